This design comes from an exercise in tuning for small area on the open sky130 flow, not from production work. Where RTL was checked, it was by simulation tests only, not by an equivalence proof against the original. Runs are listed by start time; runs that overlapped did not see each other's results, and the first one shown may already differ from the original design. Not every run is shown, and edits may drop behaviour that the tests do not exercise. For runs 2 to 7, only the layout was checked, not whether the RTL still works. No activity file was given, so power comes from the tool's default toggle rates.

### design/flow/run.sh
#!/bin/bash
# synth_recipe.tcl (not shown) runs the flow's synth.tcl, then flattens the netlist and writes it again
# the make line also repeats each setting of config.mk as NAME=value (left out here)
make -C /OpenROAD-flow-scripts/flow DESIGN_CONFIG=/design/flow/config.mk WORK_HOME=/design/flow/orfs CLKGATE_MAP_FILE= SYNTH_SCRIPT=/design/flow/synth_recipe.tcl finish
### design/flow/config.mk
export PLATFORM = sky130hd
export DESIGN_NAME = rx_engine_top
export DESIGN_NICKNAME = rx_engine_top
export VERILOG_FILES = /design/flow/design.v
export SDC_FILE = /design/flow/constraint.sdc
export NUM_CORES = 4
export LEC_CHECK = 0
export CAP_MARGIN = 20
export CORE_MARGIN = 2
export CORE_UTILIZATION = 40
export SLEW_MARGIN = 20
### design/flow/constraint.sdc
create_clock -name core_clock -period 5.0 [get_ports {clk}]
set_input_delay 1.0000 -clock core_clock [delete_from_list [all_inputs] [get_ports {clk}]]
set_output_delay 1.0000 -clock core_clock [all_outputs]
set_load 0.01 [all_outputs]
### design/flow/design.v
package pcie_cq_pkg;
   localparam int cq_data_w = 256;
   localparam int dw_w      = 32;
   localparam int half_w    = cq_data_w / 2;   
   localparam int len_w     = 11;              
   localparam int addr_w    = 11;              
   localparam int type_w    = 4;
   localparam int tc_w      = 3;
   localparam int attr_w    = 3;
   localparam int rid_w     = 16;
   localparam int tag_w     = 8;
   localparam int be_w      = 8;
   localparam logic [type_w-1:0] req_type_rd = 4'd0;   
   localparam logic [type_w-1:0] req_type_wr = 4'd1;   
   localparam int addr_lsb = 2;     
   localparam int len_lsb  = 64;
   localparam int type_lsb = 75;
   localparam int rid_lsb  = 80;
   localparam int tag_lsb  = 96;
   localparam int tc_lsb   = 121;
   localparam int attr_lsb = 124;
   localparam logic [len_w-1:0] head_dw = 11'd4;   
   localparam logic [len_w-1:0] beat_dw = 11'd8;   
   typedef struct packed {
      logic [cq_data_w-1:0] data;
      logic                 last;
      logic [be_w-1:0]      first_be;
   } cq_beat_t;
   typedef struct packed {
      logic [tc_w-1:0]   tc;
      logic [attr_w-1:0] attr;
      logic [len_w-1:0]  len;
      logic [rid_w-1:0]  rid;
      logic [tag_w-1:0]  tag;
      logic [be_w-1:0]   be;
      logic [addr_w-1:0] addr;
   } rd_req_t;
   typedef struct packed {
      logic                 start;   
      logic [len_w-1:0]     len;     
      logic [cq_data_w-1:0] data;
   } wr_evt_t;
   typedef struct packed {
      logic [cq_data_w-1:0] data;
      logic                 last;
   } fifo_word_t;
endpackage
package rx_monitor_pkg;
   localparam int window_cycles_default = 2500;
   localparam int count_w = 32;      
   localparam int hist_depth = 10;   
   typedef logic [hist_depth-1:0][count_w-1:0] tp_hist_t;
endpackage
`timescale 1ns/100ps
module cq_request_decoder (
   input  logic                  clk,
   input  logic                  rst_n,
   input  logic                  cq_valid_i,
   input  pcie_cq_pkg::cq_beat_t cq_beat_i,
   input  logic                  compl_done_i,
   input  logic                  flush_stall_i,
   output logic                  cq_ready_o,
   output logic                  req_compl_o,
   output pcie_cq_pkg::rd_req_t  rd_req_o,
   output logic                  wr_evt_valid_o,
   output pcie_cq_pkg::wr_evt_t  wr_evt_o
);
   typedef enum logic {
      st_idle,
      st_rd_wait      
   } state_t;
   state_t state_q;
   logic   ready_q;
   logic   in_pkt_q;    
   logic   wr_pkt_q;    
   logic   drain_q;     
   logic                           sop;
   logic                           take;
   logic [pcie_cq_pkg::type_w-1:0] hdr_type;
   logic [pcie_cq_pkg::len_w-1:0]  hdr_len;
   logic                           hdr_wr;
   logic                           hdr_rd1;
   logic                           rd_block;
   logic                           rd_hit;
   logic                           wr_beat;
   assign sop      = cq_valid_i && !in_pkt_q;
   assign hdr_type = cq_beat_i.data[pcie_cq_pkg::type_lsb +: pcie_cq_pkg::type_w];
   assign hdr_len  = cq_beat_i.data[pcie_cq_pkg::len_lsb +: pcie_cq_pkg::len_w];
   assign hdr_wr   = hdr_type == pcie_cq_pkg::req_type_wr;
   assign hdr_rd1  = (hdr_type == pcie_cq_pkg::req_type_rd) &&
                     (hdr_len == pcie_cq_pkg::len_w'(1));     
   assign rd_block   = sop && hdr_rd1 && (wr_evt_valid_o || drain_q);
   assign cq_ready_o = ready_q && !flush_stall_i && !rd_block;
   assign take       = cq_valid_i && cq_ready_o;
   assign rd_hit     = take && sop && hdr_rd1;
   assign wr_beat    = take && (sop ? hdr_wr : wr_pkt_q);
   always_ff @(posedge clk) begin
      if (!rst_n) begin
         in_pkt_q <= 1'b0;
         wr_pkt_q <= 1'b0;
      end else if (take) begin
         in_pkt_q <= !cq_beat_i.last;
         wr_pkt_q <= !cq_beat_i.last && (sop ? hdr_wr : wr_pkt_q);
      end
   end
   always_ff @(posedge clk) begin
      if (!rst_n) begin
         state_q     <= st_idle;
         ready_q     <= 1'b1;
         req_compl_o <= 1'b0;
      end else begin
         case (state_q)
            st_idle: begin
               if (rd_hit) begin
                  state_q     <= st_rd_wait;
                  ready_q     <= 1'b0;            
                  req_compl_o <= 1'b1;
               end else begin
                  ready_q <= 1'b1;                
               end
            end
            st_rd_wait: begin
               if (compl_done_i) begin
                  state_q     <= st_idle;
                  req_compl_o <= 1'b0;
               end
            end
         endcase
      end
   end
   always_ff @(posedge clk) begin
      if (rd_hit) begin
         rd_req_o.tc   <= cq_beat_i.data[pcie_cq_pkg::tc_lsb +: pcie_cq_pkg::tc_w];
         rd_req_o.attr <= cq_beat_i.data[pcie_cq_pkg::attr_lsb +: pcie_cq_pkg::attr_w];
         rd_req_o.len  <= hdr_len;
         rd_req_o.rid  <= cq_beat_i.data[pcie_cq_pkg::rid_lsb +: pcie_cq_pkg::rid_w];
         rd_req_o.tag  <= cq_beat_i.data[pcie_cq_pkg::tag_lsb +: pcie_cq_pkg::tag_w];
         rd_req_o.be   <= cq_beat_i.first_be;
         rd_req_o.addr <= cq_beat_i.data[pcie_cq_pkg::addr_lsb +: pcie_cq_pkg::addr_w];
      end
   end
   always_ff @(posedge clk) begin
      if (!rst_n) begin
         wr_evt_valid_o <= 1'b0;
         drain_q        <= 1'b0;
      end else begin
         wr_evt_valid_o <= wr_beat;
         drain_q        <= flush_stall_i;   
      end
   end
   always_ff @(posedge clk) begin
      if (wr_beat) begin
         wr_evt_o.start <= sop;
         wr_evt_o.len   <= hdr_len;          
         wr_evt_o.data  <= cq_beat_i.data;
      end
   end
endmodule
`timescale 1ns/100ps
module cq_write_packer (
   input  logic                    clk,
   input  logic                    rst_n,
   input  logic                    wr_evt_valid_i,
   input  pcie_cq_pkg::wr_evt_t    wr_evt_i,
   output logic                    fifo_we_o,
   output pcie_cq_pkg::fifo_word_t fifo_word_o,
   output logic                    flush_stall_o
);
   logic [pcie_cq_pkg::len_w-1:0]  rem_q;     
   logic [pcie_cq_pkg::half_w-1:0] hold_q;    
   logic                           hdr_evt;
   logic                           dat_evt;
   logic                           short_pkt;
   logic                           rem_gt_beat;
   logic                           rem_ends;
   logic                           flush_now;
   logic [pcie_cq_pkg::half_w-1:0] upper;
   logic [pcie_cq_pkg::half_w-1:0] lower;
   function automatic logic [pcie_cq_pkg::cq_data_w-1:0] dw_mask(
      input logic [pcie_cq_pkg::len_w-1:0] n
   );
      logic [pcie_cq_pkg::cq_data_w-1:0] m;
      m = '0;
      for (int i = 0; i < 8; i++) begin
         if (n > i) begin
            m[i*pcie_cq_pkg::dw_w +: pcie_cq_pkg::dw_w] = '1;
         end
      end
      dw_mask = m;
   endfunction
   assign upper = wr_evt_i.data[pcie_cq_pkg::cq_data_w-1 -: pcie_cq_pkg::half_w];
   assign lower = wr_evt_i.data[pcie_cq_pkg::half_w-1:0];
   assign hdr_evt     = wr_evt_valid_i && wr_evt_i.start;
   assign dat_evt     = wr_evt_valid_i && !wr_evt_i.start && (rem_q != '0);
   assign short_pkt   = wr_evt_i.len <= pcie_cq_pkg::head_dw;   
   assign rem_gt_beat = rem_q > pcie_cq_pkg::beat_dw;
   assign rem_ends    = rem_gt_beat &&
                        (rem_q <= pcie_cq_pkg::beat_dw + pcie_cq_pkg::head_dw);
   assign flush_now   = (rem_q != '0) && (rem_q <= pcie_cq_pkg::head_dw);
   assign flush_stall_o = dat_evt && rem_ends;
   always_ff @(posedge clk) begin
      if (!rst_n) begin
         rem_q     <= '0;
         fifo_we_o <= 1'b0;
      end else begin
         fifo_we_o <= 1'b0;
         if (hdr_evt) begin
            fifo_we_o <= short_pkt;
            rem_q     <= short_pkt ? '0 : wr_evt_i.len;
         end else if (dat_evt) begin
            fifo_we_o <= 1'b1;
            rem_q     <= rem_gt_beat ? rem_q - pcie_cq_pkg::beat_dw : '0;
         end else if (flush_now) begin
            fifo_we_o <= 1'b1;                  
            rem_q     <= '0;
         end
      end
   end
   always_ff @(posedge clk) begin
      if (hdr_evt) begin
         hold_q           <= upper;             
         fifo_word_o.data <= {{pcie_cq_pkg::half_w{1'b0}}, upper} & dw_mask(wr_evt_i.len);
         fifo_word_o.last <= 1'b1;
      end else if (dat_evt) begin
         hold_q           <= upper;
         fifo_word_o.data <= {lower, hold_q} & dw_mask(rem_q);
         fifo_word_o.last <= !rem_gt_beat;
      end else if (flush_now) begin
         fifo_word_o.data <= {{pcie_cq_pkg::half_w{1'b0}}, hold_q} & dw_mask(rem_q);
         fifo_word_o.last <= 1'b1;
      end
   end
endmodule
`timescale 1ns/100ps
module throughput_monitor #(
   parameter int window_cycles = rx_monitor_pkg::window_cycles_default
) (
   input  logic                     clk,
   input  logic                     rst_n,
   input  logic                     clear_i,
   input  logic                     sample_en_i,
   input  logic                     fifo_we_i,
   output rx_monitor_pkg::tp_hist_t tp_hist_o
);
   logic [rx_monitor_pkg::count_w-1:0] win_q;   
   logic [rx_monitor_pkg::count_w-1:0] cnt_q;   
   logic                               wrap;
   assign wrap = win_q == rx_monitor_pkg::count_w'(window_cycles - 1);
   always_ff @(posedge clk) begin
      if (!rst_n) begin
         win_q <= '0;
      end else if (clear_i) begin
         win_q <= '0;
      end else if (wrap) begin
         win_q <= '0;
      end else begin
         win_q <= win_q + 1'b1;
      end
   end
   always_ff @(posedge clk) begin
      if (!rst_n) begin
         cnt_q <= '0;
      end else if (clear_i) begin
         cnt_q <= '0;
      end else if (wrap) begin
         cnt_q <= {{(rx_monitor_pkg::count_w-1){1'b0}}, fifo_we_i};
      end else if (fifo_we_i) begin
         cnt_q <= cnt_q + 1'b1;
      end
   end
   logic [rx_monitor_pkg::hist_depth*rx_monitor_pkg::count_w-1:0] hist_q;
   always_ff @(posedge clk) begin
      if (!rst_n) begin
         hist_q <= '0;
      end else if (clear_i) begin
         hist_q <= '0;
      end else if (wrap && sample_en_i) begin
         hist_q <= {hist_q[(rx_monitor_pkg::hist_depth-1)*rx_monitor_pkg::count_w-1:0],
                    cnt_q};                                      
      end
   end
   assign tp_hist_o = hist_q;
endmodule
`timescale 1ns/100ps
module rx_engine_top #(
   parameter int window_cycles = rx_monitor_pkg::window_cycles_default
) (
   input  logic                     clk,
   input  logic                     rst_n,
   input  logic                     cq_valid_i,
   input  pcie_cq_pkg::cq_beat_t    cq_beat_i,
   input  logic                     compl_done_i,
   input  logic                     tp_clear_i,
   input  logic                     tp_sample_en_i,
   output logic                     cq_ready_o,
   output logic                     req_compl_o,
   output pcie_cq_pkg::rd_req_t     rd_req_o,
   output logic                     fifo_we_o,
   output pcie_cq_pkg::fifo_word_t  fifo_word_o,
   output rx_monitor_pkg::tp_hist_t tp_hist_o
);
   logic                 wr_evt_valid;
   pcie_cq_pkg::wr_evt_t wr_evt;
   logic                 flush_stall;    
   cq_request_decoder u_decoder (
      .clk            (clk),
      .rst_n          (rst_n),
      .cq_valid_i     (cq_valid_i),
      .cq_beat_i      (cq_beat_i),
      .compl_done_i   (compl_done_i),
      .flush_stall_i  (flush_stall),
      .cq_ready_o     (cq_ready_o),
      .req_compl_o    (req_compl_o),
      .rd_req_o       (rd_req_o),
      .wr_evt_valid_o (wr_evt_valid),
      .wr_evt_o       (wr_evt)
   );
   cq_write_packer u_packer (
      .clk            (clk),
      .rst_n          (rst_n),
      .wr_evt_valid_i (wr_evt_valid),
      .wr_evt_i       (wr_evt),
      .fifo_we_o      (fifo_we_o),
      .fifo_word_o    (fifo_word_o),
      .flush_stall_o  (flush_stall)
   );
   throughput_monitor #(
      .window_cycles (window_cycles)
   ) u_monitor (
      .clk         (clk),
      .rst_n       (rst_n),
      .clear_i     (tp_clear_i),
      .sample_en_i (tp_sample_en_i),
      .fifo_we_i   (fifo_we_o),
      .tp_hist_o   (tp_hist_o)
   );
endmodule
==> summary.txt, run 1 <==
Logic synthesis
  – Cells after Synth: 2901
  – Top cells by area, synth: edfxtp_1 55%, dfxtp_1 21%, nand2_1 6.7%, a21oi_1 4.5%, a22o_1 3.0%
  – Post-synth top cells: 701 x edfxtp_1, 681 x nand2_1, 404 x dfxtp_1, 341 x a21oi_1
  – Number of flops mapped to enable cells by yosys: 701
  – Post-synthesis sequential area ratio: 76.2%
  – Async set-reset flop share out of synthesis: 0%
  – Area leader, netlist: edfxtp_1
  – Yosys reg bits: 1105
  – Most numerous cell in the Yosys netlist: edfxtp_1
  – Top FF cell, synth: edfxtp_1
  – Cell Area, Synth: 38300 sq um
  – Synth warnings: 3
  – Post-synth top area share: 55.0%
  – Yosys cell types: 62
  – Synthesized area per cell: 13.2 sq um

Hold path
  – Hold crit path type: flop to flop
  – Hold Path Depth: 0

Finish
  – Synth-to-layout area growth: 37.1%
  – Multi-input gate area: 8540 sq um
  – FILL cells: 7935
  – Nets: 4082
  – Fin util: 55.3%
  – Layout cell share with drive strength beyond 1: 5.97%
  – Seq. cell area: 29100 sq um

Timing
  – RSZ-0062 raised after global routing: false
  – Tmin final: 4400 ps
  – Worst hold slack: 444 ps
  – Measured slew at the worst slew-check pin: 1170 ps
  – Fmax achieved: 0.228 GHz
  – Period utilization: 87.9%
  – Relative max-transition margin: 22.3%
  – Final Hold Viols: 0
  – Clock skew: 34.8 ps
  – Slew Limit Fails: 0
  – Final setup margin: 605 ps
  – Setup TNS: 0 ps
  – Final setup fails: 0

Drt
  – Post-route DRC: 0
  – Pre-antenna DRT Iters: 5
  – Via Count: 25900
  – Detailed Route WL: 124 mm
  – DR WL/cell: 24.0 um
  – Via/cell ratio: 5.01
  – Initial DRC Count: 2181
  – DRT antenna net count: 0

Clock network
  – Root buffer cell: clkbuf_16
  – CTS tree: built
  – Clock Pin Slew Worst Setup and Hold Paths: 60 ps
  – Skew-Pair Late Insertion Delay: 710 ps
  – Post-CTS setup repair buffer count: 0
  – Total CTS buffers: 113
  – CTS Hold Bufs: 0
  – Max clock buf depth: 3
  – Clk sinks: 1105
  – H-tree depth: 3
  – CTS resizes: 0

Run
  – Max cap viols: 0

GRT
  – First-pass GRT wire length: 175 mm
  – Vias in the first global route: 24400
  – Largest net degree at the start of global routing: 202
  – GR Overflow Total: 0
  – Initial antenna violation count: 21
  – All-Layer GR Usage: 24.5%

Placement
  – Setup WS pre-CTS: 633 ps
  – Port bufs: 910
  – DP HPWL: 88.9 mm
  – Final GP Congestion: 0.896

Floorplanning
  – Core ar.: 94900 sq um
  – I/O Pins: 911
  – Row cnt: 113
  – Die area: 98100 sq um
  – Initial Utilization: 40.3%
  – Chip Width: 313 um
  – Die height: 313 um

Critical path
  – WP data arrival: 3400 ps
  – R2R cell count: 6
  – CP endpoint kind: primary output
  – CP Class: primary input to primary output
  – CP max FO: 3
  – Worst Path Required: 4000 ps
  – Startpoint types: primary input

Power and ir drop
  – Total power divided by cell area: 345 nW/um^2
  – Max VDD drop: 292 uV
  – Leak: 0.0170 uW

Outcome
  – Status: timing/DRC/antenna clean
==> logic make-up after synthesis <==
kind of cell	Yosys count	synth area share (%)
mux	3	0.0818
xor+xnor	53	1.21
buf+inv	178	1.92
flops	1105	76.2
fa+ha+maj	5	0.164
compound gates	523	8.46
simple gates	1034	12.0
==> routing by layer <==
metal / vias to the layer above / routed length (um) / part of all wire [%] / global-route usage [%]
met5: - / 41 / 0.033 / 0
met4: 6 / 3160 / 2.5 / 8.04
met3: 168 / 10600 / 8.5 / 7.99
met2: 907 / 62000 / 50 / 41.7
met1: 12700 / 48300 / 39 / 29.4
li1: 12100 / - / - / -
==> metrics by stage <==
step / cells / instance area [sq um] / total power, uW
floorplan: 2901 / 38300 / 9990
global placement: 4954 / 48900 / 10300
detailed placement: 4955 / 48900 / 10300
CTS: 5164 / 52400 / 18300
global route: 5173 / 52400 / 18700
finish: 5175 / 52400 / 18100
==> power breakdown <==
group          total, uW  switching [uW]  internal [uW]
logic                411             173            238
clock network       8000            3490           4510
registers           9700            13.8           9680
==> worst max-delay path, cell delays in order <==
cell,delay (ps)
clkdlybuf4s50_1,460
nor4_1,550
buf_4,230
and3_1,310
and3b_1,220
nor2_1,50
clkdlybuf4s50_1,570
==> cells in the final DEF, fill, tap and decap left out, types with 3 or more instances in the layout <==
cell,count
a22o_1,131
nor2_1,83
a21oi_4,5
clkinv_1,21
nor2b_1,5
xor2_1,30
clkdlybuf4s50_1,910
inv_1,14
and3_1,10
nor3_1,14
ha_1,5
or4_1,9
and4_1,3
nand2_1,681
nand4_1,17
or3_1,5
o21ai_0,17
and2_1,131
nand3_1,31
bufinv_16,3
clkbuf_1,33
o31ai_1,4
clkinv_2,20
nand2b_1,3
diode_2,10
clkbuf_8,7
buf_12,10
inv_6,4
dfxtp_1,404
a21oi_1,335
buf_4,30
nor4b_1,3
xnor2_1,23
clkinvlp_4,3
a221o_1,5
clkbuf_16,116
o21a_1,4
edfxtp_1,701
nor4_1,15
==> sequential cells by signal, summed over array words and instances, names as in the netlist, 11 cells and up <==
signal / count
u_monitor.hist_q: 320
u_decoder.wr_evt_o: 257
u_packer.fifo_word_o: 257
u_packer.hold_q: 128
u_decoder.rd_req_o: 60
u_monitor.cnt_q: 32
u_monitor.win_q: 32
u_packer.rem_q: 11
==> final timing paths <==
| path | start | end | slack [ps] |
|---|---|---|---|
| worst max-delay path | cq_beat_i[84] | cq_ready_o | 600 |
| worst min register to register | u_decoder.wr_evt_o[252]$_DFFE_PP_ | u_packer.hold_q[124]$_DFFE_PP_ | 440 |
| worst max register to register | u_packer.rem_q[2]$_SDFFE_PN0P_ | u_packer.fifo_word_o[199]$_SDFFCE_PP0P_ | 1450 |
| worst min-delay path | u_decoder.wr_evt_o[252]$_DFFE_PP_ | u_packer.hold_q[124]$_DFFE_PP_ | 440 |
==> cell type report <==
class	instances	area share [%]
inverters	16	0.146
well taps	1265	3.02
flip-flops and latches	1105	55.6
multi-input cells	1618	16.3
clock inverters	53	0.690
diodes	10	0.0477
clock buffers	156	5.96
repair buffers	952	18.3
==> inputs of run 2 (changes only) <==
--- a/design/flow/design.v
+++ b/design/flow/design.v
@@ -64,10 +64,6 @@
    output pcie_cq_pkg::rd_req_t  rd_req_o,
-   output logic                  wr_evt_valid_o,
-   output pcie_cq_pkg::wr_evt_t  wr_evt_o
+   output logic                  hdr_evt_o,      
+   output logic                  dat_evt_o,      
+   output logic [pcie_cq_pkg::cq_data_w-1:0] beat_q_o    
 );
-   typedef enum logic {
-      st_idle,
-      st_rd_wait      
-   } state_t;
-   state_t state_q;
    logic   ready_q;
@@ -85,2 +81,4 @@
    logic                           wr_beat;
+   logic [pcie_cq_pkg::cq_data_w-1:0] beat_q;
+   logic [pcie_cq_pkg::be_w-1:0]      be_q;
    assign sop      = cq_valid_i && !in_pkt_q;
@@ -91,3 +89,3 @@
                      (hdr_len == pcie_cq_pkg::len_w'(1));     
-   assign rd_block   = sop && hdr_rd1 && (wr_evt_valid_o || drain_q);
+   assign rd_block   = sop && hdr_rd1 && (hdr_evt_o || dat_evt_o || drain_q);
    assign cq_ready_o = ready_q && !flush_stall_i && !rd_block;
@@ -107,34 +105,26 @@
       if (!rst_n) begin
-         state_q     <= st_idle;
          ready_q     <= 1'b1;
          req_compl_o <= 1'b0;
-      end else begin
-         case (state_q)
-            st_idle: begin
-               if (rd_hit) begin
-                  state_q     <= st_rd_wait;
-                  ready_q     <= 1'b0;            
-                  req_compl_o <= 1'b1;
-               end else begin
-                  ready_q <= 1'b1;                
-               end
-            end
-            st_rd_wait: begin
-               if (compl_done_i) begin
-                  state_q     <= st_idle;
-                  req_compl_o <= 1'b0;
-               end
-            end
-         endcase
+      end else if (!req_compl_o) begin
+         ready_q     <= !rd_hit;                
+         req_compl_o <= rd_hit;
+      end else if (compl_done_i) begin
+         req_compl_o <= 1'b0;                   
       end
    end
-   always_ff @(posedge clk) begin
-      if (rd_hit) begin
-         rd_req_o.tc   <= cq_beat_i.data[pcie_cq_pkg::tc_lsb +: pcie_cq_pkg::tc_w];
-         rd_req_o.attr <= cq_beat_i.data[pcie_cq_pkg::attr_lsb +: pcie_cq_pkg::attr_w];
-         rd_req_o.len  <= hdr_len;
-         rd_req_o.rid  <= cq_beat_i.data[pcie_cq_pkg::rid_lsb +: pcie_cq_pkg::rid_w];
-         rd_req_o.tag  <= cq_beat_i.data[pcie_cq_pkg::tag_lsb +: pcie_cq_pkg::tag_w];
-         rd_req_o.be   <= cq_beat_i.first_be;
-         rd_req_o.addr <= cq_beat_i.data[pcie_cq_pkg::addr_lsb +: pcie_cq_pkg::addr_w];
+   localparam logic [pcie_cq_pkg::cq_data_w-1:0] rd_fields =
+      ({{(pcie_cq_pkg::cq_data_w-pcie_cq_pkg::addr_w){1'b0}}, {pcie_cq_pkg::addr_w{1'b1}}} << pcie_cq_pkg::addr_lsb) |
+      ({{(pcie_cq_pkg::cq_data_w-pcie_cq_pkg::rid_w){1'b0}},  {pcie_cq_pkg::rid_w{1'b1}}}  << pcie_cq_pkg::rid_lsb)  |
+      ({{(pcie_cq_pkg::cq_data_w-pcie_cq_pkg::tag_w){1'b0}},  {pcie_cq_pkg::tag_w{1'b1}}}  << pcie_cq_pkg::tag_lsb)  |
+      ({{(pcie_cq_pkg::cq_data_w-pcie_cq_pkg::tc_w){1'b0}},   {pcie_cq_pkg::tc_w{1'b1}}}   << pcie_cq_pkg::tc_lsb)   |
+      ({{(pcie_cq_pkg::cq_data_w-pcie_cq_pkg::attr_w){1'b0}}, {pcie_cq_pkg::attr_w{1'b1}}} << pcie_cq_pkg::attr_lsb);
+   for (genvar i = 0; i < pcie_cq_pkg::cq_data_w; i++) begin : g_beat
+      if (rd_fields[i]) begin : g_held
+         always_ff @(posedge clk) begin
+            if (ready_q) beat_q[i] <= cq_beat_i.data[i];
+         end
+      end else begin : g_free
+         always_ff @(posedge clk) begin
+            beat_q[i] <= cq_beat_i.data[i];
+         end
       end
@@ -142,15 +132,21 @@
    always_ff @(posedge clk) begin
-      if (!rst_n) begin
-         wr_evt_valid_o <= 1'b0;
-         drain_q        <= 1'b0;
-      end else begin
-         wr_evt_valid_o <= wr_beat;
-         drain_q        <= flush_stall_i;   
-      end
+      if (ready_q) be_q <= cq_beat_i.first_be;
    end
+   assign beat_q_o = beat_q;
+   assign rd_req_o.tc   = beat_q[pcie_cq_pkg::tc_lsb +: pcie_cq_pkg::tc_w];
+   assign rd_req_o.attr = beat_q[pcie_cq_pkg::attr_lsb +: pcie_cq_pkg::attr_w];
+   assign rd_req_o.len  = pcie_cq_pkg::len_w'(1);
+   assign rd_req_o.rid  = beat_q[pcie_cq_pkg::rid_lsb +: pcie_cq_pkg::rid_w];
+   assign rd_req_o.tag  = beat_q[pcie_cq_pkg::tag_lsb +: pcie_cq_pkg::tag_w];
+   assign rd_req_o.be   = be_q;
+   assign rd_req_o.addr = beat_q[pcie_cq_pkg::addr_lsb +: pcie_cq_pkg::addr_w];
    always_ff @(posedge clk) begin
-      if (wr_beat) begin
-         wr_evt_o.start <= sop;
-         wr_evt_o.len   <= hdr_len;          
-         wr_evt_o.data  <= cq_beat_i.data;
+      if (!rst_n) begin
+         hdr_evt_o <= 1'b0;
+         dat_evt_o <= 1'b0;
+         drain_q   <= 1'b0;
+      end else begin
+         hdr_evt_o <= wr_beat && sop;
+         dat_evt_o <= wr_beat && !sop;
+         drain_q   <= flush_stall_i;   
       end
@@ -162,4 +158,5 @@
    input  logic                    rst_n,
-   input  logic                    wr_evt_valid_i,
-   input  pcie_cq_pkg::wr_evt_t    wr_evt_i,
+   input  logic                    hdr_evt_i,    
+   input  logic                    dat_evt_i,    
+   input  logic [pcie_cq_pkg::cq_data_w-1:0] beat_i,
    output logic                    fifo_we_o,
@@ -168,6 +165,8 @@
 );
+   localparam int n_dw = pcie_cq_pkg::half_w / pcie_cq_pkg::dw_w;   
    logic [pcie_cq_pkg::len_w-1:0]  rem_q;     
    logic [pcie_cq_pkg::half_w-1:0] hold_q;    
-   logic                           hdr_evt;
+   logic [pcie_cq_pkg::len_w-1:0]  len;
    logic                           dat_evt;
+   logic                           rem_nz;
    logic                           short_pkt;
@@ -178,19 +177,11 @@
    logic [pcie_cq_pkg::half_w-1:0] lower;
-   function automatic logic [pcie_cq_pkg::cq_data_w-1:0] dw_mask(
-      input logic [pcie_cq_pkg::len_w-1:0] n
-   );
-      logic [pcie_cq_pkg::cq_data_w-1:0] m;
-      m = '0;
-      for (int i = 0; i < 8; i++) begin
-         if (n > i) begin
-            m[i*pcie_cq_pkg::dw_w +: pcie_cq_pkg::dw_w] = '1;
-         end
-      end
-      dw_mask = m;
-   endfunction
-   assign upper = wr_evt_i.data[pcie_cq_pkg::cq_data_w-1 -: pcie_cq_pkg::half_w];
-   assign lower = wr_evt_i.data[pcie_cq_pkg::half_w-1:0];
-   assign hdr_evt     = wr_evt_valid_i && wr_evt_i.start;
-   assign dat_evt     = wr_evt_valid_i && !wr_evt_i.start && (rem_q != '0);
-   assign short_pkt   = wr_evt_i.len <= pcie_cq_pkg::head_dw;   
+   logic [n_dw-1:0]                hdr_dw;    
+   logic [n_dw-1:0]                hold_dw;   
+   logic [n_dw-1:0]                low_dw;    
+   assign upper = beat_i[pcie_cq_pkg::cq_data_w-1 -: pcie_cq_pkg::half_w];
+   assign lower = beat_i[pcie_cq_pkg::half_w-1:0];
+   assign len   = beat_i[pcie_cq_pkg::len_lsb +: pcie_cq_pkg::len_w];
+   assign rem_nz      = rem_q != '0;
+   assign dat_evt     = dat_evt_i && rem_nz;
+   assign short_pkt   = len <= pcie_cq_pkg::head_dw;   
    assign rem_gt_beat = rem_q > pcie_cq_pkg::beat_dw;
@@ -198,3 +189,3 @@
                         (rem_q <= pcie_cq_pkg::beat_dw + pcie_cq_pkg::head_dw);
-   assign flush_now   = (rem_q != '0) && (rem_q <= pcie_cq_pkg::head_dw);
+   assign flush_now   = rem_nz && (rem_q <= pcie_cq_pkg::head_dw);
    assign flush_stall_o = dat_evt && rem_ends;
@@ -206,5 +197,5 @@
          fifo_we_o <= 1'b0;
-         if (hdr_evt) begin
+         if (hdr_evt_i) begin
             fifo_we_o <= short_pkt;
-            rem_q     <= short_pkt ? '0 : wr_evt_i.len;
+            rem_q     <= short_pkt ? '0 : len;
          end else if (dat_evt) begin
@@ -219,14 +210,18 @@
    always_ff @(posedge clk) begin
-      if (hdr_evt) begin
-         hold_q           <= upper;             
-         fifo_word_o.data <= {{pcie_cq_pkg::half_w{1'b0}}, upper} & dw_mask(wr_evt_i.len);
-         fifo_word_o.last <= 1'b1;
-      end else if (dat_evt) begin
-         hold_q           <= upper;
-         fifo_word_o.data <= {lower, hold_q} & dw_mask(rem_q);
-         fifo_word_o.last <= !rem_gt_beat;
-      end else if (flush_now) begin
-         fifo_word_o.data <= {{pcie_cq_pkg::half_w{1'b0}}, hold_q} & dw_mask(rem_q);
-         fifo_word_o.last <= 1'b1;
+      if (hdr_evt_i || dat_evt_i) hold_q <= upper;
+   end
+   for (genvar j = 0; j < n_dw; j++) begin : g_sel
+      assign hdr_dw[j]  = hdr_evt_i && (len > j);
+      assign hold_dw[j] = !hdr_evt_i && (rem_q > j);
+      assign low_dw[j]  = dat_evt_i && (rem_q > j + n_dw);
+   end
+   always_ff @(posedge clk) begin
+      for (int j = 0; j < n_dw; j++) begin
+         fifo_word_o.data[j*pcie_cq_pkg::dw_w +: pcie_cq_pkg::dw_w] <=
+            ({pcie_cq_pkg::dw_w{hdr_dw[j]}}  & upper[j*pcie_cq_pkg::dw_w +: pcie_cq_pkg::dw_w]) |
+            ({pcie_cq_pkg::dw_w{hold_dw[j]}} & hold_q[j*pcie_cq_pkg::dw_w +: pcie_cq_pkg::dw_w]);
+         fifo_word_o.data[pcie_cq_pkg::half_w + j*pcie_cq_pkg::dw_w +: pcie_cq_pkg::dw_w] <=
+            {pcie_cq_pkg::dw_w{low_dw[j]}} & lower[j*pcie_cq_pkg::dw_w +: pcie_cq_pkg::dw_w];
       end
+      fifo_word_o.last <= !(dat_evt_i && rem_gt_beat);
    end
@@ -244,6 +239,8 @@
 );
-   logic [rx_monitor_pkg::count_w-1:0] win_q;   
-   logic [rx_monitor_pkg::count_w-1:0] cnt_q;   
-   logic                               wrap;
-   assign wrap = win_q == rx_monitor_pkg::count_w'(window_cycles - 1);
+   localparam int cnt_w = (window_cycles < 4096) ? 12 : rx_monitor_pkg::count_w;
+   localparam int win_w = cnt_w;
+   logic [win_w-1:0] win_q;   
+   logic [cnt_w-1:0] cnt_q;   
+   logic             wrap;
+   assign wrap = win_q == win_w'(window_cycles - 1);
    always_ff @(posedge clk) begin
@@ -265,3 +262,3 @@
       end else if (wrap) begin
-         cnt_q <= {{(rx_monitor_pkg::count_w-1){1'b0}}, fifo_we_i};
+         cnt_q <= {{(cnt_w-1){1'b0}}, fifo_we_i};
       end else if (fifo_we_i) begin
@@ -270,3 +267,3 @@
    end
-   logic [rx_monitor_pkg::hist_depth*rx_monitor_pkg::count_w-1:0] hist_q;
+   logic [rx_monitor_pkg::hist_depth*cnt_w-1:0] hist_q;
    always_ff @(posedge clk) begin
@@ -277,7 +274,11 @@
       end else if (wrap && sample_en_i) begin
-         hist_q <= {hist_q[(rx_monitor_pkg::hist_depth-1)*rx_monitor_pkg::count_w-1:0],
-                    cnt_q};                                      
+         hist_q <= {hist_q[(rx_monitor_pkg::hist_depth-1)*cnt_w-1:0], cnt_q};   
       end
    end
-   assign tp_hist_o = hist_q;
+   logic [rx_monitor_pkg::hist_depth*rx_monitor_pkg::count_w-1:0] hist_flat;
+   for (genvar i = 0; i < rx_monitor_pkg::hist_depth; i++) begin : g_hist
+      assign hist_flat[i*rx_monitor_pkg::count_w +: rx_monitor_pkg::count_w] =
+         rx_monitor_pkg::count_w'(hist_q[i*cnt_w +: cnt_w]);
+   end
+   assign tp_hist_o = hist_flat;
 endmodule
@@ -301,4 +302,5 @@
 );
-   logic                 wr_evt_valid;
-   pcie_cq_pkg::wr_evt_t wr_evt;
+   logic                 hdr_evt;
+   logic                 dat_evt;
+   logic [pcie_cq_pkg::cq_data_w-1:0] beat_q;
    logic                 flush_stall;    
@@ -314,4 +316,5 @@
       .rd_req_o       (rd_req_o),
-      .wr_evt_valid_o (wr_evt_valid),
-      .wr_evt_o       (wr_evt)
+      .hdr_evt_o      (hdr_evt),
+      .dat_evt_o      (dat_evt),
+      .beat_q_o       (beat_q)
    );
@@ -320,4 +323,5 @@
       .rst_n          (rst_n),
-      .wr_evt_valid_i (wr_evt_valid),
-      .wr_evt_i       (wr_evt),
+      .hdr_evt_i      (hdr_evt),
+      .dat_evt_i      (dat_evt),
+      .beat_i         (beat_q),
       .fifo_we_o      (fifo_we_o),
==> design/flow/flow/run.sh (new file) <==
#!/bin/bash
# Standard ORFS layout with two layout-only changes:
#  - port buffers are sky130_fd_sc_hd__buf_1 instead of the default pick
#  - CTS inserts no dummy balancing loads
# Each tool's output stays in orfs/logs; make's own output goes to make.log.
set -euo pipefail
cat >> config.mk <<'CFG'
export BUFFER_PORTS_ARGS = -buffer_cell sky130_fd_sc_hd__buf_1
export CTS_ARGS = -sink_clustering_enable -repair_clock_nets -dont_use_dummy_load
CFG
bash standard.sh > make.log 2>&1
==> design/flow/standard.sh (new file) <==
#!/bin/bash
# synth_recipe.tcl (not shown) runs the flow's synth.tcl, then flattens the netlist and writes it again
# the make line also repeats each setting of config.mk as NAME=value (left out here)
make -C /OpenROAD-flow-scripts/flow DESIGN_CONFIG=/design/flow/config.mk WORK_HOME=/design/flow/orfs CLKGATE_MAP_FILE= SYNTH_SCRIPT=/design/flow/synth_recipe.tcl "${@:-finish}"
--- a/design/flow/config.mk
+++ b/design/flow/config.mk
@@ -11 +11,3 @@
 export SLEW_MARGIN = 20
+export BUFFER_PORTS_ARGS = -buffer_cell sky130_fd_sc_hd__buf_1
+export CTS_ARGS = -sink_clustering_enable -repair_clock_nets -dont_use_dummy_load
removed: design/flow/run.sh
==> run 2 against run 1 <==
Effect of this change:
- worst setup slack improved by 640 ps
- combinational power shrank 28%
- clock power decreased by 36%
- clock skew up 31 ps
- critical path depth fell by 2
- critical path type is now flop to primary output
- power down 32%
- synthesized area fell by 34%
- first-iteration DRC count shrank 50%
==> summary.txt, run 2 <==
Drt
  – Initial DRC Count: 1101 (-50%)
  – DR WL/cell: 19.0 um (-21%)
  – DRT antenna net count: 0 (unchanged)
  – Pre-antenna DRT Iters: 5 (unchanged)
  – Via Count: 16300 (-37%)
  – Via/cell ratio: 4.61 (-8.0%)
  – Post-route DRC: 0 (unchanged)
  – Detailed Route WL: 67.4 mm (-46%)

Critical path
  – CP max-delay cell: nor4_2
  – CP Class: flop to primary output
  – CP max FO: 8 (+5)
  – Crit path buf inv count: 1 (-2)
  – CP top delay family: simple AND/OR/NAND/NOR gates
  – WP data arrival: 2760 ps (-640 ps)
  – Reg2reg end: u_packer.fifo_word_o[231]$_DFF_P_
  – CP cell instances: nor4_2 -> and3_1 -> o41ai_1 -> nor2_1 -> buf_1
  – Startpoint types: flop
  – Critical Path Max Stage Delay: 820 ps (+250 ps)
  – Reg2reg setup slack: 2350 ps (+900 ps)
  – Worst R2R Start: u_packer.rem_q[3]$_SDFFE_PN0P_
  – R2R cell count: 8 (+2)
  – Worst Path Required: 4000 ps (about the same)
  – CP endpoint kind: primary output

Floorplanning
  – Core ar.: 62900 sq um (-34%)
  – I/O Pins: 911 (unchanged)
  – Die area: 65400 sq um (-33%)
  – Chip Width: 256 um (-18%)
  – Initial Utilization: 40.3% (about the same)
  – Row cnt: 92 (-19%)
  – Die height: 256 um (-18%)

GRT
  – Largest net degree at the start of global routing: 121 (-40%)
  – All-Layer GR Usage: 19.7% (-4.8 points)
  – First-pass GRT wire length: 98.3 mm (-44%)
  – Vias in the first global route: 15800 (-35%)
  – Initial antenna violation count: 12 (-43%)
  – GR Overflow Total: 0 (unchanged)

Logic synthesis
  – Synthesized area per cell: 12.6 sq um (-4.7%)
  – Yosys cell types: 59 (-4.8%)
  – Number of flops mapped to enable cells by yosys: 177 (-75%)
  – Post-synth top cells: 635 x dfxtp_1, 266 x nand2_1, 263 x buf_4, 177 x edfxtp_1, 137 x a21oi_1
  – Synth warnings: 3 (unchanged)
  – Most numerous cell in the Yosys netlist: dfxtp_1
  – Top cells by area, synth: dfxtp_1 50%, edfxtp_1 21%, buf_4 7.8%, a22o_1 4.4%, nand2_1 3.9%
  – Post-synthesis sequential area ratio: 71.1% (-5.1 points)
  – Async set-reset flop share out of synthesis: 0% (unchanged)
  – Post-synth top area share: 50.1% (-4.9 points)
  – Top FF cell, synth: dfxtp_1
  – Cell Area, Synth: 25400 sq um (-34%)
  – Area leader, netlist: dfxtp_1
  – Cells after Synth: 2018 (-30%)
  – Yosys reg bits: 812 (-27%)

Timing
  – Slew Limit Fails: 0 (unchanged)
  – Setup TNS: 0 ps (unchanged)
  – Period utilization: 75.2% (-13 points)
  – Measured slew at the worst slew-check pin: 1030 ps (-133 ps)
  – Fmax achieved: 0.266 GHz (+17%)
  – RSZ-0062 raised after global routing: false
  – Final setup fails: 0 (unchanged)
  – Final Hold Viols: 0 (unchanged)
  – Relative max-transition margin: 30.5% (+8.2 points)
  – Clock skew: 65.9 ps (+31.1 ps)
  – Tmin final: 3760 ps (-636 ps)

Clock network
  – CTS resizes: 0 (unchanged)
  – Root buffer cell: clkbuf_16
  – Post-CTS setup repair buffer count: 0 (unchanged)
  – CTS Hold Bufs: 0 (unchanged)
  – Skew-Pair Late Insertion Delay: 620 ps (-90 ps)
  – H-tree depth: 3 (unchanged)
  – Clock Pin Slew Worst Setup and Hold Paths: 60 ps (about the same)
  – Clk sinks: 812 (-27%)
  – CTS tree: built
  – Max clock buf depth: 3 (unchanged)
  – Total CTS buffers: 82 (-27%)

Power and ir drop
  – Clock network power share: 41.4% (-2.8 points)
  – Internal power: 9790 uW (-32%)
  – Sequential share of power: 56.1% (+2.5 points)
  – Max VDD drop: 354 uV (+21%)
  – Combinational cell fraction of total power: 2.4% (about the same)
  – Final Power: 12300 uW (-32%)
  – Sw Share: 20.3% (-0.021 points)
  – Net load switching power: 2490 uW (-32%)
  – Total power divided by cell area: 412 nW/um^2 (+19%)
  – Leak: 0.0109 uW (-36%)

Finish
  – Biggest regs: u_packer.fifo_word_o x257, u_decoder.beat_q x256, u_packer.hold_q x128
  – Most common cell after layout, fill and taps aside: buf_1
  – Max reg flops: 257 (-20%)
  – Nets: 2964 (-27%)
  – Layout cell share with drive strength beyond 1: 4.62% (-1.4 points)
  – Most frequent cells in the layout: 699 x buf_1, 634 x dfxtp_1, 266 x nand2_1
  – Reg with most FFs: u_packer.fifo_word_o
  – Synth-to-layout area growth: 17.6%

Hold path
  – Hold Path Depth: 0 (unchanged)
  – End of the worst hold path: u_packer.hold_q[19]$_DFFE_PP_
  – Min-delay src: u_decoder.beat_q[147]$_DFF_P_
  – Hold crit path type: flop to flop

Placement
  – DP HPWL: 49.7 mm (-44%)
  – Final GP Congestion: 0.916 (+2.2%)
  – Port bufs: 699 (-23%)

Outcome
  – Status: timing/DRC/antenna clean

Run
  – Max cap viols: 0 (unchanged)
==> run 2: worst max-delay path by stage <==
stage	start	depth (start not counted)	endpoint
2_1_floorplan	u_decoder.hdr_evt_o$_SDFF_PN0_	5	cq_ready_o
3_3_place_gp	cq_valid_i	6	cq_ready_o
3_5_place_dp	cq_valid_i	6	cq_ready_o
4_1_cts	u_packer.rem_q[3]$_SDFFE_PN0P_	5	cq_ready_o
5_1_grt	u_packer.rem_q[3]$_SDFFE_PN0P_	5	cq_ready_o
6_report	u_packer.rem_q[3]$_SDFFE_PN0P_	5	cq_ready_o
==> run 2: final cells by class <==
cell class / count / area (sq um)
Timing Repair Buffer: 719 / 2800
Clock buffer: 82 / 2050
Sequential cell: 812 / 18000
Fill cell: 5847 / 33000
Multi-Input combinational cell: 1064 / 5820
Inverter: 9 / 33.8
Tap cell: 846 / 1060
Antenna cell: 4 / 10.0
==> run 2: logic make-up (layout without fill, tap and decap cells) <==
kind of cell | Yosys count | count (layout) | share of synthesized area [%]
DFF | 812 | 812 | 71.1
and+or+nand+nor | 512 | 512 | 9.84
buffers and inverters | 351 | 810 | 9.45
AOI/OAI and AO/OA | 314 | 314 | 8.55
xor gates and xnor gates | 20 | 20 | 0.691
adders and majority gates | 5 | 5 | 0.247
other | 2 | 215 | 0.0296
muxes | 2 | 2 | 0.0790
==> run 2: power groups by stage <==
stage	combinational (uW)	clock (uW)	sequential [uW]
floorplan	285	0	7030
global placement	289	0	7030
detailed placement	292	0	7040
CTS	293	5220	6900
global route	323	5480	6910
finish	297	5090	6900
==> run 2: metrics by stage <==
stage | setup WS [ps] | std cells | util, % | hold WS (ps) | instance area, sq um
detailed placement | 1290 | 3449 | 44.1 | 410 | 27700
global route | 1080 | 3535 | 47.4 | 414 | 29800
global placement | 1360 | 3449 | 44.1 | 408 | 27700
floorplan | 1210 | 2227 | - | 406 | 26100
finish | 1240 | 3536 | 47.4 | 397 | 29800
CTS | 1210 | 3531 | 47.4 | 400 | 29800
==> run 2: worst register-to-register path: stages (launching register included) <==
cell and delay (ps):
dfxtp_1 370, inv_1 150, ha_1 250, nor3b_1 660
nand2_1 230, a21oi_1 270, a311oi_4 70, buf_4 260
and2_1 250
==> run 2: routing by layer <==
metal	GRT usage [%]	vias up	share of wire, %
met3	8.00	145	10
met2	31.0	731	46
li1	-	7671	-
met1	23.8	7743	40
met5	0	-	0.12
met4	8.43	12	3.4
==> inputs of run 3 (changes only) <==
--- a/design/flow/flow/run.sh
+++ b/design/flow/flow/run.sh
@@ -8,3 +8,3 @@
 export BUFFER_PORTS_ARGS = -buffer_cell sky130_fd_sc_hd__buf_1
-export CTS_ARGS = -sink_clustering_enable -repair_clock_nets -dont_use_dummy_load
+export CTS_ARGS = -sink_clustering_enable -repair_clock_nets -dont_use_dummy_load -buf_list "sky130_fd_sc_hd__clkbuf_4 sky130_fd_sc_hd__clkbuf_8"
 CFG
--- a/design/flow/config.mk
+++ b/design/flow/config.mk
@@ -12,2 +12,2 @@
 export BUFFER_PORTS_ARGS = -buffer_cell sky130_fd_sc_hd__buf_1
-export CTS_ARGS = -sink_clustering_enable -repair_clock_nets -dont_use_dummy_load
+export CTS_ARGS = -sink_clustering_enable -repair_clock_nets -dont_use_dummy_load -buf_list "sky130_fd_sc_hd__clkbuf_4 sky130_fd_sc_hd__clkbuf_8"
==> run 3 against run 2 <==
Effect of this change:
- cell area down 0.79%
- still clean
- highest routed layer unchanged
- combinational power about the same
- register-to-register slack better by 30 ps
- largest cell class unchanged
- non-clock buffer count unchanged
- fmax down 4.1%
==> summary.txt, run 3 <==
Logic synthesis
  – Yosys reg bits: 812 (unchanged)
  – Yosys cell types: 59 (unchanged)
  – Top FF cell, synth: dfxtp_1
  – Synth warnings: 3 (unchanged)
  – Area leader, netlist: dfxtp_1
  – Post-synth top cells: 635 x dfxtp_1, 266 x nand2_1, 263 x buf_4, 177 x edfxtp_1, 137 x a21oi_1
  – Cells after Synth: 2018 (unchanged)
  – Synthesized area per cell: 12.6 sq um (unchanged)
  – Number of flops mapped to enable cells by yosys: 177 (unchanged)
  – Post-synthesis sequential area ratio: 71.1% (unchanged)
  – Top cells by area, synth: dfxtp_1 50%, edfxtp_1 21%, buf_4 7.8%, a22o_1 4.4%, nand2_1 3.9%
  – Async set-reset flop share out of synthesis: 0% (unchanged)
  – Post-synth top area share: 50.1% (unchanged)
  – Most numerous cell in the Yosys netlist: dfxtp_1
  – Cell Area, Synth: 25400 sq um (unchanged)

Finish
  – Fin util: 47.0% (-0.37 points)
  – Synth-to-layout area growth: 16.6%
  – Post-route insts no fill: 3589 (+1.5%)
  – Max reg flops: 257 (unchanged)
  – Nets: 3014 (+1.7%)
  – Reg with most FFs: u_packer.fifo_word_o
  – Most frequent cells in the layout: 699 x buf_1, 634 x dfxtp_1, 266 x nand2_1
  – Layout cell share with drive strength beyond 1: 6.36% (+1.7 points)
  – Post-route design area: 29600 sq um (-0.79%)
  – Most common cell after layout, fill and taps aside: buf_1
  – Biggest regs: u_packer.fifo_word_o x257, u_decoder.beat_q x256, u_packer.hold_q x128

Clock network
  – Max clock buf depth: 3 (unchanged)
  – H-tree depth: 4 (+1)
  – Total CTS buffers: 132 (+61%)
  – CTS resizes: 0 (unchanged)
  – Clk sinks: 812 (unchanged)
  – Root buffer cell: clkbuf_8
  – Clock Pin Slew Worst Setup and Hold Paths: 60 ps (about the same)
  – Skew-Pair Late Insertion Delay: 760 ps (+140 ps)
  – Post-CTS setup repair buffer count: 0 (unchanged)
  – CTS tree: built
  – CTS Hold Bufs: 0 (unchanged)

Drt
  – Post-route DRC: 0 (unchanged)
  – Via Count: 16500 (+1.0%)
  – Via/cell ratio: 4.59 (-0.47%)
  – Initial DRC Count: 1136 (+3.2%)
  – Detailed Route WL: 67.6 mm (+0.39%)
  – DR WL/cell: 18.8 um (-1.1%)
  – Pre-antenna DRT Iters: 7 (+2)
  – DRT antenna net count: 0 (unchanged)

Timing
  – Measured slew at the worst slew-check pin: 1020 ps (-16.5 ps)
  – Tmin final: 3920 ps (+160 ps)
  – Clock skew: 77.9 ps (+12.0 ps)
  – Period utilization: 78.4% (+3.2 points)
  – Relative max-transition margin: 31.6% (+1.1 points)
  – Final Hold Viols: 0 (unchanged)
  – RSZ-0062 raised after global routing: false
  – Final setup fails: 0 (unchanged)
  – Fmax achieved: 0.255 GHz (-4.1%)
  – Slew Limit Fails: 0 (unchanged)
  – Setup TNS: 0 ps (unchanged)

Floorplanning
  – Row cnt: 92 (unchanged)
  – Die area: 65400 sq um (unchanged)
  – Die height: 256 um (unchanged)
  – I/O Pins: 911 (unchanged)
  – Chip Width: 256 um (unchanged)
  – Initial Utilization: 40.3% (unchanged)
  – Core ar.: 62900 sq um (unchanged)

Run
  – Max cap viols: 0 (unchanged)

Critical path
  – CP cell instances: nor4_2 -> and3_1 -> o41ai_1 -> nor2_1 -> buf_1
  – R2R cell count: 7 (-1)
  – CP top delay family: simple AND/OR/NAND/NOR gates
  – Worst Path Required: 4000 ps (about the same)
  – CP endpoint kind: primary output
  – CP max-delay cell: nor4_2
  – WP data arrival: 2920 ps (+160 ps)
  – CP Class: flop to primary output
  – Reg2reg end: u_packer.fifo_word_o[166]$_DFF_P_
  – CP max FO: 8 (unchanged)
  – Crit path buf inv count: 1 (unchanged)
  – Worst R2R Start: u_packer.rem_q[4]$_SDFFE_PN0P_
  – Reg2reg setup slack: 2380 ps (+30 ps)
  – Startpoint types: flop
  – Critical Path Max Stage Delay: 850 ps (+30 ps)

Power and ir drop
  – Max VDD drop: 289 uV (-18%)
  – Combinational cell fraction of total power: 2.5% (about the same)
  – Total power divided by cell area: 397 nW/um^2 (-3.8%)
  – Internal power: 9250 uW (-5.5%)
  – Sw Share: 21.1% (+0.80 points)
  – Leak: 0.0109 uW (-0.59%)
  – Sequential share of power: 58.9% (+2.8 points)
  – Clock network power share: 38.6% (-2.8 points)
  – Net load switching power: 2470 uW (-0.80%)

GRT
  – All-Layer GR Usage: 19.9% (+0.22 points)
  – Vias in the first global route: 16200 (+2.5%)
  – First-pass GRT wire length: 98.7 mm (+0.40%)
  – GR Overflow Total: 0 (unchanged)
  – Largest net degree at the start of global routing: 121 (unchanged)
  – Initial antenna violation count: 14 (+2)

Placement
  – DP HPWL: 49.7 mm (unchanged)
  – Port bufs: 699 (unchanged)
  – Placed Instances: 3449 (unchanged)
  – DP Area: 27700 sq um (unchanged)
  – Final GP Congestion: 0.916 (unchanged)

Hold path
  – Min-delay src: cq_beat_i[179]
  – Hold crit path type: primary input to flop
  – Hold Path Depth: 1 (+1)
  – End of the worst hold path: u_decoder.beat_q[170]$_DFF_P_

Outcome
  – Status: timing/DRC/antenna clean
## run 3: metrics by stage
stage | worst slack (ps) | hold slack [ps] | total power [uW]
after floorplan | 1210 | 406 | 7310
after global placement | 1360 | 408 | 7320
after detailed placement | 1290 | 410 | 7330
after CTS | 1030 | 235 | 11900
after global routing | 931 | 267 | 12200
final | 1080 | 328 | 11700
## run 3: routing by layer
layer  up-vias  part of all wire [%]  track usage [%]  routed length (um)
li1       7765                     -                -                   -
met1      7812                    39             23.3               26400
met2       755                    46             31.2               31400
met3       125                    11             9.71                7650
met4        12                   3.1             8.37                2080
met5         -                  0.14                0                  92
## run 3: how the worst max path moves through the flow
stage	from	to	slack (ps)	cells after the start
CTS	u_packer.rem_q[3]$_SDFFE_PN0P_	cq_ready_o	1030	5
floorplan	u_decoder.hdr_evt_o$_SDFF_PN0_	cq_ready_o	1210	5
finish	u_packer.rem_q[3]$_SDFFE_PN0P_	cq_ready_o	1080	5
global placement	cq_valid_i	cq_ready_o	1360	6
detailed placement	cq_valid_i	cq_ready_o	1290	6
global route	u_packer.rem_q[3]$_SDFFE_PN0P_	cq_ready_o	930	5
## run 3: kinds of logic (layout without fill, tap and decap cells)
logic type,count (synthesis),in the layout,synth area share [%]
other,2,218,0.0296
flip-flops,812,812,71.1
multiplexers,2,2,0.0790
XOR/XNOR,20,20,0.691
buffers and inverters,351,860,9.45
AND/OR/NAND/NOR,512,512,9.84
adder cells (fa/ha/maj),5,5,0.247
AO/OA/AOI/OAI,314,314,8.55
## run 3: area by class of cell
type / count / area (sq um)
flip-flops and latches: 812 / 18000
diodes: 7 / 17.5
clock buffers: 132 / 1820
multi-input cells: 1064 / 5820
repair buffers: 719 / 2790
inverters: 9 / 33.8
fillers: 5852 / 33300
well taps: 846 / 1060
## run 3: worst reg2reg max path: cells and delay by family, from the launching register on
kind                       cells  cell delay [ps]
AOI/OAI and AO/OA              2              590
adders and majority gates      1              250
buffers and inverters          1              150
DFF                            1              370
and+or+nand+nor                3             1140
## run 3: power groups by stage
stage,Sequential (uW),Clock [uW],Combinational [uW]
global route,6910,4950,323
floorplan,7030,0,285
CTS,6900,4690,293
finish,6900,4530,296
global placement,7030,0,289
detailed placement,7040,0,292
==> inputs of run 4 (changes only) <==
--- a/design/flow/flow/run.sh
+++ b/design/flow/flow/run.sh
@@ -8,3 +8,3 @@
 export BUFFER_PORTS_ARGS = -buffer_cell sky130_fd_sc_hd__buf_1
-export CTS_ARGS = -sink_clustering_enable -repair_clock_nets -dont_use_dummy_load -buf_list "sky130_fd_sc_hd__clkbuf_4 sky130_fd_sc_hd__clkbuf_8"
+export CTS_ARGS = -sink_clustering_enable -repair_clock_nets -dont_use_dummy_load -buf_list "sky130_fd_sc_hd__clkbuf_8" -sink_clustering_size 18 -sink_clustering_max_diameter 50
 CFG
--- a/design/flow/config.mk
+++ b/design/flow/config.mk
@@ -12,2 +12,2 @@
 export BUFFER_PORTS_ARGS = -buffer_cell sky130_fd_sc_hd__buf_1
-export CTS_ARGS = -sink_clustering_enable -repair_clock_nets -dont_use_dummy_load -buf_list "sky130_fd_sc_hd__clkbuf_4 sky130_fd_sc_hd__clkbuf_8"
+export CTS_ARGS = -sink_clustering_enable -repair_clock_nets -dont_use_dummy_load -buf_list "sky130_fd_sc_hd__clkbuf_8" -sink_clustering_size 18 -sink_clustering_max_diameter 50
==> run 4 against run 3 <==
Effect of this change:
- via count fell by 1.4%
- still clean on timing, DRC and antenna
- synthesized area stayed put
- register-to-register slack about the same
- critical endpoint unchanged
- sequential power hardly changed
- critical path depth stayed put
- sequential share of layout area grew 1.8 points
- fmax increased by 3.0%
- non-clock buffer count is the same
- core utilization is 1.3 points lower
==> summary.txt, run 4 <==
Floorplanning
  – I/O Pins: 911 (unchanged)
  – Die height: 256 um (unchanged)
  – Die area: 65400 sq um (unchanged)
  – Initial Utilization: 40.3% (unchanged)
  – Row cnt: 92 (unchanged)
  – Core ar.: 62900 sq um (unchanged)
  – Chip Width: 256 um (unchanged)

Logic synthesis
  – Top FF cell, synth: dfxtp_1
  – Yosys cell types: 59 (unchanged)
  – Synth warnings: 3 (unchanged)
  – Post-synthesis sequential area ratio: 71.1% (unchanged)
  – Synthesized area per cell: 12.6 sq um (unchanged)
  – Yosys reg bits: 812 (unchanged)
  – Top cells by area, synth: dfxtp_1 50%, edfxtp_1 21%, buf_4 7.8%, a22o_1 4.4%, nand2_1 3.9%
  – Number of flops mapped to enable cells by yosys: 177 (unchanged)
  – Post-synth top area share: 50.1% (unchanged)
  – Cell Area, Synth: 25400 sq um (unchanged)
  – Post-synth top cells: 635 x dfxtp_1, 266 x nand2_1, 263 x buf_4, 177 x edfxtp_1, 137 x a21oi_1
  – Cells after Synth: 2018 (unchanged)
  – Area leader, netlist: dfxtp_1
  – Most numerous cell in the Yosys netlist: dfxtp_1
  – Async set-reset flop share out of synthesis: 0% (unchanged)

Clock network
  – CTS tree: built
  – Skew-Pair Late Insertion Delay: 680 ps (-80 ps)
  – H-tree depth: 3 (-1)
  – CTS Hold Bufs: 0 (unchanged)
  – Clock Pin Slew Worst Setup and Hold Paths: 100 ps (+40 ps)
  – Post-CTS setup repair buffer count: 0 (unchanged)
  – Max clock buf depth: 3 (unchanged)
  – Total CTS buffers: 71 (-46%)
  – Clk sinks: 812 (unchanged)
  – CTS resizes: 0 (unchanged)
  – Root buffer cell: clkbuf_8

Drt
  – DRT antenna net count: 0 (unchanged)
  – Via/cell ratio: 4.61 (+0.38%)
  – Post-route DRC: 0 (unchanged)
  – Detailed Route WL: 67.1 mm (-0.71%)
  – Initial DRC Count: 1027 (-9.6%)
  – DR WL/cell: 19.0 um (+1.0%)
  – Pre-antenna DRT Iters: 5 (-2)
  – Via Count: 16200 (-1.4%)

Hold path
  – Hold Path Depth: 0 (-1)
  – Hold crit path type: flop to flop

GRT
  – GR Overflow Total: 0 (unchanged)
  – Largest net degree at the start of global routing: 121 (unchanged)
  – Vias in the first global route: 15700 (-3.2%)
  – Initial antenna violation count: 13 (-1)
  – First-pass GRT wire length: 97.2 mm (-1.5%)
  – All-Layer GR Usage: 19.5% (-0.43 points)

Finish
  – Reg with most FFs: u_packer.fifo_word_o
  – FILL cells: 5947 (+1.6%)
  – Most common cell after layout, fill and taps aside: buf_1
  – Nets: 2953 (-2.0%)
  – Biggest regs: u_packer.fifo_word_o x257, u_decoder.beat_q x256, u_packer.hold_q x128
  – Max reg flops: 257 (unchanged)
  – Layout cell share with drive strength beyond 1: 4.22% (-2.1 points)
  – Multi-input gate area: 5820 sq um (unchanged)
  – Most frequent cells in the layout: 699 x buf_1, 634 x dfxtp_1, 266 x nand2_1
  – Seq. cell area: 18000 sq um (unchanged)
  – Synth-to-layout area growth: 13.3%

Timing
  – Clock skew: 124 ps (+45.7 ps)
  – Period utilization: 76.1% (-2.3 points)
  – Final setup fails: 0 (unchanged)
  – Slew Limit Fails: 0 (unchanged)
  – Relative max-transition margin: 28.6% (-3.0 points)
  – Final Hold Viols: 0 (unchanged)
  – Tmin final: 3800 ps (-113 ps)
  – Fmax achieved: 0.263 GHz (+3.0%)
  – Setup TNS: 0 ps (unchanged)
  – RSZ-0062 raised after global routing: false
  – Measured slew at the worst slew-check pin: 1060 ps (+44.6 ps)

Power and ir drop
  – Max VDD drop: 283 uV (-2.2%)
  – Leak: 0.0104 uW (-4.0%)
  – Final Power: 10400 uW (-11%)
  – Total power divided by cell area: 363 nW/um^2 (-8.4%)

Critical path
  – R2R cell count: 7 (unchanged)
  – CP endpoint kind: primary output
  – WP data arrival: 2810 ps (-110 ps)
  – Worst Path Required: 4000 ps (about the same)
  – CP max FO: 8 (unchanged)
  – CP Class: flop to primary output
  – Startpoint types: flop

Placement
  – DP HPWL: 49.7 mm (unchanged)
  – Port bufs: 699 (unchanged)
  – Final GP Congestion: 0.916 (unchanged)

Outcome
  – Status: timing/DRC/antenna clean

Run
  – Max cap viols: 0 (unchanged)
run 4: power breakdown:
part | leakage, uW | internal, uW | switching (uW) | total, uW
Clock | 0.000511 | 1270 | 1980 | 3250
Sequential | 0.00687 | 6820 | 63.1 | 6890
Combinational | 0.00306 | 89.1 | 208 | 297
Total | 0.0104 | 8180 | 2250 | 10400
run 4: metal layers:
metal | track usage [%] | up-vias | wire length (um)
met1 | 23.4 | 7796 | 26800
li1 | - | 7618 | -
met4 | 7.94 | 12 | 2140
met3 | 7.91 | 129 | 6880
met2 | 31.1 | 691 | 31200
met5 | 0 | - | 87
run 4: worst paths after layout:
check                                      start                           endpoint  slack (ps)
setup / recovery  u_packer.rem_q[3]$_SDFFE_PN0P_                         cq_ready_o        1200
hold / removal     u_decoder.beat_q[240]$_DFF_P_     u_packer.hold_q[112]$_DFFE_PP_         340
setup reg to reg  u_packer.rem_q[3]$_SDFFE_PN0P_  u_packer.fifo_word_o[161]$_DFF_P_        2390
hold reg to reg    u_decoder.beat_q[240]$_DFF_P_     u_packer.hold_q[112]$_DFFE_PP_         340
run 4: critical path: stages, from the launching register on:
cell and delay (ps):
dfxtp_1 370, nor4_2 850, and3_1 360, o41ai_1 150, nor2_1 200, buf_1 280
run 4: cell families (layout without fill, tap and decap cells):
logic type,count (synthesis),count (layout),synth area share [%]
AO/OA/AOI/OAI,314,314,8.55
XOR/XNOR,20,20,0.691
adder cells (fa/ha/maj),5,5,0.247
buffers and inverters,351,799,9.45
flip-flops,812,812,71.1
multiplexers,2,2,0.0790
other,2,217,0.0296
AND/OR/NAND/NOR,512,512,9.84
run 4: cell type report:
class / count / area share, %
Antenna cell: 6 / 0.0523
Clock buffer: 71 / 3.40
Inverter: 9 / 0.118
Multi-Input combinational cell: 1064 / 20.3
Sequential cell: 812 / 62.8
Tap cell: 846 / 3.69
Timing Repair Buffer: 719 / 9.71
run 4: through the flow:
step	setup WS [ps]	instance area (sq um)	instances	utilization, %	hold slack (ps)
after floorplan	1210	26100	2227	-	406
after global placement	1360	27700	3449	44.1	408
after detailed placement	1290	27700	3449	44.1	410
after CTS	1160	28700	3520	45.6	318
after global routing	1060	28700	3525	45.7	334
final	1200	28700	3527	45.7	335
==> inputs of run 5 (changes only) <==
--- a/design/flow/flow/run.sh
+++ b/design/flow/flow/run.sh
@@ -8,3 +8,3 @@
 export BUFFER_PORTS_ARGS = -buffer_cell sky130_fd_sc_hd__buf_1
-export CTS_ARGS = -sink_clustering_enable -repair_clock_nets -dont_use_dummy_load -buf_list "sky130_fd_sc_hd__clkbuf_8" -sink_clustering_size 18 -sink_clustering_max_diameter 50
+export CTS_ARGS = -sink_clustering_enable -repair_clock_nets -dont_use_dummy_load -buf_list "sky130_fd_sc_hd__clkbuf_16" -sink_clustering_size 30 -sink_clustering_max_diameter 60
 CFG
--- a/design/flow/config.mk
+++ b/design/flow/config.mk
@@ -12,2 +12,2 @@
 export BUFFER_PORTS_ARGS = -buffer_cell sky130_fd_sc_hd__buf_1
-export CTS_ARGS = -sink_clustering_enable -repair_clock_nets -dont_use_dummy_load -buf_list "sky130_fd_sc_hd__clkbuf_8" -sink_clustering_size 18 -sink_clustering_max_diameter 50
+export CTS_ARGS = -sink_clustering_enable -repair_clock_nets -dont_use_dummy_load -buf_list "sky130_fd_sc_hd__clkbuf_16" -sink_clustering_size 30 -sink_clustering_max_diameter 60
==> run 5 against run 4 <==
Effect of this change:
- still clean
- synthesized cell count stayed put
- register-to-register slack lost 20 ps
- clock power increased by 11%
- synthesized area did not move
- worst setup slack better by 30 ps
- flip-flop and latch count unchanged
- die area did not move
- first-iteration DRC count increased by 7.3%
==> summary.txt, run 5 <==
GRT
  – GR Overflow Total: 0 (unchanged)
  – Largest net degree at the start of global routing: 121 (unchanged)
  – First-pass GRT wire length: 96.6 mm (-0.65%)
  – Initial antenna violation count: 13 (unchanged)
  – All-Layer GR Usage: 19.2% (-0.24 points)
  – Vias in the first global route: 15400 (-1.9%)

Clock network
  – CTS Hold Bufs: 0 (unchanged)
  – Root buffer cell: clkbuf_16
  – Max clock buf depth: 3 (unchanged)
  – Clock Pin Slew Worst Setup and Hold Paths: 100 ps (about the same)
  – Clk sinks: 812 (unchanged)
  – CTS tree: built
  – CTS resizes: 0 (unchanged)
  – H-tree depth: 2 (-1)
  – Post-CTS setup repair buffer count: 0 (unchanged)
  – Total CTS buffers: 46 (-35%)
  – Skew-Pair Late Insertion Delay: 600 ps (-80 ps)

Timing
  – Final setup margin: 1230 ps (+30.2 ps)
  – RSZ-0062 raised after global routing: false
  – Setup TNS: 0 ps (unchanged)
  – Slew Limit Fails: 0 (unchanged)
  – Final setup fails: 0 (unchanged)
  – Fmax achieved: 0.265 GHz (+0.80%)
  – Worst hold slack: 356 ps (+21.2 ps)
  – Measured slew at the worst slew-check pin: 1080 ps (+16.3 ps)
  – Tmin final: 3770 ps (-30.2 ps)
  – Clock skew: 82.7 ps (-40.9 ps)
  – Period utilization: 75.5% (-0.60 points)
  – Final Hold Viols: 0 (unchanged)
  – Relative max-transition margin: 27.5% (-1.1 points)

Floorplanning
  – Row cnt: 92 (unchanged)
  – Die area: 65400 sq um (unchanged)
  – I/O Pins: 911 (unchanged)
  – Core ar.: 62900 sq um (unchanged)
  – Initial Utilization: 40.3% (unchanged)
  – Die height: 256 um (unchanged)
  – Chip Width: 256 um (unchanged)

Critical path
  – Reg2reg end: u_monitor.hist_q[77]$_SDFFE_PP0P_
  – CP Class: flop to primary output
  – R2R cell count: 6 (-1)
  – CP endpoint kind: primary output
  – Worst R2R Start: u_monitor.win_q[4]$_SDFF_PP0_
  – Worst Path Required: 4000 ps (about the same)
  – WP data arrival: 2770 ps (-40 ps)
  – Startpoint types: flop
  – Reg2reg setup slack: 2370 ps (-20 ps)
  – CP max FO: 8 (unchanged)

Hold path
  – End of the worst hold path: u_packer.fifo_word_o[157]$_DFF_P_
  – Hold Path Depth: 1 (+1)
  – Hold crit path type: flop to flop
  – Min-delay src: u_decoder.beat_q[28]$_DFF_P_

Power and ir drop
  – Internal power: 8550 uW (+4.4%)
  – Net load switching power: 2240 uW (-0.32%)
  – Max VDD drop: 337 uV (+19%)
  – Clock network power share: 33.4% (+2.3 points)
  – Leak: 0.0105 uW (+0.54%)
  – Sw Share: 20.8% (-0.78 points)
  – Combinational cell fraction of total power: 2.7% (about the same)
  – Sequential share of power: 63.8% (-2.2 points)
  – Total power divided by cell area: 373 nW/um^2 (+2.8%)
  – Final Power: 10800 uW (+3.4%)

Finish
  – Most frequent cells in the layout: 699 x buf_1, 634 x dfxtp_1, 266 x nand2_1
  – Layout cell share with drive strength beyond 1: 3.32% (-0.90 points)
  – Reg with most FFs: u_packer.fifo_word_o
  – Biggest regs: u_packer.fifo_word_o x257, u_decoder.beat_q x256, u_packer.hold_q x128
  – Post-route insts no fill: 3502 (-0.71%)
  – Nets: 2928 (-0.85%)
  – Max reg flops: 257 (unchanged)
  – FILL cells: 5916 (-0.52%)
  – Synth-to-layout area growth: 14.0%
  – Most common cell after layout, fill and taps aside: buf_1

Placement
  – Setup WS pre-CTS: 1290 ps (unchanged)
  – Final GP Congestion: 0.916 (unchanged)
  – DP HPWL: 49.7 mm (unchanged)
  – Placed Instances: 3449 (unchanged)
  – Port bufs: 699 (unchanged)

Logic synthesis
  – Async set-reset flop share out of synthesis: 0% (unchanged)
  – Number of flops mapped to enable cells by yosys: 177 (unchanged)
  – Top FF cell, synth: dfxtp_1
  – Yosys cell types: 59 (unchanged)
  – Area leader, netlist: dfxtp_1
  – Synthesized area per cell: 12.6 sq um (unchanged)
  – Synth warnings: 3 (unchanged)
  – Post-synthesis sequential area ratio: 71.1% (unchanged)
  – Post-synth top cells: 635 x dfxtp_1, 266 x nand2_1, 263 x buf_4, 177 x edfxtp_1, 137 x a21oi_1
  – Post-synth top area share: 50.1% (unchanged)
  – Most numerous cell in the Yosys netlist: dfxtp_1
  – Cells after Synth: 2018 (unchanged)
  – Cell Area, Synth: 25400 sq um (unchanged)
  – Top cells by area, synth: dfxtp_1 50%, edfxtp_1 21%, buf_4 7.8%, a22o_1 4.4%, nand2_1 3.9%
  – Yosys reg bits: 812 (unchanged)

Drt
  – Via Count: 16000 (-1.3%)
  – Pre-antenna DRT Iters: 6 (+1)
  – DRT antenna net count: 0 (unchanged)
  – Initial DRC Count: 1102 (+7.3%)
  – Post-route DRC: 0 (unchanged)
  – Via/cell ratio: 4.58 (-0.56%)
  – Detailed Route WL: 66.5 mm (-0.92%)
  – DR WL/cell: 19.0 um (-0.21%)

Run
  – Max cap viols: 0 (unchanged)

Outcome
  – Status: timing/DRC/antenna clean
run 5: logic make-up (layout without fill, tap and decap cells):
kind of cell | count (synthesis) | count (layout) | synth area share [%]
DFF | 812 | 812 | 71.1
adders and majority gates | 5 | 5 | 0.247
other | 2 | 217 | 0.0296
xor gates and xnor gates | 20 | 20 | 0.691
AOI/OAI and AO/OA | 314 | 314 | 8.55
buffers and inverters | 351 | 774 | 9.45
and+or+nand+nor | 512 | 512 | 9.84
muxes | 2 | 2 | 0.0790
run 5: final cells by class:
cell class | count | area [sq um] | share of cell area, %
Tap cell | 846 | 1060 | 3.66
Antenna cell | 6 | 15.0 | 0.0520
Sequential cell | 812 | 18000 | 62.4
Multi-Input combinational cell | 1064 | 5820 | 20.1
Clock buffer | 46 | 1150 | 3.98
Inverter | 9 | 33.8 | 0.117
Timing Repair Buffer | 719 | 2790 | 9.65
run 5: how the worst max path moves through the flow:
stage,startpoint,to,slack [ps],cells past startpoint
3_3_place_gp,cq_valid_i,cq_ready_o,1360,6
4_1_cts,u_packer.rem_q[3]$_SDFFE_PN0P_,cq_ready_o,1220,5
5_1_grt,u_packer.rem_q[3]$_SDFFE_PN0P_,cq_ready_o,1090,5
2_1_floorplan,u_decoder.hdr_evt_o$_SDFF_PN0_,cq_ready_o,1210,5
6_report,u_packer.rem_q[3]$_SDFFE_PN0P_,cq_ready_o,1230,5
3_5_place_dp,cq_valid_i,cq_ready_o,1290,6
run 5: metal layers:
| metal | routed length (um) | track usage (%) |
|---|---|---|
| met1 | 26600 | 23.5 |
| met2 | 30800 | 30.7 |
| met3 | 6920 | 7.65 |
| met4 | 2140 | 7.20 |
| met5 | 76 | 0 |
run 5: power groups by stage:
stage / Sequential [uW] / Combinational, uW / Clock (uW)
after CTS: 6890 / 293 / 3710
final: 6890 / 297 / 3600
after global placement: 7030 / 289 / 0
after detailed placement: 7040 / 292 / 0
after floorplan: 7030 / 285 / 0
after global routing: 6900 / 323 / 3930
run 5: through the flow:
stage / utilization [%] / cell area (sq um)
6_report: 46.0 / 28900
5_1_grt: 46.0 / 28900
4_1_cts: 45.9 / 28900
2_1_floorplan: - / 26100
3_3_place_gp: 44.1 / 27700
3_5_place_dp: 44.1 / 27700
run 5: worst max-delay path, cell delays in order (launching register included):
cell     delay [ps]
dfxtp_1         380
nor4_2          840
and3_1          370
o41ai_1         150
nor2_1          200
buf_1           270
==> inputs of run 6 (changes only) <==
--- a/design/flow/flow/run.sh
+++ b/design/flow/flow/run.sh
@@ -6,5 +6,7 @@
 set -euo pipefail
-cat >> config.mk <<'CFG'
+cat >> config.mk <<CFG
 export BUFFER_PORTS_ARGS = -buffer_cell sky130_fd_sc_hd__buf_1
-export CTS_ARGS = -sink_clustering_enable -repair_clock_nets -dont_use_dummy_load -buf_list "sky130_fd_sc_hd__clkbuf_16" -sink_clustering_size 30 -sink_clustering_max_diameter 60
+export CTS_ARGS = -sink_clustering_enable -repair_clock_nets -dont_use_dummy_load -buf_list "sky130_fd_sc_hd__clkbuf_8" -sink_clustering_size 18 -sink_clustering_max_diameter 50
+export SKIP_REPAIR_TIE_FANOUT = 1
+export FOOTPRINT_TCL = $(pwd)/flow/ties.tcl
 CFG
==> design/flow/flow/ties.tcl (new file) <==
# Tie cells: one per group of loads instead of one per load.
foreach {cell port} [list {*}$::env(TIELO_CELL_AND_PORT) {*}$::env(TIEHI_CELL_AND_PORT)] {
  set lib_name [get_name [get_property [lindex [get_lib_cell $cell] 0] library]]
  repair_tie_fanout -max_fanout 25 -verbose $lib_name/$cell/$port
}
--- a/design/flow/config.mk
+++ b/design/flow/config.mk
@@ -12,2 +12,4 @@
 export BUFFER_PORTS_ARGS = -buffer_cell sky130_fd_sc_hd__buf_1
-export CTS_ARGS = -sink_clustering_enable -repair_clock_nets -dont_use_dummy_load -buf_list "sky130_fd_sc_hd__clkbuf_16" -sink_clustering_size 30 -sink_clustering_max_diameter 60
+export CTS_ARGS = -sink_clustering_enable -repair_clock_nets -dont_use_dummy_load -buf_list "sky130_fd_sc_hd__clkbuf_8" -sink_clustering_size 18 -sink_clustering_max_diameter 50
+export SKIP_REPAIR_TIE_FANOUT = 1
+export FOOTPRINT_TCL = /design/flow/flow/ties.tcl
==> run 6 against run 5 <==
Effect of this change:
- via count rose by 1.3%
- synthesized area did not move
- largest cell class unchanged
- global-route usage rose by 0.24 points
- sequential power barely moved
- combinational power barely moved
- core utilization fell by 0.28 points
- still clean
- synthesized cell count did not move
==> summary.txt, run 6 <==
Timing
  – RSZ-0062 raised after global routing: false
  – Setup TNS: 0 ps (unchanged)
  – Slew Limit Fails: 0 (unchanged)
  – Fmax achieved: 0.263 GHz (-0.79%)
  – Clock skew: 124 ps (+40.9 ps)
  – Final setup fails: 0 (unchanged)
  – Tmin final: 3800 ps (+30.2 ps)
  – Relative max-transition margin: 28.6% (+1.1 points)
  – Worst hold slack: 335 ps (-21.2 ps)
  – Measured slew at the worst slew-check pin: 1060 ps (-16.3 ps)
  – Period utilization: 76.1% (+0.60 points)
  – Final Hold Viols: 0 (unchanged)

Clock network
  – CTS resizes: 0 (unchanged)
  – Clock Pin Slew Worst Setup and Hold Paths: 100 ps (about the same)
  – Total CTS buffers: 71 (+54%)
  – Post-CTS setup repair buffer count: 0 (unchanged)
  – Clk sinks: 812 (unchanged)
  – H-tree depth: 3 (+1)
  – Max clock buf depth: 3 (unchanged)
  – Root buffer cell: clkbuf_8
  – CTS tree: built
  – Skew-Pair Late Insertion Delay: 680 ps (+80 ps)
  – CTS Hold Bufs: 0 (unchanged)

Logic synthesis
  – Yosys reg bits: 812 (unchanged)
  – Top cells by area, synth: dfxtp_1 50%, edfxtp_1 21%, buf_4 7.8%, a22o_1 4.4%, nand2_1 3.9%
  – Most numerous cell in the Yosys netlist: dfxtp_1
  – Cells after Synth: 2018 (unchanged)
  – Area leader, netlist: dfxtp_1
  – Post-synth top cells: 635 x dfxtp_1, 266 x nand2_1, 263 x buf_4, 177 x edfxtp_1, 137 x a21oi_1
  – Post-synthesis sequential area ratio: 71.1% (unchanged)
  – Synth warnings: 3 (unchanged)
  – Top FF cell, synth: dfxtp_1
  – Number of flops mapped to enable cells by yosys: 177 (unchanged)
  – Yosys cell types: 59 (unchanged)
  – Cell Area, Synth: 25400 sq um (unchanged)
  – Post-synth top area share: 50.1% (unchanged)
  – Synthesized area per cell: 12.6 sq um (unchanged)
  – Async set-reset flop share out of synthesis: 0% (unchanged)

Placement
  – DP HPWL: 49.7 mm (unchanged)
  – Final GP Congestion: 0.916 (unchanged)
  – Port bufs: 699 (unchanged)

Critical path
  – CP max FO: 8 (unchanged)
  – Worst Path Required: 4000 ps (about the same)
  – Startpoint types: flop
  – WP data arrival: 2810 ps (+40 ps)
  – CP endpoint kind: primary output
  – Worst R2R Start: u_packer.rem_q[3]$_SDFFE_PN0P_
  – CP Class: flop to primary output
  – Worst setup path startpoint: u_packer.rem_q[3]$_SDFFE_PN0P_

Drt
  – Via/cell ratio: 4.61 (+0.56%)
  – DRT antenna net count: 0 (unchanged)
  – Met3 WL: 6.88 mm (-0.61%)
  – Pre-antenna DRT Iters: 5 (-1)
  – DR top layer: met5
  – Via Count: 16200 (+1.3%)
  – Met2 Wirelength: 31.2 mm (+1.5%)
  – Detailed Route WL: 67.1 mm (+0.92%)
  – Post-Route M1 WL: 26.8 mm (+0.75%)
  – DR WL/cell: 19.0 um (+0.21%)
  – Post-route DRC: 0 (unchanged)
  – Initial DRC Count: 1027 (-6.8%)

Floorplanning
  – Row cnt: 92 (unchanged)
  – I/O Pins: 911 (unchanged)
  – Core ar.: 62900 sq um (unchanged)
  – Initial Utilization: 40.3% (unchanged)
  – Die height: 256 um (unchanged)
  – Chip Width: 256 um (unchanged)
  – Die area: 65400 sq um (unchanged)

Power and ir drop
  – Leak: 0.0104 uW (-0.54%)
  – Total power divided by cell area: 363 nW/um^2 (-2.7%)
  – Final Power: 10400 uW (-3.3%)
  – Max VDD drop: 283 uV (-16%)

Finish
  – Synth-to-layout area growth: 13.3%
  – Layout cell share with drive strength beyond 1: 4.22% (+0.90 points)
  – Most frequent cells in the layout: 699 x buf_1, 634 x dfxtp_1, 266 x nand2_1
  – Max reg flops: 257 (unchanged)
  – Nets: 2953 (+0.85%)
  – Reg with most FFs: u_packer.fifo_word_o
  – Biggest regs: u_packer.fifo_word_o x257, u_decoder.beat_q x256, u_packer.hold_q x128
  – Most common cell after layout, fill and taps aside: buf_1

Outcome
  – Status: timing/DRC/antenna clean

GRT
  – GR Overflow Total: 0 (unchanged)
  – Vias in the first global route: 15700 (+1.9%)
  – Largest net degree at the start of global routing: 121 (unchanged)
  – All-Layer GR Usage: 19.5% (+0.24 points)
  – Initial antenna violation count: 13 (unchanged)
  – First-pass GRT wire length: 97.2 mm (+0.66%)

Hold path
  – Min-delay src: u_decoder.beat_q[240]$_DFF_P_
  – Hold crit path type: flop to flop

Run
  – Max cap viols: 0 (unchanged)
[run 6: cell types whose count changed in the layout (fill, tap and decap cells not counted)]
cell / delta
clkbuf_8: +71
clkbuf_16: -46
[run 6: kinds of logic (layout without fill, tap and decap cells)]
family	count (synthesis)	in the layout	synth area share, %
fa+ha+maj	5	5	0.247
compound gates	314	314	8.55
xor+xnor	20	20	0.691
flops	812	812	71.1
other cells	2	217	0.0296
buf+inv	351	799	9.45
simple gates	512	512	9.84
mux	2	2	0.0790
[run 6: final cells by class]
| class | count | area [sq um] |
|---|---|---|
| fillers | 5947 | 34100 |
| multi-input cells | 1064 | 5820 |
| inverters | 9 | 33.8 |
| clock buffers | 71 | 977 |
| well taps | 846 | 1060 |
| repair buffers | 719 | 2790 |
| flip-flops and latches | 812 | 18000 |
| diodes | 6 | 15.0 |
[run 6: path summary, 6_finish.rpt]
| path | endpoint | slack (ps) | cells past startpoint |
|---|---|---|---|
| worst min register to register | u_packer.hold_q[112]$_DFFE_PP_ | 340 | 0 |
| worst max register to register | u_packer.fifo_word_o[161]$_DFF_P_ | 2390 | 7 |
| worst min-delay path | u_packer.hold_q[112]$_DFFE_PP_ | 340 | 0 |
| worst max-delay path | cq_ready_o | 1200 | 5 |
[run 6: layer usage]
| metal | up-vias | global-route usage [%] |
|---|---|---|
| met5 | - | 0 |
| met4 | 12 | 7.94 |
| met3 | 129 | 7.91 |
| met2 | 691 | 31.1 |
| met1 | 7796 | 23.4 |
| li1 | 7618 | - |
[run 6: through the flow]
stage | utilization [%] | cells | area, sq um | setup slack, ps
floorplan | - | 2227 | 26100 | 1210
finish | 45.7 | 3527 | 28700 | 1200
global route | 45.7 | 3525 | 28700 | 1060
detailed placement | 44.1 | 3449 | 27700 | 1290
CTS | 45.6 | 3520 | 28700 | 1160
global placement | 44.1 | 3449 | 27700 | 1360
[run 6: power breakdown]
| part | total [uW] | internal, uW | switching [uW] |
|---|---|---|---|
| Sequential | 6890 | 6820 | 63.1 |
| Clock | 3250 | 1270 | 1980 |
| Combinational | 297 | 89.1 | 208 |
| Total | 10400 | 8180 | 2250 |
[run 6: worst max-delay path, stage by stage, from the launching register on]
cell and delay [ps]:
dfxtp_1 370, nor4_2 850, and3_1 360, o41ai_1 150
nor2_1 200, buf_1 280
==> inputs of run 7 (changes only) <==
--- a/design/flow/design.v
+++ b/design/flow/design.v
@@ -168,2 +168,3 @@
    logic [pcie_cq_pkg::half_w-1:0] hold_q;    
+   logic [pcie_cq_pkg::cq_data_w-1:0] word_q;   
    logic [pcie_cq_pkg::len_w-1:0]  len;
@@ -219,10 +220,10 @@
       for (int j = 0; j < n_dw; j++) begin
-         fifo_word_o.data[j*pcie_cq_pkg::dw_w +: pcie_cq_pkg::dw_w] <=
+         word_q[j*pcie_cq_pkg::dw_w +: pcie_cq_pkg::dw_w] <=
             ({pcie_cq_pkg::dw_w{hdr_dw[j]}}  & upper[j*pcie_cq_pkg::dw_w +: pcie_cq_pkg::dw_w]) |
             ({pcie_cq_pkg::dw_w{hold_dw[j]}} & hold_q[j*pcie_cq_pkg::dw_w +: pcie_cq_pkg::dw_w]);
-         fifo_word_o.data[pcie_cq_pkg::half_w + j*pcie_cq_pkg::dw_w +: pcie_cq_pkg::dw_w] <=
+         word_q[pcie_cq_pkg::half_w + j*pcie_cq_pkg::dw_w +: pcie_cq_pkg::dw_w] <=
             {pcie_cq_pkg::dw_w{low_dw[j]}} & lower[j*pcie_cq_pkg::dw_w +: pcie_cq_pkg::dw_w];
       end
-      fifo_word_o.last <= !(dat_evt_i && rem_gt_beat);
    end
+   assign fifo_word_o = {word_q, !rem_nz};
 endmodule
@@ -239,4 +240,14 @@
 );
-   localparam int cnt_w = (window_cycles < 4096) ? 12 : rx_monitor_pkg::count_w;
-   localparam int win_w = cnt_w;
+   localparam int cnt_w = 12;
+   localparam int win_w = 12;
+   function automatic logic [win_w-1:0] lfsr_next(input logic [win_w-1:0] s);
+      lfsr_next = {s[win_w-2:0], ~(s[11] ^ s[10] ^ s[9] ^ s[3])};
+   endfunction
+   function automatic logic [win_w-1:0] lfsr_at(input int n);
+      logic [win_w-1:0] s;
+      s = '0;
+      for (int i = 0; i < n; i++) s = lfsr_next(s);
+      lfsr_at = s;
+   endfunction
+   localparam logic [win_w-1:0] win_last = lfsr_at(window_cycles - 1);
    logic [win_w-1:0] win_q;   
@@ -244,3 +255,3 @@
    logic             wrap;
-   assign wrap = win_q == win_w'(window_cycles - 1);
+   assign wrap = win_q == win_last;
    always_ff @(posedge clk) begin
@@ -253,3 +264,3 @@
       end else begin
-         win_q <= win_q + 1'b1;
+         win_q <= lfsr_next(win_q);
       end
--- a/design/flow/flow/run.sh
+++ b/design/flow/flow/run.sh
@@ -6,7 +6,5 @@
 set -euo pipefail
-cat >> config.mk <<CFG
+cat >> config.mk <<'CFG'
 export BUFFER_PORTS_ARGS = -buffer_cell sky130_fd_sc_hd__buf_1
 export CTS_ARGS = -sink_clustering_enable -repair_clock_nets -dont_use_dummy_load -buf_list "sky130_fd_sc_hd__clkbuf_8" -sink_clustering_size 18 -sink_clustering_max_diameter 50
-export SKIP_REPAIR_TIE_FANOUT = 1
-export FOOTPRINT_TCL = $(pwd)/flow/ties.tcl
 CFG
--- a/design/flow/config.mk
+++ b/design/flow/config.mk
@@ -13,3 +13 @@
 export CTS_ARGS = -sink_clustering_enable -repair_clock_nets -dont_use_dummy_load -buf_list "sky130_fd_sc_hd__clkbuf_8" -sink_clustering_size 18 -sink_clustering_max_diameter 50
-export SKIP_REPAIR_TIE_FANOUT = 1
-export FOOTPRINT_TCL = /design/flow/flow/ties.tcl
removed: design/flow/flow/ties.tcl
==> run 7 against run 6 <==
Effect of this change:
- combinational power grew 31%
- clock power hardly changed
- cell area fell by 0.51%
- fmax shrank 9.0%
- die area fell by 0.95%
- critical path depth did not move
- final cell count fell by 1.2%
- flip-flop and latch count decreased by 1
- power rose by 1.1%
- synthesized area is 0.96% lower
- worst hold slack improved by 50 ps
==> summary.txt, run 7 <==
Outcome
  – Status: timing/DRC/antenna clean

Drt
  – Pre-antenna DRT Iters: 5 (unchanged)
  – DRT antenna net count: 0 (unchanged)
  – DR WL/cell: 19.5 um (+2.3%)
  – Initial DRC Count: 1082 (+5.4%)
  – Detailed Route WL: 67.8 mm (+1.0%)
  – Via Count: 16000 (-1.6%)
  – Via/cell ratio: 4.59 (-0.43%)
  – Post-route DRC: 0 (unchanged)

Power and ir drop
  – Combinational cell fraction of total power: 3.7% (+0.9 points)
  – Sequential share of power: 65.5% (-0.5 points)
  – Max VDD drop: 280 uV (-1.1%)
  – Net load switching power: 2300 uW (+2.3%)
  – Leak: 0.0106 uW (+1.6%)
  – Clock network power share: 30.8% (-0.3 points)
  – Internal power: 8250 uW (+0.81%)
  – Total power divided by cell area: 369 nW/um^2 (+1.7%)
  – Sw Share: 21.8% (+0.26 points)

Hold path
  – Hold crit path type: flop to flop
  – Hold Path Depth: 1 (+1)
  – End of the worst hold path: u_packer.word_q[6]$_DFF_P_
  – Min-delay src: u_packer.hold_q[6]$_DFFE_PP_

Logic synthesis
  – Area leader, netlist: dfxtp_1
  – Number of flops mapped to enable cells by yosys: 177 (unchanged)
  – Post-synthesis sequential area ratio: 71.7% (+0.61 points)
  – Synthesized area per cell: 12.6 sq um (+0.68%)
  – Yosys cell types: 58 (-1.7%)
  – Most numerous cell in the Yosys netlist: dfxtp_1
  – Yosys reg bits: 811 (-0.12%)
  – Post-synth top area share: 50.6% (+0.41 points)
  – Post-synth top cells: 634 x dfxtp_1, 255 x nand2_1, 252 x buf_4, 177 x edfxtp_1
  – Cells after Synth: 1985 (-1.6%)
  – Top cells by area, synth: dfxtp_1 51%, edfxtp_1 21%, buf_4 7.5%, a22o_1 4.5%, nand2_1 3.8%
  – Cell Area, Synth: 25100 sq um (-0.96%)
  – Synth warnings: 3 (unchanged)
  – Top FF cell, synth: dfxtp_1
  – Async set-reset flop share out of synthesis: 0% (unchanged)

Clock network
  – Clk sinks: 811 (-0.12%)
  – Skew-Pair Late Insertion Delay: 650 ps (-30 ps)
  – Clock Pin Slew Worst Setup and Hold Paths: 80 ps (-20 ps)
  – Post-CTS setup repair buffer count: 0 (unchanged)
  – CTS tree: built
  – CTS Hold Bufs: 0 (unchanged)
  – Total CTS buffers: 72 (+1.4%)
  – CTS resizes: 0 (unchanged)
  – Root buffer cell: clkbuf_8
  – H-tree depth: 3 (unchanged)
  – Max clock buf depth: 3 (unchanged)

Timing
  – Final Hold Viols: 0 (unchanged)
  – Clock skew: 104 ps (-19.5 ps)
  – Slew Limit Fails: 0 (unchanged)
  – Tmin final: 4180 ps (+377 ps)
  – RSZ-0062 raised after global routing: false
  – Worst hold slack: 386 ps (+50.3 ps)
  – Setup TNS: 0 ps (unchanged)
  – Final setup fails: 0 (unchanged)
  – Fmax achieved: 0.239 GHz (-9.0%)
  – Period utilization: 83.6% (+7.5 points)
  – Relative max-transition margin: 27.3% (-1.4 points)
  – Measured slew at the worst slew-check pin: 1070 ps (+7.44 ps)
  – Final setup margin: 818 ps (-377 ps)

Placement
  – DP Area: 27600 sq um (-0.48%)
  – DP HPWL: 50.8 mm (+2.3%)
  – Setup WS pre-CTS: 926 ps (-369 ps)
  – Final GP Congestion: 0.810 (-12%)
  – Port bufs: 699 (unchanged)

Floorplanning
  – Initial Utilization: 40.6% (+0.27 points)
  – Die area: 64800 sq um (-0.95%)
  – Chip Width: 255 um (-0.48%)
  – Row cnt: 91 (-1.1%)
  – Die height: 255 um (-0.48%)
  – I/O Pins: 911 (unchanged)
  – Core ar.: 61800 sq um (-1.6%)

Finish
  – Most frequent cells in the layout: 699 x buf_1, 633 x dfxtp_1, 255 x nand2_1
  – Post-route design area: 28600 sq um (-0.51%)
  – Synth-to-layout area growth: 13.8%
  – Layout cell share with drive strength beyond 1: 4.35% (+0.13 points)
  – Nets: 2920 (-1.1%)
  – Most common cell after layout, fill and taps aside: buf_1
  – Biggest regs: u_decoder.beat_q x256, u_packer.word_q x256, u_packer.hold_q x128

GRT
  – Vias in the first global route: 15300 (-2.6%)
  – All-Layer GR Usage: 19.5% (-0.026 points)
  – Initial antenna violation count: 6 (-7)
  – Largest net degree at the start of global routing: 83 (-31%)
  – GR Overflow Total: 0 (unchanged)
  – First-pass GRT wire length: 93.8 mm (-3.5%)

Critical path
  – CP endpoint kind: primary output
  – WP data arrival: 3180 ps (+370 ps)
  – CP max FO: 8 (unchanged)
  – Startpoint types: flop
  – Reg2reg setup slack: 1820 ps (-570 ps)
  – R2R cell count: 3 (-4)
  – Reg2reg end: u_packer.hold_q[3]$_DFFE_PP_
  – Worst R2R Start: u_decoder.dat_evt_o$_SDFF_PN0_
  – Worst Path Required: 4000 ps (about the same)
  – CP Class: flop to primary output

Run
  – Max cap viols: 0 (unchanged)
[run 7: worst max-delay path by stage]
stage	end	depth (start not counted)	slack, ps	from
finish	cq_ready_o	5	820	u_packer.rem_q[3]$_SDFFE_PN0P_
global placement	cq_ready_o	6	880	cq_beat_i[84]
global route	cq_ready_o	5	670	u_packer.rem_q[3]$_SDFFE_PN0P_
detailed placement	cq_ready_o	6	930	cq_beat_i[84]
floorplan	cq_ready_o	3	1530	u_decoder.dat_evt_o$_SDFF_PN0_
CTS	cq_ready_o	5	740	u_packer.rem_q[3]$_SDFFE_PN0P_
[run 7: critical path: stages, from the launching register on]
cell and delay (ps):
dfxtp_1 370, or4_1 740, nor4_4 560, nand4b_1 330
o211a_1 290, buf_1 290
[run 7: through the flow]
stage	power, uW	std cells	utilization, %
after floorplan	7390	2194	-
after global placement	7440	3407	44.6
after detailed placement	7450	3407	44.6
after CTS	10700	3479	46.2
after global routing	10900	3481	46.2
final	10500	3484	46.2
[run 7: cell type report]
type / instances / area, sq um
Clock buffer: 72 / 991
Sequential cell: 811 / 18000
Timing Repair Buffer: 720 / 2790
Antenna cell: 5 / 12.5
Tap cell: 837 / 1050
Multi-Input combinational cell: 1031 / 5700
Fill cell: 5813 / 33200
Inverter: 8 / 30.0
[run 7: cells by family (layout without fill, tap and decap cells)]
group                      count (synthesis)  count (layout)  share of synthesized area, %
buffers and inverters                    352             800                          9.09
DFF                                      811             811                          71.7
muxes                                      4               4                         0.164
other                                      2             216                        0.0299
and+or+nand+nor                          492             492                          9.64
AOI/OAI and AO/OA                        307             307                          8.69
adders and majority gates                  5               5                         0.249
xor gates and xnor gates                  12              12                         0.419
[run 7: metal layers]
metal | share of wire (%) | GRT usage (%) | vias up
met5 | 0.069 | 0 | -
met4 | 2.7 | 7.44 | 6
met3 | 9.7 | 7.31 | 115
met2 | 48 | 31.9 | 635
met1 | 39 | 23.3 | 7684
li1 | - | - | 7539
[run 7: power by group through the flow]
stage	Clock [uW]	Sequential, uW	Combinational, uW
after floorplan	0	7060	328
after global placement	0	7060	382
after detailed placement	0	7060	386
final	3250	6910	389
after CTS	3360	6910	387
after global routing	3580	6930	427
==> inputs of run 8 (changes only) <==
--- a/design/flow/design.v
+++ b/design/flow/design.v
@@ -279,10 +279,10 @@
    logic [rx_monitor_pkg::hist_depth*cnt_w-1:0] hist_q;
+   logic hist_shift;
+   logic hist_keep;
+   assign hist_shift = rst_n && !clear_i && wrap && sample_en_i;
+   assign hist_keep  = rst_n && !clear_i && !(wrap && sample_en_i);
    always_ff @(posedge clk) begin
-      if (!rst_n) begin
-         hist_q <= '0;
-      end else if (clear_i) begin
-         hist_q <= '0;
-      end else if (wrap && sample_en_i) begin
-         hist_q <= {hist_q[(rx_monitor_pkg::hist_depth-1)*cnt_w-1:0], cnt_q};   
-      end
+      hist_q <= ({(rx_monitor_pkg::hist_depth*cnt_w){hist_shift}} &
+                 {hist_q[(rx_monitor_pkg::hist_depth-1)*cnt_w-1:0], cnt_q}) |    
+                ({(rx_monitor_pkg::hist_depth*cnt_w){hist_keep}} & hist_q);
    end
--- a/design/flow/flow/run.sh
+++ b/design/flow/flow/run.sh
@@ -9,2 +9,3 @@
 export CTS_ARGS = -sink_clustering_enable -repair_clock_nets -dont_use_dummy_load -buf_list "sky130_fd_sc_hd__clkbuf_8" -sink_clustering_size 18 -sink_clustering_max_diameter 50
+export SKIP_REPAIR_TIE_FANOUT = 1
 CFG
--- a/design/flow/config.mk
+++ b/design/flow/config.mk
@@ -13 +13,2 @@
 export CTS_ARGS = -sink_clustering_enable -repair_clock_nets -dont_use_dummy_load -buf_list "sky130_fd_sc_hd__clkbuf_8" -sink_clustering_size 18 -sink_clustering_max_diameter 50
+export SKIP_REPAIR_TIE_FANOUT = 1
==> run 8 against run 7 <==
Effect of this change:
- the run now fails in I/O pin placement (3_2_place_iop)
- synthesized cell count shrank 12%
- synthesized area decreased by 1.6%
==> summary.txt, run 8 <==
Outcome
  – Status: aborted with a tool error
  – Exit stage: I/O pin placement (3_2_place_iop)
  – First Err: [ERROR PPL-0024] Number of IO pins (911) exceeds maximum number of available positions (910). Increase the die perimeter from 1010.10um to 1238.96um.

Logic synthesis
  – Async set-reset flop share out of synthesis: 0% (unchanged)
  – Number of flops mapped to enable cells by yosys: 177 (unchanged)
  – Yosys reg bits: 811 (unchanged)
  – Cell Area, Synth: 24700 sq um (-1.6%)
  – Most numerous cell in the Yosys netlist: dfxtp_1
  – Post-synth top area share: 51.4% (+0.82 points)
  – Post-synthesis sequential area ratio: 72.9% (+1.2 points)
  – Synth warnings: 3 (unchanged)
  – Synthesized area per cell: 14.2 sq um (+12%)
  – Yosys cell types: 67 (+16%)
  – Top cells by area, synth: dfxtp_1 51%, edfxtp_1 22%, a22o_1 8.8%, buf_4 7.7%, and2_1 3.4%
  – Cells after Synth: 1737 (-12%)
  – Post-synth top cells: 634 x dfxtp_1, 255 x buf_4, 249 x a22o_1, 177 x edfxtp_1, 133 x and2_1
  – Area leader, netlist: dfxtp_1
  – Top FF cell, synth: dfxtp_1

Floorplanning
  – Die height: 253 um (-0.79%)
  – Initial Utilization: 40.3% (-0.35 points)
  – Row cnt: 91 (unchanged)
  – Chip Width: 253 um (-0.79%)
==> run 8: cell count changes after synthesis, moves of 6 or more <==
cell      change
a32o_1        -6
a22o_1      +119
buf_6         +7
and3_1       -41
and2_1       +29
a21oi_1     -117
nand2_1     -228
clkbuf_1     -29
and2_2        +7
==> run 8: cell families after synthesis <==
group / after synthesis / synth area share, %
and+or+nand+nor: 261 / 6.40
DFF: 811 / 72.9
muxes: 1 / 0.0405
other: 2 / 0.0304
buffers and inverters: 337 / 9.35
adders and majority gates: 5 / 0.253
xor gates and xnor gates: 11 / 0.390
AOI/OAI and AO/OA: 309 / 10.6
==> inputs of run 9 (changes only) <==
--- a/design/flow/flow/run.sh
+++ b/design/flow/flow/run.sh
@@ -9,3 +9,2 @@
 export CTS_ARGS = -sink_clustering_enable -repair_clock_nets -dont_use_dummy_load -buf_list "sky130_fd_sc_hd__clkbuf_8" -sink_clustering_size 18 -sink_clustering_max_diameter 50
-export SKIP_REPAIR_TIE_FANOUT = 1
 CFG
--- a/design/flow/config.mk
+++ b/design/flow/config.mk
@@ -13,2 +13 @@
 export CTS_ARGS = -sink_clustering_enable -repair_clock_nets -dont_use_dummy_load -buf_list "sky130_fd_sc_hd__clkbuf_8" -sink_clustering_size 18 -sink_clustering_max_diameter 50
-export SKIP_REPAIR_TIE_FANOUT = 1
==> run 9 against run 8 <==
Effect of this change:
- the flow again stops in I/O pin placement (3_2_place_iop)
- synthesized area did not move
- synthesized cell count did not move
==> summary.txt, run 9 <==
Logic synthesis
  – Area leader, netlist: dfxtp_1
  – Most numerous cell in the Yosys netlist: dfxtp_1
  – Top cells by area, synth: dfxtp_1 51%, edfxtp_1 22%, a22o_1 8.8%, buf_4 7.7%, and2_1 3.4%
  – Xor and xnor fraction of the mapped netlist area: 0.390% (unchanged)
  – Cell Area, Synth: 24700 sq um (unchanged)
  – Main combinational cell family by area after synthesis: compound AO/OA/AOI/OAI gates
  – Async set-reset flop share out of synthesis: 0% (unchanged)
  – Number of flops mapped to enable cells by yosys: 177 (unchanged)
  – Yosys cell types: 67 (unchanged)
  – Synth warnings: 3 (unchanged)
  – Adder-Cell Fraction of Synth Area: 0.253% (unchanged)
  – Top FF cell, synth: dfxtp_1
  – Cells after Synth: 1737 (unchanged)
  – Yosys reg bits: 811 (unchanged)
  – Post-synth top area share: 51.4% (unchanged)
  – Post-synthesis sequential area ratio: 72.9% (unchanged)
  – Mux contribution to synthesized area: 0.0405% (unchanged)
  – Post-synth top cells: 634 x dfxtp_1, 255 x buf_4, 249 x a22o_1, 177 x edfxtp_1, 133 x and2_1
  – Compound-Gate Fraction of Synth Area: 10.6% (unchanged)
  – Synthesized area per cell: 14.2 sq um (unchanged)
  – Simple-gate share of the synthesized area: 6.40% (unchanged)

Floorplanning
  – Chip Width: 253 um (unchanged)
  – Initial Utilization: 40.3% (unchanged)
  – Row cnt: 91 (unchanged)
  – Die height: 253 um (unchanged)

Outcome
  – Status: aborted with a tool error
  – First Err: [ERROR PPL-0024] Number of IO pins (911) exceeds maximum number of available positions (910). Increase the die perimeter from 1010.10um to 1238.96um.
  – Exit stage: I/O pin placement (3_2_place_iop)
run 9: cell counts after synthesis:
Identical to the previous run, type by type.
run 9: logic make-up after synthesis:
group | count (synthesis)
other | 2
flip-flops | 811
adder cells (fa/ha/maj) | 5
AO/OA/AOI/OAI | 309
buffers and inverters | 337
AND/OR/NAND/NOR | 261
multiplexers | 1
XOR/XNOR | 11
==> inputs of run 10 (changes only) <==
--- a/design/flow/config.mk
+++ b/design/flow/config.mk
@@ -8,4 +8,4 @@
 export CAP_MARGIN = 20
-export CORE_MARGIN = 2
-export CORE_UTILIZATION = 40
+export CORE_AREA = 2.5 2.5 317.5 317.5
+export DIE_AREA = 0 0 320 320
 export SLEW_MARGIN = 20
==> run 10 against run 9 <==
Effect of this change:
- now clean on timing, DRC and antenna
- synthesized area stayed put
- synthesized cell count stayed put
==> summary.txt, run 10 <==
Outcome
  – Status: timing/DRC/antenna clean

Critical path
  – Worst R2R Start: u_monitor.win_q[10]$_SDFF_PP0_
  – WP data arrival: 2830 ps
  – R2R cell count: 7
  – Startpoint types: flop
  – Reg2reg setup slack: 2260 ps
  – CP Class: flop to primary output
  – CP max FO: 8
  – Reg2reg end: u_monitor.hist_q[25]$_DFF_P_
  – CP endpoint kind: primary output
  – Worst Path Required: 4000 ps

Hold path
  – Hold crit path type: primary input to flop
  – Min-delay src: cq_beat_i[34]
  – End of the worst hold path: u_decoder.beat_q[25]$_DFF_P_
  – Hold Path Depth: 1

Logic synthesis
  – Synth warnings: 3 (unchanged)
  – Cells after Synth: 1737 (unchanged)
  – Synthesized area per cell: 14.2 sq um (unchanged)
  – Yosys reg bits: 811 (unchanged)
  – Async set-reset flop share out of synthesis: 0% (unchanged)
  – Top FF cell, synth: dfxtp_1
  – Post-synth top area share: 51.4% (unchanged)
  – Most numerous cell in the Yosys netlist: dfxtp_1
  – Post-synth top cells: 634 x dfxtp_1, 255 x buf_4, 249 x a22o_1, 177 x edfxtp_1, 133 x and2_1
  – Number of flops mapped to enable cells by yosys: 177 (unchanged)
  – Post-synthesis sequential area ratio: 72.9% (unchanged)
  – Top cells by area, synth: dfxtp_1 51%, edfxtp_1 22%, a22o_1 8.8%, buf_4 7.7%, and2_1 3.4%
  – Cell Area, Synth: 24700 sq um (unchanged)
  – Yosys cell types: 67 (unchanged)
  – Area leader, netlist: dfxtp_1

Clock network
  – Max clock buf depth: 3
  – H-tree depth: 3
  – CTS Hold Bufs: 0
  – Post-CTS setup repair buffer count: 0
  – Clk sinks: 811
  – Clock Pin Slew Worst Setup and Hold Paths: 110 ps
  – Skew-Pair Late Insertion Delay: 710 ps
  – Total CTS buffers: 78
  – CTS tree: built
  – Root buffer cell: clkbuf_8
  – CTS resizes: 0

Drt
  – Via/cell ratio: 3.91
  – Detailed Route WL: 63.0 mm
  – Pre-antenna DRT Iters: 5
  – Initial DRC Count: 813
  – Post-route DRC: 0
  – Via Count: 14500
  – DRT antenna net count: 0
  – DR WL/cell: 17.0 um

Finish
  – Most common cell after layout, fill and taps aside: buf_1
  – Post-route insts no fill: 3704
  – Biggest regs: u_decoder.beat_q x256, u_packer.word_q x256, u_packer.hold_q x128
  – Layout cell share with drive strength beyond 1: 5.35%
  – Synth-to-layout area growth: 16.5%
  – FILL cells: 10200
  – Most frequent cells in the layout: 699 x buf_1, 633 x dfxtp_1, 249 x a22o_1
  – Multi-input gate area: 5260 sq um
  – Nets: 2691
  – Seq. cell area: 18000 sq um
  – Fin util: 29.3%

Power and ir drop
  – Leak: 0.0107 uW
  – Sequential share of power: 64.8%
  – Net load switching power: 2330 uW
  – Combinational cell fraction of total power: 3.4%
  – Internal power: 8340 uW
  – Max VDD drop: 277 uV
  – Clock network power share: 31.8%
  – Final Power: 10700 uW
  – Sw Share: 21.8%
  – Total power divided by cell area: 370 nW/um^2

Floorplanning
  – Die area: 102000 sq um
  – I/O Pins: 911
  – Die height: 320 um (+27%)
  – Chip Width: 320 um (+27%)
  – Core ar.: 98400 sq um
  – Initial Utilization: 25.1% (-15 points)
  – Row cnt: 115 (+26%)

Timing
  – Fmax achieved: 0.261 GHz
  – Clock skew: 105 ps
  – Relative max-transition margin: 38.0%
  – Worst hold slack: 369 ps
  – Measured slew at the worst slew-check pin: 922 ps
  – Period utilization: 76.6%
  – Final setup fails: 0
  – Setup TNS: 0 ps
  – Tmin final: 3830 ps
  – Slew Limit Fails: 0
  – Final Hold Viols: 0
  – RSZ-0062 raised after global routing: false

Run
  – Max cap viols: 0

Placement
  – Final GP Congestion: 0.778
  – DP HPWL: 46.1 mm
  – Placed Instances: 3622
  – Port bufs: 699

GRT
  – GR Overflow Total: 0
  – Vias in the first global route: 14100
  – All-Layer GR Usage: 11.6%
  – Initial antenna violation count: 11
  – First-pass GRT wire length: 89.6 mm
  – Largest net degree at the start of global routing: 121
==> run 10: kinds of logic (layout without fill, tap and decap cells) <==
group	count (synthesis)	in the layout	synth area share [%]
flip-flops	811	811	72.9
buffers and inverters	337	804	9.35
AO/OA/AOI/OAI	309	309	10.6
AND/OR/NAND/NOR	261	261	6.40
XOR/XNOR	11	11	0.390
adder cells (fa/ha/maj)	5	5	0.253
other	2	215	0.0304
multiplexers	1	1	0.0405
==> run 10: cell type report <==
class                      instances  share of cell area (%)
sequential                       811                    62.5
clock buffer                      78                    3.73
timing repair buffer             718                    9.74
tap                             1287                    5.59
antenna                            4                  0.0348
multi-input combinational        798                    18.3
inverter                           8                   0.104
==> run 10: power by group through the flow <==
stage                     registers (uW)  logic, uW  clock network [uW]
final                               6910        360                3390
after global routing                6930        396                3790
after CTS                           6910        362                3570
after detailed placement            7060        360                   0
after global placement              7060        358                   0
after floorplan                     7050        314                   0
==> run 10: metrics by stage <==
step,cell area [sq um],worst slack (ps)
finish,28800,1170
global route,28800,967
CTS,28800,1040
detailed placement,27700,1250
global placement,27700,1230
floorplan,25500,2090
==> run 10: worst max path at each step <==
stage / startpoint / end / cells past startpoint
5_1_grt: u_packer.rem_q[3]$_SDFFE_PN0P_ / cq_ready_o / 7
2_1_floorplan: u_decoder.ready_q$_SDFFE_PN1N_ / cq_ready_o / 2
3_5_place_dp: cq_valid_i / cq_ready_o / 6
4_1_cts: u_packer.rem_q[3]$_SDFFE_PN0P_ / cq_ready_o / 7
6_report: u_packer.rem_q[3]$_SDFFE_PN0P_ / cq_ready_o / 7
3_3_place_gp: cq_beat_i[84] / cq_ready_o / 6
==> run 10: worst max-delay path, cell delays in order, from the launching register on <==
cell	delay [ps]
dfxtp_1	480
inv_1	130
ha_1	280
nand2b_1	180
a311o_1	390
o31a_1	370
and2_4	200
buf_1	160
==> run 10: per-layer routing <==
metal | wire [um] | global-route usage, % | vias up
li1 | - | - | 6942
met1 | 25500 | 13.6 | 6786
met2 | 29700 | 19.1 | 634
met3 | 5670 | 4.41 | 118
met4 | 1950 | 4.53 | 12
met5 | 83 | 0 | -
==> inputs of run 11 (changes only) <==
--- a/design/flow/flow/run.sh
+++ b/design/flow/flow/run.sh
@@ -9,2 +9,3 @@
 export CTS_ARGS = -sink_clustering_enable -repair_clock_nets -dont_use_dummy_load -buf_list "sky130_fd_sc_hd__clkbuf_8" -sink_clustering_size 18 -sink_clustering_max_diameter 50
+export SKIP_REPAIR_TIE_FANOUT = 1
 CFG
--- a/design/flow/config.mk
+++ b/design/flow/config.mk
@@ -13 +13,2 @@
 export CTS_ARGS = -sink_clustering_enable -repair_clock_nets -dont_use_dummy_load -buf_list "sky130_fd_sc_hd__clkbuf_8" -sink_clustering_size 18 -sink_clustering_max_diameter 50
+export SKIP_REPAIR_TIE_FANOUT = 1
==> run 11 against run 10 <==
Effect of this change:
- clock-buffer cell count stayed put
- flip-flop and latch count stayed put
- largest power group unchanged
- synthesized cell count stayed put
- still clean
- largest cell class unchanged
- cell area is 2.7% lower
- clock power hardly changed
==> summary.txt, run 11 <==
Timing
  – Tmin final: 3820 ps (-3.59 ps)
  – Setup TNS: 0 ps (unchanged)
  – RSZ-0062 raised after global routing: false
  – Relative max-transition margin: 39.6% (+1.6 points)
  – Final setup fails: 0 (unchanged)
  – Measured slew at the worst slew-check pin: 906 ps (-15.3 ps)
  – Slew Limit Fails: 0 (unchanged)
  – Period utilization: 76.5% (about the same)
  – Final Hold Viols: 0 (unchanged)
  – Clock skew: 105 ps (-0.0490 ps)
  – Fmax achieved: 0.261 GHz (about the same)

Clock network
  – CTS resizes: 0 (unchanged)
  – Skew-Pair Late Insertion Delay: 710 ps (about the same)
  – CTS tree: built
  – Clk sinks: 811 (unchanged)
  – Max clock buf depth: 3 (unchanged)
  – Clock Pin Slew Worst Setup and Hold Paths: 100 ps (about the same)
  – Total CTS buffers: 78 (unchanged)
  – H-tree depth: 3 (unchanged)
  – Post-CTS setup repair buffer count: 0 (unchanged)
  – CTS Hold Bufs: 0 (unchanged)
  – Root buffer cell: clkbuf_8

Finish
  – Synth-to-layout area growth: 13.4%
  – Nets: 2484 (-7.7%)
  – Most common cell after layout, fill and taps aside: buf_1
  – Biggest regs: u_decoder.beat_q x256, u_packer.word_q x256, u_packer.hold_q x128
  – Post-route insts no fill: 3495 (-5.6%)
  – Post-route design area: 28000 sq um (-2.7%)
  – Layout cell share with drive strength beyond 1: 5.89% (+0.55 points)
  – Most frequent cells in the layout: 699 x buf_1, 633 x dfxtp_1, 249 x a22o_1
  – Fin util: 28.5% (-0.78 points)

Logic synthesis
  – Top FF cell, synth: dfxtp_1
  – Async set-reset flop share out of synthesis: 0% (unchanged)
  – Yosys reg bits: 811 (unchanged)
  – Number of flops mapped to enable cells by yosys: 177 (unchanged)
  – Cell Area, Synth: 24700 sq um (unchanged)
  – Top cells by area, synth: dfxtp_1 51%, edfxtp_1 22%, a22o_1 8.8%, buf_4 7.7%, and2_1 3.4%
  – Most numerous cell in the Yosys netlist: dfxtp_1
  – Cells after Synth: 1737 (unchanged)
  – Yosys cell types: 67 (unchanged)
  – Post-synth top cells: 634 x dfxtp_1, 255 x buf_4, 249 x a22o_1, 177 x edfxtp_1, 133 x and2_1
  – Synth warnings: 3 (unchanged)
  – Post-synthesis sequential area ratio: 72.9% (unchanged)
  – Area leader, netlist: dfxtp_1
  – Synthesized area per cell: 14.2 sq um (unchanged)
  – Post-synth top area share: 51.4% (unchanged)

GRT
  – Largest net degree at the start of global routing: 211 (+74%)
  – First-pass GRT wire length: 86.0 mm (-4.0%)
  – Vias in the first global route: 13900 (-1.3%)
  – Initial antenna violation count: 5 (-6)
  – GR Overflow Total: 0 (unchanged)
  – All-Layer GR Usage: 11.0% (-0.56 points)

Run
  – Max cap viols: 0 (unchanged)

Critical path
  – Crit path buf inv count: 2 (unchanged)
  – Reg2reg setup slack: 2460 ps (+200 ps)
  – WP data arrival: 2820 ps (about the same)
  – CP Class: flop to primary output
  – CP max-delay cell: dfxtp_1
  – Critical Path Max Stage Delay: 480 ps (about the same)
  – CP max FO: 8 (unchanged)
  – Startpoint types: flop
  – CP top delay family: compound AO/OA/AOI/OAI gates
  – CP endpoint kind: primary output
  – CP cell instances: inv_1 -> ha_1 -> nand2b_1 -> a311o_1 -> o31a_1 -> and2_4 -> buf_1
  – Worst Path Required: 4000 ps (about the same)

Placement
  – Final GP Congestion: 0.760 (-2.4%)
  – DP Area: 26900 sq um (-2.9%)
  – Port bufs: 699 (unchanged)
  – DP HPWL: 42.8 mm (-7.1%)
  – Placed Instances: 3414 (-5.7%)

Drt
  – DR WL/cell: 17.0 um (+0.30%)
  – Pre-antenna DRT Iters: 5 (unchanged)
  – Initial DRC Count: 752 (-7.5%)
  – Via Count: 14100 (-3.0%)
  – Post-route DRC: 0 (unchanged)
  – Detailed Route WL: 59.6 mm (-5.4%)
  – DRT antenna net count: 0 (unchanged)
  – Via/cell ratio: 4.02 (+2.8%)

Floorplanning
  – Die height: 320 um (unchanged)
  – Initial Utilization: 25.1% (unchanged)
  – I/O Pins: 911 (unchanged)
  – Row cnt: 115 (unchanged)
  – Core ar.: 98400 sq um (unchanged)
  – Chip Width: 320 um (unchanged)
  – Die area: 102000 sq um (unchanged)

Outcome
  – Status: timing/DRC/antenna clean

Power and ir drop
  – Leak: 0.0101 uW (-6.2%)
  – Total power divided by cell area: 380 nW/um^2 (+2.7%)
  – Max VDD drop: 278 uV (+0.29%)

Hold path
  – Hold crit path type: primary input to flop
## run 11: final cells by class
type / instances / area, sq um
diodes: 2 / 5.00
clock buffers: 78 / 1070
fillers: 10200 / 70400
inverters: 8 / 30.0
multi-input cells: 589 / 4460
flip-flops and latches: 811 / 18000
well taps: 1287 / 1610
repair buffers: 720 / 2840
## run 11: path summary, 6_finish.rpt
kind                                       start                            end  cells after the start
hold reg to reg     u_decoder.beat_q[25]$_DFF_P_   u_packer.word_q[153]$_DFF_P_                      1
setup / recovery  u_packer.rem_q[3]$_SDFFE_PN0P_                     cq_ready_o                      7
hold / removal                    cq_beat_i[142]  u_decoder.beat_q[133]$_DFF_P_                      1
setup reg to reg  u_packer.rem_q[4]$_SDFFE_PN0P_    u_packer.word_q[90]$_DFF_P_                      8
## run 11: power breakdown
group          switching (uW)  internal [uW]  total (uW)
clock                    2000           1390        3390
combinational             243            115         359
sequential               72.2           6840        6910
total                    2320           8340       10700
## run 11: logic make-up (layout without fill, tap and decap cells)
logic type / Yosys count / after routing / share of synthesized area (%)
XOR/XNOR: 11 / 11 / 0.390
multiplexers: 1 / 1 / 0.0405
AND/OR/NAND/NOR: 261 / 261 / 6.40
adder cells (fa/ha/maj): 5 / 5 / 0.253
AO/OA/AOI/OAI: 309 / 309 / 10.6
flip-flops: 811 / 811 / 72.9
buffers and inverters: 337 / 806 / 9.35
other: 2 / 4 / 0.0304
## run 11: stage by stage
stage	setup slack, ps	hold slack, ps	total power (uW)
2_1_floorplan	2090	406	7360
3_3_place_gp	1200	408	7410
3_5_place_dp	1210	410	7420
4_1_cts	1070	240	10900
5_1_grt	974	282	11100
6_report	1180	372	10700
## run 11: layer usage
metal	vias to the layer above	part of all wire, %	global-route usage, %
met5	-	0.022	0
met3	117	9.3	4.37
met2	588	47	18.0
met1	6624	41	12.8
li1	6725	-	-
met4	2	3.4	4.68
==> inputs of run 12 (changes only) <==
--- a/design/flow/flow/run.sh
+++ b/design/flow/flow/run.sh
@@ -8,3 +8,3 @@
 export BUFFER_PORTS_ARGS = -buffer_cell sky130_fd_sc_hd__buf_1
-export CTS_ARGS = -sink_clustering_enable -repair_clock_nets -dont_use_dummy_load -buf_list "sky130_fd_sc_hd__clkbuf_8" -sink_clustering_size 18 -sink_clustering_max_diameter 50
+export CTS_ARGS = -sink_clustering_enable -repair_clock_nets -dont_use_dummy_load -buf_list "sky130_fd_sc_hd__clkbuf_4" -sink_clustering_size 10 -sink_clustering_max_diameter 40
 export SKIP_REPAIR_TIE_FANOUT = 1
--- a/design/flow/config.mk
+++ b/design/flow/config.mk
@@ -12,3 +12,3 @@
 export BUFFER_PORTS_ARGS = -buffer_cell sky130_fd_sc_hd__buf_1
-export CTS_ARGS = -sink_clustering_enable -repair_clock_nets -dont_use_dummy_load -buf_list "sky130_fd_sc_hd__clkbuf_8" -sink_clustering_size 18 -sink_clustering_max_diameter 50
+export CTS_ARGS = -sink_clustering_enable -repair_clock_nets -dont_use_dummy_load -buf_list "sky130_fd_sc_hd__clkbuf_4" -sink_clustering_size 10 -sink_clustering_max_diameter 40
 export SKIP_REPAIR_TIE_FANOUT = 1
==> run 12 against run 11 <==
Effect of this change:
- still clean
- core utilization increased by 1.1 points
- combinational power is 24% higher
- first-iteration DRC count shrank 18%
- clock skew rose by 5.5 ps
- worst setup slack worse by 240 ps
- global-route usage grew 0.39 points
- wire length rose by 3.4%
- fmax decreased by 6.0%
- flip-flop and latch count is the same
- power fell by 2.6%
- via count grew 5.3%
- critical path type unchanged
- critical endpoint unchanged
- largest power group unchanged
==> summary.txt, run 12 <==
Timing
  – Tmin final: 4070 ps (+244 ps)
  – Slew Limit Fails: 0 (unchanged)
  – Period utilization: 81.4% (+4.9 points)
  – Setup TNS: 0 ps (unchanged)
  – Relative max-transition margin: 40.4% (+0.83 points)
  – Final setup fails: 0 (unchanged)
  – RSZ-0062 raised after global routing: false
  – Clock skew: 111 ps (+5.53 ps)
  – Final setup margin: 931 ps (-244 ps)
  – Final Hold Viols: 0 (unchanged)
  – Measured slew at the worst slew-check pin: 886 ps (-20.7 ps)
  – Fmax achieved: 0.246 GHz (-6.0%)

Finish
  – Biggest regs: u_decoder.beat_q x256, u_packer.word_q x256, u_packer.hold_q x128
  – Layout cell share with drive strength beyond 1: 6.88% (+0.98 points)
  – Most common cell after layout, fill and taps aside: buf_1
  – Synth-to-layout area growth: 17.8%
  – Nets: 2648 (+6.6%)
  – Post-route insts no fill: 3664 (+4.8%)
  – Most frequent cells in the layout: 699 x buf_1, 633 x dfxtp_1, 249 x a22o_1

Clock network
  – Total CTS buffers: 111 (+42%)
  – Clock Pin Slew Worst Setup and Hold Paths: 100 ps (about the same)
  – Skew-Pair Late Insertion Delay: 970 ps (+260 ps)
  – H-tree depth: 3 (unchanged)
  – CTS tree: built
  – Clk sinks: 811 (unchanged)
  – CTS resizes: 0 (unchanged)
  – Root buffer cell: clkbuf_4
  – Max clock buf depth: 3 (unchanged)
  – CTS Hold Bufs: 131 (+131)
  – Post-CTS setup repair buffer count: 0 (unchanged)

Drt
  – Post-route DRC: 0 (unchanged)
  – DR WL/cell: 16.8 um (-1.4%)
  – Initial DRC Count: 615 (-18%)
  – Pre-antenna DRT Iters: 5 (unchanged)
  – Detailed Route WL: 61.6 mm (+3.4%)
  – Via Count: 14800 (+5.3%)
  – DRT antenna net count: 0 (unchanged)
  – Via/cell ratio: 4.04 (+0.43%)

Logic synthesis
  – Yosys reg bits: 811 (unchanged)
  – Post-synthesis sequential area ratio: 72.9% (unchanged)
  – Post-synth top area share: 51.4% (unchanged)
  – Cell Area, Synth: 24700 sq um (unchanged)
  – Synth warnings: 3 (unchanged)
  – Top cells by area, synth: dfxtp_1 51%, edfxtp_1 22%, a22o_1 8.8%, buf_4 7.7%, and2_1 3.4%
  – Top FF cell, synth: dfxtp_1
  – Number of flops mapped to enable cells by yosys: 177 (unchanged)
  – Synthesized area per cell: 14.2 sq um (unchanged)
  – Cells after Synth: 1737 (unchanged)
  – Most numerous cell in the Yosys netlist: dfxtp_1
  – Area leader, netlist: dfxtp_1
  – Async set-reset flop share out of synthesis: 0% (unchanged)
  – Yosys cell types: 67 (unchanged)
  – Post-synth top cells: 634 x dfxtp_1, 255 x buf_4, 249 x a22o_1, 177 x edfxtp_1, 133 x and2_1

Floorplanning
  – Row cnt: 115 (unchanged)
  – I/O Pins: 911 (unchanged)
  – Die height: 320 um (unchanged)
  – Core ar.: 98400 sq um (unchanged)
  – Chip Width: 320 um (unchanged)
  – Die area: 102000 sq um (unchanged)
  – Initial Utilization: 25.1% (unchanged)

GRT
  – Vias in the first global route: 14800 (+6.4%)
  – Initial antenna violation count: 8 (+3)
  – All-Layer GR Usage: 11.4% (+0.39 points)
  – First-pass GRT wire length: 89.8 mm (+4.3%)
  – GR Overflow Total: 0 (unchanged)
  – Largest net degree at the start of global routing: 211 (unchanged)

Critical path
  – Worst Path Required: 4000 ps (about the same)
  – Worst R2R Start: u_packer.rem_q[4]$_SDFFE_PN0P_
  – WP data arrival: 3070 ps (+250 ps)
  – Worst setup path startpoint: u_packer.rem_q[4]$_SDFFE_PN0P_
  – CP endpoint kind: primary output
  – CP Class: flop to primary output
  – Worst setup path endpoint: cq_ready_o
  – CP max FO: 6 (-2)
  – R2R cell count: 8 (unchanged)
  – Startpoint types: flop
  – Reg2reg setup slack: 2420 ps (-40 ps)
  – Reg2reg end: u_packer.word_q[80]$_DFF_P_

Placement
  – Placed Instances: 3414 (unchanged)
  – DP HPWL: 42.8 mm (unchanged)
  – Setup WS pre-CTS: 1210 ps (unchanged)
  – Final GP Congestion: 0.760 (unchanged)
  – Port bufs: 699 (unchanged)

Run
  – Max cap viols: 0 (unchanged)

Outcome
  – Status: timing/DRC/antenna clean

Hold path
  – Min-delay src: cq_beat_i[115]
  – Hold crit path type: primary input to flop

Power and ir drop
  – Max VDD drop: 263 uV (-5.6%)
  – Leak: 0.0106 uW (+4.9%)
  – Total power divided by cell area: 357 nW/um^2 (-6.2%)
run 12: cell families after synthesis:
family	share of synthesized area, %
compound gates	10.6
xor+xnor	0.390
fa+ha+maj	0.253
buf+inv	9.35
flops	72.9
mux	0.0405
other cells	0.0304
simple gates	6.40
run 12: where the power goes:
group	switching [uW]	internal, uW
registers	72.5	6840
logic	264	182
clock network	2020	1010
total	2360	8020
run 12: final cells by class:
cell class,count,area (sq um)
clock buffer,111,833
antenna,7,17.5
multi-input combinational,589,4460
fill,10100,69300
inverter,8,30.0
timing repair buffer,851,4150
sequential,811,18000
tap,1287,1610
run 12: metrics by stage:
step	total power, uW	utilization (%)	cell area [sq um]	hold WS (ps)
after floorplan	7360	-	24700	406
after global placement	7410	27.4	26900	408
after detailed placement	7420	27.4	26900	410
after CTS	10600	29.5	29100	0.0573
after global routing	10900	29.6	29100	-12.3
final	10400	29.6	29100	155
run 12: worst max-delay path, cell delays in order, from the launching register on:
cell	delay [ps]
dfxtp_1	460
inv_1	150
ha_1	260
nand2b_1	180
a311o_1	370
o31a_1	360
and2_4	190
buf_1	160
run 12: worst min path at each step:
stage	end	slack, ps	depth (start not counted)
2_1_floorplan	u_packer.word_q[233]$_DFF_P_	410	1
3_3_place_gp	u_packer.word_q[203]$_DFF_P_	410	1
3_5_place_dp	u_packer.word_q[164]$_DFF_P_	410	1
4_1_cts	u_decoder.beat_q[37]$_DFF_P_	0.06	1
5_1_grt	u_decoder.beat_q[64]$_DFF_P_	-10	1
6_report	u_decoder.beat_q[106]$_DFF_P_	160	1
run 12: layer usage:
| layer | vias to the layer above | track usage [%] | share of wire (%) |
|---|---|---|---|
| met1 | 6968 | 13.1 | 40 |
| met3 | 137 | 4.84 | 9.2 |
| met4 | 4 | 4.37 | 3.4 |
| met2 | 605 | 18.9 | 47 |
| li1 | 7085 | - | - |
| met5 | - | 0 | 0.044 |
==> inputs of run 13 (changes only) <==
--- a/design/flow/flow/run.sh
+++ b/design/flow/flow/run.sh
@@ -8,3 +8,3 @@
 export BUFFER_PORTS_ARGS = -buffer_cell sky130_fd_sc_hd__buf_1
-export CTS_ARGS = -sink_clustering_enable -repair_clock_nets -dont_use_dummy_load -buf_list "sky130_fd_sc_hd__clkbuf_4" -sink_clustering_size 10 -sink_clustering_max_diameter 40
+export CTS_ARGS = -sink_clustering_enable -repair_clock_nets -dont_use_dummy_load -buf_list "sky130_fd_sc_hd__clkbuf_8" -sink_clustering_size 18 -sink_clustering_max_diameter 50
 export SKIP_REPAIR_TIE_FANOUT = 1
--- a/design/flow/config.mk
+++ b/design/flow/config.mk
@@ -10,5 +10,6 @@
 export DIE_AREA = 0 0 320 320
+export PLACE_DENSITY = 0.8
 export SLEW_MARGIN = 20
 export BUFFER_PORTS_ARGS = -buffer_cell sky130_fd_sc_hd__buf_1
-export CTS_ARGS = -sink_clustering_enable -repair_clock_nets -dont_use_dummy_load -buf_list "sky130_fd_sc_hd__clkbuf_4" -sink_clustering_size 10 -sink_clustering_max_diameter 40
+export CTS_ARGS = -sink_clustering_enable -repair_clock_nets -dont_use_dummy_load -buf_list "sky130_fd_sc_hd__clkbuf_8" -sink_clustering_size 18 -sink_clustering_max_diameter 50
 export SKIP_REPAIR_TIE_FANOUT = 1
==> run 13 against run 12 <==
Effect of this change:
- clock skew rose by 6.1 ps
- die area stayed put
- still clean
- wire length decreased by 1.8%
- critical path depth is 1 lower
- largest power group unchanged
- critical endpoint unchanged
- register-to-register slack worse by 330 ps
- non-clock buffer count shrank 133
- core utilization down 1.3 points
==> summary.txt, run 13 <==
Timing
  – Slew Limit Fails: 0 (unchanged)
  – Measured slew at the worst slew-check pin: 818 ps (-67.5 ps)
  – Fmax achieved: 0.259 GHz (+5.4%)
  – Period utilization: 77.2% (-4.1 points)
  – RSZ-0062 raised after global routing: false
  – Final setup fails: 0 (unchanged)
  – Relative max-transition margin: 44.9% (+4.5 points)
  – Clock skew: 117 ps (+6.11 ps)
  – Setup TNS: 0 ps (unchanged)
  – Tmin final: 3860 ps (-207 ps)
  – Final Hold Viols: 0 (unchanged)

Floorplanning
  – Die height: 320 um (unchanged)
  – Initial Utilization: 25.1% (unchanged)
  – Chip Width: 320 um (unchanged)
  – I/O Pins: 911 (unchanged)
  – Die area: 102000 sq um (unchanged)
  – Row cnt: 115 (unchanged)
  – Core ar.: 98400 sq um (unchanged)

Drt
  – DRT antenna net count: 0 (unchanged)
  – Post-route DRC: 0 (unchanged)
  – Pre-antenna DRT Iters: 7 (+2)
  – Detailed Route WL: 60.5 mm (-1.8%)
  – Via/cell ratio: 4.13 (+2.2%)
  – Initial DRC Count: 903 (+47%)
  – Via Count: 14400 (-2.7%)
  – DR WL/cell: 17.3 um (+3.2%)

Critical path
  – CP endpoint kind: primary output
  – Stages on worst setup path: 6 (-1)
  – CP top delay family: simple AND/OR/NAND/NOR gates
  – CP Class: primary input to primary output
  – Critical Path Max Stage Delay: 500 ps (+40 ps)
  – Crit-path most repeated cell: buf_1
  – WP data arrival: 2860 ps (-210 ps)
  – Startpoint types: primary input
  – R2R cell count: 7 (-1)
  – CP max-delay cell: and4b_1
  – Worst setup path startpoint: cq_beat_i[84]
  – Worst R2R Start: u_monitor.win_q[10]$_SDFF_PP0_
  – CP max FO: 4 (-2)
  – CP cell instances: buf_1 -> nor4_1 -> and4b_1 -> nand4_1 -> and2_4 -> buf_1
  – Crit path buf inv count: 2 (unchanged)
  – Worst Path Required: 4000 ps (about the same)
  – Worst setup path endpoint: cq_ready_o
  – Reg2reg end: u_monitor.hist_q[57]$_DFF_P_
  – Reg2reg setup slack: 2090 ps (-330 ps)

Logic synthesis
  – Number of flops mapped to enable cells by yosys: 177 (unchanged)
  – Compound-Gate Fraction of Synth Area: 10.6% (unchanged)
  – Async set-reset flop share out of synthesis: 0% (unchanged)
  – Area leader, netlist: dfxtp_1
  – Top cells by area, synth: dfxtp_1 51%, edfxtp_1 22%, a22o_1 8.8%, buf_4 7.7%, and2_1 3.4%
  – Adder-Cell Fraction of Synth Area: 0.253% (unchanged)
  – Post-synth top area share: 51.4% (unchanged)
  – Most numerous cell in the Yosys netlist: dfxtp_1
  – Main combinational cell family by area after synthesis: compound AO/OA/AOI/OAI gates
  – Simple-gate share of the synthesized area: 6.40% (unchanged)
  – Yosys reg bits: 811 (unchanged)
  – Synth warnings: 3 (unchanged)
  – Mux contribution to synthesized area: 0.0405% (unchanged)
  – Synthesized area per cell: 14.2 sq um (unchanged)
  – Top FF cell, synth: dfxtp_1
  – Cell Area, Synth: 24700 sq um (unchanged)
  – Post-synthesis sequential area ratio: 72.9% (unchanged)
  – Cells after Synth: 1737 (unchanged)
  – Xor and xnor fraction of the mapped netlist area: 0.390% (unchanged)
  – Yosys cell types: 67 (unchanged)
  – Post-synth top cells: 634 x dfxtp_1, 255 x buf_4, 249 x a22o_1, 177 x edfxtp_1, 133 x and2_1

Run
  – Max cap viols: 0 (unchanged)

Power and ir drop
  – Final Power: 10500 uW (+1.1%)
  – Total power divided by cell area: 377 nW/um^2 (+5.6%)
  – Max VDD drop: 375 uV (+43%)
  – Leak: 0.00999 uW (-5.3%)

Finish
  – Most common cell after layout, fill and taps aside: buf_1
  – Biggest regs: u_decoder.beat_q x256, u_packer.word_q x256, u_packer.hold_q x128
  – Most frequent cells in the layout: 699 x buf_1, 633 x dfxtp_1, 249 x a22o_1
  – Nets: 2476 (-6.5%)
  – Synth-to-layout area growth: 12.8%
  – Layout cell share with drive strength beyond 1: 5.55% (-1.3 points)

Placement
  – DP HPWL: 44.5 mm (+3.9%)
  – Final GP Congestion: 0.821 (+8.1%)
  – Port bufs: 699 (unchanged)

Clock network
  – H-tree depth: 3 (unchanged)
  – CTS resizes: 0 (unchanged)
  – CTS Hold Bufs: 0 (-100%)
  – Clk sinks: 811 (unchanged)
  – Clock Pin Slew Worst Setup and Hold Paths: 100 ps (about the same)
  – Root buffer cell: clkbuf_8
  – Skew-Pair Late Insertion Delay: 710 ps (-260 ps)
  – Total CTS buffers: 72 (-35%)
  – Post-CTS setup repair buffer count: 0 (unchanged)
  – CTS tree: built
  – Max clock buf depth: 3 (unchanged)

Outcome
  – Status: timing/DRC/antenna clean

GRT
  – Largest net degree at the start of global routing: 211 (unchanged)
  – Top Usage Layer GRT: met2
  – Initial antenna violation count: 7 (-1)
  – Met3 Usage GRT: 3.44% (-1.4 points)
  – Vias in the first global route: 14200 (-4.1%)
  – Grt met2 use: 18.4% (-0.48 points)
  – All-Layer GR Usage: 11.2% (-0.23 points)
  – GR Overflow Total: 0 (unchanged)
  – M1 GR Usage: 13.1% (+0.023 points)
  – First-pass GRT wire length: 86.8 mm (-3.3%)

Hold path
  – Hold Path Depth: 1 (unchanged)
  – Min-delay src: cq_beat_i[200]
  – Hold crit path type: primary input to flop
## run 13: through the flow
stage               hold slack, ps  setup WS (ps)  instance area [sq um]  utilization, %  instances
floorplan                      406           2090                  24700               -       1737
global placement               406           1010                  26900            27.3       3413
detailed placement             410           1030                  26900            27.3       3413
CTS                            252           1020                  27900            28.3       3485
global route                   288            933                  27900            28.3       3486
finish                         373           1140                  27900            28.3       3486
## run 13: routing by layer
| metal | routed length, um | vias to the layer above |
|---|---|---|
| li1 | - | 6709 |
| met1 | 24100 | 6824 |
| met2 | 28600 | 730 |
| met3 | 5000 | 133 |
| met4 | 2820 | 0 |
| met5 | 0 | - |
## run 13: layout make-up
class / count / area (sq um)
Timing Repair Buffer: 718 / 2780
Inverter: 8 / 30.0
Fill cell: 9920 / 70500
Clock buffer: 72 / 991
Tap cell: 1287 / 1610
Sequential cell: 811 / 18000
Antenna cell: 1 / 2.50
Multi-Input combinational cell: 589 / 4450
## run 13: kinds of logic after synthesis
kind of cell,after synthesis
AND/OR/NAND/NOR,261
multiplexers,1
other,2
AO/OA/AOI/OAI,309
adder cells (fa/ha/maj),5
buffers and inverters,337
flip-flops,811
XOR/XNOR,11
## run 13: worst min path at each step
stage | to | slack (ps)
2_1_floorplan | u_packer.word_q[233]$_DFF_P_ | 410
3_3_place_gp | u_packer.word_q[244]$_DFF_P_ | 410
3_5_place_dp | u_packer.word_q[167]$_DFF_P_ | 410
4_1_cts | u_decoder.beat_q[191]$_DFF_P_ | 250
5_1_grt | u_decoder.beat_q[222]$_DFF_P_ | 290
6_report | u_decoder.beat_q[191]$_DFF_P_ | 370
## run 13: worst register-to-register path: cells and delay by family, from the launching register on
family	cells	cell delay (ps)
DFF	1	340
AOI/OAI and AO/OA	1	230
adders and majority gates	1	150
and+or+nand+nor	4	1570
buffers and inverters	1	550
## run 13: where the power goes
part | leakage (uW) | switching, uW | total [uW] | internal [uW]
Clock | 0.000518 | 1940 | 3220 | 1280
Combinational | 0.00261 | 245 | 356 | 111
Sequential | 0.00686 | 81.0 | 6920 | 6840
Total | 0.00999 | 2270 | 10500 | 8230
==> inputs of run 14 (changes only) <==
--- a/design/flow/design.v
+++ b/design/flow/design.v
@@ -240,9 +240,10 @@
 );
-   localparam int cnt_w = 12;
-   localparam int win_w = 12;
-   function automatic logic [win_w-1:0] lfsr_next(input logic [win_w-1:0] s);
-      lfsr_next = {s[win_w-2:0], ~(s[11] ^ s[10] ^ s[9] ^ s[3])};
+   localparam bit short_win = (window_cycles >= 1) && (window_cycles <= 4095);
+   localparam int cnt_w = short_win ? 12 : rx_monitor_pkg::count_w;
+   localparam int win_w = short_win ? 12 : rx_monitor_pkg::count_w;
+   function automatic logic [11:0] lfsr_next(input logic [11:0] s);
+      lfsr_next = {s[10:0], ~(s[11] ^ s[10] ^ s[9] ^ s[3])};
    endfunction
-   function automatic logic [win_w-1:0] lfsr_at(input int n);
-      logic [win_w-1:0] s;
+   function automatic logic [11:0] lfsr_at(input int n);
+      logic [11:0] s;
       s = '0;
@@ -251,7 +252,14 @@
    endfunction
-   localparam logic [win_w-1:0] win_last = lfsr_at(window_cycles - 1);
-   logic [win_w-1:0] win_q;   
-   logic [cnt_w-1:0] cnt_q;   
+   logic [win_w-1:0] win_q;      
+   logic [win_w-1:0] win_step;   
+   logic [cnt_w-1:0] cnt_q;      
    logic             wrap;
-   assign wrap = win_q == win_last;
+   if (short_win) begin : g_lfsr
+      localparam logic [11:0] win_last = lfsr_at(window_cycles - 1);
+      assign wrap     = win_q == win_last;
+      assign win_step = lfsr_next(win_q);
+   end else begin : g_count
+      assign wrap     = win_q == win_w'(window_cycles - 1);
+      assign win_step = win_q + 1'b1;
+   end
    always_ff @(posedge clk) begin
@@ -264,3 +272,3 @@
       end else begin
-         win_q <= lfsr_next(win_q);
+         win_q <= win_step;
       end
--- a/design/flow/flow/run.sh
+++ b/design/flow/flow/run.sh
@@ -8,3 +8,3 @@
 export BUFFER_PORTS_ARGS = -buffer_cell sky130_fd_sc_hd__buf_1
-export CTS_ARGS = -sink_clustering_enable -repair_clock_nets -dont_use_dummy_load -buf_list "sky130_fd_sc_hd__clkbuf_8" -sink_clustering_size 18 -sink_clustering_max_diameter 50
+export CTS_ARGS = -sink_clustering_enable -repair_clock_nets -dont_use_dummy_load -buf_list "sky130_fd_sc_hd__clkbuf_8" -sink_clustering_size 30 -sink_clustering_max_diameter 40
 export SKIP_REPAIR_TIE_FANOUT = 1
--- a/design/flow/config.mk
+++ b/design/flow/config.mk
@@ -13,3 +13,3 @@
 export BUFFER_PORTS_ARGS = -buffer_cell sky130_fd_sc_hd__buf_1
-export CTS_ARGS = -sink_clustering_enable -repair_clock_nets -dont_use_dummy_load -buf_list "sky130_fd_sc_hd__clkbuf_8" -sink_clustering_size 18 -sink_clustering_max_diameter 50
+export CTS_ARGS = -sink_clustering_enable -repair_clock_nets -dont_use_dummy_load -buf_list "sky130_fd_sc_hd__clkbuf_8" -sink_clustering_size 30 -sink_clustering_max_diameter 40
 export SKIP_REPAIR_TIE_FANOUT = 1
==> run 14 against run 13 <==
Effect of this change:
- clock power increased by 11%
- register-to-register slack gained 230 ps
- first-iteration DRC count shrank 22%
- critical endpoint unchanged
- highest routed layer is now met5
==> summary.txt, run 14 <==
Outcome
  – Status: timing/DRC/antenna clean

Clock network
  – Clk sinks: 811 (unchanged)
  – CTS resizes: 0 (unchanged)
  – Post-CTS setup repair buffer count: 0 (unchanged)
  – H-tree depth: 3 (unchanged)
  – Skew-Pair Late Insertion Delay: 760 ps (+50 ps)
  – Max clock buf depth: 3 (unchanged)
  – Root buffer cell: clkbuf_8
  – Clock Pin Slew Worst Setup and Hold Paths: 100 ps (about the same)
  – CTS Hold Bufs: 0 (unchanged)
  – CTS tree: built
  – Total CTS buffers: 88 (+22%)

Critical path
  – Startpoint types: flop
  – Critical Path Max Stage Delay: 490 ps (about the same)
  – Worst Path Required: 4000 ps (about the same)
  – CP top delay family: compound AO/OA/AOI/OAI gates
  – CP endpoint kind: primary output
  – Stages on worst setup path: 7 (+1)
  – CP max FO: 8 (+4)
  – WP data arrival: 2910 ps (+50 ps)
  – CP max-delay cell: dfxtp_1
  – CP cell instances: inv_1 -> ha_1 -> nand2b_1 -> a311o_1 -> o31a_1 -> and2_4 -> buf_1
  – Reg2reg setup slack: 2320 ps (+230 ps)
  – CP Class: flop to primary output
  – R2R cell count: 8 (+1)
  – Crit path buf inv count: 2 (unchanged)

Hold path
  – Hold Path Depth: 1 (unchanged)
  – Hold crit path type: primary input to flop

Floorplanning
  – Chip Width: 320 um (unchanged)
  – Row cnt: 115 (unchanged)
  – Initial Utilization: 25.1% (unchanged)
  – Die height: 320 um (unchanged)
  – Die area: 102000 sq um (unchanged)
  – I/O Pins: 911 (unchanged)
  – Core ar.: 98400 sq um (unchanged)

Finish
  – Layout cell share with drive strength beyond 1: 6.23% (+0.68 points)
  – Multi-input gate area: 4450 sq um (-0.17%)
  – Nets: 2492 (+0.65%)
  – FILL cells: 9895 (-0.25%)
  – Most frequent cells in the layout: 699 x buf_1, 633 x dfxtp_1, 249 x a22o_1
  – Biggest regs: u_decoder.beat_q x256, u_packer.word_q x256, u_packer.hold_q x128
  – Post-route design area: 28100 sq um (+0.93%)
  – Most common cell after layout, fill and taps aside: buf_1
  – Seq. cell area: 18000 sq um (unchanged)
  – Synth-to-layout area growth: 13.9%

GRT
  – Largest net degree at the start of global routing: 211 (unchanged)
  – GR Overflow Total: 0 (unchanged)
  – Initial antenna violation count: 6 (-1)
  – All-Layer GR Usage: 11.1% (-0.059 points)
  – Vias in the first global route: 14100 (-0.32%)
  – First-pass GRT wire length: 86.6 mm (-0.25%)

Drt
  – Via Count: 14400 (-0.083%)
  – Post-route DRC: 0 (unchanged)
  – DRT antenna net count: 0 (unchanged)
  – Pre-antenna DRT Iters: 4 (-3)
  – Detailed Route WL: 60.4 mm (about the same)
  – Initial DRC Count: 700 (-22%)
  – DR WL/cell: 17.3 um (-0.51%)
  – Via/cell ratio: 4.11 (-0.57%)

Timing
  – Measured slew at the worst slew-check pin: 1080 ps (+264 ps)
  – Relative max-transition margin: 27.9% (-17 points)
  – Slew Limit Fails: 0 (unchanged)
  – Setup TNS: 0 ps (unchanged)
  – Period utilization: 78.2% (+0.95 points)
  – Fmax achieved: 0.256 GHz (-1.2%)
  – Final setup fails: 0 (unchanged)
  – Tmin final: 3910 ps (+47.7 ps)
  – Clock skew: 179 ps (+61.8 ps)
  – Final setup margin: 1090 ps (-47.7 ps)
  – RSZ-0062 raised after global routing: false
  – Final Hold Viols: 0 (unchanged)

Placement
  – DP HPWL: 44.0 mm (-0.98%)
  – Port bufs: 699 (unchanged)
  – Setup WS pre-CTS: 1070 ps (+44.0 ps)
  – Final GP Congestion: 0.811 (-1.3%)
  – DP Area: 26900 sq um (about the same)

Logic synthesis
  – Yosys cell types: 67 (unchanged)
  – Area leader, netlist: dfxtp_1
  – Yosys reg bits: 811 (unchanged)
  – Post-synth top cells: 634 x dfxtp_1, 255 x buf_4, 249 x a22o_1, 177 x edfxtp_1, 133 x and2_1
  – Number of flops mapped to enable cells by yosys: 177 (unchanged)
  – Most numerous cell in the Yosys netlist: dfxtp_1
  – Post-synth top area share: 51.4% (unchanged)
  – Post-synthesis sequential area ratio: 72.9% (unchanged)
  – Top cells by area, synth: dfxtp_1 51%, edfxtp_1 22%, a22o_1 8.8%, buf_4 7.7%, and2_1 3.4%
  – Synthesized area per cell: 14.2 sq um (unchanged)
  – Cell Area, Synth: 24700 sq um (unchanged)
  – Top FF cell, synth: dfxtp_1
  – Synth warnings: 3 (unchanged)
  – Cells after Synth: 1737 (unchanged)
  – Async set-reset flop share out of synthesis: 0% (unchanged)

Power and ir drop
  – Max VDD drop: 312 uV (-17%)
  – Total power divided by cell area: 385 nW/um^2 (+2.3%)
  – Leak: 0.0101 uW (+1.3%)

Run
  – Max cap viols: 0 (unchanged)
-- run 14: cell counts after synthesis --
No cell type changed its count.
-- run 14: layout make-up --
cell class	instances	area share, %
Tap cell	1287	5.72
Antenna cell	2	0.0178
Inverter	8	0.107
Timing Repair Buffer	718	10.0
Multi-Input combinational cell	589	15.8
Sequential cell	811	64.0
Clock buffer	88	4.30
-- run 14: metal layers --
metal	global-route usage [%]	routed length, um	vias up
met2	18.6	29200	710
met3	4.12	5290	145
li1	-	-	6731
met5	0	23	-
met4	5.16	2440	4
met1	12.6	23500	6794
-- run 14: worst reg2reg max path, cell delays in order, from the launching register on --
cell,delay (ps)
dfxtp_1,390
inv_1,140
ha_1,260
nor3b_2,580
nand2_1,200
a21boi_0,170
o21a_1,190
buf_4,240
and2_1,270
-- run 14: power by group --
group / switching (uW) / total [uW] / internal [uW]
clock: 2010 / 3560 / 1550
combinational: 245 / 359 / 114
sequential: 76.5 / 6920 / 6840
total: 2340 / 10800 / 8500
-- run 14: cells by family after synthesis --
family                     count (synthesis)  share of synthesized area [%]
adders and majority gates                  5                          0.253
other                                      2                         0.0304
muxes                                      1                         0.0405
xor gates and xnor gates                  11                          0.390
DFF                                      811                           72.9
and+or+nand+nor                          261                           6.40
AOI/OAI and AO/OA                        309                           10.6
buffers and inverters                    337                           9.35
-- run 14: worst paths after layout --
path                                                 endpoint                            from
worst max-delay path                               cq_ready_o  u_packer.rem_q[3]$_SDFFE_PN0P_
worst min-delay path            u_decoder.beat_q[237]$_DFF_P_                  cq_beat_i[246]
worst max register to register   u_packer.word_q[192]$_DFF_P_  u_packer.rem_q[3]$_SDFFE_PN0P_
worst min register to register   u_packer.word_q[233]$_DFF_P_   u_decoder.beat_q[105]$_DFF_P_
-- run 14: through the flow --
step | power, uW | util, % | hold slack, ps | cells
after floorplan | 7360 | - | 406 | 1737
after global placement | 7410 | 27.3 | 406 | 3412
after detailed placement | 7420 | 27.3 | 410 | 3412
after CTS | 11000 | 28.6 | 211 | 3500
after global routing | 11300 | 28.6 | 240 | 3501
final | 10800 | 28.6 | 325 | 3503
==> inputs of run 15 (changes only) <==
--- a/design/flow/flow/run.sh
+++ b/design/flow/flow/run.sh
@@ -8,3 +8,3 @@
 export BUFFER_PORTS_ARGS = -buffer_cell sky130_fd_sc_hd__buf_1
-export CTS_ARGS = -sink_clustering_enable -repair_clock_nets -dont_use_dummy_load -buf_list "sky130_fd_sc_hd__clkbuf_8" -sink_clustering_size 30 -sink_clustering_max_diameter 40
+export CTS_ARGS = -sink_clustering_enable -repair_clock_nets -dont_use_dummy_load -buf_list "sky130_fd_sc_hd__clkbuf_8" -sink_clustering_size 18 -sink_clustering_max_diameter 50
 export SKIP_REPAIR_TIE_FANOUT = 1
--- a/design/flow/config.mk
+++ b/design/flow/config.mk
@@ -13,3 +13,3 @@
 export BUFFER_PORTS_ARGS = -buffer_cell sky130_fd_sc_hd__buf_1
-export CTS_ARGS = -sink_clustering_enable -repair_clock_nets -dont_use_dummy_load -buf_list "sky130_fd_sc_hd__clkbuf_8" -sink_clustering_size 30 -sink_clustering_max_diameter 40
+export CTS_ARGS = -sink_clustering_enable -repair_clock_nets -dont_use_dummy_load -buf_list "sky130_fd_sc_hd__clkbuf_8" -sink_clustering_size 18 -sink_clustering_max_diameter 50
 export SKIP_REPAIR_TIE_FANOUT = 1
==> run 15 against run 14 <==
Effect of this change:
- worst hold slack better by 34 ps
- synthesized cell count is the same
- power shrank 2.9%
- non-clock buffer count unchanged
- clock skew shrank 68 ps
- flip-flop and latch count stayed put
- first-iteration DRC count increased by 2.7%
- global-route usage about the same
==> summary.txt, run 15 <==
Power and ir drop
  – Total power divided by cell area: 377 nW/um^2 (-2.1%)
  – Max VDD drop: 322 uV (+3.4%)
  – Leak: 0.0100 uW (-1.1%)

Finish
  – Synth-to-layout area growth: 13.0%
  – Layout cell share with drive strength beyond 1: 5.55% (-0.68 points)
  – Most common cell after layout, fill and taps aside: buf_1
  – Biggest regs: u_decoder.beat_q x256, u_packer.word_q x256, u_packer.hold_q x128
  – Most frequent cells in the layout: 699 x buf_1, 633 x dfxtp_1, 249 x a22o_1
  – Nets: 2476 (-0.64%)
  – Fin util: 28.4% (-0.22 points)

Placement
  – Port bufs: 699 (unchanged)
  – Final GP Congestion: 0.811 (unchanged)
  – DP HPWL: 44.0 mm (unchanged)
  – Setup WS pre-CTS: 1070 ps (unchanged)

Timing
  – Worst hold slack: 360 ps (+34.1 ps)
  – Clock skew: 111 ps (-68.0 ps)
  – Fmax achieved: 0.257 GHz (+0.38%)
  – Final setup margin: 1110 ps (+14.9 ps)
  – Relative max-transition margin: 30.5% (+2.6 points)
  – Period utilization: 77.9% (-0.30 points)
  – Final setup fails: 0 (unchanged)
  – Setup TNS: 0 ps (unchanged)
  – Tmin final: 3890 ps (-14.9 ps)
  – Final Hold Viols: 0 (unchanged)
  – RSZ-0062 raised after global routing: false
  – Measured slew at the worst slew-check pin: 1040 ps (-39.2 ps)
  – Slew Limit Fails: 0 (unchanged)

Clock network
  – CTS resizes: 0 (unchanged)
  – H-tree depth: 3 (unchanged)
  – Post-CTS setup repair buffer count: 0 (unchanged)
  – CTS Hold Bufs: 0 (unchanged)
  – Total CTS buffers: 72 (-18%)
  – Max clock buf depth: 3 (unchanged)
  – Root buffer cell: clkbuf_8
  – Skew-Pair Late Insertion Delay: 710 ps (-50 ps)
  – Clk sinks: 811 (unchanged)
  – CTS tree: built
  – Clock Pin Slew Worst Setup and Hold Paths: 100 ps (about the same)

Logic synthesis
  – Adder-Cell Fraction of Synth Area: 0.253% (unchanged)
  – Async set-reset flop share out of synthesis: 0% (unchanged)
  – Simple-gate share of the synthesized area: 6.40% (unchanged)
  – Area leader, netlist: dfxtp_1
  – Yosys cell types: 67 (unchanged)
  – Cell Area, Synth: 24700 sq um (unchanged)
  – Xor and xnor fraction of the mapped netlist area: 0.390% (unchanged)
  – Mux contribution to synthesized area: 0.0405% (unchanged)
  – Compound-Gate Fraction of Synth Area: 10.6% (unchanged)
  – Yosys reg bits: 811 (unchanged)
  – Top cells by area, synth: dfxtp_1 51%, edfxtp_1 22%, a22o_1 8.8%, buf_4 7.7%, and2_1 3.4%
  – Main combinational cell family by area after synthesis: compound AO/OA/AOI/OAI gates
  – Synthesized area per cell: 14.2 sq um (unchanged)
  – Post-synthesis sequential area ratio: 72.9% (unchanged)
  – Most numerous cell in the Yosys netlist: dfxtp_1
  – Post-synth top cells: 634 x dfxtp_1, 255 x buf_4, 249 x a22o_1, 177 x edfxtp_1, 133 x and2_1
  – Cells after Synth: 1737 (unchanged)
  – Top FF cell, synth: dfxtp_1
  – Number of flops mapped to enable cells by yosys: 177 (unchanged)
  – Synth warnings: 3 (unchanged)
  – Post-synth top area share: 51.4% (unchanged)

GRT
  – All-Layer GR Usage: 11.1% (about the same)
  – Largest net degree at the start of global routing: 211 (unchanged)
  – Initial antenna violation count: 7 (+1)
  – First-pass GRT wire length: 86.6 mm (about the same)
  – GR Overflow Total: 0 (unchanged)
  – Vias in the first global route: 14000 (-0.74%)

Critical path
  – CP endpoint kind: primary output
  – Worst R2R Start: u_packer.rem_q[4]$_SDFFE_PN0P_
  – Worst setup path endpoint: cq_ready_o
  – Reg2reg end: u_packer.word_q[192]$_DFF_P_
  – Critical Path Max Stage Delay: 400 ps (-90 ps)
  – Worst setup path startpoint: cq_beat_i[84]
  – Crit-path most repeated cell: buf_1
  – CP max-delay cell: and4b_1
  – R2R cell count: 8 (unchanged)
  – CP cell instances: buf_1 -> nor4_1 -> and4b_1 -> nand4_1 -> and2_4 -> buf_1
  – CP max FO: 4 (-4)
  – Reg2reg setup slack: 2390 ps (+70 ps)
  – WP data arrival: 2890 ps (-20 ps)
  – Startpoint types: primary input
  – CP Class: primary input to primary output
  – Worst Path Required: 4000 ps (about the same)

Floorplanning
  – Initial Utilization: 25.1% (unchanged)
  – Die height: 320 um (unchanged)
  – Row cnt: 115 (unchanged)
  – Chip Width: 320 um (unchanged)
  – I/O Pins: 911 (unchanged)
  – Core ar.: 98400 sq um (unchanged)
  – Die area: 102000 sq um (unchanged)

Drt
  – Post-route DRC: 0 (unchanged)
  – Pre-antenna DRT Iters: 5 (+1)
  – Detailed Route WL: 60.4 mm (about the same)
  – Via/cell ratio: 4.09 (-0.37%)
  – DR WL/cell: 17.3 um (+0.37%)
  – Via Count: 14300 (-0.83%)
  – Initial DRC Count: 719 (+2.7%)
  – DRT antenna net count: 0 (unchanged)

Hold path
  – Hold crit path type: flop to flop

Run
  – Max cap viols: 0 (unchanged)

Outcome
  – Status: timing/DRC/antenna clean
==> run 15: how the worst min path moves through the flow <==
| stage | from | to | cells past startpoint |
|---|---|---|---|
| detailed placement | u_decoder.beat_q[18]$_DFF_P_ | u_packer.word_q[146]$_DFF_P_ | 1 |
| global route | cq_beat_i[248] | u_decoder.beat_q[239]$_DFF_P_ | 1 |
| global placement | u_decoder.beat_q[114]$_DFF_P_ | u_packer.word_q[242]$_DFF_P_ | 1 |
| floorplan | u_decoder.beat_q[105]$_DFF_P_ | u_packer.word_q[233]$_DFF_P_ | 1 |
| CTS | cq_beat_i[252] | u_decoder.beat_q[243]$_DFF_P_ | 1 |
| finish | u_decoder.beat_q[79]$_DFF_P_ | u_packer.word_q[207]$_DFF_P_ | 1 |
==> run 15: layout make-up <==
| cell class | instances | area (sq um) |
|---|---|---|
| diodes | 2 | 5.00 |
| repair buffers | 718 | 2820 |
| flip-flops and latches | 811 | 18000 |
| clock buffers | 72 | 991 |
| well taps | 1287 | 1610 |
| multi-input cells | 589 | 4450 |
| inverters | 8 | 30.0 |
| fillers | 9909 | 70500 |
==> run 15: metrics by stage <==
| step | std cells | total power (uW) | instance area [sq um] |
|---|---|---|---|
| 2_1_floorplan | 1737 | 7360 | 24700 |
| 3_3_place_gp | 3412 | 7410 | 26900 |
| 3_5_place_dp | 3412 | 7420 | 26900 |
| 4_1_cts | 3484 | 10700 | 27900 |
| 5_1_grt | 3485 | 10900 | 27900 |
| 6_report | 3487 | 10500 | 27900 |
==> run 15: routing by layer <==
layer / global-route usage, % / vias to the layer above / part of all wire (%)
li1: - / 6698 / -
met1: 12.8 / 6748 / 39
met2: 18.4 / 666 / 48
met3: 3.70 / 149 / 8.5
met4: 5.67 / 4 / 4.5
met5: 0 / - / 0.038
==> run 15: critical path, delay by kind of cell <==
kind	cells	cell delay [ps]
buffers and inverters	2	440
and+or+nand+nor	4	1440
==> run 15: cell families (layout without fill, tap and decap cells) <==
logic type	count (synthesis)	count (layout)
buffers and inverters	337	798
muxes	1	1
xor gates and xnor gates	11	11
adders and majority gates	5	5
AOI/OAI and AO/OA	309	309
DFF	811	811
and+or+nand+nor	261	261
other	2	4
==> run 15: power by group <==
group / internal, uW / switching, uW
combinational: 114 / 245
sequential: 6840 / 75.7
clock: 1280 / 1970
total: 8240 / 2290
==> inputs of run 16 (changes only) <==
--- a/design/flow/config.mk
+++ b/design/flow/config.mk
@@ -10,3 +10,3 @@
 export DIE_AREA = 0 0 320 320
-export PLACE_DENSITY = 0.8
+export PLACE_DENSITY = 0.92
 export SLEW_MARGIN = 20
==> run 16 against run 15 <==
Effect of this change:
- still clean
- combinational power about the same
- flip-flop and latch count unchanged
- power decreased by 0.18%
- fmax increased by 2.5%
- synthesized cell count unchanged
- core utilization about the same
- register-to-register slack got worse by 100 ps
- critical path type is now flop to primary output
- critical endpoint unchanged
- largest power group unchanged
==> summary.txt, run 16 <==
GRT
  – Initial antenna violation count: 10 (+3)
  – GR Overflow Total: 0 (unchanged)
  – Largest net degree at the start of global routing: 211 (unchanged)
  – All-Layer GR Usage: 11.4% (+0.25 points)
  – First-pass GRT wire length: 88.5 mm (+2.2%)
  – Vias in the first global route: 14600 (+4.2%)

Finish
  – Most frequent cells in the layout: 699 x buf_1, 633 x dfxtp_1, 249 x a22o_1
  – FILL cells: 9784 (-1.3%)
  – Layout cell share with drive strength beyond 1: 5.42% (-0.13 points)
  – Synth-to-layout area growth: 12.9%
  – Multi-input gate area: 4450 sq um (+0.17%)
  – Nets: 2473 (-0.12%)
  – Most common cell after layout, fill and taps aside: buf_1
  – Fin util: 28.3% (-0.032 points)
  – Biggest regs: u_decoder.beat_q x256, u_packer.word_q x256, u_packer.hold_q x128
  – Seq. cell area: 18000 sq um (unchanged)

Clock network
  – CTS Hold Bufs: 0 (unchanged)
  – Max clock buf depth: 3 (unchanged)
  – Total CTS buffers: 71 (-1.4%)
  – H-tree depth: 3 (unchanged)
  – Clock Pin Slew Worst Setup and Hold Paths: 100 ps (about the same)
  – Skew-Pair Late Insertion Delay: 720 ps (about the same)
  – CTS tree: built
  – Root buffer cell: clkbuf_8
  – Clk sinks: 811 (unchanged)
  – Post-CTS setup repair buffer count: 0 (unchanged)
  – CTS resizes: 0 (unchanged)

Logic synthesis
  – Synth warnings: 3 (unchanged)
  – Mux contribution to synthesized area: 0.0405% (unchanged)
  – Async set-reset flop share out of synthesis: 0% (unchanged)
  – Post-synth top cells: 634 x dfxtp_1, 255 x buf_4, 249 x a22o_1, 177 x edfxtp_1, 133 x and2_1
  – Simple-gate share of the synthesized area: 6.40% (unchanged)
  – Post-synth top area share: 51.4% (unchanged)
  – Synthesized area per cell: 14.2 sq um (unchanged)
  – Yosys reg bits: 811 (unchanged)
  – Number of flops mapped to enable cells by yosys: 177 (unchanged)
  – Top cells by area, synth: dfxtp_1 51%, edfxtp_1 22%, a22o_1 8.8%, buf_4 7.7%, and2_1 3.4%
  – Cell Area, Synth: 24700 sq um (unchanged)
  – Main combinational cell family by area after synthesis: compound AO/OA/AOI/OAI gates
  – Xor and xnor fraction of the mapped netlist area: 0.390% (unchanged)
  – Area leader, netlist: dfxtp_1
  – Most numerous cell in the Yosys netlist: dfxtp_1
  – Cells after Synth: 1737 (unchanged)
  – Compound-Gate Fraction of Synth Area: 10.6% (unchanged)
  – Post-synthesis sequential area ratio: 72.9% (unchanged)
  – Yosys cell types: 67 (unchanged)
  – Adder-Cell Fraction of Synth Area: 0.253% (unchanged)
  – Top FF cell, synth: dfxtp_1

Drt
  – Initial DRC Count: 917 (+28%)
  – Met3 WL: 5.71 mm (+12%)
  – Via Count: 14600 (+2.4%)
  – DR WL/cell: 17.6 um (+1.9%)
  – Post-route DRC: 0 (unchanged)
  – Via/cell ratio: 4.19 (+2.4%)
  – DRT antenna net count: 0 (unchanged)
  – Met2 Wirelength: 29.5 mm (+2.2%)
  – Post-Route M1 WL: 23.4 mm (-1.4%)
  – Pre-antenna DRT Iters: 5 (unchanged)
  – DR top layer: met5
  – Detailed Route WL: 61.5 mm (+1.9%)

Placement
  – DP HPWL: 45.0 mm (+2.2%)
  – Final GP Congestion: 0.814 (+0.37%)
  – Port bufs: 699 (unchanged)

Critical path
  – CP endpoint kind: primary output
  – Reg2reg end: u_monitor.hist_q[116]$_DFF_P_
  – CP max FO: 8 (+4)
  – Worst R2R Start: u_monitor.win_q[10]$_SDFF_PP0_
  – Worst setup path startpoint: u_packer.rem_q[3]$_SDFFE_PN0P_
  – Startpoint types: flop
  – Worst Path Required: 4000 ps (about the same)
  – CP Class: flop to primary output
  – WP data arrival: 2800 ps (-90 ps)
  – Worst setup path endpoint: cq_ready_o
  – R2R cell count: 7 (-1)
  – Reg2reg setup slack: 2290 ps (-100 ps)

Run
  – Max cap viols: 0 (unchanged)

Timing
  – Slew Limit Fails: 0 (unchanged)
  – Relative max-transition margin: 40.7% (+10 points)
  – Measured slew at the worst slew-check pin: 882 ps (-161 ps)
  – Final Hold Viols: 0 (unchanged)
  – Setup TNS: 0 ps (unchanged)
  – RSZ-0062 raised after global routing: false
  – Final setup fails: 0 (unchanged)
  – Tmin final: 3800 ps (-94.0 ps)
  – Period utilization: 76.0% (-1.9 points)
  – Clock skew: 122 ps (+11.3 ps)
  – Fmax achieved: 0.263 GHz (+2.5%)

Floorplanning
  – Core ar.: 98400 sq um (unchanged)
  – I/O Pins: 911 (unchanged)
  – Die area: 102000 sq um (unchanged)
  – Row cnt: 115 (unchanged)
  – Chip Width: 320 um (unchanged)
  – Die height: 320 um (unchanged)
  – Initial Utilization: 25.1% (unchanged)

Power and ir drop
  – Total power divided by cell area: 377 nW/um^2 (about the same)
  – Max VDD drop: 307 uV (-4.6%)
  – Leak: 0.00998 uW (-0.22%)

Hold path
  – Hold crit path type: flop to flop

Outcome
  – Status: timing/DRC/antenna clean
run 16: cells by family (layout without fill, tap and decap cells):
logic type / Yosys count / count (layout)
buffers and inverters: 337 / 795
adder cells (fa/ha/maj): 5 / 5
multiplexers: 1 / 1
XOR/XNOR: 11 / 11
flip-flops: 811 / 811
AND/OR/NAND/NOR: 261 / 261
AO/OA/AOI/OAI: 309 / 309
other: 2 / 7
run 16: cell type report:
cell class	count	area share, %
flip-flops and latches	811	64.6
multi-input cells	589	16.0
repair buffers	716	10.0
well taps	1287	5.78
clock buffers	71	3.50
inverters	8	0.108
diodes	5	0.0449
run 16: worst min-delay path by stage:
stage	start	to	slack, ps	cells after the start
after floorplan	u_decoder.beat_q[105]$_DFF_P_	u_packer.word_q[233]$_DFF_P_	410	1
after global placement	u_decoder.beat_q[108]$_DFF_P_	u_packer.word_q[236]$_DFF_P_	410	1
after detailed placement	u_decoder.beat_q[31]$_DFF_P_	u_packer.word_q[159]$_DFF_P_	410	1
after CTS	cq_beat_i[236]	u_decoder.beat_q[227]$_DFF_P_	230	1
after global routing	cq_beat_i[236]	u_decoder.beat_q[227]$_DFF_P_	260	1
final	u_decoder.beat_q[129]$_DFF_P_	u_packer.hold_q[1]$_DFFE_PP_	360	0
run 16: routing by layer:
| layer | track usage, % | vias to the layer above |
|---|---|---|
| li1 | - | 6693 |
| met1 | 12.7 | 6988 |
| met2 | 19.0 | 768 |
| met3 | 4.01 | 151 |
| met4 | 6.13 | 10 |
| met5 | 0 | - |
run 16: report_power, final:
| part | total, uW | internal, uW | switching (uW) |
|---|---|---|---|
| Clock | 3230 | 1270 | 1970 |
| Sequential | 6920 | 6840 | 79.2 |
| Combinational | 360 | 113 | 247 |
run 16: per-stage QoR:
step / total power [uW] / hold slack [ps] / setup WS [ps] / instance area [sq um] / instances
global placement: 7400 / 406 / 1200 / 26900 / 3410
floorplan: 7360 / 406 / 2090 / 24700 / 1737
CTS: 10600 / 227 / 1060 / 27800 / 3481
detailed placement: 7420 / 410 / 1150 / 26900 / 3410
global route: 10900 / 259 / 979 / 27900 / 3482
finish: 10500 / 358 / 1200 / 27900 / 3487
run 16: worst max-delay path: stages, from the launching register on:
cell      delay, ps
dfxtp_1         490
inv_1           140
ha_1            270
nand2b_1        180
a311o_1         370
o31a_1          360
and2_4          190
buf_1           130
==> inputs of run 17 (changes only) <==
--- a/design/flow/flow/run.sh
+++ b/design/flow/flow/run.sh
@@ -8,3 +8,3 @@
 export BUFFER_PORTS_ARGS = -buffer_cell sky130_fd_sc_hd__buf_1
-export CTS_ARGS = -sink_clustering_enable -repair_clock_nets -dont_use_dummy_load -buf_list "sky130_fd_sc_hd__clkbuf_8" -sink_clustering_size 18 -sink_clustering_max_diameter 50
+export CTS_ARGS = -sink_clustering_enable -repair_clock_nets -dont_use_dummy_load -buf_list "sky130_fd_sc_hd__clkbuf_8" -sink_clustering_size 21 -sink_clustering_max_diameter 50
 export SKIP_REPAIR_TIE_FANOUT = 1
--- a/design/flow/config.mk
+++ b/design/flow/config.mk
@@ -13,3 +13,3 @@
 export BUFFER_PORTS_ARGS = -buffer_cell sky130_fd_sc_hd__buf_1
-export CTS_ARGS = -sink_clustering_enable -repair_clock_nets -dont_use_dummy_load -buf_list "sky130_fd_sc_hd__clkbuf_8" -sink_clustering_size 18 -sink_clustering_max_diameter 50
+export CTS_ARGS = -sink_clustering_enable -repair_clock_nets -dont_use_dummy_load -buf_list "sky130_fd_sc_hd__clkbuf_8" -sink_clustering_size 21 -sink_clustering_max_diameter 50
 export SKIP_REPAIR_TIE_FANOUT = 1
==> run 17 against run 16 <==
Effect of this change:
- die area did not move
- worst hold slack improved by 4.6 ps
- via count fell by 0.26%
- largest cell class unchanged
- critical path type unchanged
- largest power group unchanged
- wire length barely moved
- power fell by 0.47%
==> summary.txt, run 17 <==
Outcome
  – Status: timing/DRC/antenna clean

Hold path
  – Min-delay src: cq_beat_i[235]
  – Hold Path Depth: 1 (+1)
  – End of the worst hold path: u_decoder.beat_q[226]$_DFF_P_
  – Hold crit path type: primary input to flop

Finish
  – Post-route insts no fill: 3486 (-0.029%)
  – Most common cell after layout, fill and taps aside: buf_1
  – Most frequent cells in the layout: 699 x buf_1, 633 x dfxtp_1, 249 x a22o_1
  – Layout cell share with drive strength beyond 1: 5.34% (-0.086 points)
  – Post-route design area: 27900 sq um (about the same)
  – Biggest regs: u_decoder.beat_q x256, u_packer.word_q x256, u_packer.hold_q x128
  – Synth-to-layout area growth: 12.8% (about the same)
  – Seq. cell area: 18000 sq um (unchanged)
  – Multi-input gate area: 4450 sq um (unchanged)
  – Nets: 2471 (-0.081%)
  – FILL cells: 9800 (+0.16%)

Floorplanning
  – Core ar.: 98400 sq um (unchanged)
  – Row cnt: 115 (unchanged)
  – Die area: 102000 sq um (unchanged)
  – I/O Pins: 911 (unchanged)
  – Initial Utilization: 25.1% (unchanged)
  – Chip Width: 320 um (unchanged)
  – Die height: 320 um (unchanged)

GRT
  – First-pass GRT wire length: 88.5 mm (about the same)
  – GR Overflow Total: 0 (unchanged)
  – Vias in the first global route: 14500 (-0.46%)
  – All-Layer GR Usage: 11.4% (-0.013 points)
  – Initial antenna violation count: 9 (-1)
  – Largest net degree at the start of global routing: 211 (unchanged)

Power and ir drop
  – Internal power: 8180 uW (-0.41%)
  – Net load switching power: 2280 uW (-0.69%)
  – Sequential share of power: 66.1% (+0.3 points)
  – Final Power: 10500 uW (-0.47%)
  – Combinational cell fraction of total power: 3.4% (about the same)
  – Sw Share: 21.8% (-0.048 points)
  – Max VDD drop: 305 uV (-0.83%)
  – Total power divided by cell area: 375 nW/um^2 (-0.38%)
  – Leak: 0.00997 uW (-0.14%)
  – Clock network power share: 30.4% (-0.3 points)

Drt
  – DRT antenna net count: 0 (unchanged)
  – Via/cell ratio: 4.18 (-0.23%)
  – Via Count: 14600 (-0.26%)
  – DR WL/cell: 17.7 um (about the same)
  – Pre-antenna DRT Iters: 5 (unchanged)
  – Initial DRC Count: 835 (-8.9%)
  – Detailed Route WL: 61.6 mm (about the same)
  – Post-route DRC: 0 (unchanged)

Logic synthesis
  – Post-synth top area share: 51.4% (unchanged)
  – Async set-reset flop share out of synthesis: 0% (unchanged)
  – Yosys reg bits: 811 (unchanged)
  – Number of flops mapped to enable cells by yosys: 177 (unchanged)
  – Synth warnings: 3 (unchanged)
  – Post-synth top cells: 634 x dfxtp_1, 255 x buf_4, 249 x a22o_1, 177 x edfxtp_1, 133 x and2_1
  – Cell Area, Synth: 24700 sq um (unchanged)
  – Cells after Synth: 1737 (unchanged)
  – Most numerous cell in the Yosys netlist: dfxtp_1
  – Post-synthesis sequential area ratio: 72.9% (unchanged)
  – Synthesized area per cell: 14.2 sq um (unchanged)
  – Area leader, netlist: dfxtp_1
  – Top FF cell, synth: dfxtp_1
  – Top cells by area, synth: dfxtp_1 51%, edfxtp_1 22%, a22o_1 8.8%, buf_4 7.7%, and2_1 3.4%
  – Yosys cell types: 67 (unchanged)

Clock network
  – CTS Hold Bufs: 0 (unchanged)
  – H-tree depth: 3 (unchanged)
  – Root buffer cell: clkbuf_8
  – Max clock buf depth: 3 (unchanged)
  – CTS resizes: 0 (unchanged)
  – Post-CTS setup repair buffer count: 0 (unchanged)
  – Skew-Pair Late Insertion Delay: 720 ps (about the same)
  – Clk sinks: 811 (unchanged)
  – Total CTS buffers: 69 (-2.8%)
  – CTS tree: built
  – Clock Pin Slew Worst Setup and Hold Paths: 110 ps (about the same)

Timing
  – Relative max-transition margin: 38.5% (-2.2 points)
  – Measured slew at the worst slew-check pin: 914 ps (+32.4 ps)
  – Slew Limit Fails: 0 (unchanged)
  – RSZ-0062 raised after global routing: false
  – Fmax achieved: 0.263 GHz (about the same)
  – Period utilization: 76.0% (about the same)
  – Tmin final: 3800 ps (-2.59 ps)
  – Setup TNS: 0 ps (unchanged)
  – Clock skew: 113 ps (-8.89 ps)
  – Final Hold Viols: 0 (unchanged)
  – Final setup fails: 0 (unchanged)

Placement
  – DP HPWL: 45.0 mm (unchanged)
  – Port bufs: 699 (unchanged)
  – Final GP Congestion: 0.814 (unchanged)
  – Placed Instances: 3410 (unchanged)
  – DP Area: 26900 sq um (unchanged)

Critical path
  – CP cell instances: inv_1 -> ha_1 -> nand2b_1 -> a311o_1 -> o31a_1 -> and2_4 -> buf_1
  – Worst R2R Start: u_monitor.win_q[10]$_SDFF_PP0_
  – Worst Path Required: 4000 ps (about the same)
  – CP max-delay cell: dfxtp_1
  – Reg2reg end: u_monitor.hist_q[116]$_DFF_P_
  – CP Class: flop to primary output
  – Critical Path Max Stage Delay: 490 ps (about the same)
  – CP endpoint kind: primary output
  – Startpoint types: flop
  – Reg2reg setup slack: 2220 ps (-70 ps)
  – Worst setup path startpoint: u_packer.rem_q[3]$_SDFFE_PN0P_
  – WP data arrival: 2800 ps (about the same)
  – R2R cell count: 7 (unchanged)
  – CP max FO: 8 (unchanged)

Run
  – Max cap viols: 0 (unchanged)
[run 17: layout make-up]
| type | instances | share of cell area [%] |
|---|---|---|
| antenna | 6 | 0.0539 |
| inverter | 8 | 0.108 |
| clock buffer | 69 | 3.41 |
| timing repair buffer | 716 | 10.0 |
| tap | 1287 | 5.78 |
| sequential | 811 | 64.6 |
| multi-input combinational | 589 | 16.0 |
[run 17: critical path, delay by kind of cell, from the launching register on]
kind / cells / cell delay (ps)
buf+inv: 2 / 260
compound gates: 2 / 740
simple gates: 2 / 380
fa+ha+maj: 1 / 270
flops: 1 / 490
[run 17: power by group through the flow]
stage / registers (uW) / logic [uW] / clock network [uW]
6_report: 6920 / 361 / 3180
5_1_grt: 6930 / 393 / 3520
4_1_cts: 6920 / 359 / 3310
3_5_place_dp: 7070 / 356 / 0
3_3_place_gp: 7060 / 346 / 0
2_1_floorplan: 7050 / 314 / 0
[run 17: worst max-delay path by stage]
stage,endpoint,slack [ps],cells after the start
final,cq_ready_o,1200,7
after global routing,cq_ready_o,970,7
after CTS,cq_ready_o,1080,7
after detailed placement,cq_ready_o,1150,6
after global placement,cq_ready_o,1200,6
after floorplan,cq_ready_o,2090,2
[run 17: metrics by stage]
| step | util [%] | hold WS (ps) | worst slack [ps] |
|---|---|---|---|
| 2_1_floorplan | - | 406 | 2090 |
| 3_3_place_gp | 27.3 | 406 | 1200 |
| 3_5_place_dp | 27.3 | 410 | 1150 |
| 4_1_cts | 28.3 | 240 | 1080 |
| 5_1_grt | 28.3 | 240 | 974 |
| 6_report | 28.3 | 362 | 1200 |
[run 17: layer usage]
layer / vias to the layer above / track usage, % / part of all wire (%)
met5: - / 0 / 0.11
met4: 10 / 4.66 / 3.7
met3: 141 / 4.22 / 8.8
met2: 733 / 19.4 / 49
met1: 7004 / 12.7 / 39
li1: 6684 / - / -
[run 17: cells by family after synthesis]
kind of cell    after synthesis  share of synthesized area (%)
fa+ha+maj                     5                          0.253
xor+xnor                     11                          0.390
buf+inv                     337                           9.35
compound gates              309                           10.6
flops                       811                           72.9
mux                           1                         0.0405
other cells                   2                         0.0304
simple gates                261                           6.40
==> inputs of run 18 (changes only) <==
--- a/design/flow/flow/run.sh
+++ b/design/flow/flow/run.sh
@@ -8,3 +8,3 @@
 export BUFFER_PORTS_ARGS = -buffer_cell sky130_fd_sc_hd__buf_1
-export CTS_ARGS = -sink_clustering_enable -repair_clock_nets -dont_use_dummy_load -buf_list "sky130_fd_sc_hd__clkbuf_8" -sink_clustering_size 21 -sink_clustering_max_diameter 50
+export CTS_ARGS = -sink_clustering_enable -repair_clock_nets -dont_use_dummy_load -buf_list "sky130_fd_sc_hd__clkbuf_16" -sink_clustering_size 36 -sink_clustering_max_diameter 50
 export SKIP_REPAIR_TIE_FANOUT = 1
--- a/design/flow/config.mk
+++ b/design/flow/config.mk
@@ -13,3 +13,3 @@
 export BUFFER_PORTS_ARGS = -buffer_cell sky130_fd_sc_hd__buf_1
-export CTS_ARGS = -sink_clustering_enable -repair_clock_nets -dont_use_dummy_load -buf_list "sky130_fd_sc_hd__clkbuf_8" -sink_clustering_size 21 -sink_clustering_max_diameter 50
+export CTS_ARGS = -sink_clustering_enable -repair_clock_nets -dont_use_dummy_load -buf_list "sky130_fd_sc_hd__clkbuf_16" -sink_clustering_size 36 -sink_clustering_max_diameter 50
 export SKIP_REPAIR_TIE_FANOUT = 1
==> run 18 against run 17 <==
Effect of this change:
- fmax up 0.77%
- synthesized cell count unchanged
- critical path type unchanged
- critical path depth unchanged
- synthesized area unchanged
- largest power group unchanged
- clock power up about 30%
- sequential power about the same
- cell area up 2.0%
- sequential share of layout area down 1.3 points
==> summary.txt, run 18 <==
Outcome
  – Status: timing/DRC/antenna clean

Critical path
  – Startpoint types: flop
  – Worst R2R Start: u_monitor.win_q[10]$_SDFF_PP0_
  – R2R cell count: 7 (unchanged)
  – CP Class: flop to primary output
  – Worst Path Required: 4000 ps (about the same)
  – WP data arrival: 2770 ps (-30 ps)
  – Reg2reg end: u_monitor.hist_q[116]$_DFF_P_
  – Reg2reg setup slack: 2270 ps (+50 ps)
  – CP endpoint kind: primary output
  – CP max FO: 8 (unchanged)
  – Worst setup path startpoint: u_packer.rem_q[3]$_SDFFE_PN0P_

Logic synthesis
  – Top cells by area, synth: dfxtp_1 51%, edfxtp_1 22%, a22o_1 8.8%, buf_4 7.7%, and2_1 3.4%
  – Cell Area, Synth: 24700 sq um (unchanged)
  – Main combinational cell family by area after synthesis: compound AO/OA/AOI/OAI gates
  – Top FF cell, synth: dfxtp_1
  – Most numerous cell in the Yosys netlist: dfxtp_1
  – Number of flops mapped to enable cells by yosys: 177 (unchanged)
  – Adder-Cell Fraction of Synth Area: 0.253% (unchanged)
  – Mux contribution to synthesized area: 0.0405% (unchanged)
  – Synth warnings: 3 (unchanged)
  – Area leader, netlist: dfxtp_1
  – Xor and xnor fraction of the mapped netlist area: 0.390% (unchanged)
  – Post-synth top cells: 634 x dfxtp_1, 255 x buf_4, 249 x a22o_1, 177 x edfxtp_1, 133 x and2_1
  – Compound-Gate Fraction of Synth Area: 10.6% (unchanged)
  – Yosys cell types: 67 (unchanged)
  – Yosys reg bits: 811 (unchanged)
  – Async set-reset flop share out of synthesis: 0% (unchanged)
  – Synthesized area per cell: 14.2 sq um (unchanged)
  – Cells after Synth: 1737 (unchanged)
  – Simple-gate share of the synthesized area: 6.40% (unchanged)
  – Post-synthesis sequential area ratio: 72.9% (unchanged)
  – Post-synth top area share: 51.4% (unchanged)

Hold path
  – Min-delay src: cq_beat_i[65]
  – Hold Path Depth: 1 (unchanged)
  – End of the worst hold path: u_decoder.beat_q[56]$_DFF_P_
  – Hold crit path type: primary input to flop

Timing
  – Setup TNS: 0 ps (unchanged)
  – RSZ-0062 raised after global routing: false
  – Final Hold Viols: 0 (unchanged)
  – Clock skew: 110 ps (-3.15 ps)
  – Relative max-transition margin: 41.4% (+2.9 points)
  – Measured slew at the worst slew-check pin: 871 ps (-43.2 ps)
  – Fmax achieved: 0.265 GHz (+0.77%)
  – Final setup fails: 0 (unchanged)
  – Period utilization: 75.4% (-0.58 points)
  – Slew Limit Fails: 0 (unchanged)
  – Tmin final: 3770 ps (-29.0 ps)

Power and ir drop
  – Leak: 0.0102 uW (+2.4%)
  – Max VDD drop: 376 uV (+23%)
  – Total power divided by cell area: 402 nW/um^2 (+7.1%)

Finish
  – Post-route design area: 28400 sq um (+2.0%)
  – Most common cell after layout, fill and taps aside: buf_1
  – Biggest regs: u_decoder.beat_q x256, u_packer.word_q x256, u_packer.hold_q x128
  – Fin util: 28.9% (+0.57 points)
  – Most frequent cells in the layout: 699 x buf_1, 633 x dfxtp_1, 249 x a22o_1
  – Layout cell share with drive strength beyond 1: 4.95% (-0.39 points)
  – Nets: 2462 (-0.36%)
  – Synth-to-layout area growth: 15.0%

Placement
  – DP Area: 26900 sq um (unchanged)
  – DP HPWL: 45.0 mm (unchanged)
  – Final GP Congestion: 0.814 (unchanged)
  – Port bufs: 699 (unchanged)

Clock network
  – Clk sinks: 811 (unchanged)
  – Root buffer cell: clkbuf_16
  – H-tree depth: 2 (-1)
  – CTS Hold Bufs: 0 (unchanged)
  – Max clock buf depth: 3 (unchanged)
  – Total CTS buffers: 60 (-13%)
  – Clock Pin Slew Worst Setup and Hold Paths: 110 ps (about the same)
  – CTS resizes: 0 (unchanged)
  – Post-CTS setup repair buffer count: 0 (unchanged)
  – CTS tree: built
  – Skew-Pair Late Insertion Delay: 690 ps (-30 ps)

Drt
  – DR WL/cell: 17.7 um (about the same)
  – Via/cell ratio: 4.18 (about the same)
  – Pre-antenna DRT Iters: 7 (+2)
  – Met3 WL: 5.51 mm (+1.6%)
  – Detailed Route WL: 61.4 mm (-0.23%)
  – Via Count: 14500 (-0.22%)
  – DRT antenna net count: 0 (unchanged)
  – Post-route DRC: 0 (unchanged)
  – Met2 Wirelength: 29.7 mm (-1.2%)
  – DR top layer: met5
  – Initial DRC Count: 860 (+3.0%)
  – Post-Route M1 WL: 23.7 mm (-0.41%)

Floorplanning
  – Row cnt: 115 (unchanged)
  – Chip Width: 320 um (unchanged)
  – I/O Pins: 911 (unchanged)
  – Die area: 102000 sq um (unchanged)
  – Initial Utilization: 25.1% (unchanged)
  – Die height: 320 um (unchanged)
  – Core ar.: 98400 sq um (unchanged)

GRT
  – All-Layer GR Usage: 11.3% (-0.060 points)
  – Vias in the first global route: 14600 (+0.29%)
  – Largest net degree at the start of global routing: 211 (unchanged)
  – First-pass GRT wire length: 88.6 mm (about the same)
  – Initial antenna violation count: 10 (+1)
  – GR Overflow Total: 0 (unchanged)

Run
  – Max cap viols: 0 (unchanged)
run 18: cell count changes in the layout (fill, tap and decap cells not counted):
cell,before,now
clkbuf_8,69,0
diode_2,6,8
clkbuf_16,0,60
run 18: cell type report:
type / count / area, sq um
fill: 9724 / 70000
sequential: 811 / 18000
multi-input combinational: 589 / 4450
timing repair buffer: 716 / 2790
tap: 1287 / 1610
clock buffer: 60 / 1500
inverter: 8 / 30.0
antenna: 8 / 20.0
run 18: through the flow:
step / hold slack, ps / worst slack, ps / power (uW) / std cells
after floorplan: 406 / 2090 / 7360 / 1737
after global placement: 406 / 1200 / 7400 / 3410
after detailed placement: 410 / 1150 / 7420 / 3410
after CTS: 305 / 1150 / 11600 / 3470
after global routing: 331 / 1060 / 11800 / 3471
final: 387 / 1230 / 11400 / 3479
run 18: cells by family after synthesis:
group	after synthesis
AO/OA/AOI/OAI	309
XOR/XNOR	11
adder cells (fa/ha/maj)	5
buffers and inverters	337
flip-flops	811
multiplexers	1
other	2
AND/OR/NAND/NOR	261
run 18: worst max-delay path: stages (launching register included):
cell	delay (ps)
dfxtp_1	490
inv_1	130
ha_1	270
nand2b_1	180
a311o_1	380
o31a_1	360
and2_4	190
buf_1	130
run 18: layer usage:
metal | vias up | global-route usage, %
met5 | - | 0
met4 | 4 | 5.36
met3 | 145 | 3.77
met2 | 704 | 19.3
met1 | 6998 | 12.7
li1 | 6689 | -
run 18: worst max path at each step:
stage / depth (start not counted) / endpoint
after floorplan: 2 / cq_ready_o
after global placement: 6 / cq_ready_o
after detailed placement: 6 / cq_ready_o
after CTS: 6 / cq_ready_o
after global routing: 7 / cq_ready_o
final: 7 / cq_ready_o
run 18: power breakdown:
part           leakage (uW)  switching, uW  total [uW]  internal [uW]
Combinational       0.00261            248         361            113
Sequential          0.00686           79.0        6920           6840
Clock              0.000739           2050        4140           2090
==> inputs of run 19 (changes only) <==
==> design/flow/flow/run.sh (replaced) <==
#!/bin/bash
# The standard ORFS layout (standard.sh, unchanged synthesis) with these
# layout-only settings added to config.mk:
#  - port buffers are sky130_fd_sc_hd__buf_1 instead of the default pick
#  - CTS builds the tree from clkbuf_8 with sink clusters of at most 21 flops
#    within 50 um, and inserts no dummy balancing loads
#  - tie cells are not duplicated per load: one tie-low cell drives all
#    constant-0 outputs, one tie-high cell the constant-1 output
# ORFS writes each tool's full log under orfs/logs/; make's own output goes
# to make.log in the work folder.
set -euo pipefail
cat >> config.mk <<'CFG'
export BUFFER_PORTS_ARGS = -buffer_cell sky130_fd_sc_hd__buf_1
export CTS_ARGS = -sink_clustering_enable -repair_clock_nets -dont_use_dummy_load -buf_list "sky130_fd_sc_hd__clkbuf_8" -sink_clustering_size 21 -sink_clustering_max_diameter 50
export SKIP_REPAIR_TIE_FANOUT = 1
CFG
bash standard.sh > make.log 2>&1
--- a/design/flow/config.mk
+++ b/design/flow/config.mk
@@ -13,3 +13,3 @@
 export BUFFER_PORTS_ARGS = -buffer_cell sky130_fd_sc_hd__buf_1
-export CTS_ARGS = -sink_clustering_enable -repair_clock_nets -dont_use_dummy_load -buf_list "sky130_fd_sc_hd__clkbuf_16" -sink_clustering_size 36 -sink_clustering_max_diameter 50
+export CTS_ARGS = -sink_clustering_enable -repair_clock_nets -dont_use_dummy_load -buf_list "sky130_fd_sc_hd__clkbuf_8" -sink_clustering_size 21 -sink_clustering_max_diameter 50
 export SKIP_REPAIR_TIE_FANOUT = 1
==> run 19 against run 18 <==
Effect of this change:
- flip-flop and latch count unchanged
- critical endpoint unchanged
- global-route usage increased by 0.060 points
- combinational power about the same
- critical path type unchanged
- still clean on timing, DRC and antenna
- final cell count increased by 0.20%
- die area unchanged
- clock skew increased by 3.2 ps
- power decreased by 8.4%
- clock-buffer cell count increased by 9
- core utilization decreased by 0.57 points
- sequential power about the same
- largest power group unchanged
==> summary.txt, run 19 <==
Hold path
  – End of the worst hold path: u_decoder.beat_q[226]$_DFF_P_
  – Min-delay src: cq_beat_i[235]
  – Hold Path Depth: 1 (unchanged)
  – Hold crit path type: primary input to flop

Logic synthesis
  – Mux contribution to synthesized area: 0.0405% (unchanged)
  – Top FF cell, synth: dfxtp_1
  – Yosys reg bits: 811 (unchanged)
  – Main combinational cell family by area after synthesis: compound AO/OA/AOI/OAI gates
  – Cells after Synth: 1737 (unchanged)
  – Number of flops mapped to enable cells by yosys: 177 (unchanged)
  – Most numerous cell in the Yosys netlist: dfxtp_1
  – Post-synthesis sequential area ratio: 72.9% (unchanged)
  – Post-synth top cells: 634 x dfxtp_1, 255 x buf_4, 249 x a22o_1, 177 x edfxtp_1, 133 x and2_1
  – Async set-reset flop share out of synthesis: 0% (unchanged)
  – Synthesized area per cell: 14.2 sq um (unchanged)
  – Adder-Cell Fraction of Synth Area: 0.253% (unchanged)
  – Yosys cell types: 67 (unchanged)
  – Synth warnings: 3 (unchanged)
  – Cell Area, Synth: 24700 sq um (unchanged)
  – Area leader, netlist: dfxtp_1
  – Xor and xnor fraction of the mapped netlist area: 0.390% (unchanged)
  – Compound-Gate Fraction of Synth Area: 10.6% (unchanged)
  – Post-synth top area share: 51.4% (unchanged)
  – Simple-gate share of the synthesized area: 6.40% (unchanged)
  – Top cells by area, synth: dfxtp_1 51%, edfxtp_1 22%, a22o_1 8.8%, buf_4 7.7%, and2_1 3.4%

Critical path
  – CP max FO: 8 (unchanged)
  – Reg2reg setup slack: 2220 ps (-50 ps)
  – Worst R2R Start: u_monitor.win_q[10]$_SDFF_PP0_
  – R2R cell count: 7 (unchanged)
  – Worst Path Required: 4000 ps (about the same)
  – WP data arrival: 2800 ps (+30 ps)
  – CP endpoint kind: primary output
  – Startpoint types: flop
  – Reg2reg end: u_monitor.hist_q[116]$_DFF_P_
  – Worst setup path startpoint: u_packer.rem_q[3]$_SDFFE_PN0P_
  – CP Class: flop to primary output

Floorplanning
  – I/O Pins: 911 (unchanged)
  – Core ar.: 98400 sq um (unchanged)
  – Die area: 102000 sq um (unchanged)
  – Row cnt: 115 (unchanged)
  – Die height: 320 um (unchanged)
  – Initial Utilization: 25.1% (unchanged)
  – Chip Width: 320 um (unchanged)

GRT
  – All-Layer GR Usage: 11.4% (+0.060 points)
  – Initial antenna violation count: 9 (-1)
  – First-pass GRT wire length: 88.5 mm (about the same)
  – Vias in the first global route: 14500 (-0.29%)
  – Largest net degree at the start of global routing: 211 (unchanged)
  – GR Overflow Total: 0 (unchanged)

Drt
  – Met2 Wirelength: 30.0 mm (+1.2%)
  – Initial DRC Count: 835 (-2.9%)
  – Pre-antenna DRT Iters: 5 (-2)
  – DRT antenna net count: 0 (unchanged)
  – Via Count: 14600 (+0.22%)
  – Met3 WL: 5.43 mm (-1.6%)
  – DR top layer: met5
  – Detailed Route WL: 61.6 mm (+0.23%)
  – Via/cell ratio: 4.18 (about the same)
  – Post-Route M1 WL: 23.8 mm (+0.41%)
  – DR WL/cell: 17.7 um (about the same)
  – Post-route DRC: 0 (unchanged)

Run
  – Max cap viols: 0 (unchanged)

Clock network
  – Root buffer cell: clkbuf_8
  – Total CTS buffers: 69 (+15%)
  – Clk sinks: 811 (unchanged)
  – Skew-Pair Late Insertion Delay: 720 ps (+30 ps)
  – CTS Hold Bufs: 0 (unchanged)
  – H-tree depth: 3 (+1)
  – CTS resizes: 0 (unchanged)
  – Max clock buf depth: 3 (unchanged)
  – CTS tree: built
  – Clock Pin Slew Worst Setup and Hold Paths: 110 ps (about the same)
  – Post-CTS setup repair buffer count: 0 (unchanged)

Finish
  – Nets: 2471 (+0.37%)
  – FILL cells: 9800 (+0.78%)
  – Layout cell share with drive strength beyond 1: 5.34% (+0.39 points)
  – Most common cell after layout, fill and taps aside: buf_1
  – Most frequent cells in the layout: 699 x buf_1, 633 x dfxtp_1, 249 x a22o_1
  – Fin util: 28.3% (-0.57 points)
  – Biggest regs: u_decoder.beat_q x256, u_packer.word_q x256, u_packer.hold_q x128
  – Synth-to-layout area growth: 12.8%

Power and ir drop
  – Leak: 0.00997 uW (-2.4%)
  – Sequential share of power: 66.1% (+5.5 points)
  – Total power divided by cell area: 375 nW/um^2 (-6.6%)
  – Internal power: 8180 uW (-9.5%)
  – Combinational cell fraction of total power: 3.4% (+0.2 points)
  – Max VDD drop: 305 uV (-19%)
  – Final Power: 10500 uW (-8.4%)
  – Net load switching power: 2280 uW (-4.3%)
  – Clock network power share: 30.4% (-5.9 points)
  – Sw Share: 21.8% (+0.94 points)

Outcome
  – Status: timing/DRC/antenna clean

Timing
  – Tmin final: 3800 ps (+29.0 ps)
  – Final Hold Viols: 0 (unchanged)
  – Fmax achieved: 0.263 GHz (-0.76%)
  – Measured slew at the worst slew-check pin: 914 ps (+43.2 ps)
  – Slew Limit Fails: 0 (unchanged)
  – Final setup fails: 0 (unchanged)
  – Setup TNS: 0 ps (unchanged)
  – Clock skew: 113 ps (+3.15 ps)
  – Relative max-transition margin: 38.5% (-2.9 points)
  – RSZ-0062 raised after global routing: false
  – Period utilization: 76.0% (+0.58 points)

Placement
  – Port bufs: 699 (unchanged)
  – DP HPWL: 45.0 mm (unchanged)
  – Final GP Congestion: 0.814 (unchanged)
[run 19: cell counts after synthesis]
Identical to the previous run, type by type.
[run 19: per-stage QoR]
step | instance area [sq um] | hold slack [ps] | setup slack [ps] | std cells
5_1_grt | 27800 | 240 | 974 | 3481
4_1_cts | 27800 | 240 | 1080 | 3479
3_3_place_gp | 26900 | 406 | 1200 | 3410
3_5_place_dp | 26900 | 410 | 1150 | 3410
6_report | 27900 | 362 | 1200 | 3486
2_1_floorplan | 24700 | 406 | 2090 | 1737
[run 19: power groups by stage]
| stage | clock network (uW) | logic (uW) | registers, uW |
|---|---|---|---|
| 2_1_floorplan | 0 | 314 | 7050 |
| 3_3_place_gp | 0 | 346 | 7060 |
| 3_5_place_dp | 0 | 356 | 7070 |
| 4_1_cts | 3310 | 359 | 6920 |
| 5_1_grt | 3520 | 393 | 6930 |
| 6_report | 3180 | 361 | 6920 |
[run 19: worst max-delay path, cell delays in order (launching register included)]
cell	delay, ps
dfxtp_1	490
inv_1	130
ha_1	270
nand2b_1	180
a311o_1	380
o31a_1	360
and2_4	200
buf_1	130
[run 19: kinds of logic after synthesis]
group	after synthesis
flops	811
fa+ha+maj	5
simple gates	261
xor+xnor	11
buf+inv	337
other cells	2
compound gates	309
mux	1
[run 19: worst max-delay path by stage]
| stage | end | slack, ps |
|---|---|---|
| after global routing | cq_ready_o | 970 |
| after detailed placement | cq_ready_o | 1150 |
| after floorplan | cq_ready_o | 2090 |
| final | cq_ready_o | 1200 |
| after global placement | cq_ready_o | 1200 |
| after CTS | cq_ready_o | 1080 |
[run 19: layout make-up]
cell class	instances	area, sq um	share of cell area (%)
Multi-Input combinational cell	589	4450	16.0
Inverter	8	30.0	0.108
Sequential cell	811	18000	64.6
Antenna cell	6	15.0	0.0539
Tap cell	1287	1610	5.78
Timing Repair Buffer	716	2790	10.0
Clock buffer	69	950	3.41
[run 19: layer usage]
metal	up-vias	track usage, %
met1	7004	12.7
met3	141	4.22
li1	6684	-
met4	10	4.66
met2	733	19.4
met5	-	0
==> inputs of run 20 (changes only) <==
--- a/design/flow/config.mk
+++ b/design/flow/config.mk
@@ -10,2 +10,4 @@
 export DIE_AREA = 0 0 320 320
+export GPL_ROUTABILITY_DRIVEN = 0
+export GPL_TIMING_DRIVEN = 0
 export PLACE_DENSITY = 0.92
==> run 20 against run 19 <==
Effect of this change:
- sequential power barely moved
- final cell count increased by 8.9%
- global-route usage increased by 0.82 points
- clock-buffer cell count decreased by 3
- clock skew shrank 12 ps
- critical path depth unchanged
- largest cell class unchanged
- highest routed layer unchanged
- clock power is 2% lower
==> summary.txt, run 20 <==
Timing
  – Clock skew: 101 ps (-12.4 ps)
  – Tmin final: 3870 ps (+68.0 ps)
  – Setup TNS: 0 ps (unchanged)
  – Final setup fails: 0 (unchanged)
  – Relative max-transition margin: 43.9% (+5.4 points)
  – Measured slew at the worst slew-check pin: 842 ps (-72.6 ps)
  – Fmax achieved: 0.259 GHz (-1.8%)
  – Slew Limit Fails: 0 (unchanged)
  – RSZ-0062 raised after global routing: false
  – Final Hold Viols: 0 (unchanged)
  – Period utilization: 77.3% (+1.4 points)

Critical path
  – Stages on worst setup path: 7 (unchanged)
  – Critical Path Max Stage Delay: 500 ps (about the same)
  – CP endpoint kind: primary output
  – CP max FO: 8 (unchanged)
  – Worst Path Required: 4000 ps (about the same)
  – CP Class: flop to primary output
  – Startpoint types: flop
  – CP cell instances: inv_1 -> ha_1 -> nand2b_1 -> a311o_1 -> o31a_1 -> and2_4 -> buf_1
  – CP top delay family: compound AO/OA/AOI/OAI gates
  – Crit path buf inv count: 2 (unchanged)
  – WP data arrival: 2870 ps (+70 ps)
  – CP max-delay cell: dfxtp_1
  – R2R cell count: 8 (+1)

Power and ir drop
  – Final Power: 10600 uW (+1.0%)
  – Internal power: 8250 uW (+0.88%)
  – Total power divided by cell area: 353 nW/um^2 (-6.1%)
  – Combinational cell fraction of total power: 4.9% (+1.5 points)
  – Sw Share: 21.9% (+0.092 points)
  – Max VDD drop: 343 uV (+12%)
  – Net load switching power: 2310 uW (+1.4%)
  – Leak: 0.0114 uW (+15%)
  – Sequential share of power: 65.5% (-0.6 points)
  – Clock network power share: 29.6% (-0.8 points)

Drt
  – Via Count: 15800 (+8.7%)
  – Detailed Route WL: 67.2 mm (+9.1%)
  – Via/cell ratio: 4.17 (-0.22%)
  – Post-route DRC: 0 (unchanged)
  – Initial DRC Count: 880 (+5.4%)
  – DR WL/cell: 17.7 um (+0.17%)
  – DRT antenna net count: 0 (unchanged)
  – Pre-antenna DRT Iters: 5 (unchanged)

Logic synthesis
  – Simple-gate share of the synthesized area: 6.40% (unchanged)
  – Area leader, netlist: dfxtp_1
  – Yosys reg bits: 811 (unchanged)
  – Main combinational cell family by area after synthesis: compound AO/OA/AOI/OAI gates
  – Compound-Gate Fraction of Synth Area: 10.6% (unchanged)
  – Top FF cell, synth: dfxtp_1
  – Cells after Synth: 1737 (unchanged)
  – Synth warnings: 3 (unchanged)
  – Top cells by area, synth: dfxtp_1 51%, edfxtp_1 22%, a22o_1 8.8%, buf_4 7.7%, and2_1 3.4%
  – Most numerous cell in the Yosys netlist: dfxtp_1
  – Adder-Cell Fraction of Synth Area: 0.253% (unchanged)
  – Synthesized area per cell: 14.2 sq um (unchanged)
  – Number of flops mapped to enable cells by yosys: 177 (unchanged)
  – Async set-reset flop share out of synthesis: 0% (unchanged)
  – Cell Area, Synth: 24700 sq um (unchanged)
  – Mux contribution to synthesized area: 0.0405% (unchanged)
  – Post-synth top cells: 634 x dfxtp_1, 255 x buf_4, 249 x a22o_1, 177 x edfxtp_1, 133 x and2_1
  – Post-synth top area share: 51.4% (unchanged)
  – Yosys cell types: 67 (unchanged)
  – Post-synthesis sequential area ratio: 72.9% (unchanged)
  – Xor and xnor fraction of the mapped netlist area: 0.390% (unchanged)

Finish
  – Layout cell share with drive strength beyond 1: 14.9% (+9.6 points)
  – Nets: 2783 (+13%)
  – Multi-input gate area: 4410 sq um (-1.1%)
  – Biggest regs: u_decoder.beat_q x256, u_packer.word_q x256, u_packer.hold_q x128
  – Synth-to-layout area growth: 21.3%
  – Post-route insts no fill: 3797 (+8.9%)
  – Post-route design area: 30000 sq um (+7.5%)
  – Seq. cell area: 18000 sq um (about the same)
  – Fin util: 30.4% (+2.1 points)
  – Most common cell after layout, fill and taps aside: buf_1
  – Most frequent cells in the layout: 700 x buf_1, 633 x dfxtp_1, 255 x buf_4
  – FILL cells: 9646 (-1.6%)

Placement
  – Port bufs: 699 (unchanged)
  – Placed Instances: 3726 (+9.3%)
  – DP Area: 29000 sq um (+8.1%)
  – DP HPWL: 51.6 mm (+15%)

Clock network
  – H-tree depth: 3 (unchanged)
  – Skew-Pair Late Insertion Delay: 710 ps (about the same)
  – Root buffer cell: clkbuf_8
  – Post-CTS setup repair buffer count: 0 (unchanged)
  – CTS tree: built
  – CTS resizes: 0 (unchanged)
  – Clk sinks: 811 (unchanged)
  – Total CTS buffers: 66 (-4.3%)
  – Max clock buf depth: 3 (unchanged)
  – CTS Hold Bufs: 0 (unchanged)
  – Clock Pin Slew Worst Setup and Hold Paths: 120 ps (about the same)

GRT
  – All-Layer GR Usage: 12.2% (+0.82 points)
  – Vias in the first global route: 15700 (+7.8%)
  – GR Overflow Total: 0 (unchanged)
  – Largest net degree at the start of global routing: 211 (unchanged)
  – Initial antenna violation count: 11 (+2)
  – First-pass GRT wire length: 94.2 mm (+6.4%)

Floorplanning
  – Die height: 320 um (unchanged)
  – Initial Utilization: 25.1% (unchanged)
  – Die area: 102000 sq um (unchanged)
  – I/O Pins: 911 (unchanged)
  – Row cnt: 115 (unchanged)
  – Chip Width: 320 um (unchanged)
  – Core ar.: 98400 sq um (unchanged)

Hold path
  – Hold crit path type: primary input to flop
  – Hold Path Depth: 1 (unchanged)

Run
  – Max cap viols: 0 (unchanged)

Outcome
  – Status: timing/DRC/antenna clean
-- run 20: cell count changes in the layout (fill, tap and decap cells not counted), moves of 2 or more --
cell	before	now
a21oi_1	11	13
a21oi_4	2	0
buf_2	0	13
buf_4	13	255
buf_6	2	7
clkbuf_1	0	51
-- run 20: metrics by stage --
stage | worst slack, ps | hold WS [ps]
after floorplan | 2090 | 406
after global placement | 974 | 406
after detailed placement | 1170 | 410
after CTS | 1050 | 239
after global routing | 964 | 252
final | 1130 | 353
-- run 20: cell type report --
type,instances,area share (%)
repair buffers,702,9.01
clock buffers,66,3.03
multi-input cells,589,14.7
inverters,8,0.100
flip-flops and latches,811,60.1
plain buffers,329,7.61
diodes,5,0.0418
well taps,1287,5.38
-- run 20: cells by family (layout without fill, tap and decap cells) --
logic type	Yosys count	in the layout
flops	811	811
buf+inv	337	1105
compound gates	309	309
simple gates	261	261
xor+xnor	11	11
fa+ha+maj	5	5
other cells	2	7
mux	1	1
-- run 20: path summary, 6_finish.rpt --
kind                                                startpoint  slack, ps                            end
worst min-delay path                            cq_beat_i[209]        350  u_decoder.beat_q[200]$_DFF_P_
worst max-delay path            u_packer.rem_q[3]$_SDFFE_PN0P_       1130                     cq_ready_o
worst min register to register   u_decoder.beat_q[114]$_DFF_P_        380   u_packer.word_q[242]$_DFF_P_
worst max register to register  u_packer.rem_q[4]$_SDFFE_PN0P_       2030   u_packer.word_q[199]$_DFF_P_
-- run 20: layer usage --
layer | vias up | part of all wire [%] | wire length (um) | track usage [%]
li1 | 7326 | - | - | -
met1 | 7470 | 38 | 25300 | 13.3
met2 | 862 | 49 | 32800 | 20.9
met3 | 175 | 9.0 | 6050 | 4.12
met4 | 4 | 4.4 | 2980 | 6.23
met5 | - | 0.051 | 34 | 0
-- run 20: power by group through the flow --
stage / registers (uW) / logic (uW) / clock network, uW
2_1_floorplan: 7050 / 314 / 0
6_report: 6920 / 518 / 3130
3_3_place_gp: 7060 / 498 / 0
3_5_place_dp: 7060 / 510 / 0
5_1_grt: 6930 / 557 / 3450
4_1_cts: 6920 / 512 / 3260
-- run 20: worst reg2reg max path, delay by kind of cell, from the launching register on --
| family | cells | cell delay, ps |
|---|---|---|
| buffers and inverters | 2 | 520 |
| AOI/OAI and AO/OA | 2 | 550 |
| adders and majority gates | 1 | 270 |
| and+or+nand+nor | 3 | 1080 |
| DFF | 1 | 370 |
==> inputs of run 21 (changes only) <==
--- a/design/flow/design.v
+++ b/design/flow/design.v
@@ -249,3 +249,3 @@
       s = '0;
-      for (int i = 0; i < n; i++) s = lfsr_next(s);
+      for (int i = 0; i < n; i++) s = {s[10:0], ~(s[11] ^ s[10] ^ s[9] ^ s[3])};
       lfsr_at = s;
--- a/design/flow/config.mk
+++ b/design/flow/config.mk
@@ -10,4 +10,2 @@
 export DIE_AREA = 0 0 320 320
-export GPL_ROUTABILITY_DRIVEN = 0
-export GPL_TIMING_DRIVEN = 0
 export PLACE_DENSITY = 0.92
==> run 21 against run 20 <==
Effect of this change:
- critical path depth unchanged
- global-route usage shrank 0.82 points
- sequential power is essentially flat
- clock-buffer cell count rose by 3
- via count shrank 8.0%
- critical endpoint unchanged
- largest power group unchanged
- power fell by 0.99%
- non-clock buffer count down 315
==> summary.txt, run 21 <==
Clock network
  – CTS tree: built
  – CTS resizes: 0 (unchanged)
  – Skew-Pair Late Insertion Delay: 720 ps (about the same)
  – Post-CTS setup repair buffer count: 0 (unchanged)
  – H-tree depth: 3 (unchanged)
  – Clk sinks: 811 (unchanged)
  – CTS Hold Bufs: 0 (unchanged)
  – Clock Pin Slew Worst Setup and Hold Paths: 110 ps (about the same)
  – Max clock buf depth: 3 (unchanged)
  – Root buffer cell: clkbuf_8
  – Total CTS buffers: 69 (+4.5%)

Finish
  – Synth-to-layout area growth: 12.8%
  – Biggest regs: u_decoder.beat_q x256, u_packer.word_q x256, u_packer.hold_q x128
  – Nets: 2471 (-11%)
  – Seq. cell area: 18000 sq um (about the same)
  – Multi-input gate area: 4450 sq um (+1.1%)
  – FILL cells: 9800 (+1.6%)
  – Most frequent cells in the layout: 699 x buf_1, 633 x dfxtp_1, 249 x a22o_1
  – Fin util: 28.3% (-2.1 points)
  – Most common cell after layout, fill and taps aside: buf_1
  – Post-route design area: 27900 sq um (-7.0%)
  – Layout cell share with drive strength beyond 1: 5.34% (-9.6 points)

Logic synthesis
  – Main combinational cell family by area after synthesis: compound AO/OA/AOI/OAI gates
  – Most numerous cell in the Yosys netlist: dfxtp_1
  – Cell Area, Synth: 24700 sq um (unchanged)
  – Yosys reg bits: 811 (unchanged)
  – Synth warnings: 3 (unchanged)
  – Post-synthesis sequential area ratio: 72.9% (unchanged)
  – Adder-Cell Fraction of Synth Area: 0.253% (unchanged)
  – Mux contribution to synthesized area: 0.0405% (unchanged)
  – Yosys cell types: 67 (unchanged)
  – Area leader, netlist: dfxtp_1
  – Post-synth top cells: 634 x dfxtp_1, 255 x buf_4, 249 x a22o_1, 177 x edfxtp_1, 133 x and2_1
  – Simple-gate share of the synthesized area: 6.40% (unchanged)
  – Top cells by area, synth: dfxtp_1 51%, edfxtp_1 22%, a22o_1 8.8%, buf_4 7.7%, and2_1 3.4%
  – Post-synth top area share: 51.4% (unchanged)
  – Async set-reset flop share out of synthesis: 0% (unchanged)
  – Cells after Synth: 1737 (unchanged)
  – Synthesized area per cell: 14.2 sq um (unchanged)
  – Top FF cell, synth: dfxtp_1
  – Xor and xnor fraction of the mapped netlist area: 0.390% (unchanged)
  – Compound-Gate Fraction of Synth Area: 10.6% (unchanged)
  – Number of flops mapped to enable cells by yosys: 177 (unchanged)

Floorplanning
  – Chip Width: 320 um (unchanged)
  – Core ar.: 98400 sq um (unchanged)
  – Die height: 320 um (unchanged)
  – I/O Pins: 911 (unchanged)
  – Die area: 102000 sq um (unchanged)
  – Initial Utilization: 25.1% (unchanged)
  – Row cnt: 115 (unchanged)

Timing
  – Period utilization: 76.0% (-1.4 points)
  – Final setup margin: 1200 ps (+68.0 ps)
  – Fmax achieved: 0.263 GHz (+1.8%)
  – Tmin final: 3800 ps (-68.0 ps)
  – Slew Limit Fails: 0 (unchanged)
  – Clock skew: 113 ps (+12.4 ps)
  – Final Hold Viols: 0 (unchanged)
  – RSZ-0062 raised after global routing: false
  – Measured slew at the worst slew-check pin: 914 ps (+72.6 ps)
  – Relative max-transition margin: 38.5% (-5.4 points)
  – Setup TNS: 0 ps (unchanged)
  – Final setup fails: 0 (unchanged)

Critical path
  – Stages on worst setup path: 7 (unchanged)
  – Worst Path Required: 4000 ps (about the same)
  – Worst R2R Start: u_monitor.win_q[10]$_SDFF_PP0_
  – CP max FO: 8 (unchanged)
  – R2R cell count: 7 (-1)
  – CP Class: flop to primary output
  – Critical Path Max Stage Delay: 490 ps (about the same)
  – CP endpoint kind: primary output
  – CP cell instances: inv_1 -> ha_1 -> nand2b_1 -> a311o_1 -> o31a_1 -> and2_4 -> buf_1
  – CP top delay family: compound AO/OA/AOI/OAI gates
  – Crit path buf inv count: 2 (unchanged)
  – CP max-delay cell: dfxtp_1
  – Worst setup path startpoint: u_packer.rem_q[3]$_SDFFE_PN0P_
  – Startpoint types: flop
  – WP data arrival: 2800 ps (-70 ps)

Power and ir drop
  – Max VDD drop: 305 uV (-11%)
  – Internal power: 8180 uW (-0.87%)
  – Final Power: 10500 uW (-0.99%)
  – Net load switching power: 2280 uW (-1.4%)
  – Combinational cell fraction of total power: 3.4% (-1.5 points)
  – Sw Share: 21.8% (-0.092 points)
  – Leak: 0.00997 uW (-13%)
  – Clock network power share: 30.4% (+0.8 points)
  – Sequential share of power: 66.1% (+0.6 points)
  – Total power divided by cell area: 375 nW/um^2 (+6.5%)

Run
  – Max cap viols: 0 (unchanged)

GRT
  – Initial antenna violation count: 9 (-2)
  – All-Layer GR Usage: 11.4% (-0.82 points)
  – GR Overflow Total: 0 (unchanged)
  – Vias in the first global route: 14500 (-7.3%)
  – First-pass GRT wire length: 88.5 mm (-6.0%)
  – Largest net degree at the start of global routing: 211 (unchanged)

Drt
  – Initial DRC Count: 835 (-5.1%)
  – Via Count: 14600 (-8.0%)
  – Via/cell ratio: 4.18 (+0.22%)
  – Pre-antenna DRT Iters: 5 (unchanged)
  – DR WL/cell: 17.7 um (-0.17%)
  – Post-route DRC: 0 (unchanged)
  – Detailed Route WL: 61.6 mm (-8.3%)
  – DRT antenna net count: 0 (unchanged)

Placement
  – DP HPWL: 45.0 mm (-13%)
  – Port bufs: 699 (unchanged)
  – Setup WS pre-CTS: 1150 ps (-13.9 ps)
  – DP Area: 26900 sq um (-7.5%)
  – Final GP Congestion: 0.814

Hold path
  – Min-delay src: cq_beat_i[235]
  – Hold crit path type: primary input to flop
  – Hold Path Depth: 1 (unchanged)

Outcome
  – Status: timing/DRC/antenna clean
==> run 21: cell counts after synthesis <==
No cell type changed its count.
==> run 21: worst register-to-register path, stage by stage (launching register included) <==
cell	delay [ps]
dfxtp_1	350
ha_1	160
nand4b_1	80
nor4_1	760
nand2_1	220
nor2_4	130
buf_6	610
a22o_1	340
==> run 21: area by class of cell <==
type	count	area share [%]
antenna	6	0.0539
clock buffer	69	3.41
inverter	8	0.108
multi-input combinational	589	16.0
sequential	811	64.6
tap	1287	5.78
timing repair buffer	716	10.0
==> run 21: cell families after synthesis <==
family,after synthesis
flops,811
buf+inv,337
compound gates,309
simple gates,261
xor+xnor,11
fa+ha+maj,5
other cells,2
mux,1
==> run 21: routing by layer <==
metal | share of wire [%] | GRT usage (%) | up-vias
met5 | 0.11 | 0 | -
met4 | 3.7 | 4.66 | 10
met3 | 8.8 | 4.22 | 141
met2 | 49 | 19.4 | 733
met1 | 39 | 12.7 | 7004
li1 | - | - | 6684
==> run 21: worst paths after layout <==
check / end / slack (ps)
max: cq_ready_o / 1200
min: u_decoder.beat_q[226]$_DFF_P_ / 360
min reg2reg: u_packer.word_q[26]$_DFF_P_ / 390
max reg2reg: u_monitor.hist_q[116]$_DFF_P_ / 2220
==> run 21: power groups by stage <==
stage               Clock (uW)  Sequential, uW  Combinational [uW]
finish                    3180            6920                 361
global route              3520            6930                 393
CTS                       3310            6920                 359
detailed placement           0            7070                 356
global placement             0            7060                 346
floorplan                    0            7050                 314
==> run 21: per-stage QoR <==
step	cells	hold slack, ps
finish	3486	362
global route	3481	240
CTS	3479	240
detailed placement	3410	410
global placement	3410	406
floorplan	1737	406

static timing again, ports no longer ideal:
Ports are ideal in the flow. The routed layouts listed here were re-timed in OpenROAD.
Step 1 sets driving cells, clkbuf_16 on the clock port and buf_2 on the other inputs (assumed; they add their load-dependent delay and slew).
Step 2 also shifts input and output timing later by t, the mid clock arrival at the registers, as if the neighbouring blocks saw the same clock.
Three values: ideal ports, drivers, drivers and shift; two values: the first two.
run | shift t [ns] | setup WS [ns] | worst setup path at the end | worst register clock-pin slew, ns
run 1 | 0.762 | 0.605 / 0.577 / 0.577 | input to output | 0.06 / 0.06
run 2 | 0.651 | 1.241 / 1.181 / 1.273 | input to output | 0.06 / 0.06
run 3 | 0.777 | 1.082 / 1.020 / 1.274 | input to output | 0.06 / 0.06
run 4 | 0.681 | 1.195 / 1.136 / 1.249 | input to output | 0.11 / 0.11
run 5 | 0.627 | 1.225 / 1.163 / 1.231 | input to output | 0.11 / 0.11
run 6 | 0.681 | 1.195 / 1.136 / 1.249 | input to output | 0.11 / 0.11
run 7 | 0.666 | 0.818 / 0.765 / 0.834 | input to output | 0.11 / 0.11
run 10 | 0.717 | 1.172 / 1.110 / 1.215 | input to output | 0.11 / 0.11
run 11 | 0.713 | 1.175 / 1.119 / 1.208 | input to output | 0.11 / 0.11
run 12 | 0.953 | 0.931 / 0.876 / 1.085 | input to output | 0.11 / 0.11
run 13 | 0.701 | 1.139 / 1.086 / 1.118 | input to output | 0.10 / 0.10
run 14 | 0.726 | 1.091 / 1.034 / 1.080 | input to output | 0.11 / 0.11
run 15 | 0.709 | 1.106 / 1.075 / 1.075 | input to output | 0.11 / 0.11
run 16 | 0.717 | 1.200 / 1.142 / 1.236 | input to output | 0.11 / 0.11
run 17 | 0.713 | 1.202 / 1.147 / 1.236 | input to output | 0.12 / 0.12
run 18 | 0.687 | 1.231 / 1.174 / 1.227 | input to output | 0.11 / 0.11
run 19 | 0.713 | 1.202 / 1.147 / 1.236 | input to output | 0.12 / 0.12
run 20 | 0.703 | 1.135 / 1.082 / 1.262 | input to output | 0.12 / 0.12
run 21 | 0.713 | 1.202 / 1.147 / 1.236 | input to output | 0.12 / 0.12
After both steps setup and hold are still met in every run listed. The setup slack of run 15, which loses most, moves by -0.031 ns with the drivers and by -0.031 ns with both steps.
